This is an optimization exercise on Yosys and OpenROAD, whose aim is small area and a short achievable clock period, not a production implementation.
Where RTL was checked, it was by simulation tests only, not by an equivalence proof against the original.
The runs stand in the order in which they began. Some may have run side by side, so a run need not build on the results above it, and the first need not be the original design.
Some runs may be left out. An edit can pass the tests and still lose a function that they never use.
Only the layout flow was run in runs 2 and 3; the RTL was not checked for function there.
No activity file was given, so power comes from the tool's default toggle rates.

--- design/flow/config.mk ---
export PLATFORM = sky130hd
export DESIGN_NAME = router
export DESIGN_NICKNAME = router
export VERILOG_FILES = /design/flow/design.v
export SDC_FILE = /design/flow/constraint.sdc
export NUM_CORES = 4
export LEC_CHECK = 0
export CAP_MARGIN = 20
export CORE_MARGIN = 2
export CORE_UTILIZATION = 35
export PLACE_DENSITY = 0.5
export SLEW_MARGIN = 20
--- design/flow/constraint.sdc ---
create_clock -name core_clock -period 8.0 [get_ports {clk}]
set_input_delay 1.6000 -clock core_clock [delete_from_list [all_inputs] [get_ports {clk}]]
set_output_delay 1.6000 -clock core_clock [all_outputs]
set_load 0.01 [all_outputs]
--- design/flow/design.v ---
`timescale 1ns/10ps
`default_nettype none
package noc_pkg;
        localparam int NUM_PORTS = 5;    
        typedef enum logic [2:0] {
                NORTH,
                SOUTH,
                EAST,
                WEST,
                LOCAL
        } port_e;
        typedef logic [NUM_PORTS-1:0] port_vec_t;        
        typedef logic [3:0] coord_t;                     
        typedef logic [7:0] payload_t;
        typedef struct packed {
                coord_t x;
                coord_t y;
        } node_addr_t;
        typedef struct packed {
                coord_t   dest_x;
                coord_t   dest_y;
                payload_t payload;
        } flit_t;
endpackage
`default_nettype wire
`timescale 1ns/10ps
`default_nettype none
module input_fifo #(
        parameter int FIFO_DEPTH = 4
) (
        input  wire logic     clk,
        input  wire logic     reset_i,
        input  wire logic     push_i,
        input  noc_pkg::flit_t flit_i,
        input  wire logic     pop_i,
        output noc_pkg::flit_t head_o,
        output logic          nonempty_o
);
        logic [15:0] mem [0:3];
        logic [1:0]  rd_ptr;
        logic [1:0]  wr_ptr;
        logic        last;                       
        assign head_o = mem[rd_ptr];
        assign last   = (rd_ptr + 2'd1 == wr_ptr);
        always_ff @(posedge clk) begin
                if (push_i)
                        mem[wr_ptr] <= flit_i;
        end
        always_ff @(posedge clk) begin
                if (reset_i) begin
                        rd_ptr     <= '0;
                        wr_ptr     <= '0;
                        nonempty_o <= 1'b0;
                end else begin
                        if (push_i)
                                wr_ptr <= wr_ptr + 2'd1;
                        if (pop_i)
                                rd_ptr <= rd_ptr + 2'd1;
                        nonempty_o <= push_i | (nonempty_o & ~(pop_i & last));
                end
        end
endmodule
`default_nettype wire
`timescale 1ns/10ps
`default_nettype none
module route_compute (
        input  noc_pkg::flit_t      head_i,
        input  noc_pkg::node_addr_t location_i,
        output noc_pkg::port_vec_t  req_o
);
        logic x_greater;
        logic x_less;
        logic y_greater;
        logic y_less;
        assign x_greater = (head_i.dest_x > location_i.x);
        assign x_less    = (head_i.dest_x < location_i.x);
        assign y_greater = (head_i.dest_y > location_i.y);
        assign y_less    = (head_i.dest_y < location_i.y);
        assign req_o[noc_pkg::EAST]  = x_greater;
        assign req_o[noc_pkg::WEST]  = x_less;
        assign req_o[noc_pkg::NORTH] = ~x_greater & ~x_less & y_greater;
        assign req_o[noc_pkg::SOUTH] = ~x_greater & ~x_less & y_less;
        assign req_o[noc_pkg::LOCAL] = ~x_greater & ~x_less & ~y_greater & ~y_less;
endmodule
`default_nettype wire
`timescale 1ns/10ps
`default_nettype none
module credit_counter #(
        parameter int FIFO_DEPTH = 4
) (
        input  wire logic         clk,
        input  wire logic         reset_i,
        input  noc_pkg::port_vec_t send_i,
        input  noc_pkg::port_vec_t credit_i,
        output noc_pkg::port_vec_t credit_avail_o
);
        for (genvar o = 0; o < noc_pkg::NUM_PORTS; o++) begin : g_out
                logic [2:0] count;       
                always_ff @(posedge clk) begin
                        if (reset_i)
                                count <= 3'd4;
                        else if (send_i[o] != credit_i[o])
                                count <= send_i[o] ? count - 3'd1 : count + 3'd1;
                end
                assign credit_avail_o[o] = (count != 3'd0);
        end
endmodule
`default_nettype wire
`timescale 1ns/10ps
`default_nettype none
module switch_alloc (
        input  wire logic         clk,
        input  wire logic         reset_i,
        input  wire logic [24:0]  req_i,                 
        input  noc_pkg::port_vec_t credit_avail_i,
        output logic      [24:0]  grant_o,               
        output noc_pkg::port_vec_t pop_o
);
        for (genvar o = 0; o < 5; o++) begin : g_out
                logic [4:0] req;
                logic [2:0] rr_ptr;
                logic [4:0] pick [0:4];                  
                logic [4:0] grant;
                for (genvar i = 0; i < 5; i++) begin : g_req
                        assign req[i] = req_i[5*i + o];
                end
                for (genvar p = 0; p < 5; p++) begin : g_pick
                        always_comb begin
                                pick[p] = '0;
                                for (int k = 4; k >= 0; k--) begin
                                        if (req[(p + k) % 5])
                                                pick[p] = 5'b1 << ((p + k) % 5);
                                end
                        end
                end
                always_comb begin
                        case (rr_ptr)
                                3'd0:    grant = pick[0];
                                3'd1:    grant = pick[1];
                                3'd2:    grant = pick[2];
                                3'd3:    grant = pick[3];
                                default: grant = pick[4];
                        endcase
                        if (!credit_avail_i[o])
                                grant = '0;
                end
                assign grant_o[5*o +: 5] = grant;
                always_ff @(posedge clk) begin
                        if (reset_i)
                                rr_ptr <= 3'd0;
                        else if (grant != '0)
                                rr_ptr <= {grant[3], grant[2] | grant[1], grant[2] | grant[0]};
                end
        end
        always_comb begin
                pop_o = '0;
                for (int o = 0; o < 5; o++)
                        pop_o = pop_o | grant_o[5*o +: 5];
        end
endmodule
`default_nettype wire
`timescale 1ns/10ps
`default_nettype none
module crossbar (
        input  wire logic         clk,
        input  wire logic         reset_i,
        input  wire logic [79:0]  head_i,                
        input  wire logic [24:0]  grant_i,               
        output logic      [79:0]  flit_o,                
        output noc_pkg::port_vec_t valid_o
);
        for (genvar o = 0; o < 5; o++) begin : g_out
                logic [15:0] sel;
                always_comb begin
                        sel = '0;
                        for (int i = 0; i < 5; i++)
                                sel = sel | ({16{grant_i[5*o + i]}} & head_i[16*i +: 16]);
                end
                always_ff @(posedge clk)
                        flit_o[16*o +: 16] <= sel;
        end
        always_ff @(posedge clk) begin
                if (reset_i) begin
                        valid_o <= '0;
                end else begin
                        for (int o = 0; o < 5; o++)
                                valid_o[o] <= |grant_i[5*o +: 5];
                end
        end
endmodule
`default_nettype wire
`timescale 1ns/10ps
`default_nettype none
module router (
        input  wire logic        clk,
        input  wire logic        reset_i,
        input  wire logic [7:0]  location_i,             
        input  wire logic [79:0] flit_i,                 
        input  wire logic [4:0]  valid_i,
        output logic      [4:0]  credit_o,
        output logic      [79:0] flit_o,                 
        output logic      [4:0]  valid_o,
        input  wire logic [4:0]  credit_i
);
        localparam int FIFO_DEPTH = 4;
        logic [79:0] head;                       
        logic [24:0] req;                        
        noc_pkg::port_vec_t   credit_avail;
        logic [24:0] grant;
        noc_pkg::port_vec_t   send;
        noc_pkg::port_vec_t   pop;
        for (genvar p = 0; p < noc_pkg::NUM_PORTS; p++) begin : g_port
                noc_pkg::flit_t     head_p;
                logic               nonempty_p;
                noc_pkg::port_vec_t req_p;
                input_fifo #(
                        .FIFO_DEPTH (FIFO_DEPTH)
                ) u_fifo (
                        .clk        (clk),
                        .reset_i    (reset_i),
                        .push_i     (valid_i[p]),
                        .flit_i     (flit_i[16*p +: 16]),
                        .pop_i      (pop[p]),
                        .head_o     (head_p),
                        .nonempty_o (nonempty_p)
                );
                route_compute u_route (
                        .head_i     (head_p),
                        .location_i (location_i),
                        .req_o      (req_p)
                );
                assign head[16*p +: 16] = head_p;
                assign req[5*p +: 5]    = nonempty_p ? req_p : 5'b0;
        end
        credit_counter #(
                .FIFO_DEPTH (FIFO_DEPTH)
        ) u_credit (
                .clk            (clk),
                .reset_i        (reset_i),
                .send_i         (send),
                .credit_i       (credit_i),
                .credit_avail_o (credit_avail)
        );
        switch_alloc u_alloc (
                .clk            (clk),
                .reset_i        (reset_i),
                .req_i          (req),
                .credit_avail_i (credit_avail),
                .grant_o        (grant),
                .pop_o          (pop)
        );
        for (genvar o = 0; o < noc_pkg::NUM_PORTS; o++) begin : g_send
                assign send[o] = |grant[5*o +: 5];
        end
        crossbar u_xbar (
                .clk     (clk),
                .reset_i (reset_i),
                .head_i  (head),
                .grant_i (grant),
                .flit_o  (flit_o),
                .valid_o (valid_o)
        );
        assign credit_o = pop;   
endmodule
`default_nettype wire
--- design/flow/run.sh ---
#!/bin/bash
# synth_recipe.tcl (not shown) runs the flow's synth.tcl, then flattens the netlist and writes it again
# the make line also repeats each setting of config.mk as NAME=value (left out here)
make -C /OpenROAD-flow-scripts/flow DESIGN_CONFIG=/design/flow/config.mk WORK_HOME=/design/flow/orfs CLKGATE_MAP_FILE= SYNTH_SCRIPT=/design/flow/synth_recipe.tcl finish
==> summary.txt, run 1 <==
Worst setup SP type=flop; antenna violations before repair=0; syn avg cell area=13.7 µm²; drt via density=5.77; TritonCTS Buffers=51; critical setup path kind=flop to output port; Worst-Margin Slew=1030 ps; area share of xor/xnor cells in the synthesized design=0.991%; Leak Pwr=8.88 nW; met3 Use GR=4.27%; die height=249 µm; area delta synth->final=21.2%; compound-cell area share of the yosys netlist=12.8%; routed vias=14500; Final min period=7390 ps; Die W=249 µm; Initial Util=35.4%; YS warnings=9; met2 GRT Util=34.4%; Mapped Cells=1526; final worst slack=615 ps; cts-stage hold buffer count=0; router iterations before antenna repair=31; Area contributors post-synth=edfxtp_1 (46%), dfxtp_1 (14%), mux4_2 (8.6%), a22oi_1 (3.7%), ha_1 (3.6%); Wirelength per Cell=26.6 µm; Pwr Total=0.00774 W; Async SR Flop Fraction=0%; number of buffers added on ports=189; Resize count post-CTS=0; WL final=67000 µm; simple-gate share of the synthesized area=10.4%; Multi-input gate area=7860 µm²; Yosys top cell area share=45.9%; ant diodes=0; Worst Path Required=6400 ps; CP max FO=10; Slew Viols, Final=0; max-cap viol count=0; top_reg_cell synth=edfxtp_1; largest family of logic cells by synthesized area=compound AO/OA/AOI/OAI gates; CORE AREA=59100 µm²; final weighted congestion in routability-driven placement=0.929; GRT busiest layer=met2; first-pass GRT wire length=97100 µm; mux cell area share after synthesis=8.89%; area leader, netlist=edfxtp_1; synth cell count leaders=edfxtp_1 (320), dfxtp_1 (150), nand2_1 (130), a22oi_1 (104), mux4_2 (80); Tcrit/Tclk final=92.3%; reg2reg setup slack=2160 ps; sequential share of the synthesized area=60.2%; DP Wirelength=47600 µm; Layout Nets=1871; Data arrival, critical path=5790 ps; vias in the first global route=14300; post-synthesis adder-cell area fraction=4.02%; RSZ-0062 raised after global routing=false; Syn Nets=1691; CTS Buffer Depth=3; global route overflow=0; HP Class=flop to flop; Slew headroom=31.1%; die area=61800 µm²; num ports=190; crit end category=output port; Worst-Skew Late Latency=590 ps; H-Tree Depth=2; DRC violations left=0; Rows=89; clk root buf=clkbuf_16; postcts setup bufs=0; 1st-iter DRT viols=1901; Post-synth EDFFs=320; Cell variety after synth=85; setup TNS=0 ps; final hold vios=0; FF+latch area=12600 µm²; maximum clock frequency=135 MHz; synthesized flop and latch total=470; worst slack, placed=715 ps; Clock Skew=20.6 ps; gr usage total=21.2%; setup violators final=0; mapped cell area=21000 µm²; post-route ant nets=0; pwr/cell area=304 nW/µm²; Clock Pin Slew Worst Setup and Hold Paths=60 ps; met1 usage in global routing=28.1%; outcome=timing/DRC/antenna clean; top-count cell post-synth=edfxtp_1; fraction of layout cells with a size suffix above 1=13.3%; TritonCTS clock tree=built; fill cell count=5450; clock sink count=470; largest net degree at the start of global routing=86; peak supply drop=0.176 mV
==> path summary, 6_finish.rpt <==
kind                                           startpoint                                 endpoint  cells past startpoint
setup / recovery                                     flop                              credit_o[0]                     11
hold reg to reg   u_credit.g_out[2].count[1]$_SDFFE_PP0P_  u_credit.g_out[2].count[1]$_SDFFE_PP0P_                      2
hold / removal    u_credit.g_out[2].count[1]$_SDFFE_PP0P_  u_credit.g_out[2].count[1]$_SDFFE_PP0P_                      2
setup reg to reg                                     flop  u_credit.g_out[2].count[2]$_SDFFE_PP1P_                     16
==> sequential cells by signal, indices dropped and copies added, names as in the netlist, named ones only <==
name / cells
g_port.u_fifo.mem: 320
u_xbar.flit_o: 80
u_alloc.g_out.rr_ptr: 15
u_credit.g_out.count: 15
g_port.u_fifo.rd_ptr: 10
g_port.u_fifo.wr_ptr: 10
g_port.u_fifo.nonempty_o: 5
u_xbar.valid_o: 5
==> power by group <==
group | leakage, nW | switching (W) | internal [W] | total [W]
registers | 4.17 | 0.000215 | 0.00284 | 0.00305
logic | 3.90 | 0.00143 | 0.000952 | 0.00239
clock network | 0.815 | 0.000956 | 0.00134 | 0.00230
==> through the flow <==
| step | hold slack (ps) | util (%) | instances | cell area [µm²] |
|---|---|---|---|---|
| 3_3_place_gp | 513 | 40.2 | 2426 | 23800 |
| 3_5_place_dp | 519 | 40.2 | 2426 | 23800 |
| 5_1_grt | 594 | 43.0 | 2521 | 25400 |
| 6_report | 535 | 43.0 | 2521 | 25400 |
| 4_1_cts | 534 | 43.0 | 2521 | 25400 |
| 2_1_floorplan | 487 | - | 1526 | 21000 |
==> final cells by class <==
| type | count | share of cell area (%) |
|---|---|---|
| Sequential cell | 470 | 49.6 |
| Multi-Input combinational cell | 915 | 30.9 |
| Timing Repair Buffer | 226 | 8.53 |
| Clock buffer | 72 | 5.61 |
| Tap cell | 773 | 3.81 |
| Clock inverter | 23 | 0.862 |
| Inverter | 42 | 0.621 |
==> metal layers <==
metal | part of all wire [%] | wire, µm
met5 | 0 | 0
met4 | 3.7 | 2480
met3 | 8.5 | 5710
met2 | 47 | 31400
met1 | 41 | 27400
==> cell usage in the layout, fill, tap and decap left out, types with 51 or more instances in the layout <==
cell               n
edfxtp_1         320
clkdlybuf4s50_1  188
dfxtp_1          150
nand2_1          130
a22oi_1          104
mux4_2            80
nor2_1            78
a222oi_1          61
ha_1              61
clkbuf_16         51
==> worst max-delay path, cell delays in order (launching register included) <==
cell	delay, ps
dfxtp_1	830
buf_4	290
mux4_2	640
ha_1	350
and4b_1	210
a211oi_1	480
nor3b_1	590
o32ai_1	200
o211a_1	200
or2_1	270
or4_4	580
clkdlybuf4s50_1	550
==> cells by family (layout without fill, tap and decap cells) <==
group           count (synthesis)  count (layout)
flops                         470             470
fa+ha+maj                      65              65
mux                            86              86
compound gates                332             332
xor+xnor                       19              19
buf+inv                       141             363
simple gates                  413             413
==> run 2: changes to the inputs <==
--- a/design/flow/design.v
+++ b/design/flow/design.v
@@ -33,29 +33,37 @@
         input  wire logic     push_i,
         input  noc_pkg::flit_t flit_i,
         input  wire logic     pop_i,
-        output noc_pkg::flit_t head_o,
+        output logic [7:0]    head_dest_o,       
+        output noc_pkg::flit_t prev_o,           
         output logic          nonempty_o
 );
         logic [15:0] mem [0:3];
-        logic [1:0]  rd_ptr;
+        logic [3:0]  rd_oh;                      
         logic [1:0]  wr_ptr;
         logic        last;                       
-        assign head_o = mem[rd_ptr];
-        assign last   = (rd_ptr + 2'd1 == wr_ptr);
+        always_comb begin
+                head_dest_o = '0;
+                prev_o      = '0;
+                for (int k = 0; k < 4; k++) begin
+                        head_dest_o = head_dest_o | ({8{rd_oh[k]}} & mem[k][15:8]);
+                        prev_o      = prev_o | ({16{rd_oh[(k + 1) % 4]}} & mem[k]);
+                end
+        end
+        assign last = rd_oh[(wr_ptr - 2'd1) % 4] ;
         always_ff @(posedge clk) begin
                 if (push_i)
                         mem[wr_ptr] <= flit_i;
         end
         always_ff @(posedge clk) begin
                 if (reset_i) begin
-                        rd_ptr     <= '0;
+                        rd_oh      <= 4'b0001;
                         wr_ptr     <= '0;
                         nonempty_o <= 1'b0;
                 end else begin
                         if (push_i)
                                 wr_ptr <= wr_ptr + 2'd1;
                         if (pop_i)
-                                rd_ptr <= rd_ptr + 2'd1;
+                                rd_oh <= {rd_oh[2:0], rd_oh[3]};
                         nonempty_o <= push_i | (nonempty_o & ~(pop_i & last));
                 end
         end
@@ -64,7 +72,7 @@
 `timescale 1ns/10ps
 `default_nettype none
 module route_compute (
-        input  noc_pkg::flit_t      head_i,
+        input  wire logic [7:0]     dest_i,      
         input  noc_pkg::node_addr_t location_i,
         output noc_pkg::port_vec_t  req_o
 );
@@ -72,10 +80,10 @@
         logic x_less;
         logic y_greater;
         logic y_less;
-        assign x_greater = (head_i.dest_x > location_i.x);
-        assign x_less    = (head_i.dest_x < location_i.x);
-        assign y_greater = (head_i.dest_y > location_i.y);
-        assign y_less    = (head_i.dest_y < location_i.y);
+        assign x_greater = (dest_i[7:4] > location_i.x);
+        assign x_less    = (dest_i[7:4] < location_i.x);
+        assign y_greater = (dest_i[3:0] > location_i.y);
+        assign y_less    = (dest_i[3:0] < location_i.y);
         assign req_o[noc_pkg::EAST]  = x_greater;
         assign req_o[noc_pkg::WEST]  = x_less;
         assign req_o[noc_pkg::NORTH] = ~x_greater & ~x_less & y_greater;
@@ -164,28 +172,25 @@
 module crossbar (
         input  wire logic         clk,
         input  wire logic         reset_i,
-        input  wire logic [79:0]  head_i,                
+        input  wire logic [79:0]  prev_i,                
         input  wire logic [24:0]  grant_i,               
         output logic      [79:0]  flit_o,                
         output noc_pkg::port_vec_t valid_o
 );
+        logic [24:0] sel;                                
+        always_ff @(posedge clk) begin
+                if (reset_i)
+                        sel <= '0;
+                else
+                        sel <= grant_i;
+        end
         for (genvar o = 0; o < 5; o++) begin : g_out
-                logic [15:0] sel;
                 always_comb begin
-                        sel = '0;
+                        flit_o[16*o +: 16] = '0;
                         for (int i = 0; i < 5; i++)
-                                sel = sel | ({16{grant_i[5*o + i]}} & head_i[16*i +: 16]);
-                end
-                always_ff @(posedge clk)
-                        flit_o[16*o +: 16] <= sel;
-        end
-        always_ff @(posedge clk) begin
-                if (reset_i) begin
-                        valid_o <= '0;
-                end else begin
-                        for (int o = 0; o < 5; o++)
-                                valid_o[o] <= |grant_i[5*o +: 5];
-                end
+                                flit_o[16*o +: 16] = flit_o[16*o +: 16] | ({16{sel[5*o + i]}} & prev_i[16*i +: 16]);
+                end
+                assign valid_o[o] = |sel[5*o +: 5];
         end
 endmodule
 `default_nettype wire
@@ -203,14 +208,14 @@
         input  wire logic [4:0]  credit_i
 );
         localparam int FIFO_DEPTH = 4;
-        logic [79:0] head;                       
+        logic [79:0] prev;                       
         logic [24:0] req;                        
         noc_pkg::port_vec_t   credit_avail;
         logic [24:0] grant;
         noc_pkg::port_vec_t   send;
         noc_pkg::port_vec_t   pop;
         for (genvar p = 0; p < noc_pkg::NUM_PORTS; p++) begin : g_port
-                noc_pkg::flit_t     head_p;
+                logic [7:0]         dest_p;
                 logic               nonempty_p;
                 noc_pkg::port_vec_t req_p;
                 input_fifo #(
@@ -221,15 +226,15 @@
                         .push_i     (valid_i[p]),
                         .flit_i     (flit_i[16*p +: 16]),
                         .pop_i      (pop[p]),
-                        .head_o     (head_p),
+                        .head_dest_o (dest_p),
+                        .prev_o     (prev[16*p +: 16]),
                         .nonempty_o (nonempty_p)
                 );
                 route_compute u_route (
-                        .head_i     (head_p),
+                        .dest_i     (dest_p),
                         .location_i (location_i),
                         .req_o      (req_p)
                 );
-                assign head[16*p +: 16] = head_p;
                 assign req[5*p +: 5]    = nonempty_p ? req_p : 5'b0;
         end
         credit_counter #(
@@ -255,7 +260,7 @@
         crossbar u_xbar (
                 .clk     (clk),
                 .reset_i (reset_i),
-                .head_i  (head),
+                .prev_i  (prev),
                 .grant_i (grant),
                 .flit_o  (flit_o),
                 .valid_o (valid_o)
--- a/design/flow/config.mk
+++ b/design/flow/config.mk
@@ -7,6 +7,7 @@
 export LEC_CHECK = 0
 export CAP_MARGIN = 20
 export CORE_MARGIN = 2
-export CORE_UTILIZATION = 35
-export PLACE_DENSITY = 0.5
+export CORE_UTILIZATION = 50
+export PLACE_DENSITY = 0.65
+export SETUP_SLACK_MARGIN = 3.0
 export SLEW_MARGIN = 20
==> summary.txt, run 2 <==
Tcrit/Tclk final=74.7% (was 92.3%); router iterations before antenna repair=13 (was 31); Leak Pwr=9.16 nW (was 8.88 nW); area delta synth->final=22.0% (was 21.2%); largest net degree at the start of global routing=67 (was 86); Rows=74 (was 89); routed vias=17200 (was 14500); WP buf/inv=6 (was 2); FF+latch area=11400 µm² (was 12600 µm²); outcome=timing/DRC/antenna clean (unchanged); critical setup path kind=primary input to output port (was flop to output port); max FFs per register=320 (unchanged); YS warnings=9 (unchanged); pwr/cell area=297 nW/µm² (was 304 nW/µm²); Slew Viols, Final=0 (unchanged); drt via density=6.78 (was 5.77); WL final=70900 µm (was 67000 µm); 1st-iter DRT viols=2844 (was 1901); Data arrival, critical path=4380 ps (was 5790 ps); first-pass GRT wire length=104000 µm (was 97100 µm); top-count cell post-synth=edfxtp_1 (unchanged); gr usage total=31.9% (was 21.2%); reg2reg setup slack=3170 ps (was 2160 ps); Int Pwr=0.00464 W (was 0.00513 W); vias in the first global route=16200 (was 14300); maximum clock frequency=167 MHz (was 135 MHz); die height=207 µm (was 249 µm); synth cell count leaders=edfxtp_1 (320), a22oi_1 (303), nand2_1 (264), clkbuf_1 (125), dfxtp_1 (90) (was edfxtp_1 (320), dfxtp_1 (150), nand2_1 (130), a22oi_1 (104), mux4_2 (80)); peak supply drop=0.171 mV (was 0.176 mV); CORE AREA=40700 µm² (was 59100 µm²); setup violators final=0 (unchanged); Clock Skew=33.0 ps (was 20.6 ps); cts-stage hold buffer count=0 (unchanged); Layout Nets=2135 (was 1871); number of buffers added on ports=189 (unchanged); Top Registers=g_port.u_fifo.mem x320, u_xbar.sel x25, g_port.u_fifo.rd_oh x20 (was g_port.u_fifo.mem x320, u_xbar.flit_o x80); TritonCTS clock tree=built (unchanged); RSZ-0062 raised after global routing=true (was false); H-Tree Depth=2 (unchanged); Clock Pin Slew Worst Setup and Hold Paths=60 ps (about the same); TritonCTS Buffers=44 (was 51); Post-synth EDFFs=320 (unchanged); Worst path top cell family by delay=simple AND/OR/NAND/NOR gates (unchanged); setup TNS=0 ps (unchanged); synthesized flop and latch total=410 (was 470); Initial Util=50.6% (was 35.4%); top_reg_cell synth=edfxtp_1 (unchanged); slowest stage delay, CP=570 ps (was 830 ps); Worst-Margin Slew=948 ps (was 1030 ps); cell repeated most along the worst path=buf_6; worst path cell trace=buf_6 -> clkinvlp_4 -> ha_4 -> nand3_4 -> o221a_4 -> or4_4 -> o311a_1 -> nor3_1 -> or4_1 -> buf_6 -> nand2_4 -> nor3b_4 -> buf_6 -> inv_6 -> buf_6 (was buf_4 -> mux4_2 -> ha_1 -> and4b_1 -> a211oi_1 -> nor3b_1 -> o32ai_1 -> o211a_1 -> or2_1 -> or4_4 -> clkdlybuf4s50_1); Worst Path Required=6400 ps (about the same); Area contributors post-synth=edfxtp_1 (47%), a22oi_1 (11%), dfxtp_1 (8.7%), nand2_1 (4.8%), a222oi_1 (3.9%) (was edfxtp_1 (46%), dfxtp_1 (14%), mux4_2 (8.6%), a22oi_1 (3.7%), ha_1 (3.6%)); DRC violations left=0 (unchanged); CP max FO=5 (was 10); syn avg cell area=11.4 µm² (was 13.7 µm²); area leader, netlist=edfxtp_1 (unchanged); mapped cell area=20600 µm² (was 21000 µm²); die area=42900 µm² (was 61800 µm²); Slew headroom=36.7% (was 31.1%); Slowest cell on crit path=or4_4 (was dfxtp_1); fill cell count=3299 (was 5450); Seq pwr share=36.2% (was 39.4%); clock sink count=410 (was 470); global route overflow=0 (unchanged); HP Class=flop to flop (unchanged); Final min period=5980 ps (was 7390 ps); DP Wirelength=48900 µm (was 47600 µm); CTS Buffer Depth=3 (unchanged); commonest non-fill, non-tap cell in the layout=edfxtp_1 (unchanged); Logic pwr share=37.6% (was 30.9%); commonest non-fill, non-tap cells in the layout=edfxtp_1 (320), a22oi_1 (302), nand2_1 (259) (was edfxtp_1 (320), clkdlybuf4s50_1 (188), dfxtp_1 (150)); crit end category=output port (unchanged); num ports=190 (unchanged); worst hold slack=503 ps (was 535 ps); Mapped Cells=1814 (was 1526); Syn Nets=1979 (was 1691); Pwr Total=0.00748 W (was 0.00774 W); Switching Fraction=37.9% (was 33.7%); Multi-input gate area=9050 µm² (was 7860 µm²); final weighted congestion in routability-driven placement=0.947 (was 0.929); Async SR Flop Fraction=0% (unchanged); sequential share of the synthesized area=55.3% (was 60.2%); switching component of the power=0.00284 W (was 0.00261 W); fraction of layout cells with a size suffix above 1=13.5% (was 13.3%); Top reg by flops=g_port.u_fifo.mem (unchanged); post-route ant nets=0 (unchanged); Clk network pwr share=26.2% (was 29.7%); antenna violations before repair=1 (was 0); max-cap viol count=0 (unchanged); Cell variety after synth=90 (was 85); Die W=207 µm (was 249 µm); final hold vios=0 (unchanged); Worst-Skew Late Latency=580 ps (was 590 ps); Wirelength per Cell=27.9 µm (was 26.6 µm); clk root buf=clkbuf_16 (unchanged); Yosys top cell area share=46.6% (was 45.9%); Worst setup SP type=primary input (was flop)
## run 2: per-layer routing
metal	global-route usage (%)	vias to the layer above	routed length, µm
met5	0	-	0
met4	15.4	0	3700
met3	6.96	208	7820
met2	48.4	1066	31400
met1	43.7	8396	28000
li1	-	7523	-
## run 2: worst register-to-register path, delay by kind of cell, from the launching register on
family / cells / cell delay (ps)
and+or+nand+nor: 7 / 1240
buffers and inverters: 4 / 870
adders and majority gates: 2 / 710
DFF: 1 / 670
AOI/OAI and AO/OA: 6 / 1260
## run 2: power groups by stage
stage          clock network (W)  registers (W)  logic [W]
3_5_place_dp                   0        0.00273    0.00248
6_report                 0.00196        0.00271    0.00281
4_1_cts                  0.00198        0.00269    0.00268
3_3_place_gp                   0        0.00273    0.00244
2_1_floorplan                  0        0.00256    0.00159
5_1_grt                  0.00206        0.00272    0.00298
## run 2: path summary, 6_finish.rpt
check / startpoint / cells past startpoint / end
max: location_i[6] / 15 / credit_o[0]
min: g_port[2].u_fifo.rd_oh[0]$_SDFFE_PP1P_ / 2 / g_port[2].u_fifo.rd_oh[1]$_SDFFE_PP0P_
max reg2reg: g_port[1].u_fifo.rd_oh[3]$_SDFFE_PP0P_ / 19 / u_credit.g_out[0].count[1]$_SDFFE_PP0P_
min reg2reg: g_port[2].u_fifo.rd_oh[0]$_SDFFE_PP1P_ / 2 / g_port[2].u_fifo.rd_oh[1]$_SDFFE_PP0P_
## run 2: layout make-up
class	instances	share of cell area, %
clock buffer	68	5.05
clock inverter	12	0.408
tap	532	2.64
inverter	40	0.706
timing repair buffer	263	9.87
sequential	410	45.3
multi-input combinational	1211	36.0
antenna	1	0.00994
## run 2: what timing repair did
action | 4_1_cts | 5_1_grt
setup buffers | 32 | 11
pin swaps | 29 | 32
endpoints found under the setup margin | 15 | 15
resized for setup | 124 | 47
## run 2: logic make-up after synthesis
logic type,share of synthesized area (%)
flops,55.3
xor+xnor,0.473
fa+ha+maj,4.09
buf+inv,3.72
simple gates,12.2
mux,1.47
compound gates,22.7
## run 2: stage by stage
| step | instance area [µm²] | setup WS, ps | util [%] | instances |
|---|---|---|---|---|
| 2_1_floorplan | 20700 | 2390 | - | 1814 |
| 3_3_place_gp | 22800 | 820 | 56.1 | 2413 |
| 3_5_place_dp | 22800 | 732 | 56.1 | 2413 |
| 4_1_cts | 24900 | 1990 | 61.2 | 2525 |
| 5_1_grt | 25200 | 1890 | 61.8 | 2537 |
| 6_report | 25200 | 2020 | 61.8 | 2537 |
==> run 3: changes to the inputs <==
--- a/design/flow/design.v
+++ b/design/flow/design.v
@@ -61,7 +61,7 @@
                         nonempty_o <= 1'b0;
                 end else begin
                         if (push_i)
-                                wr_ptr <= wr_ptr + 2'd1;
+                                wr_ptr <= {wr_ptr[1] ^ wr_ptr[0], ~wr_ptr[0]};
                         if (pop_i)
                                 rd_oh <= {rd_oh[2:0], rd_oh[3]};
                         nonempty_o <= push_i | (nonempty_o & ~(pop_i & last));
@@ -103,14 +103,16 @@
         output noc_pkg::port_vec_t credit_avail_o
 );
         for (genvar o = 0; o < noc_pkg::NUM_PORTS; o++) begin : g_out
-                logic [2:0] count;       
+                logic [2:0] used;
                 always_ff @(posedge clk) begin
                         if (reset_i)
-                                count <= 3'd4;
-                        else if (send_i[o] != credit_i[o])
-                                count <= send_i[o] ? count - 3'd1 : count + 3'd1;
-                end
-                assign credit_avail_o[o] = (count != 3'd0);
+                                used <= 3'd0;
+                        else if (send_i[o] && !credit_i[o])
+                                used <= {used[1] & used[0], used[1] ^ used[0], ~used[0]};
+                        else if (credit_i[o] && !send_i[o])
+                                used <= {1'b0, used[2] | (used[1] & used[0]), ~used[0]};
+                end
+                assign credit_avail_o[o] = ~used[2];
         end
 endmodule
 `default_nettype wire
@@ -178,11 +180,15 @@
         output noc_pkg::port_vec_t valid_o
 );
         logic [24:0] sel;                                
+        always_ff @(posedge clk)
+                sel <= grant_i;
         always_ff @(posedge clk) begin
-                if (reset_i)
-                        sel <= '0;
-                else
-                        sel <= grant_i;
+                if (reset_i) begin
+                        valid_o <= '0;
+                end else begin
+                        for (int o = 0; o < 5; o++)
+                                valid_o[o] <= |grant_i[5*o +: 5];
+                end
         end
         for (genvar o = 0; o < 5; o++) begin : g_out
                 always_comb begin
@@ -190,7 +196,6 @@
                         for (int i = 0; i < 5; i++)
                                 flit_o[16*o +: 16] = flit_o[16*o +: 16] | ({16{sel[5*o + i]}} & prev_i[16*i +: 16]);
                 end
-                assign valid_o[o] = |sel[5*o +: 5];
         end
 endmodule
 `default_nettype wire
==> design/flow/flow/run.sh (new file) <==
#!/bin/bash
# Standard layout, with the smallest buffer on every port instead of the
# flow's default pick.
set -euo pipefail
export BUFFER_PORTS_ARGS="-buffer_cell sky130_fd_sc_hd__buf_1"
bash standard.sh > standard_flow.log 2>&1
==> design/flow/standard.sh (new file) <==
#!/bin/bash
# synth_recipe.tcl (not shown) runs the flow's synth.tcl, then flattens the netlist and writes it again
# the make line also repeats each setting of config.mk as NAME=value (left out here)
make -C /OpenROAD-flow-scripts/flow DESIGN_CONFIG=/design/flow/config.mk WORK_HOME=/design/flow/orfs CLKGATE_MAP_FILE= SYNTH_SCRIPT=/design/flow/synth_recipe.tcl "${@:-finish}"
removed: design/flow/run.sh
==> summary.txt, run 3 <==
Top Registers=g_port.u_fifo.mem x320, u_xbar.sel x25, g_port.u_fifo.rd_oh x20 (unchanged); area leader, netlist=edfxtp_1 (unchanged); routed vias=16700 (was 17200); TritonCTS Buffers=43 (was 44); RR Endpoint=g_port[3].u_fifo.nonempty_o$_SDFF_PP0_ (was u_credit.g_out[0].count[1]$_SDFFE_PP0P_); sequential share of the synthesized area=56.8% (was 55.3%); clk root buf=clkbuf_16 (unchanged); post-route ant nets=0 (unchanged); FF+latch area=11500 µm² (was 11400 µm²); Clock Pin Slew Worst Setup and Hold Paths=60 ps (about the same); Wirelength per Cell=27.7 µm (was 27.9 µm); DRC violations left=0 (unchanged); Clock Skew=18.7 ps (was 33.0 ps); Worst R2R Start=g_port[0].u_fifo.rd_oh[0]$_SDFFE_PP1P_ (was g_port[1].u_fifo.rd_oh[3]$_SDFFE_PP0P_); final hold vios=0 (unchanged); vias in the first global route=15700 (was 16200); Final Cell Area=23800 µm² (was 25200 µm²); Syn Nets=1912 (was 1979); RSZ-0062 raised after global routing=true (unchanged); pwr/cell area=316 nW/µm² (was 297 nW/µm²); Post-synth EDFFs=320 (unchanged); Final min period=6010 ps (was 5980 ps); CTS Buffer Depth=3 (unchanged); Worst Path Required=6400 ps (about the same); gr usage total=32.5% (was 31.9%); DP Wirelength=47500 µm (was 48900 µm); reg2reg setup slack=2110 ps (was 3170 ps); commonest non-fill, non-tap cells in the layout=edfxtp_1 (320), a22oi_1 (302), nand2_1 (241) (was edfxtp_1 (320), a22oi_1 (302), nand2_1 (259)); Rows=73 (was 74); Top reg by flops=g_port.u_fifo.mem (unchanged); maximum clock frequency=166 MHz (was 167 MHz); Cell variety after synth=92 (was 90); Worst setup SP type=primary input (unchanged); Layout Nets=2106 (was 2135); worst slack, placed=1600 ps (was 732 ps); Pwr Total=0.00750 W (was 0.00748 W); cts-stage hold buffer count=0 (unchanged); area delta synth->final=17.2% (was 22.0%); Data arrival, critical path=4410 ps (was 4380 ps); Worst-Margin Slew=984 ps (was 948 ps); Worst Setup EP=credit_o[3] (was credit_o[0]); Leak Pwr=8.86 nW (was 9.16 nW); top_reg_cell synth=edfxtp_1 (unchanged); H-Tree Depth=2 (unchanged); post-place instance area=21500 µm² (was 22800 µm²); Initial Util=50.8% (was 50.6%); largest net degree at the start of global routing=55 (was 67); syn avg cell area=11.6 µm² (was 11.4 µm²); critical path startpoint=location_i[7] (was location_i[6]); global route overflow=0 (unchanged); die height=205 µm (was 207 µm); mapped cell area=20300 µm² (was 20600 µm²); 1st-iter DRT viols=2853 (was 2844); critical setup path kind=primary input to output port (unchanged); Tcrit/Tclk final=75.1% (was 74.7%); commonest non-fill, non-tap cell in the layout=edfxtp_1 (unchanged); reg2reg path depth=30 (was 19); die area=42200 µm² (was 42900 µm²); max FFs per register=320 (unchanged); router iterations before antenna repair=11 (was 13); Die W=205 µm (was 207 µm); Area contributors post-synth=edfxtp_1 (47%), a22oi_1 (11%), dfxtp_1 (9.4%), nand2_1 (4.6%), ha_1 (4.3%) (was edfxtp_1 (47%), a22oi_1 (11%), dfxtp_1 (8.7%), nand2_1 (4.8%), a222oi_1 (3.9%)); WL final=69200 µm (was 70900 µm); top-count cell post-synth=edfxtp_1 (unchanged); Yosys top cell area share=47.4% (was 46.6%); Slew headroom=34.3% (was 36.7%); YS warnings=9 (unchanged); final worst slack=1990 ps (was 2020 ps); Slew Viols, Final=0 (unchanged); final weighted congestion in routability-driven placement=0.943 (was 0.947); peak supply drop=0.262 mV (was 0.171 mV); Async SR Flop Fraction=0% (unchanged); HP Class=flop to flop (unchanged); antenna violations before repair=2 (was 1); CORE AREA=39900 µm² (was 40700 µm²); number of buffers added on ports=189 (unchanged); Mapped Cells=1742 (was 1814); TritonCTS clock tree=built (unchanged); drt via density=6.67 (was 6.78); setup TNS=0 ps (unchanged); clock sink count=415 (was 410); first-pass GRT wire length=100000 µm (was 104000 µm); Multi-input gate area=8560 µm² (was 9050 µm²); crit end category=output port (unchanged); synthesized flop and latch total=415 (was 410); max-cap viol count=0 (unchanged); synth cell count leaders=edfxtp_1 (320), a22oi_1 (302), nand2_1 (246), clkbuf_1 (106), dfxtp_1 (95) (was edfxtp_1 (320), a22oi_1 (303), nand2_1 (264), clkbuf_1 (125), dfxtp_1 (90)); fraction of layout cells with a size suffix above 1=13.4% (was 13.5%); CP max FO=5 (unchanged); outcome=timing/DRC/antenna clean (unchanged); fill cell count=3177 (was 3299); Worst-Skew Late Latency=590 ps (was 580 ps); num ports=190 (unchanged); setup violators final=0 (unchanged)
==> run 3: cell types whose count changed after synthesis, moves of 9 or more <==
cell and delta:
a21o_1 +9, a21oi_1 +11, a31oi_1 -14, buf_1 -10, clkbuf_1 -19, ha_1 +9
inv_1 +11, nand2_1 -18, nand3_1 -19, nor2_1 +21, nor2b_1 -14, nor3_1 -15
==> run 3: worst max-delay path, cell delays in order <==
cell and delay [ps]:
buf_8 70, clkinvlp_4 80, buf_12 150, ha_4 290, a21o_1 160, nand2_2 110, a221o_1 470, o211ai_1 290
a2111oi_2 120, or2_4 280, nor4b_4 440, inv_2 90, buf_6 140, buf_6 110
==> run 3: kinds of logic (layout without fill, tap and decap cells) <==
group,Yosys count,after routing,share of synthesized area [%]
AOI/OAI and AO/OA,580,580,22.9
and+or+nand+nor,460,460,10.3
DFF,415,415,56.8
buffers and inverters,177,406,3.41
adders and majority gates,70,70,4.32
muxes,30,30,1.79
xor gates and xnor gates,10,10,0.432
other,0,2,0
==> run 3: routing by layer <==
metal  vias to the layer above  share of wire [%]  global-route usage [%]
met1                      8166                 40                    44.1
li1                       7351                  -                       -
met2                       962                 45                    49.4
met3                       173                 10                    7.70
met5                         -                  0                       0
met4                         0                5.2                    15.3
==> run 3: repair_timing <==
item	4_1_cts	5_1_grt
hold endpoints to repair	0	0
setup endpoints to repair	5	7
pin swaps	39	17
resized for setup	77	19
setup buffers	47	10
==> run 3: layout make-up <==
cell class / count / share of cell area [%]
clock buffers: 55 / 4.97
diodes: 2 / 0.0211
well taps: 525 / 2.76
multi-input cells: 1150 / 36.0
inverters: 57 / 0.937
clock inverters: 25 / 1.02
flip-flops and latches: 415 / 48.4
repair buffers: 269 / 5.86
==> run 3: worst min-delay path by stage <==
stage / endpoint / start / cells past startpoint
after CTS: u_credit.g_out[2].used[1]$_SDFFE_PP0P_ / u_credit.g_out[2].used[1]$_SDFFE_PP0P_ / 2
after detailed placement: u_credit.g_out[2].used[1]$_SDFFE_PP0P_ / u_credit.g_out[2].used[1]$_SDFFE_PP0P_ / 2
after global routing: u_credit.g_out[2].used[1]$_SDFFE_PP0P_ / u_credit.g_out[2].used[1]$_SDFFE_PP0P_ / 2
final: u_credit.g_out[2].used[1]$_SDFFE_PP0P_ / u_credit.g_out[2].used[1]$_SDFFE_PP0P_ / 2
after global placement: u_credit.g_out[2].used[1]$_SDFFE_PP0P_ / u_credit.g_out[2].used[1]$_SDFFE_PP0P_ / 2
after floorplan: u_credit.g_out[0].used[1]$_SDFFE_PP0P_ / u_credit.g_out[0].used[1]$_SDFFE_PP0P_ / 2
==> run 3: through the flow <==
step                utilization, %  instances  hold slack, ps
finish                        59.6       2498             504
detailed placement            53.7       2359             485
global placement              53.7       2359             474
global route                  59.5       2496             525
floorplan                        -       1742             463
CTS                           59.2       2486             512
==> run 3: report_power, final <==
part           internal [W]  switching, W  leakage [nW]
logic              0.000945       0.00178          4.45
registers           0.00249      0.000268          3.72
clock network       0.00115      0.000866         0.701
==> run 4: changes to the inputs <==
--- a/design/flow/design.v
+++ b/design/flow/design.v
@@ -74,21 +74,23 @@
 module route_compute (
         input  wire logic [7:0]     dest_i,      
         input  noc_pkg::node_addr_t location_i,
-        output noc_pkg::port_vec_t  req_o
+        output noc_pkg::port_vec_t  req_o,
+        output logic [3:0]          cmp_o        
 );
-        logic x_greater;
         logic x_less;
-        logic y_greater;
+        logic x_same;
         logic y_less;
-        assign x_greater = (dest_i[7:4] > location_i.x);
-        assign x_less    = (dest_i[7:4] < location_i.x);
-        assign y_greater = (dest_i[3:0] > location_i.y);
-        assign y_less    = (dest_i[3:0] < location_i.y);
-        assign req_o[noc_pkg::EAST]  = x_greater;
+        logic y_same;
+        assign cmp_o = {x_less, x_same, y_less, y_same};
+        assign x_less = (dest_i[7:4] < location_i.x);
+        assign x_same = (dest_i[7:4] == location_i.x);
+        assign y_less = (dest_i[3:0] < location_i.y);
+        assign y_same = (dest_i[3:0] == location_i.y);
+        assign req_o[noc_pkg::EAST]  = ~x_less & ~x_same;
         assign req_o[noc_pkg::WEST]  = x_less;
-        assign req_o[noc_pkg::NORTH] = ~x_greater & ~x_less & y_greater;
-        assign req_o[noc_pkg::SOUTH] = ~x_greater & ~x_less & y_less;
-        assign req_o[noc_pkg::LOCAL] = ~x_greater & ~x_less & ~y_greater & ~y_less;
+        assign req_o[noc_pkg::NORTH] = x_same & ~y_less & ~y_same;
+        assign req_o[noc_pkg::SOUTH] = x_same & y_less;
+        assign req_o[noc_pkg::LOCAL] = x_same & y_same;
 endmodule
 `default_nettype wire
 `timescale 1ns/10ps
@@ -122,50 +124,93 @@
         input  wire logic         clk,
         input  wire logic         reset_i,
         input  wire logic [24:0]  req_i,                 
+        input  noc_pkg::port_vec_t nonempty_i,
+        input  wire logic [39:0]  dest_i,                
+        input  wire logic [19:0]  cmp_i,                 
         input  noc_pkg::port_vec_t credit_avail_i,
         output logic      [24:0]  grant_o,               
-        output noc_pkg::port_vec_t pop_o
+        output noc_pkg::port_vec_t pop_o,
+        output logic      [24:0]  last_o                 
 );
+        logic [24:0] masks;                              
         for (genvar o = 0; o < 5; o++) begin : g_out
-                logic [4:0] req;
-                logic [2:0] rr_ptr;
-                logic [4:0] pick [0:4];                  
+                logic [3:0] above;                       
+                logic [4:0] mask;
                 logic [4:0] grant;
-                for (genvar i = 0; i < 5; i++) begin : g_req
-                        assign req[i] = req_i[5*i + o];
-                end
-                for (genvar p = 0; p < 5; p++) begin : g_pick
-                        always_comb begin
-                                pick[p] = '0;
-                                for (int k = 4; k >= 0; k--) begin
-                                        if (req[(p + k) % 5])
-                                                pick[p] = 5'b1 << ((p + k) % 5);
-                                end
-                        end
-                end
-                always_comb begin
-                        case (rr_ptr)
-                                3'd0:    grant = pick[0];
-                                3'd1:    grant = pick[1];
-                                3'd2:    grant = pick[2];
-                                3'd3:    grant = pick[3];
-                                default: grant = pick[4];
-                        endcase
-                        if (!credit_avail_i[o])
-                                grant = '0;
+                assign mask = {1'b1, above};
+                assign masks[5*o +: 5] = mask;
+                assign last_o[5*o +: 5] = {above[0],
+                                           ~above[3],
+                                           above[3] & ~above[2],
+                                           above[2] & ~above[1],
+                                           above[1] & ~above[0]};
+                for (genvar i = 0; i < 5; i++) begin : g_grant
+                        assign grant[i] = pop_o[i] & req_i[5*i + o];
                 end
                 assign grant_o[5*o +: 5] = grant;
                 always_ff @(posedge clk) begin
                         if (reset_i)
-                                rr_ptr <= 3'd0;
+                                above <= 4'b1111;
                         else if (grant != '0)
-                                rr_ptr <= {grant[3], grant[2] | grant[1], grant[2] | grant[0]};
+                                above <= {grant[4] | grant[2] | grant[1] | grant[0],
+                                          grant[4] | grant[1] | grant[0],
+                                          grant[4] | grant[0],
+                                          grant[4]};
                 end
         end
+        pop_logic u_pop (
+                .nonempty_i     (nonempty_i),
+                .dest_i         (dest_i),
+                .cmp_i          (cmp_i),
+                .masks_i        (masks),
+                .credit_avail_i (credit_avail_i),
+                .pop_o          (pop_o)
+        );
+endmodule
+module pop_logic (
+        input  noc_pkg::port_vec_t nonempty_i,
+        input  wire logic [39:0]  dest_i,
+        input  wire logic [19:0]  cmp_i,
+        input  wire logic [24:0]  masks_i,
+        input  noc_pkg::port_vec_t credit_avail_i,
+        output noc_pkg::port_vec_t pop_o
+);
         always_comb begin
-                pop_o = '0;
-                for (int o = 0; o < 5; o++)
-                        pop_o = pop_o | grant_o[5*o +: 5];
+                for (int i = 0; i < 5; i++) begin
+                        logic xl, xs, xg, yl, ys, yg;
+                        logic pn, ps, pe, pw, pl;
+                        {xl, xs, yl, ys} = cmp_i[4*i +: 4];
+                        xg = ~xl & ~xs;
+                        yg = ~yl & ~ys;
+                        pn = credit_avail_i[noc_pkg::NORTH] & yg;
+                        ps = credit_avail_i[noc_pkg::SOUTH] & yl;
+                        pe = credit_avail_i[noc_pkg::EAST]  & xg;
+                        pw = credit_avail_i[noc_pkg::WEST]  & xl;
+                        pl = credit_avail_i[noc_pkg::LOCAL] & ys;
+                        for (int j = 0; j < 5; j++) begin
+                                if (j != i) begin
+                                        logic       jxl, jxs, jxg, jyl, jys, jyg;
+                                        logic       eqx, eqy;
+                                        logic [4:0] ahead;       
+                                        {jxl, jxs, jyl, jys} = cmp_i[4*j +: 4];
+                                        jxg = ~jxl & ~jxs;
+                                        jyg = ~jyl & ~jys;
+                                        eqx = jxs;
+                                        eqy = jys;
+                                        for (int o = 0; o < 5; o++) begin
+                                                ahead[o] = nonempty_i[j] &
+                                                           ((j < i) ? (masks_i[5*o + j] | ~masks_i[5*o + i])
+                                                                    : (masks_i[5*o + j] & ~masks_i[5*o + i]));
+                                        end
+                                        pn = pn & ~(ahead[noc_pkg::NORTH] & eqx & jyg);
+                                        ps = ps & ~(ahead[noc_pkg::SOUTH] & eqx & jyl);
+                                        pe = pe & ~(ahead[noc_pkg::EAST]  & jxg);
+                                        pw = pw & ~(ahead[noc_pkg::WEST]  & jxl);
+                                        pl = pl & ~(ahead[noc_pkg::LOCAL] & eqx & eqy);
+                                end
+                        end
+                        pop_o[i] = nonempty_i[i] & (pe | pw | (xs & (pn | ps | pl)));
+                end
         end
 endmodule
 `default_nettype wire
@@ -176,12 +221,12 @@
         input  wire logic         reset_i,
         input  wire logic [79:0]  prev_i,                
         input  wire logic [24:0]  grant_i,               
+        input  wire logic [24:0]  last_i,                
         output logic      [79:0]  flit_o,                
         output noc_pkg::port_vec_t valid_o
 );
-        logic [24:0] sel;                                
-        always_ff @(posedge clk)
-                sel <= grant_i;
+        logic [24:0] sel;
+        assign sel = last_i;
         always_ff @(posedge clk) begin
                 if (reset_i) begin
                         valid_o <= '0;
@@ -215,8 +260,12 @@
         localparam int FIFO_DEPTH = 4;
         logic [79:0] prev;                       
         logic [24:0] req;                        
+        logic [39:0] dest;                       
+        logic [19:0] cmp;                        
+        noc_pkg::port_vec_t   nonempty;
         noc_pkg::port_vec_t   credit_avail;
         logic [24:0] grant;
+        logic [24:0] last;
         noc_pkg::port_vec_t   send;
         noc_pkg::port_vec_t   pop;
         for (genvar p = 0; p < noc_pkg::NUM_PORTS; p++) begin : g_port
@@ -238,8 +287,11 @@
                 route_compute u_route (
                         .dest_i     (dest_p),
                         .location_i (location_i),
-                        .req_o      (req_p)
+                        .req_o      (req_p),
+                        .cmp_o      (cmp[4*p +: 4])
                 );
+                assign dest[8*p +: 8] = dest_p;
+                assign nonempty[p]    = nonempty_p;
                 assign req[5*p +: 5]    = nonempty_p ? req_p : 5'b0;
         end
         credit_counter #(
@@ -255,8 +307,12 @@
                 .clk            (clk),
                 .reset_i        (reset_i),
                 .req_i          (req),
+                .nonempty_i     (nonempty),
+                .dest_i         (dest),
+                .cmp_i          (cmp),
                 .credit_avail_i (credit_avail),
                 .grant_o        (grant),
+                .last_o         (last),
                 .pop_o          (pop)
         );
         for (genvar o = 0; o < noc_pkg::NUM_PORTS; o++) begin : g_send
@@ -267,6 +323,7 @@
                 .reset_i (reset_i),
                 .prev_i  (prev),
                 .grant_i (grant),
+                .last_i  (last),
                 .flit_o  (flit_o),
                 .valid_o (valid_o)
         );
==> design/flow/flow/run.sh (replaced) <==
#!/bin/bash
# Standard layout, with the smallest buffer on every port instead of the
# flow's default pick, and global routing steered off the lowest layers.
set -euo pipefail
here=$(cd "$(dirname "${BASH_SOURCE[0]}")" && pwd)
export BUFFER_PORTS_ARGS="-buffer_cell sky130_fd_sc_hd__buf_1"
export FASTROUTE_TCL="$here/fastroute.tcl"
bash standard.sh > standard_flow.log 2>&1
==> design/flow/flow/fastroute.tcl (new file) <==
# Global routing resources: keep more of met1 and met2 free for pin access
# and push longer routes up to met3 and met4.
set_global_routing_layer_adjustment met1 0.45
set_global_routing_layer_adjustment met2 0.35
set_global_routing_layer_adjustment met3-met5 0.15

set_routing_layers -clock met3-met5
set_routing_layers -signal met1-met5
--- a/design/flow/config.mk
+++ b/design/flow/config.mk
@@ -7,7 +7,10 @@
 export LEC_CHECK = 0
 export CAP_MARGIN = 20
 export CORE_MARGIN = 2
-export CORE_UTILIZATION = 50
-export PLACE_DENSITY = 0.65
+export CORE_UTILIZATION = 55
+export CTS_BUF_LIST = sky130_fd_sc_hd__clkbuf_8
+export CTS_CLUSTER_DIAMETER = 50
+export CTS_CLUSTER_SIZE = 16
+export PLACE_DENSITY = 0.75
 export SETUP_SLACK_MARGIN = 3.0
 export SLEW_MARGIN = 20
==> summary.txt, run 4 <==
synthesized flop and latch total=395 (was 415); area delta synth->final=16.4% (was 17.2%); max-cap viol count=0 (unchanged); reg2reg setup slack=3330 ps (was 2110 ps); critical path startpoint=location_i[1] (was location_i[7]); die area=37300 µm² (was 42200 µm²); Initial Util=55.5% (was 50.8%); area leader, netlist=edfxtp_1 (unchanged); met1 usage in global routing=64.3% (was 44.1%); commonest non-fill, non-tap cell in the layout=edfxtp_1 (unchanged); Slew Viols, Final=0 (unchanged); DRC violations left=0 (unchanged); die height=193 µm (was 205 µm); clk root buf=clkbuf_8 (was clkbuf_16); max FFs per register=320 (unchanged); Top reg by flops=g_port.u_fifo.mem (unchanged); routed vias=16400 (was 16700); CORE AREA=35400 µm² (was 39900 µm²); fraction of layout cells with a size suffix above 1=16.4% (was 13.4%); CTS Buffer Depth=3 (unchanged); critical setup path kind=primary input to output port (unchanged); Tcrit/Tclk final=67.0% (was 75.1%); Clock Skew=43.4 ps (was 18.7 ps); Wirelength per Cell=29.6 µm (was 27.7 µm); Top Registers=g_port.u_fifo.mem x320, g_port.u_fifo.rd_oh x20, u_alloc.g_out.above x20 (was g_port.u_fifo.mem x320, u_xbar.sel x25, g_port.u_fifo.rd_oh x20); hold path start=g_port[1].u_fifo.rd_oh[3]$_SDFFE_PP0P_ (was u_credit.g_out[2].used[1]$_SDFFE_PP0P_); Die W=193 µm (was 205 µm); met2 GRT Util=66.4% (was 49.4%); pwr/cell area=290 nW/µm² (was 316 nW/µm²); maximum clock frequency=187 MHz (was 166 MHz); TritonCTS Buffers=38 (was 43); crit end category=output port (unchanged); ant diodes=0 (was 2); global route overflow=0 (unchanged); Mapped Cells=1680 (was 1742); Leak Pwr=8.18 nW (was 8.86 nW); fill cell count=2719 (was 3177); setup TNS=0 ps (unchanged); Post-synth EDFFs=320 (unchanged); vias in the first global route=16100 (was 15700); gr usage total=44.5% (was 32.5%); clock sink count=395 (was 415); top-count cell post-synth=edfxtp_1 (unchanged); WL final=70300 µm (was 69200 µm); commonest non-fill, non-tap cells in the layout=edfxtp_1 (320), a22oi_1 (236), nand2_1 (216) (was edfxtp_1 (320), a22oi_1 (302), nand2_1 (241)); RSZ-0062 raised after global routing=true (unchanged); YS warnings=5 (was 9); Cell variety after synth=86 (was 92); drt via density=6.92 (was 6.67); top_reg_cell synth=edfxtp_1 (unchanged); final weighted congestion in routability-driven placement=1.02 (was 0.943); CP max FO=5 (unchanged); GRT busiest layer=met2 (unchanged); HP Class=flop to flop (unchanged); Data arrival, critical path=3760 ps (was 4410 ps); syn avg cell area=11.7 µm² (was 11.6 µm²); Worst-Margin Slew=1230 ps (was 984 ps); Layout Utilization=64.7% (was 59.6%); Syn Nets=1850 (was 1912); Final min period=5360 ps (was 6010 ps); TritonCTS clock tree=built (unchanged); Clock Pin Slew Worst Setup and Hold Paths=90 ps (was 60 ps); final hold vios=0 (unchanged); Rows=69 (was 73); Area contributors post-synth=edfxtp_1 (49%), a22oi_1 (9.0%), dfxtp_1 (7.6%), ha_1 (4.5%), nand2_1 (4.2%) (was edfxtp_1 (47%), a22oi_1 (11%), dfxtp_1 (9.4%), nand2_1 (4.6%), ha_1 (4.3%)); Layout Nets=2052 (was 2106); number of buffers added on ports=189 (unchanged); mapped cell area=19700 µm² (was 20300 µm²); H-Tree Depth=2 (unchanged); num ports=190 (unchanged); Worst Path Required=6400 ps (about the same); Worst R2R Start=g_port[3].u_fifo.rd_oh[0]$_SDFFE_PP1P_ (was g_port[0].u_fifo.rd_oh[0]$_SDFFE_PP1P_); Worst setup SP type=primary input (unchanged); DP Wirelength=49900 µm (was 47500 µm); largest net degree at the start of global routing=54 (was 55); post-route ant nets=0 (unchanged); Worst-Skew Late Latency=650 ps (was 590 ps); Async SR Flop Fraction=0% (unchanged); met3 Use GR=21.0% (was 7.70%); first-pass GRT wire length=101000 µm (was 100000 µm); peak supply drop=0.192 mV (was 0.262 mV); sequential share of the synthesized area=56.5% (was 56.8%); antenna violations before repair=3 (was 2); Yosys top cell area share=48.9% (was 47.4%); setup violators final=0 (unchanged); synth cell count leaders=edfxtp_1 (320), a22oi_1 (236), nand2_1 (219), nor2_1 (94), clkbuf_1 (80) (was edfxtp_1 (320), a22oi_1 (302), nand2_1 (246), clkbuf_1 (106), dfxtp_1 (95)); router iterations before antenna repair=10 (was 11); outcome=timing/DRC/antenna clean (unchanged); 1st-iter DRT viols=1849 (was 2853); Slew headroom=18.1% (was 34.3%)
## run 4: timing repair
action                     4_1_cts  5_1_grt
cloned                           0        0
setup buffers                   33       21
hold buffers                     0        0
pin swaps                       47       46
setup endpoints to repair       11        8
hold endpoints to repair         0        0
resized for setup              130       71
## run 4: kinds of logic after synthesis
kind of cell / synth area share [%]
xor gates and xnor gates: 0.445
AOI/OAI and AO/OA: 22.9
buffers and inverters: 3.44
adders and majority gates: 4.45
muxes: 1.64
DFF: 56.5
and+or+nand+nor: 10.7
## run 4: layout make-up
class / instances / area [µm²] / area share (%)
Clock buffer: 42 / 578 / 2.52
Inverter: 50 / 233 / 1.02
Clock inverter: 28 / 204 / 0.891
Tap cell: 461 / 577 / 2.52
Sequential cell: 395 / 11100 / 48.7
Timing Repair Buffer: 273 / 1420 / 6.20
Multi-Input combinational cell: 1124 / 8740 / 38.2
## run 4: power by group
part,switching [W],internal [W]
Clock,0.000755,0.000520
Combinational,0.00188,0.000962
Sequential,0.000163,0.00236
Total,0.00280,0.00384
## run 4: per-layer routing
layer	up-vias	share of wire [%]
met5	-	0.15
met4	2	7.3
met3	295	14
met2	1061	43
met1	7930	36
li1	7142	-
## run 4: worst paths after layout
path	end	cells past startpoint
max reg2reg	u_credit.g_out[3].used[1]$_SDFFE_PP0P_	19
min reg2reg	g_port[1].u_fifo.rd_oh[0]$_SDFFE_PP1P_	2
max	credit_o[2]	13
min	g_port[1].u_fifo.rd_oh[0]$_SDFFE_PP1P_	2
## run 4: worst max-delay path, cell delays in order
cell and delay (ps):
buf_8 90, clkinv_8 80, ha_4 280, nor2b_4 150, o211ai_4 100, a2111oi_4 390, buf_4 200, a311oi_2 50
o2111ai_2 230, o211ai_2 150, a22oi_4 230, inv_2 70, buf_2 140
## run 4: per-stage QoR
step	setup WS (ps)	cell area (µm²)	power (W)	hold slack (ps)	instances
2_1_floorplan	2790	19700	0.00399	449	1680
4_1_cts	2650	22400	0.00643	490	2351
6_report	2640	22900	0.00665	488	2373
5_1_grt	2560	22900	0.00692	520	2373
3_5_place_dp	1950	20700	0.00497	466	2248
3_3_place_gp	2030	20700	0.00494	451	2248
==> run 5: changes to the inputs <==
==> design/flow/config.mk (replaced) <==
export PLATFORM = sky130hd
export DESIGN_NAME = router
export DESIGN_NICKNAME = router
export VERILOG_FILES = /design/flow/design.v
export SDC_FILE = /design/flow/constraint.sdc
export NUM_CORES = 4
export LEC_CHECK = 0
export ABC_AREA = 1
export CAP_MARGIN = 20
export CORE_MARGIN = 2
export CORE_UTILIZATION = 50
export CTS_BUF_LIST = sky130_fd_sc_hd__clkbuf_8
export CTS_CLUSTER_DIAMETER = 50
export CTS_CLUSTER_SIZE = 16
export PLACE_DENSITY = 0.65
export SETUP_SLACK_MARGIN = 3.0
export SLEW_MARGIN = 20
==> summary.txt, run 5 <==
top-count cell post-synth=nand2_1 (was edfxtp_1); Leak Pwr=9.41 nW (was 8.18 nW); WL met3=9650 µm (was 9780 µm); Tcrit/Tclk final=63.0% (was 67.0%); crit end category=output port (unchanged); Post-synth EDFFs=320 (unchanged); syn avg cell area=9.61 µm² (was 11.7 µm²); mux cell area share after synthesis=0% (was 1.64%); Multi-input gate area=8700 µm² (was 8740 µm²); critical path startpoint=location_i[3] (was location_i[1]); largest family of logic cells by synthesized area=compound AO/OA/AOI/OAI gates (unchanged); Pwr Total=0.00859 W (was 0.00665 W); drt via density=6.19 (was 6.92); Clock Skew=63.9 ps (was 43.4 ps); TritonCTS clock tree=built (unchanged); Cell variety after synth=40 (was 86); commonest non-fill, non-tap cell in the layout=nand2_1 (was edfxtp_1); Worst setup SP type=primary input (unchanged); largest net degree at the start of global routing=38 (was 54); clk root buf=clkbuf_8 (unchanged); Async SR Flop Fraction=0% (unchanged); outcome=timing/DRC/antenna clean (unchanged); CTS Buffer Depth=3 (unchanged); die area=42600 µm² (was 37300 µm²); gr usage total=43.5% (was 44.5%); routed vias=18300 (was 16400); Top Registers=g_port.u_fifo.mem x320, g_port.u_fifo.rd_oh x20, u_alloc.g_out.above x20 (unchanged); post-route ant nets=0 (unchanged); max-cap viol count=0 (unchanged); Area contributors post-synth=edfxtp_1 (47%), nand2_1 (7.7%), dfxtp_1 (7.3%), a221oi_1 (4.6%), ha_1 (4.3%) (was edfxtp_1 (49%), a22oi_1 (9.0%), dfxtp_1 (7.6%), ha_1 (4.5%), nand2_1 (4.2%)); Data arrival, critical path=3440 ps (was 3760 ps); met2 routed WL=32800 µm (was 30000 µm); DP Wirelength=54300 µm (was 49900 µm); vias in the first global route=18100 (was 16100); reg2reg setup slack=3670 ps (was 3330 ps); TritonCTS Buffers=42 (was 38); Syn Nets=2302 (was 1850); commonest non-fill, non-tap cells in the layout=nand2_1 (389), edfxtp_1 (320), inv_1 (210) (was edfxtp_1 (320), a22oi_1 (236), nand2_1 (216)); DRC violations left=0 (unchanged); YS warnings=5 (unchanged); fill cell count=3455 (was 2719); synth cell count leaders=nand2_1 (418), edfxtp_1 (320), inv_1 (226), nor2_1 (162), a21oi_1 (126) (was edfxtp_1 (320), a22oi_1 (236), nand2_1 (219), nor2_1 (94), clkbuf_1 (80)); synthesized flop and latch total=395 (unchanged); Mapped Cells=2132 (was 1680); Metal-1 WL=29300 µm (was 25200 µm); simple-gate share of the synthesized area=16.6% (was 10.7%); top_reg_cell synth=edfxtp_1 (unchanged); Worst R2R Start=g_port[2].u_fifo.rd_oh[2]$_SDFFE_PP0P_ (was g_port[3].u_fifo.rd_oh[0]$_SDFFE_PP1P_); RSZ-0062 raised after global routing=true (unchanged); Worst-Margin Slew=1240 ps (was 1230 ps); Layout Nets=2549 (was 2052); CORE AREA=40600 µm² (was 35400 µm²); final hold vios=0 (unchanged); first-pass GRT wire length=113000 µm (was 101000 µm); compound-cell area share of the yosys netlist=17.9% (was 22.9%); max FFs per register=320 (unchanged); mapped cell area=20500 µm² (was 19700 µm²); antenna violations before repair=3 (unchanged); Layout Utilization=59.6% (was 64.7%); die height=206 µm (was 193 µm); H-Tree Depth=2 (unchanged); Hold Path Depth=2 (unchanged); sequential share of the synthesized area=54.2% (was 56.5%); hold path start=g_port[1].u_fifo.nonempty_o$_SDFF_PP0_ (was g_port[1].u_fifo.rd_oh[3]$_SDFFE_PP0P_); Initial Util=50.4% (was 55.5%); FF+latch area=11200 µm² (was 11100 µm²); Top reg by flops=g_port.u_fifo.mem (unchanged); Yosys top cell area share=46.9% (was 48.9%); pwr/cell area=355 nW/µm² (was 290 nW/µm²); critical setup path kind=primary input to output port (unchanged); peak supply drop=0.235 mV (was 0.192 mV); Clock Pin Slew Worst Setup and Hold Paths=100 ps (was 90 ps); setup violators final=0 (unchanged); clock sink count=395 (unchanged); Slew Viols, Final=0 (unchanged); Rows=74 (was 69); num ports=190 (unchanged); CP max FO=5 (unchanged); Final min period=5040 ps (was 5360 ps); 1st-iter DRT viols=1442 (was 1849); reg2reg path depth=26 (was 19); WL final=78200 µm (was 70300 µm); Worst Path Required=6400 ps (about the same); post-synthesis adder-cell area fraction=4.27% (was 4.45%); top layer in use=met5 (unchanged); fraction of layout cells with a size suffix above 1=16.9% (was 16.4%); area leader, netlist=edfxtp_1 (unchanged); area delta synth->final=18.2% (was 16.4%); setup TNS=0 ps (unchanged); number of buffers added on ports=189 (unchanged); area share of xor/xnor cells in the synthesized design=0.214% (was 0.445%); Slew headroom=17.5% (was 18.1%); router iterations before antenna repair=5 (was 10); Worst-Skew Late Latency=680 ps (was 650 ps); Wirelength per Cell=26.5 µm (was 29.6 µm); Die W=206 µm (was 193 µm); maximum clock frequency=198 MHz (was 187 MHz); global route overflow=0 (unchanged); HP Class=flop to flop (unchanged); final weighted congestion in routability-driven placement=1.03 (was 1.02)
run 5: cell families (layout without fill, tap and decap cells):
| logic type | Yosys count | after routing |
|---|---|---|
| buf+inv | 345 | 625 |
| flops | 395 | 395 |
| fa+ha+maj | 70 | 70 |
| xor+xnor | 5 | 5 |
| other cells | 0 | 3 |
| simple gates | 772 | 772 |
| compound gates | 545 | 545 |
run 5: path summary, 6_finish.rpt:
path / endpoint
setup reg to reg: u_credit.g_out[3].used[1]$_SDFFE_PP0P_
hold / removal: g_port[1].u_fifo.nonempty_o$_SDFF_PP0_
setup / recovery: credit_o[1]
hold reg to reg: g_port[1].u_fifo.nonempty_o$_SDFF_PP0_
run 5: area by class of cell:
| class | instances | area share, % |
|---|---|---|
| timing repair buffer | 305 | 6.90 |
| clock inverter | 34 | 1.73 |
| antenna | 3 | 0.0310 |
| sequential | 395 | 46.1 |
| clock buffer | 43 | 2.44 |
| tap | 532 | 2.75 |
| multi-input combinational | 1392 | 35.9 |
| timing repair inverter | 1 | 0.0207 |
| inverter | 242 | 4.12 |
run 5: what timing repair did:
action,in CTS,in global routing
setup buffers,72,12
setup endpoints to repair,16,5
hold buffers,0,0
pin swaps,36,34
cloned,1,1
resized for setup,176,50
run 5: worst max-delay path: stages:
cell	delay [ps]
buf_2	120
inv_6	70
ha_1	320
nand2_1	70
inv_2	90
nand3_4	120
nor2_2	170
nand2_2	120
buf_4	180
o21ai_4	160
nand3_2	110
nand2_4	110
nand2_8	80
buf_6	130
run 5: where the power goes:
part           switching (W)  total (W)  internal [W]
registers           0.000242    0.00264       0.00240
logic                0.00294    0.00441       0.00147
clock network       0.000806    0.00154      0.000739
run 5: per-layer routing:
metal	GRT usage, %	vias up
met5	0	-
li1	-	8203
met4	28.7	2
met1	63.5	8651
met3	16.9	336
met2	64.3	1062
run 5: per-stage QoR:
step / area, µm² / hold WS [ps] / cells / worst slack, ps
after global placement: 21600 / 456 / 2777 / 2120
after global routing: 24200 / 511 / 2944 / 2940
after detailed placement: 21600 / 473 / 2780 / 2130
after CTS: 23900 / 488 / 2930 / 2980
final: 24200 / 484 / 2947 / 2960
after floorplan: 20500 / 478 / 2132 / 3220
==> run 6: changes to the inputs <==
--- a/design/flow/config.mk
+++ b/design/flow/config.mk
@@ -5,7 +5,6 @@
 export SDC_FILE = /design/flow/constraint.sdc
 export NUM_CORES = 4
 export LEC_CHECK = 0
-export ABC_AREA = 1
 export CAP_MARGIN = 20
 export CORE_MARGIN = 2
 export CORE_UTILIZATION = 50
==> summary.txt, run 6 <==
antenna violations before repair=3 (unchanged); num ports=190 (unchanged); final hold vios=0 (unchanged); Slew Viols, Final=0 (unchanged); first-pass GRT wire length=105000 µm (was 113000 µm); Final Cell Area=23100 µm² (was 24200 µm²); Pwr Total=0.00682 W (was 0.00859 W); Initial Util=50.8% (was 50.4%); TritonCTS clock tree=built (unchanged); Post-synth EDFFs=320 (unchanged); synthesized flop and latch total=395 (unchanged); cts-stage hold buffer count=0 (unchanged); Syn Nets=1850 (was 2302); setup TNS=0 ps (unchanged); die height=202 µm (was 206 µm); worst path cell trace=buf_8 -> clkinvlp_4 -> buf_12 -> ha_4 -> and4_2 -> nand4_1 -> a32o_2 -> a2bb2oi_4 -> a21oi_4 -> o21ai_4 -> inv_2 -> buf_6 (was buf_2 -> inv_6 -> ha_1 -> nand2_1 -> inv_2 -> nand3_4 -> nor2_2 -> nand2_2 -> buf_4 -> o21ai_4 -> nand3_2 -> nand2_4 -> nand2_8 -> buf_6); YS warnings=5 (unchanged); RSZ-0062 raised after global routing=true (unchanged); Die W=202 µm (was 206 µm); number of buffers added on ports=189 (unchanged); peak supply drop=0.215 mV (was 0.235 mV); Area contributors post-synth=edfxtp_1 (49%), a22oi_1 (9.0%), dfxtp_1 (7.6%), ha_1 (4.5%), nand2_1 (4.2%) (was edfxtp_1 (47%), nand2_1 (7.7%), dfxtp_1 (7.3%), a221oi_1 (4.6%), ha_1 (4.3%)); reg2reg setup slack=3310 ps (was 3670 ps); routed vias=16400 (was 18300); post-place instance area=20800 µm² (was 21600 µm²); Slew headroom=16.5% (was 17.5%); DP Wirelength=50600 µm (was 54300 µm); vias in the first global route=16600 (was 18100); TritonCTS Buffers=42 (unchanged); Data arrival, critical path=3890 ps (was 3440 ps); Worst path top cell family by delay=compound AO/OA/AOI/OAI gates (was simple AND/OR/NAND/NOR gates); fraction of layout cells with a size suffix above 1=16.7% (was 16.9%); die area=40900 µm² (was 42600 µm²); area leader, netlist=edfxtp_1 (unchanged); Top reg by flops=g_port.u_fifo.mem (unchanged); Async SR Flop Fraction=0% (unchanged); largest net degree at the start of global routing=54 (was 38); critical setup path kind=primary input to output port (unchanged); GRT busiest layer=met1 (was met2); Layout Nets=2065 (was 2549); Worst-Skew Late Latency=670 ps (was 680 ps); Wirelength per Cell=29.1 µm (was 26.5 µm); clk root buf=clkbuf_8 (unchanged); clock sink count=395 (unchanged); Cell variety after synth=86 (was 40); met1 usage in global routing=61.5% (was 63.5%); CTS Buffer Depth=3 (unchanged); outcome=timing/DRC/antenna clean (unchanged); slowest stage delay, CP=350 ps (was 320 ps); drt via density=6.69 (was 6.19); Layout Utilization=59.6% (about the same); top-count cell post-synth=edfxtp_1 (was nand2_1); met2 GRT Util=59.6% (was 64.3%); commonest non-fill, non-tap cell in the layout=edfxtp_1 (was nand2_1); gr usage total=40.9% (was 43.5%); HP Class=flop to flop (unchanged); commonest non-fill, non-tap cells in the layout=edfxtp_1 (320), a22oi_1 (236), nand2_1 (216) (was nand2_1 (389), edfxtp_1 (320), inv_1 (210)); sequential share of the synthesized area=56.5% (was 54.2%); global route overflow=0 (unchanged); Clock Skew=41.2 ps (was 63.9 ps); syn avg cell area=11.7 µm² (was 9.61 µm²); Final min period=5490 ps (was 5040 ps); max FFs per register=320 (unchanged); Mapped Cells=1680 (was 2132); Yosys top cell area share=48.9% (was 46.9%); met3 Use GR=17.1% (was 16.9%); Worst Path Required=6400 ps (about the same); Slowest cell on crit path=a32o_2 (was ha_1); pwr/cell area=295 nW/µm² (was 355 nW/µm²); setup violators final=0 (unchanged); router iterations before antenna repair=10 (was 5); WL final=71300 µm (was 78200 µm); final weighted congestion in routability-driven placement=1.00 (was 1.03); Top Registers=g_port.u_fifo.mem x320, g_port.u_fifo.rd_oh x20, u_alloc.g_out.above x20 (unchanged); max-cap viol count=0 (unchanged); synth cell count leaders=edfxtp_1 (320), a22oi_1 (236), nand2_1 (219), nor2_1 (94), clkbuf_1 (80) (was nand2_1 (418), edfxtp_1 (320), inv_1 (226), nor2_1 (162), a21oi_1 (126)); Rows=72 (was 74); CORE AREA=38700 µm² (was 40600 µm²); post-route ant nets=0 (unchanged); H-Tree Depth=2 (unchanged); maximum clock frequency=182 MHz (was 198 MHz); DRC violations left=0 (unchanged); Worst-Margin Slew=1250 ps (was 1240 ps); CP max FO=5 (unchanged); Worst setup SP type=primary input (unchanged); top_reg_cell synth=edfxtp_1 (unchanged); Leak Pwr=8.25 nW (was 9.41 nW); area delta synth->final=17.5% (was 18.2%); Tcrit/Tclk final=68.6% (was 63.0%); Clock Pin Slew Worst Setup and Hold Paths=90 ps (was 100 ps); crit end category=output port (unchanged); 1st-iter DRT viols=1523 (was 1442); mapped cell area=19700 µm² (was 20500 µm²); WP buf/inv=5 (unchanged)
[run 6: worst register-to-register path, stage by stage (launching register included)]
cell and delay (ps):
dfxtp_2 410, buf_4 240, a22oi_1 210, nand2_2 160
ha_4 310, nor2b_1 140, o211ai_1 110, buf_4 160
a211oi_4 360, buf_4 200, o31ai_1 110, a2bb2oi_2 260
o221ai_4 170, buf_4 230, nand2_1 260, o211ai_1 250
or2_2 330, ha_1 360, nor2_1 70, a21oi_1 120
nor2_1 50
[run 6: path summary, 6_finish.rpt]
path         depth (start not counted)                                endpoint                                   start
max                                 12                             credit_o[3]                           location_i[7]
min                                  1  u_alloc.g_out[2].above[2]$_SDFFE_PP1P_  u_alloc.g_out[2].above[2]$_SDFFE_PP1P_
max reg2reg                         20  u_credit.g_out[3].used[1]$_SDFFE_PP0P_  g_port[4].u_fifo.rd_oh[2]$_SDFFE_PP0P_
min reg2reg                          1  u_alloc.g_out[2].above[2]$_SDFFE_PP1P_  u_alloc.g_out[2].above[2]$_SDFFE_PP1P_
[run 6: metrics by stage]
step	std cells	hold WS, ps	worst slack, ps
6_report	2446	498	2510
5_1_grt	2445	522	2460
4_1_cts	2429	500	2510
3_5_place_dp	2308	471	1800
3_3_place_gp	2308	473	1890
2_1_floorplan	1680	449	2790
[run 6: kinds of logic after synthesis]
| kind of cell | Yosys count | synth area share [%] |
|---|---|---|
| buffers and inverters | 161 | 3.44 |
| AOI/OAI and AO/OA | 560 | 22.9 |
| adders and majority gates | 70 | 4.45 |
| and+or+nand+nor | 458 | 10.7 |
| muxes | 26 | 1.64 |
| xor gates and xnor gates | 10 | 0.445 |
| DFF | 395 | 56.5 |
[run 6: what timing repair did]
item | CTS | global route
gates cloned | 0 | 0
setup buffers | 45 | 15
setup endpoints to repair | 13 | 17
gates resized for setup | 130 | 35
pin swaps | 55 | 30
[run 6: where the power goes]
| part | internal, W | switching (W) |
|---|---|---|
| clock | 0.000622 | 0.000825 |
| combinational | 0.000956 | 0.00188 |
| sequential | 0.00236 | 0.000179 |
| total | 0.00394 | 0.00288 |
[run 6: layer usage]
layer | up-vias | routed length [µm]
met4 | 4 | 5670
met1 | 7942 | 27100
met2 | 942 | 29600
met5 | - | 24
met3 | 286 | 8880
li1 | 7180 | -
[run 6: final cells by class]
class | count | area [µm²]
Fill cell | 3202 | 15600
Sequential cell | 395 | 11100
Multi-Input combinational cell | 1124 | 8650
Timing Repair Buffer | 282 | 1530
Tap cell | 518 | 648
Clock buffer | 43 | 592
Clock inverter | 33 | 340
Inverter | 50 | 213
Antenna cell | 1 | 2.50
==> run 7: changes to the inputs <==
==> design/flow/config.mk (replaced) <==
export PLATFORM = sky130hd
export DESIGN_NAME = router
export DESIGN_NICKNAME = router
export VERILOG_FILES = /design/flow/design.v
export SDC_FILE = /design/flow/constraint.sdc
export NUM_CORES = 4
export LEC_CHECK = 0
export ABC_AREA = 1
export CAP_MARGIN = 20
export CORE_MARGIN = 2
export CORE_UTILIZATION = 55
export CTS_BUF_LIST = sky130_fd_sc_hd__clkbuf_8
export CTS_CLUSTER_DIAMETER = 50
export CTS_CLUSTER_SIZE = 16
export PLACE_DENSITY = 0.75
export SETUP_SLACK_MARGIN = 3.0
export SLEW_MARGIN = 20
==> summary.txt, run 7 <==
antenna violations before repair=3 (unchanged); outcome=timing/DRC/antenna clean (unchanged); critical path startpoint=location_i[6] (was location_i[7]); Slew headroom=16.3% (was 16.5%); Data arrival, critical path=3380 ps (was 3890 ps); Layout Nets=2544 (was 2065); commonest non-fill, non-tap cell in the layout=nand2_1 (was edfxtp_1); synth cell count leaders=nand2_1 (418), edfxtp_1 (320), inv_1 (226), nor2_1 (162), a21oi_1 (126) (was edfxtp_1 (320), a22oi_1 (236), nand2_1 (219), nor2_1 (94), clkbuf_1 (80)); num ports=190 (unchanged); Tcrit/Tclk final=62.3% (was 68.6%); final hold vios=0 (unchanged); HP Class=flop to flop (unchanged); peak supply drop=0.240 mV (was 0.215 mV); crit end category=output port (unchanged); H-Tree Depth=2 (unchanged); top_reg_cell synth=edfxtp_1 (unchanged); Top Registers=g_port.u_fifo.mem x320, g_port.u_fifo.rd_oh x20, u_alloc.g_out.above x20 (unchanged); worst slack, placed=2490 ps (was 1800 ps); Die W=197 µm (was 202 µm); Syn Nets=2302 (was 1850); DRC violations left=0 (unchanged); Slew Viols, Final=0 (unchanged); Initial Util=55.9% (was 50.8%); Area contributors post-synth=edfxtp_1 (47%), nand2_1 (7.7%), dfxtp_1 (7.3%), a221oi_1 (4.6%), ha_1 (4.3%) (was edfxtp_1 (49%), a22oi_1 (9.0%), dfxtp_1 (7.6%), ha_1 (4.5%), nand2_1 (4.2%)); drt via density=6.42 (was 6.69); Worst-Margin Slew=1250 ps (about the same); TritonCTS clock tree=built (unchanged); hold path start=u_credit.g_out[0].used[0]$_SDFFE_PP0P_ (was u_alloc.g_out[2].above[2]$_SDFFE_PP1P_); critical setup path kind=primary input to output port (unchanged); 1st-iter DRT viols=1601 (was 1523); largest net degree at the start of global routing=38 (was 54); fraction of layout cells with a size suffix above 1=17.7% (was 16.7%); reg2reg setup slack=3960 ps (was 3310 ps); maximum clock frequency=201 MHz (was 182 MHz); Rows=70 (was 72); fill cell count=2923 (was 3202); Worst-Skew Late Latency=660 ps (was 670 ps); gr usage total=46.5% (was 40.9%); Worst setup SP type=primary input (unchanged); Leak Pwr=9.34 nW (was 8.25 nW); YS warnings=5 (unchanged); setup TNS=0 ps (unchanged); first-pass GRT wire length=112000 µm (was 105000 µm); final worst slack=3020 ps (was 2510 ps); clock sink count=395 (unchanged); WL final=77200 µm (was 71300 µm); die area=38800 µm² (was 40900 µm²); commonest non-fill, non-tap cells in the layout=nand2_1 (386), edfxtp_1 (320), inv_1 (207) (was edfxtp_1 (320), a22oi_1 (236), nand2_1 (216)); syn avg cell area=9.61 µm² (was 11.7 µm²); Clock Pin Slew Worst Setup and Hold Paths=80 ps (was 90 ps); sequential share of the synthesized area=54.2% (was 56.5%); top-count cell post-synth=nand2_1 (was edfxtp_1); Post-synth EDFFs=320 (unchanged); Cell variety after synth=40 (was 86); max-cap viol count=0 (unchanged); die height=197 µm (was 202 µm); Min-Delay Endpoint=u_credit.g_out[0].used[0]$_SDFFE_PP0P_ (was u_alloc.g_out[2].above[2]$_SDFFE_PP1P_); Worst R2R Start=g_port[4].u_fifo.rd_oh[1]$_SDFFE_PP0P_ (was g_port[4].u_fifo.rd_oh[2]$_SDFFE_PP0P_); vias in the first global route=18300 (was 16600); Hold Path Depth=2 (was 1); Pwr Total=0.00851 W (was 0.00682 W); reg2reg path depth=24 (was 20); setup violators final=0 (unchanged); RR Endpoint=u_credit.g_out[0].used[1]$_SDFFE_PP0P_ (was u_credit.g_out[3].used[1]$_SDFFE_PP0P_); Mapped Cells=2132 (was 1680); TritonCTS Buffers=40 (was 42); max FFs per register=320 (unchanged); area leader, netlist=edfxtp_1 (unchanged); synthesized flop and latch total=395 (unchanged); Final min period=4980 ps (was 5490 ps); number of buffers added on ports=189 (unchanged); Worst Path Required=6400 ps (about the same); Top reg by flops=g_port.u_fifo.mem (unchanged); Clock Skew=49.4 ps (was 41.2 ps); routed vias=18400 (was 16400); final weighted congestion in routability-driven placement=1.04 (was 1.00); CP max FO=5 (unchanged); clk root buf=clkbuf_8 (unchanged); DP Wirelength=52600 µm (was 50600 µm); Yosys top cell area share=46.9% (was 48.9%); cts-stage hold buffer count=0 (unchanged); area delta synth->final=18.1% (was 17.5%); post-route ant nets=0 (unchanged); router iterations before antenna repair=6 (was 10); Wirelength per Cell=26.9 µm (was 29.1 µm); CORE AREA=36700 µm² (was 38700 µm²); global route overflow=0 (unchanged); pwr/cell area=352 nW/µm² (was 295 nW/µm²); CTS Buffer Depth=3 (unchanged); mapped cell area=20500 µm² (was 19700 µm²); Async SR Flop Fraction=0% (unchanged); RSZ-0062 raised after global routing=true (unchanged)
## run 7: changes by cell type after synthesis, moves of 26 or more
| cell | previous run | this run |
|---|---|---|
| o21ai_0 | 15 | 102 |
| a221o_1 | 7 | 33 |
| a21oi_1 | 51 | 126 |
| and2_1 | 34 | 0 |
| nand3_1 | 31 | 76 |
| a221oi_1 | 25 | 107 |
| a22oi_1 | 236 | 0 |
| nand2_1 | 219 | 418 |
| inv_1 | 47 | 226 |
| a222oi_1 | 60 | 0 |
| o22ai_1 | 3 | 57 |
| nor2_1 | 94 | 162 |
## run 7: layer usage
metal  vias up  global-route usage [%]  routed length, µm
met5         -                       0                 59
met1      8663                    66.0              27700
li1       8185                       -                  -
met2      1220                    69.1              32800
met4         6                    31.7               6390
met3       368                    19.2              10200
## run 7: worst max-delay path, stage by stage
cell and delay, ps:
buf_6 90, clkinv_8 70, ha_4 280, nand2_4 50, nor2_4 230, buf_6 170
nand3_2 60, nor2_2 150, nor2_1 60, nand4_1 150, nand3_2 130, nand2_4 100
nand2_8 80, buf_6 140
## run 7: timing repair
item,CTS,global route
endpoints found under the setup margin,16,11
gates cloned,3,2
gates resized for setup,144,123
setup buffers,51,32
pin swaps,22,48
## run 7: kinds of logic after synthesis
group	count (synthesis)	share of synthesized area (%)
simple gates	772	16.6
compound gates	545	17.9
flops	395	54.2
buf+inv	345	6.81
fa+ha+maj	70	4.27
xor+xnor	5	0.214
## run 7: worst max-delay path by stage
stage             endpoint  cells past startpoint
3_3_place_gp   credit_o[2]                     15
6_report       credit_o[1]                     14
3_5_place_dp   credit_o[2]                     15
5_1_grt        credit_o[1]                     15
4_1_cts        credit_o[3]                     15
2_1_floorplan  credit_o[4]                     16
## run 7: cell type report
class                   instances  area, µm²  area share, %
repair buffers                299       1670           6.90
flip-flops and latches        395      11200           46.1
diodes                          1       2.50         0.0103
inverters                     242        991           4.09
multi-input cells            1392       8880           36.7
repair inverters                4       20.0         0.0827
clock inverters                31        334           1.38
clock buffers                  40        551           2.27
well taps                     468        586           2.42
## run 7: power by group
part	switching, W	internal (W)	leakage, nW
registers	0.000255	0.00240	3.56
logic	0.00295	0.00148	5.32
clock network	0.000779	0.000641	0.460
total	0.00399	0.00452	9.34
## run 7: stage by stage
| stage | instance area, µm² | utilization (%) | instances | hold slack, ps |
|---|---|---|---|---|
| 6_report | 24200 | 66.0 | 2872 | 529 |
| 5_1_grt | 24200 | 66.0 | 2871 | 543 |
| 4_1_cts | 23200 | 63.4 | 2830 | 530 |
| 3_5_place_dp | 21500 | 58.5 | 2705 | 512 |
| 3_3_place_gp | 21500 | 58.5 | 2704 | 498 |
| 2_1_floorplan | 20500 | - | 2132 | 478 |
==> run 8: changes to the inputs <==
==> design/flow/flow/run.sh (replaced) <==
#!/bin/bash
# Standard layout, with these changes to how it is made:
# - the smallest buffer on every port instead of the flow's default pick;
# - global routing steered off the lowest layers (fastroute.tcl);
# - no half-adder cells, so the compare logic goes through abc as plain gates;
# - no dummy loads in the clock tree (same clustering as config.mk asks for).
set -euo pipefail
here=$(cd "$(dirname "${BASH_SOURCE[0]}")" && pwd)
export BUFFER_PORTS_ARGS="-buffer_cell sky130_fd_sc_hd__buf_1"
export FASTROUTE_TCL="$here/fastroute.tcl"
export CTS_ARGS="-sink_clustering_enable -repair_clock_nets -sink_clustering_size 16 -sink_clustering_max_diameter 50 -buf_list sky130_fd_sc_hd__clkbuf_8 -dont_use_dummy_load"

# The platform's don't-use list, plus the half adders.
dont_use="sky130_fd_sc_hd__probe_p_8 sky130_fd_sc_hd__probec_p_8 sky130_fd_sc_hd__lpflow_bleeder_1"
for n in 1 16 2 4 8; do
  dont_use+=" sky130_fd_sc_hd__lpflow_clkbufkapwr_$n sky130_fd_sc_hd__lpflow_clkinvkapwr_$n"
done
for n in 12 3 4 6 8; do dont_use+=" sky130_fd_sc_hd__lpflow_decapkapwr_$n"; done
dont_use+=" sky130_fd_sc_hd__lpflow_inputiso0n_1 sky130_fd_sc_hd__lpflow_inputiso0p_1"
dont_use+=" sky130_fd_sc_hd__lpflow_inputiso1n_1 sky130_fd_sc_hd__lpflow_inputiso1p_1"
dont_use+=" sky130_fd_sc_hd__lpflow_inputisolatch_1"
for n in 1 16 2 4 8; do dont_use+=" sky130_fd_sc_hd__lpflow_isobufsrc_$n"; done
dont_use+=" sky130_fd_sc_hd__lpflow_isobufsrckapwr_16"
for n in 1 2 4; do dont_use+=" sky130_fd_sc_hd__lpflow_lsbuf_lh_hl_isowell_tap_$n"; done
dont_use+=" sky130_fd_sc_hd__lpflow_lsbuf_lh_isowell_4"
for n in 1 2 4; do dont_use+=" sky130_fd_sc_hd__lpflow_lsbuf_lh_isowell_tap_$n"; done
dont_use+=" sky130_fd_sc_hd__ha_1 sky130_fd_sc_hd__ha_2 sky130_fd_sc_hd__ha_4"

sed -e "s|\"\${@:-finish}\"|DONT_USE_CELLS='$dont_use' \"\${@:-finish}\"|" standard.sh > standard_noha.sh
bash standard_noha.sh > standard_flow.log 2>&1
==> summary.txt, run 8 <==
area leader, netlist=edfxtp_1 (unchanged); Clock Skew=102 ps (was 49.4 ps); max FFs per register=320 (unchanged); Die W=198 µm (was 197 µm); num ports=190 (unchanged); CP max FO=6 (was 5); Cell variety after synth=37 (was 40); Final Cell Area=23100 µm² (was 24200 µm²); Layout Nets=2662 (was 2544); first-pass GRT wire length=112000 µm (about the same); Initial Util=56.2% (was 55.9%); 1st-iter DRT viols=1574 (was 1601); Tcrit/Tclk final=62.9% (was 62.3%); router iterations before antenna repair=10 (was 6); H-Tree Depth=2 (unchanged); peak supply drop=0.252 mV (was 0.240 mV); gr usage total=46.4% (was 46.5%); routed vias=18900 (was 18400); Yosys top cell area share=46.5% (was 46.9%); critical setup path kind=primary input to output port (unchanged); Clock Pin Slew Worst Setup and Hold Paths=70 ps (was 80 ps); top_reg_cell synth=edfxtp_1 (unchanged); Logic pwr share=48.8% (was 52.1%); clock sink count=395 (unchanged); post-place instance area=21700 µm² (was 21500 µm²); final hold vios=0 (unchanged); HP Class=flop to flop (unchanged); number of buffers added on ports=189 (unchanged); crit end category=output port (unchanged); DRC violations left=0 (unchanged); synthesized flop and latch total=395 (unchanged); final weighted congestion in routability-driven placement=1.12 (was 1.04); post-route ant nets=0 (unchanged); DP Wirelength=55500 µm (was 52600 µm); maximum clock frequency=199 MHz (was 201 MHz); antenna violations before repair=6 (was 3); Data arrival, critical path=3440 ps (was 3380 ps); TritonCTS Buffers=37 (was 40); Mapped Cells=2356 (was 2132); outcome=timing/DRC/antenna clean (unchanged); mapped cell area=20700 µm² (was 20500 µm²); slowest stage delay, CP=210 ps (was 280 ps); Syn Nets=2456 (was 2302); Final min period=5040 ps (was 4980 ps); commonest non-fill, non-tap cell in the layout=nand2_1 (unchanged); cell repeated most along the worst path=nand2_2 (was buf_6); Switching Fraction=46.3% (was 46.9%); Worst Path Required=6400 ps (about the same); Top Registers=g_port.u_fifo.mem x320, g_port.u_fifo.rd_oh x20, u_alloc.g_out.above x20 (unchanged); synth cell count leaders=nand2_1 (803), edfxtp_1 (320), nor2_1 (284), a221oi_1 (112), inv_1 (104) (was nand2_1 (418), edfxtp_1 (320), inv_1 (226), nor2_1 (162), a21oi_1 (126)); die height=198 µm (was 197 µm); Rows=70 (unchanged); Worst-Skew Late Latency=650 ps (was 660 ps); clk root buf=clkbuf_8 (unchanged); largest net degree at the start of global routing=36 (was 38); YS warnings=5 (unchanged); Clk network pwr share=14.8% (was 16.7%); Int Pwr=0.00375 W (was 0.00452 W); Area contributors post-synth=edfxtp_1 (47%), nand2_1 (15%), dfxtp_1 (7.3%), nor2_1 (5.2%), a221oi_1 (4.7%) (was edfxtp_1 (47%), nand2_1 (7.7%), dfxtp_1 (7.3%), a221oi_1 (4.6%), ha_1 (4.3%)); worst hold slack=492 ps (was 529 ps); fraction of layout cells with a size suffix above 1=13.6% (was 17.7%); Worst-Margin Slew=1250 ps (about the same); setup TNS=0 ps (unchanged); Worst setup SP type=primary input (unchanged); pwr/cell area=302 nW/µm² (was 352 nW/µm²); worst path cell trace=buf_12 -> clkinvlp_4 -> buf_6 -> o21ai_4 -> nand2_2 -> nor2_4 -> nand2_2 -> nand2_4 -> nor2_4 -> nand2_2 -> nand3b_1 -> nand2_1 -> nand2_1 -> nand2_1 -> nand2_2 -> nand2_4 -> buf_6 (was buf_6 -> clkinv_8 -> ha_4 -> nand2_4 -> nor2_4 -> buf_6 -> nand3_2 -> nor2_2 -> nor2_1 -> nand4_1 -> nand3_2 -> nand2_4 -> nand2_8 -> buf_6); switching component of the power=0.00323 W (was 0.00399 W); RSZ-0062 raised after global routing=true (unchanged); Seq pwr share=36.4% (was 31.2%); Slew headroom=16.7% (was 16.3%); max-cap viol count=0 (unchanged); TritonCTS clock tree=built (unchanged); area delta synth->final=11.8% (was 18.1%); Post-synth EDFFs=320 (unchanged); vias in the first global route=18300 (about the same); Slowest cell on crit path=clkinvlp_4 (was ha_4); WL final=76400 µm (was 77200 µm); Top reg by flops=g_port.u_fifo.mem (unchanged); drt via density=6.24 (was 6.42); CORE AREA=36800 µm² (was 36700 µm²); Leak Pwr=9.02 nW (was 9.34 nW); CTS Buffer Depth=3 (unchanged); top-count cell post-synth=nand2_1 (unchanged); setup violators final=0 (unchanged); sequential share of the synthesized area=53.8% (was 54.2%); commonest non-fill, non-tap cells in the layout=nand2_1 (769), edfxtp_1 (320), nor2_1 (255) (was nand2_1 (386), edfxtp_1 (320), inv_1 (207)); Wirelength per Cell=25.2 µm (was 26.9 µm); syn avg cell area=8.77 µm² (was 9.61 µm²); die area=39100 µm² (was 38800 µm²); Async SR Flop Fraction=0% (unchanged); global route overflow=0 (unchanged); Slew Viols, Final=0 (unchanged)
==> run 8: cell count changes after synthesis, moves of 18 or more <==
cell,previous run,this run
o211ai_1,72,90
nand4_1,44,70
a221o_1,33,0
o21ai_0,102,52
ha_1,70,0
inv_1,226,104
nand2_1,418,803
a21oi_1,126,53
o22ai_1,57,0
o21ai_1,12,35
nor2_1,162,284
==> run 8: final cells by class <==
type,count,area [µm²]
Fill cell,3120,13700
Sequential cell,395,11100
Multi-Input combinational cell,1726,8910
Timing Repair Buffer,280,1480
Tap cell,468,586
Clock buffer,37,509
Inverter,122,472
Antenna cell,5,12.5
==> run 8: path summary, 6_finish.rpt <==
| kind | slack [ps] | startpoint | end | cells after the start |
|---|---|---|---|---|
| setup reg to reg | 4240 | g_port[4].u_fifo.rd_oh[1]$_SDFFE_PP0P_ | u_credit.g_out[3].used[0]$_SDFFE_PP0P_ | 27 |
| setup / recovery | 2960 | location_i[6] | credit_o[1] | 17 |
| hold reg to reg | 490 | u_credit.g_out[3].used[2]$_SDFFE_PP0P_ | u_credit.g_out[3].used[2]$_SDFFE_PP0P_ | 2 |
| hold / removal | 490 | u_credit.g_out[3].used[2]$_SDFFE_PP0P_ | u_credit.g_out[3].used[2]$_SDFFE_PP0P_ | 2 |
==> run 8: metal layers <==
metal / part of all wire (%) / GRT usage (%) / vias up
met5: 0.27 / 3.32 / -
met4: 8.9 / 29.7 / 6
met1: 35 / 64.3 / 8770
met3: 15 / 23.4 / 369
li1: - / - / 8590
met2: 41 / 67.3 / 1190
==> run 8: critical path, delay by kind of cell <==
family,cells,cell delay [ps]
buffers and inverters,4,620
AOI/OAI and AO/OA,1,60
and+or+nand+nor,12,1160
==> run 8: kinds of logic after synthesis <==
group	share of synthesized area, %
flops	53.8
buf+inv	5.12
compound gates	13.4
simple gates	27.6
xor+xnor	0.0848
==> run 8: what timing repair did <==
item,4_1_cts,5_1_grt
hold buffers,0,0
pin swaps,24,45
hold endpoints to repair,0,0
setup buffers,27,18
resized for setup,81,64
setup endpoints to repair,5,5
gates cloned,0,1
==> run 8: metrics by stage <==
step	power, W	worst slack (ps)	utilization [%]	instances
global route	0.00728	2870	62.8	3029
detailed placement	0.00560	2240	58.9	2935
global placement	0.00557	2250	58.9	2935
finish	0.00698	2960	62.8	3033
CTS	0.00674	2990	61.5	2999
floorplan	0.00441	3350	-	2356
==> run 8: power by group through the flow <==
| stage | Combinational, W | Clock [W] | Sequential (W) |
|---|---|---|---|
| after detailed placement | 0.00303 | 0 | 0.00257 |
| after CTS | 0.00316 | 0.00104 | 0.00253 |
| after global routing | 0.00361 | 0.00112 | 0.00255 |
| final | 0.00341 | 0.00104 | 0.00254 |
| after floorplan | 0.00196 | 0 | 0.00244 |
| after global placement | 0.00300 | 0 | 0.00257 |
==> run 9: changes to the inputs <==
--- a/design/flow/config.mk
+++ b/design/flow/config.mk
@@ -13,5 +13,5 @@
 export CTS_CLUSTER_DIAMETER = 50
 export CTS_CLUSTER_SIZE = 16
 export PLACE_DENSITY = 0.75
-export SETUP_SLACK_MARGIN = 3.0
+export SETUP_SLACK_MARGIN = 3.8
 export SLEW_MARGIN = 20
==> summary.txt, run 9 <==
global route overflow=0 (unchanged); Cell variety after synth=37 (unchanged); TritonCTS clock tree=built (unchanged); WL final=81300 µm (was 76400 µm); Layout Utilization=65.5% (was 62.8%); Async SR Flop Fraction=0% (unchanged); Die W=198 µm (unchanged); first-pass GRT wire length=116000 µm (was 112000 µm); top-count cell post-synth=nand2_1 (unchanged); Layout Nets=2678 (was 2662); outcome=timing/DRC/antenna clean (unchanged); Slew headroom=31.1% (was 16.7%); fill cell count=2957 (was 3120); area leader, netlist=edfxtp_1 (unchanged); Final Non-Filler Cells=3045 (was 3033); DP Wirelength=56900 µm (was 55500 µm); commonest non-fill, non-tap cells in the layout=nand2_1 (774), edfxtp_1 (320), nor2_1 (238) (was nand2_1 (769), edfxtp_1 (320), nor2_1 (255)); DP Cell Count=2937 (was 2935); vias in the first global route=19000 (was 18300); mapped cell area=20700 µm² (unchanged); CP max FO=6 (unchanged); Clock Pin Slew Worst Setup and Hold Paths=70 ps (about the same); gr usage total=48.3% (was 46.4%); synth cell count leaders=nand2_1 (803), edfxtp_1 (320), nor2_1 (284), a221oi_1 (112), inv_1 (104) (unchanged); Final min period=4900 ps (was 5040 ps); Leak Pwr=9.30 nW (was 9.02 nW); Rows=70 (unchanged); top_reg_cell synth=edfxtp_1 (unchanged); worst hold slack=501 ps (was 492 ps); Top Registers=g_port.u_fifo.mem x320, g_port.u_fifo.rd_oh x20, u_alloc.g_out.above x20 (unchanged); sequential share of the synthesized area=53.8% (unchanged); H-Tree Depth=2 (unchanged); max FFs per register=320 (unchanged); final weighted congestion in routability-driven placement=1.08 (was 1.12); DRC violations left=0 (unchanged); peak supply drop=0.259 mV (was 0.252 mV); crit end category=output port (unchanged); Post-synth EDFFs=320 (unchanged); Area contributors post-synth=edfxtp_1 (47%), nand2_1 (15%), dfxtp_1 (7.3%), nor2_1 (5.2%), a221oi_1 (4.7%) (unchanged); die area=39100 µm² (unchanged); pwr/cell area=307 nW/µm² (was 302 nW/µm²); num ports=190 (unchanged); cell repeated most along the worst path=nand2_2 (unchanged); critical setup path kind=primary input to output port (unchanged); TritonCTS Buffers=36 (was 37); Data arrival, critical path=3300 ps (was 3440 ps); Clock Skew=72.5 ps (was 102 ps); clk root buf=clkbuf_8 (unchanged); drt via density=6.41 (was 6.24); final hold vios=0 (unchanged); number of buffers added on ports=189 (unchanged); router iterations before antenna repair=7 (was 10); CTS Buffer Depth=3 (unchanged); Worst-Margin Slew=1030 ps (was 1250 ps); area delta synth->final=16.7% (was 11.8%); Slew Viols, Final=0 (unchanged); maximum clock frequency=204 MHz (was 199 MHz); YS warnings=5 (unchanged); clock sink count=395 (unchanged); Slowest cell on crit path=clkinvlp_4 (unchanged); largest net degree at the start of global routing=36 (unchanged); max-cap viol count=0 (unchanged); Worst-Skew Late Latency=630 ps (was 650 ps); Syn Nets=2456 (unchanged); antenna violations before repair=6 (unchanged); post-route ant nets=0 (unchanged); worst path cell trace=buf_12 -> clkinvlp_4 -> buf_6 -> o21ai_4 -> nand3_4 -> nand2_2 -> nand2_2 -> nand2_4 -> nor2_2 -> nor2_1 -> nand3_1 -> nand2_1 -> inv_1 -> nand2_2 -> nand2_2 -> nand2_4 -> buf_6 (was buf_12 -> clkinvlp_4 -> buf_6 -> o21ai_4 -> nand2_2 -> nor2_4 -> nand2_2 -> nand2_4 -> nor2_4 -> nand2_2 -> nand3b_1 -> nand2_1 -> nand2_1 -> nand2_1 -> nand2_2 -> nand2_4 -> buf_6); setup violators final=0 (unchanged); Worst setup SP type=primary input (unchanged); RSZ-0062 raised after global routing=true (unchanged); Initial Util=56.2% (unchanged); HP Class=flop to flop (unchanged); slowest stage delay, CP=190 ps (was 210 ps); commonest non-fill, non-tap cell in the layout=nand2_1 (unchanged); cts-stage hold buffer count=0 (unchanged); Top reg by flops=g_port.u_fifo.mem (unchanged); fraction of layout cells with a size suffix above 1=18.4% (was 13.6%); setup TNS=0 ps (unchanged); Wirelength per Cell=26.7 µm (was 25.2 µm); Tcrit/Tclk final=61.3% (was 62.9%); Worst Path Required=6400 ps (about the same); routed vias=19500 (was 18900); Mapped Cells=2356 (unchanged); syn avg cell area=8.77 µm² (unchanged); synthesized flop and latch total=395 (unchanged); die height=198 µm (unchanged); Yosys top cell area share=46.5% (unchanged); CORE AREA=36800 µm² (unchanged); 1st-iter DRT viols=1732 (was 1574)
[run 9: metal layers]
metal  GRT usage (%)  wire length [µm]  vias up
met3            26.0             12900      434
met4            32.7              7700       12
met2            69.5             33200     1315
li1                -                 -     8631
met1            64.8             27400     9126
met5           0.128               112        -
[run 9: kinds of logic after synthesis]
family | Yosys count | synth area share, %
buf+inv | 236 | 5.12
simple gates | 1333 | 27.6
flops | 395 | 53.8
compound gates | 390 | 13.4
xor+xnor | 2 | 0.0848
[run 9: metrics by stage]
step	setup slack, ps	power, W	cell area [µm²]
5_1_grt	3010	0.00770	24100
2_1_floorplan	3430	0.00441	20700
6_report	3100	0.00740	24100
4_1_cts	3140	0.00685	23000
3_3_place_gp	2440	0.00556	21700
3_5_place_dp	2420	0.00561	21700
[run 9: cell type report]
| cell class | instances | area (µm²) | share of cell area, % |
|---|---|---|---|
| Antenna cell | 1 | 2.50 | 0.0104 |
| Clock buffer | 36 | 495 | 2.06 |
| Inverter | 122 | 484 | 2.01 |
| Multi-Input combinational cell | 1726 | 9630 | 39.9 |
| Sequential cell | 395 | 11100 | 46.3 |
| Tap cell | 468 | 586 | 2.43 |
| Timing Repair Buffer | 297 | 1760 | 7.28 |
[run 9: power breakdown]
| part | internal (W) | switching [W] | total, W |
|---|---|---|---|
| combinational | 0.00121 | 0.00258 | 0.00379 |
| sequential | 0.00236 | 0.000219 | 0.00258 |
| clock | 0.000403 | 0.000632 | 0.00103 |
| total | 0.00397 | 0.00343 | 0.00740 |
[run 9: timing repair]
item,in CTS,in global routing
pin swaps,50,86
setup buffers,31,37
gates cloned,1,1
gates resized for setup,146,183
endpoints found under the setup margin,87,73
[run 9: critical path: cells and delay by family]
family	cells	cell delay (ps)
AOI/OAI and AO/OA	1	70
buffers and inverters	5	620
and+or+nand+nor	11	1010
[run 9: path summary, 6_finish.rpt]
check                           cells past startpoint                                   start                                     end  slack [ps]
worst min register to register                      2  u_credit.g_out[3].used[2]$_SDFFE_PP0P_  u_credit.g_out[3].used[2]$_SDFFE_PP0P_         500
worst min-delay path                                2  u_credit.g_out[3].used[2]$_SDFFE_PP0P_  u_credit.g_out[3].used[2]$_SDFFE_PP0P_         500
worst max register to register                     24  g_port[3].u_fifo.rd_oh[3]$_SDFFE_PP0P_  u_credit.g_out[1].used[0]$_SDFFE_PP0P_        4260
worst max-delay path                               17                           location_i[1]                             credit_o[3]        3100
==> run 10: changes to the inputs <==
--- a/design/flow/flow/run.sh
+++ b/design/flow/flow/run.sh
@@ -2,13 +2,11 @@
 # Standard layout, with these changes to how it is made:
 # - the smallest buffer on every port instead of the flow's default pick;
 # - global routing steered off the lowest layers (fastroute.tcl);
-# - no half-adder cells, so the compare logic goes through abc as plain gates;
-# - no dummy loads in the clock tree (same clustering as config.mk asks for).
+# - no half-adder cells, so the compare logic goes through abc as plain gates.
 set -euo pipefail
 here=$(cd "$(dirname "${BASH_SOURCE[0]}")" && pwd)
 export BUFFER_PORTS_ARGS="-buffer_cell sky130_fd_sc_hd__buf_1"
 export FASTROUTE_TCL="$here/fastroute.tcl"
-export CTS_ARGS="-sink_clustering_enable -repair_clock_nets -sink_clustering_size 16 -sink_clustering_max_diameter 50 -buf_list sky130_fd_sc_hd__clkbuf_8 -dont_use_dummy_load"
 
 # The platform's don't-use list, plus the half adders.
 dont_use="sky130_fd_sc_hd__probe_p_8 sky130_fd_sc_hd__probec_p_8 sky130_fd_sc_hd__lpflow_bleeder_1"
--- a/design/flow/config.mk
+++ b/design/flow/config.mk
@@ -13,5 +13,5 @@
 export CTS_CLUSTER_DIAMETER = 50
 export CTS_CLUSTER_SIZE = 16
 export PLACE_DENSITY = 0.75
-export SETUP_SLACK_MARGIN = 3.8
+export SETUP_SLACK_MARGIN = 3.0
 export SLEW_MARGIN = 20
==> summary.txt, run 10 <==
Switching Fraction=45.9% (was 46.3%); DP Wirelength=55500 µm (was 56900 µm); peak supply drop=0.198 mV (was 0.259 mV); WL final=76300 µm (was 81300 µm); max FFs per register=320 (unchanged); clk root buf=clkbuf_8 (unchanged); Slew headroom=17.2% (was 31.1%); synth cell count leaders=nand2_1 (803), edfxtp_1 (320), nor2_1 (284), a221oi_1 (112), inv_1 (104) (unchanged); Clk network pwr share=18.4% (was 14.0%); simple-gate share of the synthesized area=27.6% (unchanged); top-count cell post-synth=nand2_1 (unchanged); largest net degree at the start of global routing=36 (unchanged); HP Class=flop to flop (unchanged); Slew Viols, Final=0 (unchanged); Cell variety after synth=37 (unchanged); synthesized flop and latch total=395 (unchanged); Seq pwr share=35.2% (was 34.8%); post-synthesis adder-cell area fraction=0% (unchanged); sequential share of the synthesized area=53.8% (unchanged); first-pass GRT wire length=112000 µm (was 116000 µm); setup violators final=0 (unchanged); fraction of layout cells with a size suffix above 1=13.4% (was 18.4%); CTS Buffer Depth=3 (unchanged); compound-cell area share of the yosys netlist=13.4% (unchanged); critical setup path kind=primary input to output port (unchanged); mapped cell area=20700 µm² (unchanged); switching component of the power=0.00331 W (was 0.00343 W); num ports=190 (unchanged); Worst setup SP type=primary input (unchanged); largest family of logic cells by synthesized area=simple AND/OR/NAND/NOR gates (unchanged); commonest non-fill, non-tap cells in the layout=nand2_1 (774), edfxtp_1 (320), nor2_1 (256) (was nand2_1 (774), edfxtp_1 (320), nor2_1 (238)); Layout Nets=2648 (was 2678); top_reg_cell synth=edfxtp_1 (unchanged); gr usage total=46.6% (was 48.3%); Clock Skew=38.0 ps (was 72.5 ps); fill cell count=3093 (was 2957); die area=39100 µm² (unchanged); Syn Nets=2456 (unchanged); Tcrit/Tclk final=62.4% (was 61.3%); drt via density=6.22 (was 6.41); Area contributors post-synth=edfxtp_1 (47%), nand2_1 (15%), dfxtp_1 (7.3%), nor2_1 (5.2%), a221oi_1 (4.7%) (unchanged); mux cell area share after synthesis=0% (unchanged); Worst-Margin Slew=1240 ps (was 1030 ps); RSZ-0062 raised after global routing=true (unchanged); Top reg by flops=g_port.u_fifo.mem (unchanged); die height=198 µm (unchanged); CORE AREA=36800 µm² (unchanged); Rows=70 (unchanged); clock sink count=395 (unchanged); pwr/cell area=310 nW/µm² (was 307 nW/µm²); global route overflow=0 (unchanged); Die W=198 µm (unchanged); routed vias=19000 (was 19500); number of buffers added on ports=189 (unchanged); crit end category=output port (unchanged); area delta synth->final=12.5% (was 16.7%); CP max FO=6 (unchanged); final hold vios=0 (unchanged); Clock Pin Slew Worst Setup and Hold Paths=90 ps (was 70 ps); antenna violations before repair=6 (unchanged); setup TNS=0 ps (unchanged); router iterations before antenna repair=8 (was 7); area leader, netlist=edfxtp_1 (unchanged); DRC violations left=0 (unchanged); Initial Util=56.2% (unchanged); Worst-Skew Late Latency=650 ps (was 630 ps); H-Tree Depth=2 (unchanged); worst hold slack=493 ps (was 501 ps); area share of xor/xnor cells in the synthesized design=0.0848% (unchanged); Final min period=4990 ps (was 4900 ps); max-cap viol count=0 (unchanged); YS warnings=5 (unchanged); 1st-iter DRT viols=1688 (was 1732); final weighted congestion in routability-driven placement=1.12 (was 1.08); Yosys top cell area share=46.5% (unchanged); Top Registers=g_port.u_fifo.mem x320, g_port.u_fifo.rd_oh x20, u_alloc.g_out.above x20 (unchanged); outcome=timing/DRC/antenna clean (unchanged); Logic pwr share=46.4% (was 51.2%); Worst Path Required=6400 ps (about the same); Wirelength per Cell=25.0 µm (was 26.7 µm); TritonCTS Buffers=37 (was 36); Data arrival, critical path=3390 ps (was 3300 ps); syn avg cell area=8.77 µm² (unchanged); Post-synth EDFFs=320 (unchanged); TritonCTS clock tree=built (unchanged); commonest non-fill, non-tap cell in the layout=nand2_1 (unchanged); Async SR Flop Fraction=0% (unchanged); Int Pwr=0.00390 W (was 0.00397 W); vias in the first global route=18400 (was 19000); maximum clock frequency=200 MHz (was 204 MHz); post-route ant nets=0 (unchanged); Leak Pwr=9.11 nW (was 9.30 nW); Mapped Cells=2356 (unchanged)
-- run 10: cell type report --
| cell class | instances | area [µm²] | share of cell area (%) |
|---|---|---|---|
| Sequential cell | 395 | 11100 | 47.9 |
| Clock inverter | 27 | 287 | 1.23 |
| Inverter | 122 | 469 | 2.02 |
| Tap cell | 468 | 586 | 2.52 |
| Clock buffer | 40 | 551 | 2.37 |
| Antenna cell | 4 | 10.0 | 0.0431 |
| Timing Repair Buffer | 267 | 1360 | 5.86 |
| Multi-Input combinational cell | 1725 | 8850 | 38.1 |
-- run 10: path summary, 6_finish.rpt --
| path | cells after the start | from | end | slack, ps |
|---|---|---|---|---|
| max | 17 | location_i[6] | credit_o[1] | 3010 |
| min | 2 | u_credit.g_out[3].used[2]$_SDFFE_PP0P_ | u_credit.g_out[3].used[2]$_SDFFE_PP0P_ | 490 |
| max reg2reg | 27 | g_port[4].u_fifo.rd_oh[1]$_SDFFE_PP0P_ | u_credit.g_out[3].used[0]$_SDFFE_PP0P_ | 4290 |
| min reg2reg | 2 | u_credit.g_out[3].used[2]$_SDFFE_PP0P_ | u_credit.g_out[3].used[2]$_SDFFE_PP0P_ | 490 |
-- run 10: per-layer routing --
metal	up-vias	global-route usage, %	wire length [µm]	share of wire [%]
met5	-	1.28	85	0.11
met4	4	31.0	6880	9.0
met2	1183	67.0	30800	40
met1	8803	65.9	27300	36
li1	8593	-	-	-
met3	368	22.3	11200	15
-- run 10: cells by family after synthesis --
kind of cell,after synthesis
xor gates and xnor gates,2
buffers and inverters,236
DFF,395
AOI/OAI and AO/OA,390
and+or+nand+nor,1333
-- run 10: power groups by stage --
stage	Combinational, W	Clock (W)	Sequential (W)
floorplan	0.00196	0	0.00244
global placement	0.00300	0	0.00257
detailed placement	0.00303	0	0.00257
CTS	0.00315	0.00134	0.00253
global route	0.00356	0.00141	0.00255
finish	0.00334	0.00133	0.00254
-- run 10: repair_timing --
item	in CTS	in global routing
setup buffers	23	11
hold buffers	0	0
pin swaps	23	30
resized for setup	74	50
endpoints found under the setup margin	5	5
-- run 10: critical path, cell delays in order --
cell        delay (ps)
buf_12             100
clkinvlp_4         200
buf_6              190
o21ai_4             50
nand2_2             80
nor2_4             140
nand2_2             80
nand2_4            110
nor2_4              60
nand2_2             70
nand3b_1           130
nand2_1            100
nand2_1             60
nand2_1             80
nand2_2             80
nand2_4            140
buf_6              110
-- run 10: through the flow --
stage	instances	cell area [µm²]	power [W]	setup slack (ps)	util, %
global placement	2935	21700	0.00557	2250	58.9
finish	3048	23200	0.00721	3010	63.2
CTS	3025	22900	0.00702	2990	62.2
detailed placement	2935	21700	0.00560	2240	58.9
floorplan	2356	20700	0.00441	3350	-
global route	3047	23200	0.00753	2880	63.1
==> run 11: changes to the inputs <==
--- a/design/flow/config.mk
+++ b/design/flow/config.mk
@@ -8,10 +8,10 @@
 export ABC_AREA = 1
 export CAP_MARGIN = 20
 export CORE_MARGIN = 2
-export CORE_UTILIZATION = 55
+export CORE_UTILIZATION = 60
 export CTS_BUF_LIST = sky130_fd_sc_hd__clkbuf_8
 export CTS_CLUSTER_DIAMETER = 50
 export CTS_CLUSTER_SIZE = 16
-export PLACE_DENSITY = 0.75
+export PLACE_DENSITY = 0.85
 export SETUP_SLACK_MARGIN = 3.0
 export SLEW_MARGIN = 20
==> summary.txt, run 11 <==
Multi-input gate area=8940 µm² (was 8850 µm²); DRC violations left=0 (unchanged); fill cell count=2580 (was 3093); first-pass GRT wire length=114000 µm (was 112000 µm); Layout Nets=2653 (was 2648); outcome=timing/DRC/antenna clean (unchanged); antenna violations before repair=10 (was 6); reg2reg setup slack=3920 ps (was 4290 ps); die area=35900 µm² (was 39100 µm²); final weighted congestion in routability-driven placement=1.06 (was 1.12); Initial Util=61.3% (was 56.2%); Mapped Cells=2356 (unchanged); num ports=190 (unchanged); sequential share of the synthesized area=53.8% (unchanged); max-cap viol count=0 (unchanged); 1st-iter DRT viols=1913 (was 1688); Rows=67 (was 70); critical setup path kind=primary input to output port (unchanged); Slew Viols, Final=0 (unchanged); routed vias=19500 (was 19000); vias in the first global route=19000 (was 18400); gr usage total=51.2% (was 46.6%); Pwr Total=0.00730 W (was 0.00721 W); Final min period=5030 ps (was 4990 ps); Clock Skew=66.9 ps (was 38.0 ps); largest net degree at the start of global routing=36 (unchanged); area leader, netlist=edfxtp_1 (unchanged); TritonCTS Buffers=39 (was 37); drt via density=6.43 (was 6.22); post-route ant nets=0 (unchanged); Wirelength per Cell=25.7 µm (was 25.0 µm); maximum clock frequency=199 MHz (was 200 MHz); CP max FO=6 (unchanged); CTS Buffer Depth=3 (unchanged); final hold vios=0 (unchanged); synthesized flop and latch total=395 (unchanged); setup violators final=0 (unchanged); Worst-Skew Late Latency=680 ps (was 650 ps); Worst-Margin Slew=1230 ps (was 1240 ps); setup TNS=0 ps (unchanged); Worst Path Required=6400 ps (about the same); TritonCTS clock tree=built (unchanged); Tcrit/Tclk final=62.8% (was 62.4%); die height=190 µm (was 198 µm); top_reg_cell synth=edfxtp_1 (unchanged); Top reg by flops=g_port.u_fifo.mem (unchanged); pwr/cell area=313 nW/µm² (was 310 nW/µm²); Final Cell Area=23300 µm² (was 23200 µm²); commonest non-fill, non-tap cell in the layout=nand2_1 (unchanged); router iterations before antenna repair=7 (was 8); RSZ-0062 raised after global routing=true (unchanged); Worst setup SP type=primary input (unchanged); top-count cell post-synth=nand2_1 (unchanged); syn avg cell area=8.77 µm² (unchanged); H-Tree Depth=2 (unchanged); HP Class=flop to flop (unchanged); Async SR Flop Fraction=0% (unchanged); synth cell count leaders=nand2_1 (803), edfxtp_1 (320), nor2_1 (284), a221oi_1 (112), inv_1 (104) (unchanged); peak supply drop=0.350 mV (was 0.198 mV); Data arrival, critical path=3430 ps (was 3390 ps); number of buffers added on ports=189 (unchanged); Cell variety after synth=37 (unchanged); Die W=190 µm (was 198 µm); Syn Nets=2456 (unchanged); Min-Delay Endpoint=u_credit.g_out[3].used[2]$_SDFFE_PP0P_ (unchanged); RR Endpoint=u_credit.g_out[2].used[0]$_SDFFE_PP0P_ (was u_credit.g_out[3].used[0]$_SDFFE_PP0P_); cts-stage hold buffer count=0 (unchanged); max FFs per register=320 (unchanged); Hold Path Depth=2 (unchanged); Post-synth EDFFs=320 (unchanged); Leak Pwr=9.19 nW (was 9.11 nW); Slew headroom=17.7% (was 17.2%); Worst R2R Start=u_alloc.g_out[3].above[3]$_SDFFE_PP1P_ (was g_port[4].u_fifo.rd_oh[1]$_SDFFE_PP0P_); YS warnings=5 (unchanged); mapped cell area=20700 µm² (unchanged); Yosys top cell area share=46.5% (unchanged); DP Wirelength=55400 µm (was 55500 µm); clock sink count=395 (unchanged); global route overflow=0 (unchanged); commonest non-fill, non-tap cells in the layout=nand2_1 (782), edfxtp_1 (320), nor2_1 (252) (was nand2_1 (774), edfxtp_1 (320), nor2_1 (256)); clk root buf=clkbuf_8 (unchanged); Top Registers=g_port.u_fifo.mem x320, g_port.u_fifo.rd_oh x20, u_alloc.g_out.above x20 (unchanged); CORE AREA=33700 µm² (was 36800 µm²); Area contributors post-synth=edfxtp_1 (47%), nand2_1 (15%), dfxtp_1 (7.3%), nor2_1 (5.2%), a221oi_1 (4.7%) (unchanged); hold path start=u_credit.g_out[3].used[2]$_SDFFE_PP0P_ (unchanged); area delta synth->final=12.9% (was 12.5%); FF+latch area=11100 µm² (about the same); crit end category=output port (unchanged); reg2reg path depth=20 (was 27); post-place instance area=21600 µm² (was 21700 µm²); WL final=78000 µm (was 76300 µm); Clock Pin Slew Worst Setup and Hold Paths=80 ps (was 90 ps); fraction of layout cells with a size suffix above 1=13.9% (was 13.4%)
-- run 11: cell counts after synthesis --
Identical to the previous run, type by type.
-- run 11: cell families (layout without fill, tap and decap cells) --
group	count (synthesis)	after routing	share of synthesized area [%]
other cells	0	6	0
buf+inv	236	462	5.12
compound gates	390	390	13.4
flops	395	395	53.8
simple gates	1333	1334	27.6
xor+xnor	2	2	0.0848
-- run 11: area by class of cell --
class,instances,share of cell area [%]
antenna,6,0.0644
sequential,395,47.7
tap,448,2.40
inverter,122,2.01
clock inverter,31,1.23
clock buffer,40,2.36
multi-input combinational,1726,38.4
timing repair buffer,269,5.87
-- run 11: metrics by stage --
step / utilization [%] / worst slack (ps) / cells / hold WS (ps)
floorplan: - / 3350 / 2356 / 457
global placement: 64.1 / 2330 / 2907 / 469
detailed placement: 64.1 / 2350 / 2909 / 476
CTS: 67.5 / 3000 / 3000 / 489
global route: 69.2 / 2910 / 3033 / 523
finish: 69.2 / 2970 / 3037 / 487
-- run 11: worst max path at each step --
stage / slack (ps) / cells after the start / start / endpoint
3_3_place_gp: 2330 / 16 / location_i[6] / credit_o[4]
6_report: 2970 / 15 / location_i[6] / credit_o[3]
4_1_cts: 3000 / 17 / location_i[5] / credit_o[4]
3_5_place_dp: 2350 / 16 / location_i[6] / credit_o[4]
2_1_floorplan: 3350 / 15 / location_i[0] / credit_o[4]
5_1_grt: 2910 / 15 / location_i[6] / credit_o[3]
-- run 11: power by group --
part           switching (W)  internal [W]
logic                0.00237      0.000976
clock network       0.000769      0.000576
registers           0.000257       0.00235
total                0.00339       0.00391
-- run 11: worst max-delay path, stage by stage --
cell	delay, ps
buf_4	150
inv_2	110
o21ai_1	120
nand2_1	120
nor2_4	160
nand2_4	90
inv_1	240
nand3_1	170
nand4_1	130
nand2_1	60
inv_1	70
nand2_2	70
nand2_2	110
nand2_4	80
buf_6	130
-- run 11: per-layer routing --
layer  part of all wire (%)  vias to the layer above  GRT usage [%]  wire, µm
met3                     16                      476           26.8     12400
met2                     41                     1449           73.5     31700
li1                       -                     8615              -         -
met1                     33                     8968           69.1     26000
met5                   0.16                        -           1.65       127
met4                    9.9                       10           36.0      7710
-- run 11: what timing repair did --
action | CTS | global route
setup buffers | 20 | 22
resized for setup | 61 | 85
pin swaps | 17 | 52
endpoints found under the setup margin | 5 | 5
cloned | 0 | 1
==> run 12: changes to the inputs <==
==> design/flow/config.mk (replaced) <==
export PLATFORM = sky130hd
export DESIGN_NAME = router
export DESIGN_NICKNAME = router
export VERILOG_FILES = /design/flow/design.v
export SDC_FILE = /design/flow/constraint.sdc
export NUM_CORES = 4
export LEC_CHECK = 0
export ABC_AREA = 1
export CAP_MARGIN = 20
export CORE_MARGIN = 2
export CORE_UTILIZATION = 55
export CTS_BUF_LIST = sky130_fd_sc_hd__clkbuf_4
export CTS_CLUSTER_DIAMETER = 40
export CTS_CLUSTER_SIZE = 10
export PLACE_DENSITY = 0.75
export SETUP_SLACK_MARGIN = 3.0
export SLEW_MARGIN = 20
==> summary.txt, run 12 <==
outcome=timing/DRC/antenna clean (unchanged); synth cell count leaders=nand2_1 (803), edfxtp_1 (320), nor2_1 (284), a221oi_1 (112), inv_1 (104) (unchanged); RSZ-0062 raised after global routing=true (unchanged); Post-synth EDFFs=320 (unchanged); Yosys top cell area share=46.5% (unchanged); fraction of layout cells with a size suffix above 1=15.1% (was 13.9%); post-route ant nets=0 (unchanged); antenna violations before repair=6 (was 10); reg2reg path depth=28 (was 20); final weighted congestion in routability-driven placement=1.12 (was 1.06); Worst-Skew Late Latency=860 ps (was 680 ps); Initial Util=56.2% (was 61.3%); Layout Nets=2672 (was 2653); top_reg_cell synth=edfxtp_1 (unchanged); global route overflow=0 (unchanged); peak supply drop=0.230 mV (was 0.350 mV); Area contributors post-synth=edfxtp_1 (47%), nand2_1 (15%), dfxtp_1 (7.3%), nor2_1 (5.2%), a221oi_1 (4.7%) (unchanged); Wirelength per Cell=24.9 µm (was 25.7 µm); Rows=70 (was 67); fill cell count=3091 (was 2580); HP Class=flop to flop (unchanged); Top Registers=g_port.u_fifo.mem x320, g_port.u_fifo.rd_oh x20, u_alloc.g_out.above x20 (unchanged); Min-Delay Endpoint=u_credit.g_out[3].used[2]$_SDFFE_PP0P_ (unchanged); maximum clock frequency=198 MHz (was 199 MHz); mapped cell area=20700 µm² (unchanged); max-cap viol count=0 (unchanged); crit end category=output port (unchanged); commonest non-fill, non-tap cell in the layout=nand2_1 (unchanged); DP Wirelength=55500 µm (was 55400 µm); first-pass GRT wire length=112000 µm (was 114000 µm); vias in the first global route=18500 (was 19000); area leader, netlist=edfxtp_1 (unchanged); critical setup path kind=primary input to output port (unchanged); syn avg cell area=8.77 µm² (unchanged); slowest stage delay, CP=210 ps (was 240 ps); hold path start=u_credit.g_out[3].used[2]$_SDFFE_PP0P_ (unchanged); DP Cell Count=2935 (was 2909); number of buffers added on ports=189 (unchanged); Top reg by flops=g_port.u_fifo.mem (unchanged); area delta synth->final=13.0% (was 12.9%); worst path cell trace=buf_12 -> clkinvlp_4 -> o21ai_4 -> nand2_2 -> nor2_4 -> buf_6 -> nand2_4 -> nand2_4 -> nor2_2 -> o21ai_0 -> nand2_1 -> nor2_1 -> nand2_1 -> nand2_1 -> nand2_2 -> nand2_4 -> buf_2 (was buf_4 -> inv_2 -> o21ai_1 -> nand2_1 -> nor2_4 -> nand2_4 -> inv_1 -> nand3_1 -> nand4_1 -> nand2_1 -> inv_1 -> nand2_2 -> nand2_2 -> nand2_4 -> buf_6); Worst R2R Start=g_port[1].u_fifo.rd_oh[0]$_SDFFE_PP1P_ (was u_alloc.g_out[3].above[3]$_SDFFE_PP1P_); Die W=198 µm (was 190 µm); YS warnings=5 (unchanged); final hold vios=0 (unchanged); Leak Pwr=9.19 nW (about the same); Worst Path Required=6400 ps (about the same); Final Non-Filler Cells=3087 (was 3037); Syn Nets=2456 (unchanged); mux cell area share after synthesis=0% (unchanged); CP max FO=6 (unchanged); TritonCTS Buffers=53 (was 39); synthesized flop and latch total=395 (unchanged); H-Tree Depth=2 (unchanged); clock sink count=395 (unchanged); Clock Skew=99.0 ps (was 66.9 ps); WL final=76800 µm (was 78000 µm); reg2reg setup slack=4370 ps (was 3920 ps); gr usage total=46.6% (was 51.2%); max FFs per register=320 (unchanged); router iterations before antenna repair=7 (unchanged); area share of xor/xnor cells in the synthesized design=0.0848% (unchanged); Final min period=5050 ps (was 5030 ps); CTS Buffer Depth=3 (unchanged); die area=39100 µm² (was 35900 µm²); Cell variety after synth=37 (unchanged); TritonCTS clock tree=built (unchanged); Slew Viols, Final=0 (unchanged); Hold Path Depth=2 (unchanged); post-synthesis adder-cell area fraction=0% (unchanged); Data arrival, critical path=3450 ps (was 3430 ps); Mapped Cells=2356 (unchanged); largest net degree at the start of global routing=36 (unchanged); drt via density=6.17 (was 6.43); Slowest cell on crit path=clkinvlp_4 (was inv_1); sequential share of the synthesized area=53.8% (unchanged); Async SR Flop Fraction=0% (unchanged); CORE AREA=36800 µm² (was 33700 µm²); 1st-iter DRT viols=1678 (was 1913); Clock Pin Slew Worst Setup and Hold Paths=100 ps (was 80 ps); Worst-Margin Slew=1270 ps (was 1230 ps); worst hold slack=492 ps (was 487 ps); Slew headroom=15.5% (was 17.7%); routed vias=19000 (was 19500); compound-cell area share of the yosys netlist=13.4% (unchanged); commonest non-fill, non-tap cells in the layout=nand2_1 (774), edfxtp_1 (320), nor2_1 (257) (was nand2_1 (782), edfxtp_1 (320), nor2_1 (252)); top-count cell post-synth=nand2_1 (unchanged); clk root buf=clkbuf_4 (was clkbuf_8); pwr/cell area=312 nW/µm² (was 313 nW/µm²); simple-gate share of the synthesized area=27.6% (unchanged); num ports=190 (unchanged); DRC violations left=0 (unchanged); largest family of logic cells by synthesized area=simple AND/OR/NAND/NOR gates (unchanged); Worst setup SP type=primary input (unchanged); Tcrit/Tclk final=63.2% (was 62.8%); die height=198 µm (was 190 µm); setup violators final=0 (unchanged); setup TNS=0 ps (unchanged); RR Endpoint=u_credit.g_out[2].used[0]$_SDFFE_PP0P_ (unchanged)
## run 12: cell types whose count changed in the layout (fill, tap and decap cells not counted), moves of 5 or more
cell,change
clkbuf_4,+82
clkbuf_8,-40
inv_1,-14
nand2_2,+10
nand2_1,-8
dfxtp_2,-6
nor2_4,-6
clkinv_1,+5
clkinvlp_4,+5
nor2_1,+5
## run 12: how the worst max path moves through the flow
stage                                                 startpoint          end  slack, ps
after floorplan                                    location_i[0]  credit_o[4]       3350
after global placement                             location_i[6]  credit_o[2]       2250
after detailed placement                           location_i[6]  credit_o[2]       2240
after CTS                                          location_i[7]  credit_o[2]       2990
after global routing      g_port[1].u_fifo.rd_oh[0]$_SDFFE_PP1P_  credit_o[2]       2830
final                                              location_i[6]  credit_o[2]       2950
## run 12: metrics by stage
stage	util, %	power [W]	cell area [µm²]	setup slack, ps
2_1_floorplan	-	0.00441	20700	3350
3_3_place_gp	58.9	0.00557	21700	2250
3_5_place_dp	58.9	0.00560	21700	2240
4_1_cts	62.2	0.00703	22900	2990
5_1_grt	63.5	0.00760	23300	2830
6_report	63.5	0.00727	23300	2950
## run 12: worst max-delay path: cells and delay by family
| kind | cells | cell delay (ps) |
|---|---|---|
| buffers and inverters | 4 | 590 |
| AOI/OAI and AO/OA | 2 | 220 |
| and+or+nand+nor | 11 | 1020 |
## run 12: repair_timing
item / in CTS / in global routing
endpoints found under the setup margin: 14 / 13
setup buffers: 21 / 18
cloned: 0 / 1
pin swaps: 24 / 32
hold buffers: 0 / 0
resized for setup: 81 / 62
## run 12: per-layer routing
layer  global-route usage [%]  routed length, µm
met5                     1.15                 80
met4                     29.4               6420
met3                     23.3              11800
met2                     67.8              31700
met1                     65.2              26900
## run 12: report_power, final
group,total [W],internal (W),switching (W)
combinational,0.00339,0.000978,0.00241
sequential,0.00254,0.00236,0.000187
clock,0.00134,0.000623,0.000718
## run 12: cell type report
cell class	count	area, µm²	share of cell area [%]
Timing Repair Buffer	274	1430	6.11
Multi-Input combinational cell	1726	8880	38.0
Clock inverter	21	246	1.06
Tap cell	468	586	2.51
Sequential cell	395	11100	47.7
Inverter	122	477	2.04
Antenna cell	3	7.51	0.0322
Clock buffer	78	586	2.51
## run 12: cell families after synthesis
logic type | after synthesis
buffers and inverters | 236
XOR/XNOR | 2
AND/OR/NAND/NOR | 1333
flip-flops | 395
AO/OA/AOI/OAI | 390
==> run 13: changes to the inputs <==
--- a/design/flow/flow/run.sh
+++ b/design/flow/flow/run.sh
@@ -2,7 +2,7 @@
 # Standard layout, with these changes to how it is made:
 # - the smallest buffer on every port instead of the flow's default pick;
 # - global routing steered off the lowest layers (fastroute.tcl);
-# - no half-adder cells, so the compare logic goes through abc as plain gates.
+# - no half-adder cells, so the compare logic goes through abc as plain gates;
 set -euo pipefail
 here=$(cd "$(dirname "${BASH_SOURCE[0]}")" && pwd)
 export BUFFER_PORTS_ARGS="-buffer_cell sky130_fd_sc_hd__buf_1"
@@ -24,5 +24,9 @@
 for n in 1 2 4; do dont_use+=" sky130_fd_sc_hd__lpflow_lsbuf_lh_isowell_tap_$n"; done
 dont_use+=" sky130_fd_sc_hd__ha_1 sky130_fd_sc_hd__ha_2 sky130_fd_sc_hd__ha_4"
 
+cp -r "$FLOW_HOME/scripts" scripts_abc
+cp "$here/abc_area.script" scripts_abc/abc_area.script
+export SCRIPTS_DIR="$PWD/scripts_abc"
+
 sed -e "s|\"\${@:-finish}\"|DONT_USE_CELLS='$dont_use' \"\${@:-finish}\"|" standard.sh > standard_noha.sh
 bash standard_noha.sh > standard_flow.log 2>&1
==> design/flow/flow/abc_area.script (new file) <==
strash
dch
map -B 0.9
topo
stime -c
upsize -c
dnsize -c
--- a/design/flow/config.mk
+++ b/design/flow/config.mk
@@ -9,9 +9,9 @@
 export CAP_MARGIN = 20
 export CORE_MARGIN = 2
 export CORE_UTILIZATION = 55
-export CTS_BUF_LIST = sky130_fd_sc_hd__clkbuf_4
-export CTS_CLUSTER_DIAMETER = 40
-export CTS_CLUSTER_SIZE = 10
+export CTS_BUF_LIST = sky130_fd_sc_hd__clkbuf_8
+export CTS_CLUSTER_DIAMETER = 50
+export CTS_CLUSTER_SIZE = 16
 export PLACE_DENSITY = 0.75
 export SETUP_SLACK_MARGIN = 3.0
 export SLEW_MARGIN = 20
==> summary.txt, run 13 <==
outcome=timing/DRC/antenna clean (unchanged); number of buffers added on ports=189 (unchanged); slowest stage delay, CP=170 ps (was 210 ps); Layout Nets=2640 (was 2672); largest net degree at the start of global routing=36 (unchanged); CORE AREA=35700 µm² (was 36800 µm²); Worst-Margin Slew=1250 ps (was 1270 ps); pwr/cell area=307 nW/µm² (was 312 nW/µm²); fraction of layout cells with a size suffix above 1=12.5% (was 15.1%); commonest non-fill, non-tap cells in the layout=nand2_1 (788), edfxtp_1 (320), nor2_1 (256) (was nand2_1 (774), edfxtp_1 (320), nor2_1 (257)); TritonCTS clock tree=built (unchanged); Syn Nets=2347 (was 2456); Slowest cell on crit path=buf_4 (was clkinvlp_4); H-Tree Depth=2 (unchanged); Area contributors post-synth=edfxtp_1 (48%), nand2_1 (15%), dfxtp_1 (7.5%), nor2_1 (5.5%), a221oi_1 (4.9%) (was edfxtp_1 (47%), nand2_1 (15%), dfxtp_1 (7.3%), nor2_1 (5.2%), a221oi_1 (4.7%)); first-pass GRT wire length=111000 µm (was 112000 µm); DP Cell Count=2927 (was 2935); antenna violations before repair=8 (was 6); Worst Path Required=6400 ps (about the same); Final Cell Area=23100 µm² (was 23300 µm²); Pwr Total=0.00709 W (was 0.00727 W); clk root buf=clkbuf_8 (was clkbuf_4); Worst path top cell family by delay=simple AND/OR/NAND/NOR gates (unchanged); Data arrival, critical path=3300 ps (was 3450 ps); worst slack, placed=2360 ps (was 2240 ps); maximum clock frequency=204 MHz (was 198 MHz); final worst slack=3100 ps (was 2950 ps); gr usage total=47.0% (was 46.6%); Tcrit/Tclk final=61.2% (was 63.2%); Worst setup SP type=primary input (unchanged); Clock Pin Slew Worst Setup and Hold Paths=90 ps (was 100 ps); die height=195 µm (was 198 µm); crit end category=output port (unchanged); Mapped Cells=2247 (was 2356); DP Wirelength=53300 µm (was 55500 µm); Logic pwr share=45.2% (was 46.6%); max FFs per register=320 (unchanged); die area=37800 µm² (was 39100 µm²); Seq pwr share=36.7% (was 35.0%); Cell variety after synth=30 (was 37); YS warnings=5 (unchanged); peak supply drop=0.209 mV (was 0.230 mV); CTS Buffer Depth=3 (unchanged); drt via density=6.24 (was 6.17); synth cell count leaders=nand2_1 (819), edfxtp_1 (320), nor2_1 (291), clkinv_1 (113), a221oi_1 (112) (was nand2_1 (803), edfxtp_1 (320), nor2_1 (284), a221oi_1 (112), inv_1 (104)); num ports=190 (unchanged); critical setup path kind=primary input to output port (unchanged); mapped cell area=20000 µm² (was 20700 µm²); critical path depth=15 (was 17); top-count cell post-synth=nand2_1 (unchanged); Top reg by flops=g_port.u_fifo.mem (unchanged); router iterations before antenna repair=7 (unchanged); Initial Util=56.0% (was 56.2%); DRC violations left=0 (unchanged); 1st-iter DRT viols=1684 (was 1678); Switching Fraction=45.5% (was 45.6%); worst path cell trace=buf_4 -> clkinv_4 -> o21ai_0 -> nand2_1 -> nor2_4 -> nand2_8 -> nor2_4 -> nand3_2 -> nor2_1 -> nor2_1 -> nand2_1 -> nand3_1 -> nand2_2 -> nand2_4 -> clkbuf_2 (was buf_12 -> clkinvlp_4 -> o21ai_4 -> nand2_2 -> nor2_4 -> buf_6 -> nand2_4 -> nand2_4 -> nor2_2 -> o21ai_0 -> nand2_1 -> nor2_1 -> nand2_1 -> nand2_1 -> nand2_2 -> nand2_4 -> buf_2); final weighted congestion in routability-driven placement=1.07 (was 1.12); sequential share of the synthesized area=55.6% (was 53.8%); routed vias=18900 (was 19000); FF+latch area=11100 µm² (about the same); fill cell count=2942 (was 3091); post-route ant nets=0 (unchanged); WP buf/inv=3 (was 4); switching component of the power=0.00322 W (was 0.00332 W); Int Pwr=0.00387 W (was 0.00396 W); area leader, netlist=edfxtp_1 (unchanged); setup violators final=0 (unchanged); clock sink count=395 (unchanged); commonest non-fill, non-tap cell in the layout=nand2_1 (unchanged); global route overflow=0 (unchanged); syn avg cell area=8.89 µm² (was 8.77 µm²); WL final=75300 µm (was 76800 µm); Wirelength per Cell=24.8 µm (was 24.9 µm); area delta synth->final=15.7% (was 13.0%); Post-synth EDFFs=320 (unchanged); CP max FO=7 (was 6); Slew Viols, Final=0 (unchanged); synthesized flop and latch total=395 (unchanged); Leak Pwr=8.61 nW (was 9.19 nW); Final min period=4900 ps (was 5050 ps); Async SR Flop Fraction=0% (unchanged); TritonCTS Buffers=36 (was 53); HP Class=flop to flop (unchanged); Slew headroom=16.6% (was 15.5%); Top Registers=g_port.u_fifo.mem x320, g_port.u_fifo.rd_oh x20, u_alloc.g_out.above x20 (unchanged); post-place instance area=21500 µm² (was 21700 µm²); Yosys top cell area share=48.1% (was 46.5%); Hold Path Depth=2 (unchanged); Multi-input gate area=8770 µm² (was 8880 µm²); final hold vios=0 (unchanged); Final Non-Filler Cells=3035 (was 3087); Die W=195 µm (was 198 µm); max-cap viol count=0 (unchanged); RSZ-0062 raised after global routing=true (unchanged); Clk network pwr share=18.2% (was 18.4%); reg2reg path depth=17 (was 28); setup TNS=0 ps (unchanged); Clock Skew=69.9 ps (was 99.0 ps); top_reg_cell synth=edfxtp_1 (unchanged); vias in the first global route=18700 (was 18500); Rows=69 (was 70); Worst-Skew Late Latency=660 ps (was 860 ps)
## run 13: area by class of cell
class	count	area share [%]
Sequential cell	395	48.2
Multi-Input combinational cell	1725	38.0
Timing Repair Buffer	260	5.73
Tap cell	461	2.50
Clock buffer	37	2.20
Inverter	122	2.16
Clock inverter	29	1.14
Antenna cell	6	0.0650
## run 13: stage by stage
stage          hold slack [ps]  utilization (%)
2_1_floorplan              455                -
3_3_place_gp               473             60.3
3_5_place_dp               480             60.3
4_1_cts                    492             63.4
5_1_grt                    517             64.8
6_report                   489             64.8
## run 13: kinds of logic (layout without fill, tap and decap cells)
logic type | Yosys count | in the layout | synth area share, %
AND/OR/NAND/NOR | 1333 | 1333 | 28.0
flip-flops | 395 | 395 | 55.6
AO/OA/AOI/OAI | 390 | 390 | 13.7
buffers and inverters | 127 | 448 | 2.48
XOR/XNOR | 2 | 2 | 0.0877
other | 0 | 6 | 0
## run 13: power groups by stage
stage               registers, W  logic [W]  clock network [W]
global route             0.00262    0.00342            0.00137
global placement         0.00262    0.00283                  0
finish                   0.00260    0.00320            0.00129
floorplan                0.00261    0.00164                  0
CTS                      0.00259    0.00296            0.00130
detailed placement       0.00263    0.00286                  0
## run 13: routing by layer
layer | share of wire, % | GRT usage [%]
met1 | 35 | 65.4
met2 | 42 | 68.8
met3 | 14 | 20.0
met4 | 9.5 | 34.9
met5 | 0 | 0
## run 13: worst min-delay path, cell delays in order (launching register included)
cell,delay (ps)
dfxtp_1,320
nand3_1,70
a21oi_1,50
## run 13: final timing paths
path                                     startpoint                                endpoint  slack [ps]
max                                   location_i[4]                             credit_o[0]        3100
min          u_credit.g_out[2].used[2]$_SDFFE_PP0P_  u_credit.g_out[2].used[2]$_SDFFE_PP0P_         490
max reg2reg  u_alloc.g_out[1].above[0]$_SDFFE_PP1P_  u_credit.g_out[0].used[0]$_SDFFE_PP0P_        4380
min reg2reg  u_credit.g_out[2].used[2]$_SDFFE_PP0P_  u_credit.g_out[2].used[2]$_SDFFE_PP0P_         490
## run 13: repair_timing
action | CTS | global route
hold buffers | 0 | 0
setup buffers | 13 | 19
pin swaps | 17 | 50
gates resized for setup | 73 | 101
setup endpoints to repair | 22 | 6
==> run 14: changes to the inputs <==
--- a/design/flow/config.mk
+++ b/design/flow/config.mk
@@ -13,5 +13,5 @@
 export CTS_CLUSTER_DIAMETER = 50
 export CTS_CLUSTER_SIZE = 16
 export PLACE_DENSITY = 0.75
-export SETUP_SLACK_MARGIN = 3.0
+export SETUP_SLACK_MARGIN = 3.4
 export SLEW_MARGIN = 20
==> summary.txt, run 14 <==
sequential share of the synthesized area=55.6% (unchanged); DRC violations left=0 (unchanged); global route overflow=0 (unchanged); Wirelength per Cell=24.7 µm (was 24.8 µm); final hold vios=0 (unchanged); Data arrival, critical path=3160 ps (was 3300 ps); WL final=75100 µm (was 75300 µm); CP max FO=6 (was 7); Clock Pin Slew Worst Setup and Hold Paths=90 ps (about the same); Clk network pwr share=19.4% (was 18.2%); clk root buf=clkbuf_8 (unchanged); final worst slack=3240 ps (was 3100 ps); Yosys top cell area share=48.1% (unchanged); Initial Util=56.0% (unchanged); Rows=69 (unchanged); area delta synth->final=19.2% (was 15.7%); die area=37800 µm² (unchanged); commonest non-fill, non-tap cell in the layout=nand2_1 (unchanged); Slew Viols, Final=0 (unchanged); Logic pwr share=43.8% (was 45.2%); Async SR Flop Fraction=0% (unchanged); 1st-iter DRT viols=1536 (was 1684); number of buffers added on ports=189 (unchanged); worst path cell trace=buf_12 -> clkinv_8 -> o21ai_0 -> nand2_1 -> nor2_4 -> nand2_4 -> nand2_1 -> nor2_2 -> nand2_1 -> nand2_2 -> nor2_2 -> nand2_1 -> nand2_2 -> nand2_2 -> nand2_4 -> buf_6 (was buf_4 -> clkinv_4 -> o21ai_0 -> nand2_1 -> nor2_4 -> nand2_8 -> nor2_4 -> nand3_2 -> nor2_1 -> nor2_1 -> nand2_1 -> nand3_1 -> nand2_2 -> nand2_4 -> clkbuf_2); syn avg cell area=8.89 µm² (unchanged); die height=195 µm (unchanged); Worst setup SP type=primary input (unchanged); antenna violations before repair=8 (unchanged); drt via density=6.28 (was 6.24); Syn Nets=2347 (unchanged); fill cell count=2922 (was 2942); H-Tree Depth=2 (unchanged); Die W=195 µm (unchanged); top-count cell post-synth=nand2_1 (unchanged); largest net degree at the start of global routing=36 (unchanged); Int Pwr=0.00406 W (was 0.00387 W); RSZ-0062 raised after global routing=true (unchanged); post-route ant nets=0 (unchanged); YS warnings=5 (unchanged); DP Wirelength=52000 µm (was 53300 µm); first-pass GRT wire length=111000 µm (about the same); TritonCTS clock tree=built (unchanged); switching component of the power=0.00331 W (was 0.00322 W); Cell variety after synth=30 (unchanged); synth cell count leaders=nand2_1 (819), edfxtp_1 (320), nor2_1 (291), clkinv_1 (113), a221oi_1 (112) (unchanged); Seq pwr share=36.9% (was 36.7%); pwr/cell area=310 nW/µm² (was 307 nW/µm²); setup violators final=0 (unchanged); Clock Skew=37.1 ps (was 69.9 ps); Slowest cell on crit path=nor2_4 (was buf_4); commonest non-fill, non-tap cells in the layout=nand2_1 (773), edfxtp_1 (320), nor2_1 (248) (was nand2_1 (788), edfxtp_1 (320), nor2_1 (256)); Worst path top cell family by delay=simple AND/OR/NAND/NOR gates (unchanged); Worst Path Required=6400 ps (about the same); TritonCTS Buffers=37 (was 36); max-cap viol count=0 (unchanged); synthesized flop and latch total=395 (unchanged); max FFs per register=320 (unchanged); Area contributors post-synth=edfxtp_1 (48%), nand2_1 (15%), dfxtp_1 (7.5%), nor2_1 (5.5%), a221oi_1 (4.9%) (unchanged); mapped cell area=20000 µm² (unchanged); final weighted congestion in routability-driven placement=1.09 (was 1.07); Switching Fraction=45.0% (was 45.5%); Worst-Margin Slew=1200 ps (was 1250 ps); vias in the first global route=18900 (was 18700); CTS Buffer Depth=3 (unchanged); fraction of layout cells with a size suffix above 1=15.7% (was 12.5%); maximum clock frequency=210 MHz (was 204 MHz); Top reg by flops=g_port.u_fifo.mem (unchanged); Tcrit/Tclk final=59.5% (was 61.2%); DP Cell Count=2913 (was 2927); cts-stage hold buffer count=0 (unchanged); clock sink count=395 (unchanged); Final Non-Filler Cells=3047 (was 3035); router iterations before antenna repair=6 (was 7); Post-synth EDFFs=320 (unchanged); Layout Utilization=66.7% (was 64.8%); WP buf/inv=3 (unchanged); cell repeated most along the worst path=nand2_1; Final min period=4760 ps (was 4900 ps); Layout Nets=2651 (was 2640); Pwr Total=0.00737 W (was 0.00709 W); Slew headroom=20.2% (was 16.6%); HP Class=flop to flop (unchanged); peak supply drop=0.249 mV (was 0.209 mV); outcome=timing/DRC/antenna clean (unchanged); worst slack, placed=2290 ps (was 2360 ps); CORE AREA=35700 µm² (unchanged); Leak Pwr=8.85 nW (was 8.61 nW); num ports=190 (unchanged); area leader, netlist=edfxtp_1 (unchanged); slowest stage delay, CP=160 ps (was 170 ps); Top Registers=g_port.u_fifo.mem x320, g_port.u_fifo.rd_oh x20, u_alloc.g_out.above x20 (unchanged); Mapped Cells=2247 (unchanged); Worst-Skew Late Latency=670 ps (was 660 ps); setup TNS=0 ps (unchanged); top_reg_cell synth=edfxtp_1 (unchanged); critical setup path kind=primary input to output port (unchanged); routed vias=19100 (was 18900); gr usage total=46.5% (was 47.0%); crit end category=output port (unchanged)
-- run 14: cell counts after synthesis --
No cell type changed its count.
-- run 14: metrics by stage --
| step | area [µm²] | hold slack, ps |
|---|---|---|
| 2_1_floorplan | 20000 | 455 |
| 3_3_place_gp | 21400 | 472 |
| 3_5_place_dp | 21400 | 481 |
| 4_1_cts | 23300 | 496 |
| 5_1_grt | 23800 | 525 |
| 6_report | 23800 | 490 |
-- run 14: kinds of logic (layout without fill, tap and decap cells) --
| logic type | after synthesis | count (layout) | synth area share [%] |
|---|---|---|---|
| AOI/OAI and AO/OA | 390 | 390 | 13.7 |
| xor gates and xnor gates | 2 | 2 | 0.0877 |
| buffers and inverters | 127 | 459 | 2.48 |
| DFF | 395 | 395 | 55.6 |
| other | 0 | 6 | 0 |
| and+or+nand+nor | 1333 | 1334 | 28.0 |
-- run 14: layout make-up --
class / count / area (µm²) / share of cell area (%)
tap: 461 / 577 / 2.42
inverter: 122 / 557 / 2.34
antenna: 6 / 15.0 / 0.0631
multi-input combinational: 1726 / 9090 / 38.2
clock inverter: 27 / 332 / 1.39
clock buffer: 41 / 564 / 2.37
timing repair buffer: 269 / 1480 / 6.21
sequential: 395 / 11200 / 47.0
-- run 14: timing repair --
item                       CTS  global route
setup buffers               38            12
gates cloned                 1             0
gates resized for setup    233            85
pin swaps                   78            64
setup endpoints to repair   83            35
-- run 14: worst paths after layout --
kind / from / endpoint / depth (start not counted) / slack [ps]
worst min-delay path: u_credit.g_out[2].used[2]$_SDFFE_PP0P_ / u_credit.g_out[2].used[2]$_SDFFE_PP0P_ / 2 / 490
worst min register to register: u_credit.g_out[2].used[2]$_SDFFE_PP0P_ / u_credit.g_out[2].used[2]$_SDFFE_PP0P_ / 2 / 490
worst max-delay path: location_i[4] / credit_o[3] / 16 / 3240
worst max register to register: g_port[2].u_fifo.rd_oh[2]$_SDFFE_PP0P_ / u_credit.g_out[0].used[0]$_SDFFE_PP0P_ / 22 / 4330
-- run 14: metal layers --
metal  routed length (µm)  GRT usage, %  part of all wire [%]  up-vias
met2                31000          67.2                    41     1222
met3                10500          21.8                    14      361
met1                26800          65.0                    36     8909
li1                     -             -                     -     8646
met5                   26             0                 0.035        -
met4                 6790          32.6                   9.0        4
-- run 14: power by group through the flow --
stage               Sequential, W  Combinational [W]  Clock, W
floorplan                 0.00261            0.00164         0
global placement          0.00271            0.00268         0
detailed placement        0.00272            0.00272         0
CTS                       0.00268            0.00298   0.00144
global route              0.00274            0.00343   0.00152
finish                    0.00272            0.00322   0.00143
-- run 14: worst min-delay path, stage by stage (launching register included) --
cell	delay (ps)
dfxtp_1	320
nand3_1	70
a21oi_1	50
==> run 15: changes to the inputs <==
--- a/design/flow/config.mk
+++ b/design/flow/config.mk
@@ -13,5 +13,5 @@
 export CTS_CLUSTER_DIAMETER = 50
 export CTS_CLUSTER_SIZE = 16
 export PLACE_DENSITY = 0.75
-export SETUP_SLACK_MARGIN = 3.4
+export SETUP_SLACK_MARGIN = 2.6
 export SLEW_MARGIN = 20
==> summary.txt, run 15 <==
Worst setup SP type=primary input (unchanged); CORE AREA=35700 µm² (unchanged); Async SR Flop Fraction=0% (unchanged); worst hold slack=488 ps (was 490 ps); top-count cell post-synth=nand2_1 (unchanged); Tcrit/Tclk final=65.4% (was 59.5%); Clk network pwr share=18.7% (was 19.4%); largest net degree at the start of global routing=36 (unchanged); Area contributors post-synth=edfxtp_1 (48%), nand2_1 (15%), dfxtp_1 (7.5%), nor2_1 (5.5%), a221oi_1 (4.9%) (unchanged); cts-stage hold buffer count=0 (unchanged); fill cell count=2988 (was 2922); Slew headroom=18.0% (was 20.2%); Mapped Cells=2247 (unchanged); Multi-input gate area=8470 µm² (was 9090 µm²); sequential share of the synthesized area=55.6% (unchanged); drt via density=6.25 (was 6.28); Rows=69 (unchanged); area delta synth->final=12.6% (was 19.2%); router iterations before antenna repair=5 (was 6); synth cell count leaders=nand2_1 (819), edfxtp_1 (320), nor2_1 (291), clkinv_1 (113), a221oi_1 (112) (unchanged); Slowest cell on crit path=clkinv_1 (was nor2_4); pwr/cell area=307 nW/µm² (was 310 nW/µm²); first-pass GRT wire length=110000 µm (was 111000 µm); area leader, netlist=edfxtp_1 (unchanged); syn avg cell area=8.89 µm² (unchanged); routed vias=18800 (was 19100); Initial Util=56.0% (unchanged); Final min period=5230 ps (was 4760 ps); met3 Use GR=18.8% (was 21.8%); final hold vios=0 (unchanged); DP Wirelength=53300 µm (was 52000 µm); RSZ-0062 raised after global routing=true (unchanged); Leak Pwr=8.37 nW (was 8.85 nW); post-route ant nets=0 (unchanged); Slew Viols, Final=0 (unchanged); synthesized flop and latch total=395 (unchanged); critical setup path kind=primary input to output port (unchanged); Syn Nets=2347 (unchanged); Layout Nets=2615 (was 2651); die area=37800 µm² (unchanged); Clock Pin Slew Worst Setup and Hold Paths=90 ps (about the same); H-Tree Depth=2 (unchanged); DP Cell Count=2927 (was 2913); Seq pwr share=37.7% (was 36.9%); Final Non-Filler Cells=3010 (was 3047); fraction of layout cells with a size suffix above 1=8.77% (was 15.7%); final weighted congestion in routability-driven placement=1.07 (was 1.09); Data arrival, critical path=3630 ps (was 3160 ps); top_reg_cell synth=edfxtp_1 (unchanged); Worst-Skew Late Latency=660 ps (was 670 ps); crit end category=output port (unchanged); WL final=74400 µm (was 75100 µm); commonest non-fill, non-tap cells in the layout=nand2_1 (815), edfxtp_1 (320), nor2_1 (269) (was nand2_1 (773), edfxtp_1 (320), nor2_1 (248)); Int Pwr=0.00377 W (was 0.00406 W); Top Registers=g_port.u_fifo.mem x320, g_port.u_fifo.rd_oh x20, u_alloc.g_out.above x20 (unchanged); max FFs per register=320 (unchanged); TritonCTS clock tree=built (unchanged); Worst-Margin Slew=1230 ps (was 1200 ps); peak supply drop=0.208 mV (was 0.249 mV); GRT busiest layer=met2 (unchanged); Top reg by flops=g_port.u_fifo.mem (unchanged); num ports=190 (unchanged); mapped cell area=20000 µm² (unchanged); number of buffers added on ports=189 (unchanged); max-cap viol count=0 (unchanged); clock sink count=395 (unchanged); met1 usage in global routing=65.0% (about the same); Yosys top cell area share=48.1% (unchanged); 1st-iter DRT viols=1469 (was 1536); HP Class=flop to flop (unchanged); slowest stage delay, CP=230 ps (was 160 ps); vias in the first global route=18500 (was 18900); Clock Skew=70.2 ps (was 37.1 ps); die height=195 µm (unchanged); clk root buf=clkbuf_8 (unchanged); met2 GRT Util=68.0% (was 67.2%); FF+latch area=11100 µm² (was 11200 µm²); setup violators final=0 (unchanged); gr usage total=46.4% (was 46.5%); outcome=timing/DRC/antenna clean (unchanged); Switching Fraction=45.4% (was 45.0%); commonest non-fill, non-tap cell in the layout=nand2_1 (unchanged); Cell variety after synth=30 (unchanged); Die W=195 µm (unchanged); DRC violations left=0 (unchanged); TritonCTS Buffers=36 (was 37); worst path cell trace=clkbuf_2 -> clkinv_2 -> o21ai_0 -> o21ai_0 -> nor2_1 -> nand2_1 -> nand2_1 -> clkinv_1 -> nand3_1 -> nand4_1 -> nand3_1 -> nand2_2 -> nand2_4 -> buf_1 (was buf_12 -> clkinv_8 -> o21ai_0 -> nand2_1 -> nor2_4 -> nand2_4 -> nand2_1 -> nor2_2 -> nand2_1 -> nand2_2 -> nor2_2 -> nand2_1 -> nand2_2 -> nand2_2 -> nand2_4 -> buf_6); global route overflow=0 (unchanged); setup TNS=0 ps (unchanged); Wirelength per Cell=24.7 µm (about the same); maximum clock frequency=191 MHz (was 210 MHz); Worst Path Required=6400 ps (about the same); CTS Buffer Depth=3 (unchanged); antenna violations before repair=8 (unchanged); CP max FO=13 (was 6); YS warnings=5 (unchanged); Logic pwr share=43.7% (was 43.8%); Post-synth EDFFs=320 (unchanged); switching component of the power=0.00313 W (was 0.00331 W)
run 15: cell counts after synthesis:
Identical to the previous run, type by type.
run 15: final timing paths:
kind	to	startpoint	slack, ps	cells after the start
worst max-delay path	credit_o[1]	location_i[3]	2770	14
worst min-delay path	u_credit.g_out[2].used[2]$_SDFFE_PP0P_	u_credit.g_out[2].used[2]$_SDFFE_PP0P_	490	2
worst max register to register	u_credit.g_out[0].used[0]$_SDFFE_PP0P_	g_port[2].u_fifo.rd_oh[2]$_SDFFE_PP0P_	4220	19
worst min register to register	u_credit.g_out[2].used[2]$_SDFFE_PP0P_	u_credit.g_out[2].used[2]$_SDFFE_PP0P_	490	2
run 15: power by group through the flow:
stage	Combinational, W	Clock, W	Sequential (W)
after global routing	0.00321	0.00137	0.00261
after detailed placement	0.00286	0	0.00263
after CTS	0.00287	0.00130	0.00259
after global placement	0.00283	0	0.00262
after floorplan	0.00164	0	0.00261
final	0.00301	0.00129	0.00260
run 15: per-layer routing:
| metal | part of all wire, % | vias to the layer above | wire length (µm) |
|---|---|---|---|
| met4 | 9.7 | 6 | 7250 |
| met1 | 36 | 8744 | 26700 |
| met3 | 13 | 377 | 9690 |
| met2 | 41 | 1148 | 30700 |
| li1 | - | 8551 | - |
| met5 | 0.046 | - | 34 |
run 15: cell type report:
| type | count | share of cell area, % |
|---|---|---|
| clock buffer | 37 | 2.26 |
| clock inverter | 29 | 1.17 |
| timing repair buffer | 235 | 4.74 |
| multi-input combinational | 1725 | 37.7 |
| inverter | 122 | 2.07 |
| sequential | 395 | 49.5 |
| antenna | 6 | 0.0668 |
| tap | 461 | 2.56 |
run 15: per-stage QoR:
| stage | instance area [µm²] | power [W] | util [%] | worst slack (ps) |
|---|---|---|---|---|
| after floorplan | 20000 | 0.00426 | - | 3380 |
| after global placement | 21500 | 0.00545 | 60.3 | 2330 |
| after detailed placement | 21500 | 0.00549 | 60.3 | 2360 |
| after CTS | 22300 | 0.00675 | 62.6 | 2580 |
| after global routing | 22500 | 0.00720 | 63.1 | 2550 |
| final | 22500 | 0.00690 | 63.1 | 2770 |
run 15: timing repair:
action / CTS / global route
hold endpoints to repair: 0 / 0
setup endpoints to repair: 5 / 5
setup buffers: 0 / 5
pin swaps: 0 / 4
resized for setup: 22 / 21
run 15: kinds of logic after synthesis:
family	share of synthesized area (%)
XOR/XNOR	0.0877
AO/OA/AOI/OAI	13.7
buffers and inverters	2.48
flip-flops	55.6
AND/OR/NAND/NOR	28.0
run 15: worst max-delay path, delay by kind of cell:
kind | cells | cell delay [ps]
and+or+nand+nor | 8 | 1070
buffers and inverters | 4 | 720
AOI/OAI and AO/OA | 2 | 220
==> run 16: changes to the inputs <==
--- a/design/flow/config.mk
+++ b/design/flow/config.mk
@@ -9,9 +9,9 @@
 export CAP_MARGIN = 20
 export CORE_MARGIN = 2
 export CORE_UTILIZATION = 55
-export CTS_BUF_LIST = sky130_fd_sc_hd__clkbuf_8
-export CTS_CLUSTER_DIAMETER = 50
-export CTS_CLUSTER_SIZE = 16
+export CTS_BUF_LIST = sky130_fd_sc_hd__clkbuf_16
+export CTS_CLUSTER_DIAMETER = 80
+export CTS_CLUSTER_SIZE = 30
 export PLACE_DENSITY = 0.75
-export SETUP_SLACK_MARGIN = 2.6
+export SETUP_SLACK_MARGIN = 3.0
 export SLEW_MARGIN = 20
==> summary.txt, run 16 <==
outcome=timing/DRC/antenna clean (unchanged); Wirelength per Cell=24.9 µm (was 24.7 µm); global route overflow=0 (unchanged); first-pass GRT wire length=111000 µm (was 110000 µm); top_reg_cell synth=edfxtp_1 (unchanged); DP Cell Count=2927 (unchanged); largest net degree at the start of global routing=36 (unchanged); final weighted congestion in routability-driven placement=1.07 (unchanged); max FFs per register=320 (unchanged); number of buffers added on ports=189 (unchanged); Worst setup SP type=primary input (unchanged); setup violators final=0 (unchanged); Final min period=4940 ps (was 5230 ps); Hold Path Depth=2 (unchanged); gr usage total=46.6% (was 46.4%); synthesized flop and latch total=395 (unchanged); Multi-input gate area=8790 µm² (was 8470 µm²); Worst-Margin Slew=1260 ps (was 1230 ps); Rows=69 (unchanged); worst path cell trace=clkbuf_4 -> clkinv_2 -> o21ai_1 -> nand2_1 -> nor2_4 -> nand2_2 -> nand2_4 -> buf_4 -> nor2_1 -> nor2_1 -> nand4_1 -> nand3_1 -> nand2_2 -> nand2_4 -> clkbuf_2 (was clkbuf_2 -> clkinv_2 -> o21ai_0 -> o21ai_0 -> nor2_1 -> nand2_1 -> nand2_1 -> clkinv_1 -> nand3_1 -> nand4_1 -> nand3_1 -> nand2_2 -> nand2_4 -> buf_1); Initial Util=56.0% (unchanged); area leader, netlist=edfxtp_1 (unchanged); RSZ-0062 raised after global routing=true (unchanged); Clock Skew=50.2 ps (was 70.2 ps); Top Registers=g_port.u_fifo.mem x320, g_port.u_fifo.rd_oh x20, u_alloc.g_out.above x20 (unchanged); mapped cell area=20000 µm² (unchanged); Worst Path Required=6400 ps (about the same); Cell variety after synth=30 (unchanged); slowest stage delay, CP=160 ps (was 230 ps); Layout Nets=2629 (was 2615); Tcrit/Tclk final=61.7% (was 65.4%); Final Non-Filler Cells=3011 (was 3010); Clock Pin Slew Worst Setup and Hold Paths=90 ps (about the same); routed vias=18900 (was 18800); Slew Viols, Final=0 (unchanged); Slowest cell on crit path=clkbuf_4 (was clkinv_1); fraction of layout cells with a size suffix above 1=12.1% (was 8.77%); DRC violations left=0 (unchanged); FF+latch area=11100 µm² (about the same); Area contributors post-synth=edfxtp_1 (48%), nand2_1 (15%), dfxtp_1 (7.5%), nor2_1 (5.5%), a221oi_1 (4.9%) (unchanged); antenna violations before repair=5 (was 8); fill cell count=2918 (was 2988); HP Class=flop to flop (unchanged); max-cap viol count=0 (unchanged); syn avg cell area=8.89 µm² (unchanged); Leak Pwr=8.60 nW (was 8.37 nW); final hold vios=0 (unchanged); H-Tree Depth=1 (was 2); reg2reg path depth=23 (was 19); die height=195 µm (unchanged); drt via density=6.28 (was 6.25); Slew headroom=16.2% (was 18.0%); Die W=195 µm (unchanged); commonest non-fill, non-tap cell in the layout=nand2_1 (unchanged); synth cell count leaders=nand2_1 (819), edfxtp_1 (320), nor2_1 (291), clkinv_1 (113), a221oi_1 (112) (unchanged); top-count cell post-synth=nand2_1 (unchanged); maximum clock frequency=203 MHz (was 191 MHz); 1st-iter DRT viols=1613 (was 1469); vias in the first global route=18600 (was 18500); peak supply drop=0.206 mV (was 0.208 mV); die area=37800 µm² (unchanged); Worst-Skew Late Latency=600 ps (was 660 ps); Top reg by flops=g_port.u_fifo.mem (unchanged); clk root buf=clkbuf_16 (was clkbuf_8); CORE AREA=35700 µm² (unchanged); Yosys top cell area share=48.1% (unchanged); WL final=75100 µm (was 74400 µm); TritonCTS clock tree=built (unchanged); TritonCTS Buffers=22 (was 36); clock sink count=395 (unchanged); pwr/cell area=310 nW/µm² (was 307 nW/µm²); Post-synth EDFFs=320 (unchanged); YS warnings=5 (unchanged); setup TNS=0 ps (unchanged); Syn Nets=2347 (unchanged); Async SR Flop Fraction=0% (unchanged); sequential share of the synthesized area=55.6% (unchanged); critical setup path kind=primary input to output port (unchanged); router iterations before antenna repair=6 (was 5); CP max FO=7 (was 13); post-route ant nets=0 (unchanged); Data arrival, critical path=3340 ps (was 3630 ps); DP Wirelength=53300 µm (unchanged); num ports=190 (unchanged); crit end category=output port (unchanged); commonest non-fill, non-tap cells in the layout=nand2_1 (790), edfxtp_1 (320), nor2_1 (256) (was nand2_1 (815), edfxtp_1 (320), nor2_1 (269)); area delta synth->final=16.0% (was 12.6%); cts-stage hold buffer count=0 (unchanged); Mapped Cells=2247 (unchanged); CTS Buffer Depth=3 (unchanged)
==> run 16: worst paths after layout <==
kind	from	endpoint	slack, ps
setup / recovery	location_i[2]	credit_o[1]	3060
hold / removal	u_credit.g_out[2].used[2]$_SDFFE_PP0P_	u_credit.g_out[2].used[2]$_SDFFE_PP0P_	490
setup reg to reg	g_port[2].u_fifo.rd_oh[3]$_SDFFE_PP0P_	u_credit.g_out[3].used[0]$_SDFFE_PP0P_	4290
hold reg to reg	u_credit.g_out[2].used[2]$_SDFFE_PP0P_	u_credit.g_out[2].used[2]$_SDFFE_PP0P_	490
==> run 16: worst max-delay path: cells and delay by family <==
family | cells | cell delay, ps
AOI/OAI and AO/OA | 1 | 120
buffers and inverters | 4 | 520
and+or+nand+nor | 10 | 1070
==> run 16: metrics by stage <==
stage / util, % / cell area (µm²) / total power [W] / setup WS (ps) / hold slack [ps]
after floorplan: - / 20000 / 0.00426 / 3380 / 455
after global placement: 60.3 / 21500 / 0.00545 / 2330 / 473
after detailed placement: 60.3 / 21500 / 0.00549 / 2360 / 480
after CTS: 63.6 / 22700 / 0.00694 / 3020 / 492
after global routing: 64.9 / 23100 / 0.00749 / 2970 / 516
final: 65.0 / 23200 / 0.00718 / 3060 / 489
==> run 16: area by class of cell <==
type	count	share of cell area [%]
Timing Repair Buffer	262	5.65
Multi-Input combinational cell	1726	37.9
Clock buffer	22	2.38
Inverter	122	2.14
Antenna cell	6	0.0648
Clock inverter	17	1.26
Sequential cell	395	48.1
Tap cell	461	2.49
==> run 16: where the power goes <==
group | internal [W] | switching, W | leakage [nW]
clock network | 0.000624 | 0.000760 | 0.409
registers | 0.00236 | 0.000247 | 3.55
logic | 0.000949 | 0.00224 | 4.64
total | 0.00393 | 0.00325 | 8.60
==> run 16: per-layer routing <==
metal  vias up  part of all wire, %  GRT usage, %
met5         -                    0             0
met4         0                   10          33.4
met3       368                   14          18.8
met2      1163                   42          69.2
met1      8797                   35          66.0
li1       8588                    -             -
==> run 16: kinds of logic (layout without fill, tap and decap cells) <==
group | Yosys count | after routing | synth area share [%]
AOI/OAI and AO/OA | 390 | 390 | 13.7
xor gates and xnor gates | 2 | 2 | 0.0877
buffers and inverters | 127 | 423 | 2.48
DFF | 395 | 395 | 55.6
and+or+nand+nor | 1333 | 1334 | 28.0
other | 0 | 6 | 0
==> run 16: timing repair <==
item / in CTS / in global routing
setup buffers: 13 / 19
pin swaps: 17 / 49
gates resized for setup: 73 / 103
setup endpoints to repair: 14 / 5
cloned: 0 / 1
==> run 17: changes to the inputs <==
--- a/design/flow/config.mk
+++ b/design/flow/config.mk
@@ -9,9 +9,9 @@
 export CAP_MARGIN = 20
 export CORE_MARGIN = 2
 export CORE_UTILIZATION = 55
-export CTS_BUF_LIST = sky130_fd_sc_hd__clkbuf_16
-export CTS_CLUSTER_DIAMETER = 80
-export CTS_CLUSTER_SIZE = 30
+export CTS_BUF_LIST = sky130_fd_sc_hd__clkbuf_8
+export CTS_CLUSTER_DIAMETER = 50
+export CTS_CLUSTER_SIZE = 16
 export PLACE_DENSITY = 0.75
-export SETUP_SLACK_MARGIN = 3.0
+export SETUP_SLACK_MARGIN = 3.2
 export SLEW_MARGIN = 20
==> summary.txt, run 17 <==
Die W=195 µm (unchanged); Top Registers=g_port.u_fifo.mem x320, g_port.u_fifo.rd_oh x20, u_alloc.g_out.above x20 (unchanged); area delta synth->final=17.8% (was 16.0%); Layout Nets=2655 (was 2629); CP max FO=21 (was 7); TritonCTS Buffers=36 (was 22); Cell variety after synth=30 (unchanged); RSZ-0062 raised after global routing=true (unchanged); Worst setup SP type=flop (was primary input); Rows=69 (unchanged); top layer in use=met5 (was met4); 1st-iter DRT viols=1712 (was 1613); DRC violations left=0 (unchanged); pwr/cell area=306 nW/µm² (was 310 nW/µm²); max-cap viol count=0 (unchanged); Initial Util=56.0% (unchanged); worst path cell trace=buf_4 -> clkinv_1 -> nor2_2 -> nor2_1 -> nand3_1 -> nand4_1 -> nand2_1 -> inv_2 -> nand2_1 -> nand2_2 -> nand2_4 -> buf_2 (was clkbuf_4 -> clkinv_2 -> o21ai_1 -> nand2_1 -> nor2_4 -> nand2_2 -> nand2_4 -> buf_4 -> nor2_1 -> nor2_1 -> nand4_1 -> nand3_1 -> nand2_2 -> nand2_4 -> clkbuf_2); worst hold slack=489 ps (about the same); WP buf/inv=4 (unchanged); Slew headroom=16.4% (was 16.2%); final weighted congestion in routability-driven placement=1.07 (unchanged); Post-synth EDFFs=320 (unchanged); synthesized flop and latch total=395 (unchanged); Syn Nets=2347 (unchanged); maximum clock frequency=206 MHz (was 203 MHz); max FFs per register=320 (unchanged); num ports=190 (unchanged); final hold vios=0 (unchanged); Top reg by flops=g_port.u_fifo.mem (unchanged); largest net degree at the start of global routing=36 (unchanged); Leak Pwr=8.78 nW (was 8.60 nW); Yosys top cell area share=48.1% (unchanged); clk root buf=clkbuf_8 (was clkbuf_16); Worst path top cell family by delay=simple AND/OR/NAND/NOR gates (unchanged); top-count cell post-synth=nand2_1 (unchanged); fill cell count=2936 (was 2918); YS warnings=5 (unchanged); DP Wirelength=53300 µm (unchanged); first-pass GRT wire length=112000 µm (was 111000 µm); Hold Path Depth=2 (unchanged); Async SR Flop Fraction=0% (unchanged); setup TNS=0 ps (unchanged); syn avg cell area=8.89 µm² (unchanged); setup violators final=0 (unchanged); mapped cell area=20000 µm² (unchanged); Clock Skew=65.9 ps (was 50.2 ps); router iterations before antenna repair=6 (unchanged); Slowest cell on crit path=nor2_2 (was clkbuf_4); Mapped Cells=2247 (unchanged); Final Cell Area=23500 µm² (was 23200 µm²); vias in the first global route=18900 (was 18600); crit end category=output port (unchanged); post-place instance area=21500 µm² (unchanged); met2 routed WL=31400 µm (was 31200 µm); reg2reg path depth=16 (was 23); HP Class=flop to flop (unchanged); number of buffers added on ports=189 (unchanged); Clock Pin Slew Worst Setup and Hold Paths=100 ps (was 90 ps); cts-stage hold buffer count=0 (unchanged); WL final=75700 µm (was 75100 µm); Slew Viols, Final=0 (unchanged); Layout Utilization=66.0% (was 65.0%); top_reg_cell synth=edfxtp_1 (unchanged); TritonCTS clock tree=built (unchanged); Area contributors post-synth=edfxtp_1 (48%), nand2_1 (15%), dfxtp_1 (7.5%), nor2_1 (5.5%), a221oi_1 (4.9%) (unchanged); gr usage total=47.2% (was 46.6%); Tcrit/Tclk final=60.7% (was 61.7%); clock sink count=395 (unchanged); Final min period=4850 ps (was 4940 ps); sequential share of the synthesized area=55.6% (unchanged); cell repeated most along the worst path=nand2_1; WL met3=10100 µm (was 10300 µm); H-Tree Depth=2 (was 1); global route overflow=0 (unchanged); Worst-Margin Slew=1250 ps (was 1260 ps); RR Endpoint=u_credit.g_out[0].used[0]$_SDFFE_PP0P_ (was u_credit.g_out[3].used[0]$_SDFFE_PP0P_); antenna violations before repair=3 (was 5); Min-Delay Endpoint=u_credit.g_out[2].used[2]$_SDFFE_PP0P_ (unchanged); reg2reg setup slack=4380 ps (was 4290 ps); Wirelength per Cell=24.8 µm (was 24.9 µm); Data arrival, critical path=3250 ps (was 3340 ps); Worst Path Required=6400 ps (about the same); die area=37800 µm² (unchanged); fraction of layout cells with a size suffix above 1=14.8% (was 12.1%); routed vias=19100 (was 18900); Metal-1 WL=26700 µm (was 26100 µm); die height=195 µm (unchanged); commonest non-fill, non-tap cells in the layout=nand2_1 (775), edfxtp_1 (320), nor2_1 (247) (was nand2_1 (790), edfxtp_1 (320), nor2_1 (256)); hold path start=u_credit.g_out[2].used[2]$_SDFFE_PP0P_ (unchanged); drt via density=6.27 (was 6.28); CTS Buffer Depth=3 (unchanged); outcome=timing/DRC/antenna clean (unchanged); commonest non-fill, non-tap cell in the layout=nand2_1 (unchanged); Worst-Skew Late Latency=660 ps (was 600 ps); synth cell count leaders=nand2_1 (819), edfxtp_1 (320), nor2_1 (291), clkinv_1 (113), a221oi_1 (112) (unchanged); critical setup path kind=flop to output port (was primary input to output port); Pwr Total=0.00720 W (was 0.00718 W); post-route ant nets=0 (unchanged); CORE AREA=35700 µm² (unchanged); slowest stage delay, CP=930 ps (was 160 ps); Worst R2R Start=u_alloc.g_out[4].above[3]$_SDFFE_PP1P_ (was g_port[2].u_fifo.rd_oh[3]$_SDFFE_PP0P_); area leader, netlist=edfxtp_1 (unchanged); peak supply drop=0.208 mV (was 0.206 mV)
-- run 17: final cells by class --
type	count	area, µm²	share of cell area [%]
inverter	122	532	2.26
clock buffer	37	509	2.17
sequential	395	11100	47.4
multi-input combinational	1726	8980	38.2
timing repair buffer	274	1500	6.37
antenna	4	10.0	0.0426
tap	461	577	2.45
clock inverter	29	263	1.12
-- run 17: report_power, final --
part           internal, W  leakage, nW  switching (W)
sequential         0.00236         3.56       0.000246
clock             0.000556        0.435       0.000734
combinational      0.00100         4.78        0.00230
-- run 17: cell families after synthesis --
family / Yosys count / synth area share, %
buf+inv: 127 / 2.48
compound gates: 390 / 13.7
flops: 395 / 55.6
xor+xnor: 2 / 0.0877
simple gates: 1333 / 28.0
-- run 17: worst reg2reg max path: cells and delay by family, from the launching register on --
family          cells  cell delay (ps)
compound gates      1              160
flops               1              330
buf+inv             3              520
simple gates       12             2530
-- run 17: what timing repair did --
action,4_1_cts,5_1_grt
setup endpoints to repair,42,24
cloned,1,0
pin swaps,48,46
setup buffers,30,14
gates resized for setup,162,109
-- run 17: how the worst max path moves through the flow --
| stage | start | to | slack, ps | cells past startpoint |
|---|---|---|---|---|
| 6_report | u_alloc.g_out[4].above[3]$_SDFFE_PP1P_ | credit_o[3] | 3150 | 12 |
| 5_1_grt | g_port[4].u_fifo.rd_oh[0]$_SDFFE_PP1P_ | credit_o[3] | 3020 | 19 |
| 4_1_cts | u_alloc.g_out[0].above[3]$_SDFFE_PP1P_ | credit_o[3] | 3130 | 12 |
| 3_5_place_dp | location_i[5] | credit_o[2] | 2360 | 15 |
| 3_3_place_gp | location_i[5] | credit_o[2] | 2330 | 15 |
| 2_1_floorplan | location_i[6] | credit_o[3] | 3380 | 16 |
-- run 17: per-stage QoR --
step           worst slack, ps  instances
3_5_place_dp              2360       2927
5_1_grt                   3020       3044
2_1_floorplan             3380       2247
6_report                  3150       3048
3_3_place_gp              2330       2925
4_1_cts                   3130       3024
-- run 17: metal layers --
metal | global-route usage (%) | vias to the layer above
met4 | 36.1 | 4
li1 | - | 8646
met2 | 69.1 | 1204
met3 | 19.4 | 404
met5 | 0.766 | -
met1 | 65.8 | 8852
==> run 18: changes to the inputs <==
--- a/design/flow/config.mk
+++ b/design/flow/config.mk
@@ -8,10 +8,10 @@
 export ABC_AREA = 1
 export CAP_MARGIN = 20
 export CORE_MARGIN = 2
-export CORE_UTILIZATION = 55
+export CORE_UTILIZATION = 60
 export CTS_BUF_LIST = sky130_fd_sc_hd__clkbuf_8
 export CTS_CLUSTER_DIAMETER = 50
 export CTS_CLUSTER_SIZE = 16
-export PLACE_DENSITY = 0.75
-export SETUP_SLACK_MARGIN = 3.2
+export PLACE_DENSITY = 0.8
+export SETUP_SLACK_MARGIN = 3.0
 export SLEW_MARGIN = 20
==> summary.txt, run 18 <==
die area=34800 µm² (was 37800 µm²); Area contributors post-synth=edfxtp_1 (48%), nand2_1 (15%), dfxtp_1 (7.5%), nor2_1 (5.5%), a221oi_1 (4.9%) (unchanged); commonest non-fill, non-tap cell in the layout=nand2_1 (unchanged); routed vias=19500 (was 19100); first-pass GRT wire length=112000 µm (about the same); top_reg_cell synth=edfxtp_1 (unchanged); Mapped Cells=2247 (unchanged); global route overflow=0 (unchanged); Worst Path Required=6400 ps (about the same); CTS Buffer Depth=3 (unchanged); Cell variety after synth=30 (unchanged); Slew Viols, Final=0 (unchanged); die height=186 µm (was 195 µm); cts-stage hold buffer count=0 (unchanged); synthesized flop and latch total=395 (unchanged); worst hold slack=487 ps (was 489 ps); area delta synth->final=15.7% (was 17.8%); Data arrival, critical path=3350 ps (was 3250 ps); setup TNS=0 ps (unchanged); YS warnings=5 (unchanged); commonest non-fill, non-tap cells in the layout=nand2_1 (792), edfxtp_1 (320), nor2_1 (254) (was nand2_1 (775), edfxtp_1 (320), nor2_1 (247)); router iterations before antenna repair=7 (was 6); max-cap viol count=0 (unchanged); TritonCTS clock tree=built (unchanged); Layout Utilization=70.8% (was 66.0%); critical setup path kind=primary input to output port (was flop to output port); Rows=66 (was 69); Worst setup SP type=primary input (was flop); Tcrit/Tclk final=61.9% (was 60.7%); Worst Setup EP=credit_o[2] (was credit_o[3]); outcome=timing/DRC/antenna clean (unchanged); fraction of layout cells with a size suffix above 1=12.5% (was 14.8%); Pwr Total=0.00715 W (was 0.00720 W); H-Tree Depth=2 (unchanged); peak supply drop=0.314 mV (was 0.208 mV); gr usage total=50.9% (was 47.2%); Wirelength per Cell=25.1 µm (was 24.8 µm); drt via density=6.47 (was 6.27); 1st-iter DRT viols=2035 (was 1712); critical path startpoint=location_i[6] (was u_alloc.g_out[4].above[3]$_SDFFE_PP1P_); Final min period=4950 ps (was 4850 ps); reg2reg setup slack=4250 ps (was 4380 ps); maximum clock frequency=202 MHz (was 206 MHz); setup violators final=0 (unchanged); HP Class=flop to flop (unchanged); hold path start=u_credit.g_out[2].used[2]$_SDFFE_PP0P_ (unchanged); CP max FO=6 (was 21); Die W=186 µm (was 195 µm); RR Endpoint=u_credit.g_out[0].used[0]$_SDFFE_PP0P_ (unchanged); antenna violations before repair=3 (unchanged); DP Wirelength=52000 µm (was 53300 µm); max FFs per register=320 (unchanged); RSZ-0062 raised after global routing=true (unchanged); Worst-Margin Slew=1250 ps (about the same); Syn Nets=2347 (unchanged); final hold vios=0 (unchanged); Async SR Flop Fraction=0% (unchanged); reg2reg path depth=16 (unchanged); mapped cell area=20000 µm² (unchanged); final weighted congestion in routability-driven placement=1.04 (was 1.07); num ports=190 (unchanged); top-count cell post-synth=nand2_1 (unchanged); post-route ant nets=0 (unchanged); Initial Util=61.2% (was 56.0%); pwr/cell area=310 nW/µm² (was 306 nW/µm²); crit end category=output port (unchanged); Worst-Skew Late Latency=640 ps (was 660 ps); area leader, netlist=edfxtp_1 (unchanged); DRC violations left=0 (unchanged); syn avg cell area=8.89 µm² (unchanged); clock sink count=395 (unchanged); Slew headroom=16.9% (was 16.4%); TritonCTS Buffers=37 (was 36); sequential share of the synthesized area=55.6% (unchanged); WL final=75500 µm (was 75700 µm); largest net degree at the start of global routing=36 (unchanged); Clock Skew=55.3 ps (was 65.9 ps); Leak Pwr=8.63 nW (was 8.78 nW); Hold Path Depth=2 (unchanged); Top Registers=g_port.u_fifo.mem x320, g_port.u_fifo.rd_oh x20, u_alloc.g_out.above x20 (unchanged); Post-synth EDFFs=320 (unchanged); Layout Nets=2640 (was 2655); CORE AREA=32600 µm² (was 35700 µm²); Worst R2R Start=u_alloc.g_out[4].above[3]$_SDFFE_PP1P_ (unchanged); Top reg by flops=g_port.u_fifo.mem (unchanged); vias in the first global route=19200 (was 18900); number of buffers added on ports=189 (unchanged); clk root buf=clkbuf_8 (unchanged); Clock Pin Slew Worst Setup and Hold Paths=70 ps (was 100 ps); Yosys top cell area share=48.1% (unchanged); synth cell count leaders=nand2_1 (819), edfxtp_1 (320), nor2_1 (291), clkinv_1 (113), a221oi_1 (112) (unchanged)
==> run 18: cell types whose count changed in the layout (fill, tap and decap cells not counted), moves of 6 or more <==
cell     delta
o21ai_0     +8
nand3_1     +6
buf_6       -9
dfxtp_1     +6
nand2_2    -19
nand2_1    +17
nor2_2     -10
nor2_1      +7
dfxtp_4     -6
==> run 18: metal layers <==
metal	wire [µm]	share of wire (%)	GRT usage [%]	vias up
met1	25300	33	68.4	8956
met4	7550	10	37.2	4
met5	39	0.052	0.549	-
li1	-	-	-	8609
met3	12100	16	26.5	474
met2	30600	40	72.9	1455
==> run 18: worst min-delay path by stage <==
stage | endpoint | slack [ps]
final | u_credit.g_out[2].used[2]$_SDFFE_PP0P_ | 490
after CTS | u_credit.g_out[2].used[2]$_SDFFE_PP0P_ | 490
after floorplan | u_credit.g_out[2].used[2]$_SDFFE_PP0P_ | 450
after detailed placement | u_credit.g_out[2].used[2]$_SDFFE_PP0P_ | 480
after global placement | u_credit.g_out[2].used[2]$_SDFFE_PP0P_ | 480
after global routing | u_credit.g_out[2].used[2]$_SDFFE_PP0P_ | 510
==> run 18: layout make-up <==
type	instances	area (µm²)
flip-flops and latches	395	11100
well taps	442	553
diodes	2	5.00
clock inverters	30	299
multi-input cells	1725	8820
clock buffers	37	509
inverters	122	493
fillers	2493	9510
repair buffers	259	1300
==> run 18: repair_timing <==
item,in CTS,in global routing
pin swaps,22,36
resized for setup,91,76
setup buffers,17,14
endpoints found under the hold margin,0,0
setup endpoints to repair,22,8
==> run 18: power by group <==
part           leakage, nW  switching [W]  internal (W)
combinational         4.63        0.00229      0.000969
clock                0.449       0.000739      0.000592
sequential            3.55       0.000210       0.00235
total                 8.63        0.00324       0.00392
==> run 18: per-stage QoR <==
| stage | setup slack (ps) | instance area (µm²) | cells |
|---|---|---|---|
| finish | 3050 | 23100 | 3012 |
| global route | 2940 | 23100 | 3010 |
| CTS | 3010 | 22700 | 2991 |
| detailed placement | 2020 | 21500 | 2907 |
| global placement | 2020 | 21500 | 2905 |
| floorplan | 3380 | 20000 | 2247 |
==> run 18: cell families after synthesis <==
family | after synthesis | share of synthesized area (%)
and+or+nand+nor | 1333 | 28.0
DFF | 395 | 55.6
xor gates and xnor gates | 2 | 0.0877
buffers and inverters | 127 | 2.48
AOI/OAI and AO/OA | 390 | 13.7
==> run 18: critical path: stages <==
cell and delay, ps:
buf_6 130, clkinv_4 100, o21ai_1 110, nand2_1 120, nor2_4 140, nand2_4 100
nor2_4 170, buf_4 160, nand2_1 80, nand2_1 80, nand2_1 70, nand2_1 70
nand3_1 90, nand2_2 120, nand2_8 70, clkbuf_2 130
==> run 19: changes to the inputs <==
--- a/design/flow/flow/run.sh
+++ b/design/flow/flow/run.sh
@@ -3,10 +3,12 @@
 # - the smallest buffer on every port instead of the flow's default pick;
 # - global routing steered off the lowest layers (fastroute.tcl);
 # - no half-adder cells, so the compare logic goes through abc as plain gates;
+# - no dummy loads in the clock tree (same clustering as config.mk asks for).
 set -euo pipefail
 here=$(cd "$(dirname "${BASH_SOURCE[0]}")" && pwd)
 export BUFFER_PORTS_ARGS="-buffer_cell sky130_fd_sc_hd__buf_1"
 export FASTROUTE_TCL="$here/fastroute.tcl"
+export CTS_ARGS="-sink_clustering_enable -repair_clock_nets -sink_clustering_size 16 -sink_clustering_max_diameter 50 -buf_list sky130_fd_sc_hd__clkbuf_8 -dont_use_dummy_load"
 
 # The platform's don't-use list, plus the half adders.
 dont_use="sky130_fd_sc_hd__probe_p_8 sky130_fd_sc_hd__probec_p_8 sky130_fd_sc_hd__lpflow_bleeder_1"
--- a/design/flow/config.mk
+++ b/design/flow/config.mk
@@ -8,10 +8,10 @@
 export ABC_AREA = 1
 export CAP_MARGIN = 20
 export CORE_MARGIN = 2
-export CORE_UTILIZATION = 60
+export CORE_UTILIZATION = 55
 export CTS_BUF_LIST = sky130_fd_sc_hd__clkbuf_8
 export CTS_CLUSTER_DIAMETER = 50
 export CTS_CLUSTER_SIZE = 16
-export PLACE_DENSITY = 0.8
+export PLACE_DENSITY = 0.75
 export SETUP_SLACK_MARGIN = 3.0
 export SLEW_MARGIN = 20
==> summary.txt, run 19 <==
Wirelength per Cell=24.8 µm (was 25.1 µm); Slew Viols, Final=0 (unchanged); Yosys top cell area share=48.1% (unchanged); slowest stage delay, CP=170 ps (about the same); largest family of logic cells by synthesized area=simple AND/OR/NAND/NOR gates (unchanged); worst slack, placed=2360 ps (was 2020 ps); fraction of layout cells with a size suffix above 1=11.6% (was 12.5%); Worst setup SP type=primary input (unchanged); Hold Path Depth=2 (unchanged); top-count cell post-synth=nand2_1 (unchanged); first-pass GRT wire length=111000 µm (was 112000 µm); post-place instance area=21500 µm² (about the same); Area contributors post-synth=edfxtp_1 (48%), nand2_1 (15%), dfxtp_1 (7.5%), nor2_1 (5.5%), a221oi_1 (4.9%) (unchanged); worst path cell trace=clkbuf_4 -> inv_4 -> o21ai_1 -> nand2_1 -> nor2_4 -> nand2_2 -> nand2_4 -> buf_4 -> nor2_1 -> nor2_1 -> nand4_1 -> nand3_1 -> nand2_2 -> nand2_4 -> clkbuf_2 (was buf_6 -> clkinv_4 -> o21ai_1 -> nand2_1 -> nor2_4 -> nand2_4 -> nor2_4 -> buf_4 -> nand2_1 -> nand2_1 -> nand2_1 -> nand2_1 -> nand3_1 -> nand2_2 -> nand2_8 -> clkbuf_2); area delta synth->final=14.3% (was 15.7%); TritonCTS Buffers=36 (was 37); compound-cell area share of the yosys netlist=13.7% (unchanged); simple-gate share of the synthesized area=28.0% (unchanged); Mapped Cells=2247 (unchanged); global route overflow=0 (unchanged); YS warnings=5 (unchanged); TritonCTS clock tree=built (unchanged); sequential share of the synthesized area=55.6% (unchanged); max FFs per register=320 (unchanged); reg2reg setup slack=4380 ps (was 4250 ps); RSZ-0062 raised after global routing=false (was true); WL final=74600 µm (was 75500 µm); synth cell count leaders=nand2_1 (819), edfxtp_1 (320), nor2_1 (291), clkinv_1 (113), a221oi_1 (112) (unchanged); post-synthesis adder-cell area fraction=0% (unchanged); area share of xor/xnor cells in the synthesized design=0.0877% (unchanged); router iterations before antenna repair=6 (was 7); antenna violations before repair=8 (was 3); Worst-Skew Late Latency=640 ps (about the same); RR Endpoint=u_credit.g_out[0].used[0]$_SDFFE_PP0P_ (unchanged); crit end category=output port (unchanged); final hold vios=0 (unchanged); vias in the first global route=18600 (was 19200); HP Class=flop to flop (unchanged); largest net degree at the start of global routing=36 (unchanged); routed vias=18800 (was 19500); maximum clock frequency=204 MHz (was 202 MHz); commonest non-fill, non-tap cells in the layout=nand2_1 (793), edfxtp_1 (320), nor2_1 (258) (was nand2_1 (792), edfxtp_1 (320), nor2_1 (254)); Final Cell Area=22800 µm² (was 23100 µm²); outcome=timing/DRC/antenna clean (unchanged); drt via density=6.25 (was 6.47); Layout Nets=2640 (unchanged); 1st-iter DRT viols=1646 (was 2035); Top Registers=g_port.u_fifo.mem x320, g_port.u_fifo.rd_oh x20, u_alloc.g_out.above x20 (unchanged); number of buffers added on ports=189 (unchanged); gr usage total=46.7% (was 50.9%); Leak Pwr=8.43 nW (was 8.63 nW); synthesized flop and latch total=395 (unchanged); Cell variety after synth=30 (unchanged); DP Wirelength=53300 µm (was 52000 µm); Slowest cell on crit path=clkbuf_4 (was nor2_4); Clock Skew=91.5 ps (was 55.3 ps); Async SR Flop Fraction=0% (unchanged); syn avg cell area=8.89 µm² (unchanged); reg2reg path depth=17 (was 16); Min-Delay Endpoint=u_credit.g_out[2].used[2]$_SDFFE_PP0P_ (unchanged); CORE AREA=35700 µm² (was 32600 µm²); Clock Pin Slew Worst Setup and Hold Paths=90 ps (was 70 ps); Post-synth EDFFs=320 (unchanged); DRC violations left=0 (unchanged); top_reg_cell synth=edfxtp_1 (unchanged); CP max FO=7 (was 6); clock sink count=395 (unchanged); Data arrival, critical path=3310 ps (was 3350 ps); num ports=190 (unchanged); final weighted congestion in routability-driven placement=1.07 (was 1.04); Top reg by flops=g_port.u_fifo.mem (unchanged); mapped cell area=20000 µm² (unchanged); pwr/cell area=299 nW/µm² (was 310 nW/µm²); Worst Path Required=6400 ps (about the same); critical setup path kind=primary input to output port (unchanged); Tcrit/Tclk final=61.3% (was 61.9%); max-cap viol count=0 (unchanged); Syn Nets=2347 (unchanged); Worst R2R Start=u_alloc.g_out[1].above[0]$_SDFFE_PP1P_ (was u_alloc.g_out[4].above[3]$_SDFFE_PP1P_); peak supply drop=0.202 mV (was 0.314 mV); die area=37800 µm² (was 34800 µm²); setup TNS=0 ps (unchanged); final worst slack=3090 ps (was 3050 ps); post-route ant nets=0 (unchanged); critical path startpoint=location_i[3] (was location_i[6]); Final min period=4910 ps (was 4950 ps); Die W=195 µm (was 186 µm); Initial Util=56.0% (was 61.2%); Slew headroom=17.6% (was 16.9%); commonest non-fill, non-tap cell in the layout=nand2_1 (unchanged); Worst-Margin Slew=1230 ps (was 1250 ps); setup violators final=0 (unchanged); clk root buf=clkbuf_8 (unchanged); mux cell area share after synthesis=0% (unchanged); Rows=69 (was 66); area leader, netlist=edfxtp_1 (unchanged); CTS Buffer Depth=3 (unchanged); hold path start=u_credit.g_out[2].used[2]$_SDFFE_PP0P_ (unchanged); die height=195 µm (was 186 µm); H-Tree Depth=2 (unchanged)
[run 19: cell types whose count changed in the layout (fill, tap and decap cells not counted), moves of 5 or more]
cell	delta
nand2_4	-7
buf_6	+5
nand2_2	+5
clkinv_2	-6
buf_4	-7
nor2_4	-5
inv_1	-11
[run 19: metal layers]
layer	GRT usage, %	wire [µm]	vias to the layer above
met5	2.81	190	-
met4	34.0	7160	8
met1	65.6	26500	8698
li1	-	-	8574
met3	18.8	9670	371
met2	69.2	31100	1120
[run 19: logic make-up (layout without fill, tap and decap cells)]
logic type,Yosys count,count (layout)
simple gates,1333,1333
compound gates,390,390
other cells,0,5
xor+xnor,2,2
buf+inv,127,418
flops,395,395
[run 19: critical path, delay by kind of cell]
family | cells | cell delay [ps]
buffers and inverters | 4 | 510
AO/OA/AOI/OAI | 1 | 110
AND/OR/NAND/NOR | 10 | 1100
[run 19: final cells by class]
type                            count  area (µm²)
Clock buffer                       36         495
Inverter                          122         503
Timing Repair Buffer              260        1330
Multi-Input combinational cell   1725        8760
Fill cell                        2972       12800
Sequential cell                   395       11100
Antenna cell                        5        12.5
Tap cell                          461         577
[run 19: power breakdown]
part	internal (W)	switching (W)	total, W
clock	0.000403	0.000623	0.00103
combinational	0.000954	0.00223	0.00319
sequential	0.00236	0.000244	0.00260
[run 19: worst max-delay path by stage]
| stage | to | slack (ps) | depth (start not counted) |
|---|---|---|---|
| detailed placement | credit_o[2] | 2360 | 15 |
| floorplan | credit_o[3] | 3380 | 16 |
| global placement | credit_o[2] | 2330 | 15 |
| global route | credit_o[3] | 2970 | 15 |
| finish | credit_o[1] | 3090 | 15 |
| CTS | credit_o[3] | 3020 | 17 |
[run 19: what timing repair did]
| action | CTS | global route |
|---|---|---|
| resized for setup | 72 | 99 |
| endpoints found under the setup margin | 12 | 5 |
| pin swaps | 17 | 45 |
| setup buffers | 13 | 18 |
| hold buffers | 0 | 0 |
| hold endpoints to repair | 0 | 0 |
| gates cloned | 0 | 0 |
[run 19: per-stage QoR]
| step | total power, W | instances | util (%) | hold WS (ps) |
|---|---|---|---|---|
| global placement | 0.00545 | 2925 | 60.3 | 473 |
| CTS | 0.00658 | 2976 | 62.6 | 492 |
| finish | 0.00682 | 3004 | 64.0 | 489 |
| floorplan | 0.00426 | 2247 | - | 455 |
| detailed placement | 0.00549 | 2927 | 60.3 | 480 |
| global route | 0.00713 | 3000 | 64.0 | 517 |
==> run 20: changes to the inputs <==
--- a/design/flow/config.mk
+++ b/design/flow/config.mk
@@ -15,3 +15,4 @@
 export PLACE_DENSITY = 0.75
 export SETUP_SLACK_MARGIN = 3.0
 export SLEW_MARGIN = 20
+export TNS_END_PERCENT = 0
==> summary.txt, run 20 <==
RSZ-0062 raised after global routing=true (was false); top_reg_cell synth=edfxtp_1 (unchanged); Tcrit/Tclk final=61.8% (was 61.3%); Async SR Flop Fraction=0% (unchanged); WL final=74800 µm (was 74600 µm); Worst setup SP type=primary input (unchanged); Final min period=4950 ps (was 4910 ps); Mapped Cells=2247 (unchanged); worst hold slack=489 ps (about the same); HP Class=flop to flop (unchanged); sequential share of the synthesized area=55.6% (unchanged); Die W=195 µm (unchanged); antenna violations before repair=7 (was 8); outcome=timing/DRC/antenna clean (unchanged); max-cap viol count=0 (unchanged); fraction of layout cells with a size suffix above 1=12.0% (was 11.6%); syn avg cell area=8.89 µm² (unchanged); mapped cell area=20000 µm² (unchanged); post-route ant nets=0 (unchanged); global route overflow=0 (unchanged); fill cell count=2972 (unchanged); Top reg by flops=g_port.u_fifo.mem (unchanged); largest net degree at the start of global routing=36 (unchanged); num ports=190 (unchanged); peak supply drop=0.203 mV (was 0.202 mV); Initial Util=56.0% (unchanged); gr usage total=46.6% (was 46.7%); Worst Path Required=6400 ps (about the same); die height=195 µm (unchanged); crit end category=output port (unchanged); Top Registers=g_port.u_fifo.mem x320, g_port.u_fifo.rd_oh x20, u_alloc.g_out.above x20 (unchanged); Syn Nets=2347 (unchanged); vias in the first global route=18600 (about the same); slowest stage delay, CP=210 ps (was 170 ps); synth cell count leaders=nand2_1 (819), edfxtp_1 (320), nor2_1 (291), clkinv_1 (113), a221oi_1 (112) (unchanged); Pwr Total=0.00685 W (was 0.00682 W); routed vias=18900 (was 18800); CTS Buffer Depth=3 (unchanged); Slowest cell on crit path=nor2_4 (was clkbuf_4); area delta synth->final=14.6% (was 14.3%); 1st-iter DRT viols=1626 (was 1646); Area contributors post-synth=edfxtp_1 (48%), nand2_1 (15%), dfxtp_1 (7.5%), nor2_1 (5.5%), a221oi_1 (4.9%) (unchanged); Clock Skew=89.3 ps (was 91.5 ps); CP max FO=8 (was 7); Final Non-Filler Cells=3008 (was 3004); Worst-Margin Slew=1300 ps (was 1230 ps); Post-synth EDFFs=320 (unchanged); Clock Pin Slew Worst Setup and Hold Paths=90 ps (about the same); final weighted congestion in routability-driven placement=1.07 (unchanged); max FFs per register=320 (unchanged); Data arrival, critical path=3350 ps (was 3310 ps); Cell variety after synth=30 (unchanged); TritonCTS clock tree=built (unchanged); commonest non-fill, non-tap cells in the layout=nand2_1 (790), edfxtp_1 (320), nor2_1 (257) (was nand2_1 (793), edfxtp_1 (320), nor2_1 (258)); Slew Viols, Final=0 (unchanged); area leader, netlist=edfxtp_1 (unchanged); Layout Nets=2646 (was 2640); commonest non-fill, non-tap cell in the layout=nand2_1 (unchanged); Wirelength per Cell=24.9 µm (was 24.8 µm); first-pass GRT wire length=111000 µm (about the same); YS warnings=5 (unchanged); final hold vios=0 (unchanged); setup violators final=0 (unchanged); DP Wirelength=53300 µm (unchanged); TritonCTS Buffers=36 (unchanged); maximum clock frequency=202 MHz (was 204 MHz); pwr/cell area=299 nW/µm² (about the same); die area=37800 µm² (unchanged); CORE AREA=35700 µm² (unchanged); H-Tree Depth=2 (unchanged); Yosys top cell area share=48.1% (unchanged); critical setup path kind=primary input to output port (unchanged); Slew headroom=13.5% (was 17.6%); top-count cell post-synth=nand2_1 (unchanged); drt via density=6.29 (was 6.25); Rows=69 (unchanged); router iterations before antenna repair=6 (unchanged); Worst-Skew Late Latency=630 ps (was 640 ps); DRC violations left=0 (unchanged); Leak Pwr=8.47 nW (was 8.43 nW); synthesized flop and latch total=395 (unchanged); worst path cell trace=buf_6 -> clkinv_4 -> o21ai_4 -> nand2_2 -> nor2_4 -> buf_4 -> nand2_1 -> nand2_4 -> clkinv_1 -> a21oi_2 -> nand4_1 -> nand2_2 -> nand2_2 -> nand2_4 -> buf_4 (was clkbuf_4 -> inv_4 -> o21ai_1 -> nand2_1 -> nor2_4 -> nand2_2 -> nand2_4 -> buf_4 -> nor2_1 -> nor2_1 -> nand4_1 -> nand3_1 -> nand2_2 -> nand2_4 -> clkbuf_2); setup TNS=0 ps (unchanged); cell repeated most along the worst path=nand2_2; DP Cell Count=2927 (unchanged); clk root buf=clkbuf_8 (unchanged); number of buffers added on ports=189 (unchanged); Multi-input gate area=8780 µm² (was 8760 µm²); FF+latch area=11100 µm² (about the same); clock sink count=395 (unchanged)
-- run 20: cell counts after synthesis --
Identical to the previous run, type by type.
-- run 20: routing by layer --
layer | part of all wire, % | vias to the layer above | global-route usage, % | wire, µm
li1 | - | 8582 | - | -
met1 | 35 | 8794 | 65.5 | 26400
met2 | 42 | 1165 | 69.0 | 31400
met3 | 13 | 378 | 18.6 | 9770
met4 | 9.5 | 6 | 34.2 | 7110
met5 | 0.23 | - | 2.81 | 172
-- run 20: final cells by class --
| cell class | instances | share of cell area (%) |
|---|---|---|
| Timing Repair Buffer | 266 | 6.04 |
| Tap cell | 461 | 2.52 |
| Clock buffer | 36 | 2.17 |
| Inverter | 122 | 2.19 |
| Multi-Input combinational cell | 1725 | 38.4 |
| Antenna cell | 3 | 0.0328 |
| Sequential cell | 395 | 48.7 |
-- run 20: worst paths after layout --
path | from | endpoint | slack [ps] | depth (start not counted)
worst max-delay path | location_i[7] | credit_o[3] | 3050 | 15
worst min-delay path | u_credit.g_out[2].used[2]$_SDFFE_PP0P_ | u_credit.g_out[2].used[2]$_SDFFE_PP0P_ | 490 | 2
worst max register to register | u_alloc.g_out[0].above[3]$_SDFFE_PP1P_ | u_credit.g_out[3].used[0]$_SDFFE_PP0P_ | 4300 | 20
worst min register to register | u_credit.g_out[2].used[2]$_SDFFE_PP0P_ | u_credit.g_out[2].used[2]$_SDFFE_PP0P_ | 490 | 2
-- run 20: report_power, final --
part / switching, W / internal, W / total [W]
registers: 0.000242 / 0.00236 / 0.00260
logic: 0.00225 / 0.000970 / 0.00322
clock network: 0.000623 / 0.000403 / 0.00103
total: 0.00311 / 0.00373 / 0.00685
-- run 20: cell families (layout without fill, tap and decap cells) --
logic type / count (synthesis) / after routing / share of synthesized area, %
AND/OR/NAND/NOR: 1333 / 1333 / 28.0
buffers and inverters: 127 / 424 / 2.48
AO/OA/AOI/OAI: 390 / 390 / 13.7
other: 0 / 3 / 0
XOR/XNOR: 2 / 2 / 0.0877
flip-flops: 395 / 395 / 55.6
-- run 20: timing repair --
action                                  CTS  global route
endpoints found under the setup margin   12             6
pin swaps                                15            51
hold buffers                              0             0
setup buffers                            12            25
gates resized for setup                  72           110
-- run 20: stage by stage --
step,worst slack [ps],util [%],instance area [µm²]
6_report,3050,64.2,22900
5_1_grt,2950,64.2,22900
4_1_cts,2980,62.6,22300
3_5_place_dp,2360,60.3,21500
3_3_place_gp,2330,60.3,21500
2_1_floorplan,3380,-,20000
-- run 20: worst max-delay path: cells and delay by family --
family,cells,cell delay (ps)
AO/OA/AOI/OAI,2,220
buffers and inverters,5,590
AND/OR/NAND/NOR,8,920
==> run 21: changes to the inputs <==
--- a/design/flow/design.v
+++ b/design/flow/design.v
@@ -49,7 +49,7 @@
                         prev_o      = prev_o | ({16{rd_oh[(k + 1) % 4]}} & mem[k]);
                 end
         end
-        assign last = rd_oh[(wr_ptr - 2'd1) % 4] ;
+        assign last = rd_oh[(wr_ptr - 2'd1) % 4];
         always_ff @(posedge clk) begin
                 if (push_i)
                         mem[wr_ptr] <= flit_i;
@@ -125,7 +125,6 @@
         input  wire logic         reset_i,
         input  wire logic [24:0]  req_i,                 
         input  noc_pkg::port_vec_t nonempty_i,
-        input  wire logic [39:0]  dest_i,                
         input  wire logic [19:0]  cmp_i,                 
         input  noc_pkg::port_vec_t credit_avail_i,
         output logic      [24:0]  grant_o,               
@@ -160,7 +159,6 @@
         end
         pop_logic u_pop (
                 .nonempty_i     (nonempty_i),
-                .dest_i         (dest_i),
                 .cmp_i          (cmp_i),
                 .masks_i        (masks),
                 .credit_avail_i (credit_avail_i),
@@ -169,7 +167,6 @@
 endmodule
 module pop_logic (
         input  noc_pkg::port_vec_t nonempty_i,
-        input  wire logic [39:0]  dest_i,
         input  wire logic [19:0]  cmp_i,
         input  wire logic [24:0]  masks_i,
         input  noc_pkg::port_vec_t credit_avail_i,
@@ -190,23 +187,20 @@
                         for (int j = 0; j < 5; j++) begin
                                 if (j != i) begin
                                         logic       jxl, jxs, jxg, jyl, jys, jyg;
-                                        logic       eqx, eqy;
                                         logic [4:0] ahead;       
                                         {jxl, jxs, jyl, jys} = cmp_i[4*j +: 4];
                                         jxg = ~jxl & ~jxs;
                                         jyg = ~jyl & ~jys;
-                                        eqx = jxs;
-                                        eqy = jys;
                                         for (int o = 0; o < 5; o++) begin
                                                 ahead[o] = nonempty_i[j] &
                                                            ((j < i) ? (masks_i[5*o + j] | ~masks_i[5*o + i])
                                                                     : (masks_i[5*o + j] & ~masks_i[5*o + i]));
                                         end
-                                        pn = pn & ~(ahead[noc_pkg::NORTH] & eqx & jyg);
-                                        ps = ps & ~(ahead[noc_pkg::SOUTH] & eqx & jyl);
+                                        pn = pn & ~(ahead[noc_pkg::NORTH] & jxs & jyg);
+                                        ps = ps & ~(ahead[noc_pkg::SOUTH] & jxs & jyl);
                                         pe = pe & ~(ahead[noc_pkg::EAST]  & jxg);
                                         pw = pw & ~(ahead[noc_pkg::WEST]  & jxl);
-                                        pl = pl & ~(ahead[noc_pkg::LOCAL] & eqx & eqy);
+                                        pl = pl & ~(ahead[noc_pkg::LOCAL] & jxs & jys);
                                 end
                         end
                         pop_o[i] = nonempty_i[i] & (pe | pw | (xs & (pn | ps | pl)));
@@ -260,7 +254,6 @@
         localparam int FIFO_DEPTH = 4;
         logic [79:0] prev;                       
         logic [24:0] req;                        
-        logic [39:0] dest;                       
         logic [19:0] cmp;                        
         noc_pkg::port_vec_t   nonempty;
         noc_pkg::port_vec_t   credit_avail;
@@ -290,7 +283,6 @@
                         .req_o      (req_p),
                         .cmp_o      (cmp[4*p +: 4])
                 );
-                assign dest[8*p +: 8] = dest_p;
                 assign nonempty[p]    = nonempty_p;
                 assign req[5*p +: 5]    = nonempty_p ? req_p : 5'b0;
         end
@@ -308,7 +300,6 @@
                 .reset_i        (reset_i),
                 .req_i          (req),
                 .nonempty_i     (nonempty),
-                .dest_i         (dest),
                 .cmp_i          (cmp),
                 .credit_avail_i (credit_avail),
                 .grant_o        (grant),
--- a/design/flow/config.mk
+++ b/design/flow/config.mk
@@ -15,4 +15,3 @@
 export PLACE_DENSITY = 0.75
 export SETUP_SLACK_MARGIN = 3.0
 export SLEW_MARGIN = 20
-export TNS_END_PERCENT = 0
==> summary.txt, run 21 <==
largest net degree at the start of global routing=36 (unchanged); routed vias=18800 (was 18900); Top reg by flops=g_port.u_fifo.mem (unchanged); DP Wirelength=53300 µm (unchanged); TritonCTS Buffers=36 (unchanged); Yosys top cell area share=48.1% (unchanged); maximum clock frequency=204 MHz (was 202 MHz); Leak Pwr=8.43 nW (was 8.47 nW); commonest non-fill, non-tap cell in the layout=nand2_1 (unchanged); Wirelength per Cell=24.8 µm (was 24.9 µm); pwr/cell area=299 nW/µm² (about the same); Hold Path Depth=2 (unchanged); Data arrival, critical path=3310 ps (was 3350 ps); peak supply drop=0.202 mV (was 0.203 mV); Mapped Cells=2247 (unchanged); hold path start=u_credit.g_out[2].used[2]$_SDFFE_PP0P_ (unchanged); drt via density=6.25 (was 6.29); Layout Nets=2640 (was 2646); crit end category=output port (unchanged); final weighted congestion in routability-driven placement=1.07 (unchanged); Seq pwr share=38.2% (was 38.0%); number of buffers added on ports=189 (unchanged); FF+latch area=11100 µm² (about the same); commonest non-fill, non-tap cells in the layout=nand2_1 (793), edfxtp_1 (320), nor2_1 (258) (was nand2_1 (790), edfxtp_1 (320), nor2_1 (257)); Worst Path Required=6400 ps (about the same); Tcrit/Tclk final=61.3% (was 61.8%); RSZ-0062 raised after global routing=false (was true); CTS Buffer Depth=3 (unchanged); Final Non-Filler Cells=3004 (was 3008); synthesized flop and latch total=395 (unchanged); Rows=69 (unchanged); Slew Viols, Final=0 (unchanged); area delta synth->final=14.3% (was 14.6%); outcome=timing/DRC/antenna clean (unchanged); max-cap viol count=0 (unchanged); H-Tree Depth=2 (unchanged); worst hold slack=489 ps (about the same); first-pass GRT wire length=111000 µm (about the same); post-route ant nets=0 (unchanged); Clk network pwr share=15.1% (was 15.0%); Multi-input gate area=8760 µm² (was 8780 µm²); Syn Nets=2347 (unchanged); Switching Fraction=45.5% (about the same); Min-Delay Endpoint=u_credit.g_out[2].used[2]$_SDFFE_PP0P_ (unchanged); reg2reg setup slack=4380 ps (was 4300 ps); Area contributors post-synth=edfxtp_1 (48%), nand2_1 (15%), dfxtp_1 (7.5%), nor2_1 (5.5%), a221oi_1 (4.9%) (unchanged); Worst R2R Start=u_alloc.g_out[1].above[0]$_SDFFE_PP1P_ (was u_alloc.g_out[0].above[3]$_SDFFE_PP1P_); antenna violations before repair=8 (was 7); setup violators final=0 (unchanged); Worst setup SP type=primary input (unchanged); Async SR Flop Fraction=0% (unchanged); YS warnings=5 (unchanged); critical setup path kind=primary input to output port (unchanged); Clock Pin Slew Worst Setup and Hold Paths=90 ps (about the same); setup TNS=0 ps (unchanged); vias in the first global route=18600 (about the same); syn avg cell area=8.89 µm² (unchanged); Die W=195 µm (unchanged); clock sink count=395 (unchanged); Post-synth EDFFs=320 (unchanged); Slew headroom=17.6% (was 13.5%); Final min period=4910 ps (was 4950 ps); Cell variety after synth=30 (unchanged); reg2reg path depth=17 (was 20); Logic pwr share=46.8% (was 47.0%); clk root buf=clkbuf_8 (unchanged); CORE AREA=35700 µm² (unchanged); 1st-iter DRT viols=1646 (was 1626); Top Registers=g_port.u_fifo.mem x320, g_port.u_fifo.rd_oh x20, u_alloc.g_out.above x20 (unchanged); HP Class=flop to flop (unchanged); Initial Util=56.0% (unchanged); fraction of layout cells with a size suffix above 1=11.6% (was 12.0%); die area=37800 µm² (unchanged); synth cell count leaders=nand2_1 (819), edfxtp_1 (320), nor2_1 (291), clkinv_1 (113), a221oi_1 (112) (unchanged); top_reg_cell synth=edfxtp_1 (unchanged); top-count cell post-synth=nand2_1 (unchanged); fill cell count=2972 (unchanged); RR Endpoint=u_credit.g_out[0].used[0]$_SDFFE_PP0P_ (was u_credit.g_out[3].used[0]$_SDFFE_PP0P_); die height=195 µm (unchanged); Worst-Skew Late Latency=640 ps (was 630 ps); WL final=74600 µm (was 74800 µm); switching component of the power=0.00310 W (was 0.00311 W); final hold vios=0 (unchanged); mapped cell area=20000 µm² (unchanged); Worst-Margin Slew=1230 ps (was 1300 ps); global route overflow=0 (unchanged); DRC violations left=0 (unchanged); CP max FO=7 (was 8); TritonCTS clock tree=built (unchanged); cts-stage hold buffer count=0 (unchanged); router iterations before antenna repair=6 (unchanged); num ports=190 (unchanged); gr usage total=46.7% (was 46.6%); max FFs per register=320 (unchanged); area leader, netlist=edfxtp_1 (unchanged); Clock Skew=91.5 ps (was 89.3 ps); sequential share of the synthesized area=55.6% (unchanged); DP Cell Count=2927 (unchanged); Int Pwr=0.00371 W (was 0.00373 W)
run 21: cell counts after synthesis:
No cell type changed its count.
run 21: worst max path at each step:
stage | start | end | slack [ps] | cells past startpoint
5_1_grt | location_i[1] | credit_o[3] | 2970 | 15
3_3_place_gp | location_i[5] | credit_o[2] | 2330 | 15
2_1_floorplan | location_i[6] | credit_o[3] | 3380 | 16
3_5_place_dp | location_i[5] | credit_o[2] | 2360 | 15
6_report | location_i[3] | credit_o[1] | 3090 | 15
4_1_cts | location_i[7] | credit_o[3] | 3020 | 17
run 21: power groups by stage:
stage | Clock (W) | Sequential [W] | Combinational (W)
3_3_place_gp | 0 | 0.00262 | 0.00283
5_1_grt | 0.00110 | 0.00262 | 0.00341
3_5_place_dp | 0 | 0.00263 | 0.00286
2_1_floorplan | 0 | 0.00261 | 0.00164
6_report | 0.00103 | 0.00260 | 0.00319
4_1_cts | 0.00104 | 0.00259 | 0.00296
run 21: layer usage:
| metal | track usage (%) | up-vias | routed length [µm] |
|---|---|---|---|
| li1 | - | 8574 | - |
| met5 | 2.81 | - | 190 |
| met2 | 69.2 | 1120 | 31100 |
| met1 | 65.6 | 8698 | 26500 |
| met3 | 18.8 | 371 | 9670 |
| met4 | 34.0 | 8 | 7160 |
run 21: cell type report:
cell class | count | share of cell area (%)
flip-flops and latches | 395 | 48.8
inverters | 122 | 2.20
diodes | 5 | 0.0548
repair buffers | 260 | 5.84
well taps | 461 | 2.53
multi-input cells | 1725 | 38.4
clock buffers | 36 | 2.17
run 21: per-stage QoR:
stage,cell area [µm²],worst slack [ps],power [W],util (%)
after global routing,22800,2970,0.00713,64.0
after floorplan,20000,3380,0.00426,-
after detailed placement,21500,2360,0.00549,60.3
after global placement,21500,2330,0.00545,60.3
final,22800,3090,0.00682,64.0
after CTS,22300,3020,0.00658,62.6
run 21: kinds of logic after synthesis:
| logic type | count (synthesis) | synth area share [%] |
|---|---|---|
| and+or+nand+nor | 1333 | 28.0 |
| buffers and inverters | 127 | 2.48 |
| DFF | 395 | 55.6 |
| xor gates and xnor gates | 2 | 0.0877 |
| AOI/OAI and AO/OA | 390 | 13.7 |
run 21: what timing repair did:
action	4_1_cts	5_1_grt
hold endpoints to repair	0	0
pin swaps	17	45
endpoints found under the setup margin	12	5
cloned	0	0
resized for setup	72	99
setup buffers	13	18
run 21: critical path, stage by stage:
cell	delay, ps
clkbuf_4	170
inv_4	60
o21ai_1	110
nand2_1	120
nor2_4	150
nand2_2	90
nand2_4	150
buf_4	140
nor2_1	40
nor2_1	120
nand4_1	130
nand3_1	130
nand2_2	80
nand2_4	90
clkbuf_2	140

==> what the ideal ports hide <==
The results above use ideal ports. As a check the final layouts listed here were re-extracted and re-timed, cells and wires unchanged.
Step 1, drivers: a clkbuf_16 drives clk and a buf_2 each remaining input, both assumed.
Step 2 times the ports against the registers' clock, not the clock port: input delays grow and output delays shrink by t, the midpoint of the rising clock arrivals with the driver on.
Slacks: ideal ports / drivers / drivers and shift; pairs: ideal ports / drivers.
run	shift t [ns]	slack for setup (ns)	hold WS [ns]	worst register clock-pin slew, ns
run 1	0.643	0.615 / 0.552 / 0.678	0.535 / 0.535 / 0.535	0.06 / 0.06
run 2	0.625	2.024 / 1.984 / 1.984	0.503 / 0.503 / 0.503	0.07 / 0.07
run 3	0.641	1.992 / 1.941 / 1.364	0.504 / 0.504 / 0.504	0.07 / 0.07
run 4	0.687	2.642 / 2.585 / 2.512	0.488 / 0.488 / 0.488	0.10 / 0.10
run 5	0.704	2.962 / 2.941 / 2.933	0.484 / 0.484 / 0.484	0.10 / 0.10
run 6	0.701	2.514 / 2.463 / 2.463	0.498 / 0.498 / 0.498	0.10 / 0.10
run 7	0.692	3.017 / 2.969 / 2.969	0.529 / 0.529 / 0.529	0.10 / 0.10
run 8	0.652	2.965 / 2.903 / 2.903	0.492 / 0.492 / 0.492	0.10 / 0.10
run 9	0.649	3.096 / 3.010 / 3.010	0.501 / 0.501 / 0.501	0.10 / 0.10
run 10	0.681	3.009 / 2.947 / 2.947	0.493 / 0.493 / 0.493	0.10 / 0.10
run 11	0.696	2.973 / 2.922 / 2.922	0.487 / 0.487 / 0.487	0.10 / 0.10
run 12	0.869	2.948 / 2.885 / 2.885	0.492 / 0.492 / 0.492	0.12 / 0.12
run 13	0.682	3.103 / 3.033 / 3.033	0.489 / 0.489 / 0.489	0.10 / 0.10
run 14	0.701	3.236 / 3.154 / 3.154	0.490 / 0.490 / 0.490	0.10 / 0.10
run 15	0.683	2.770 / 2.671 / 2.671	0.488 / 0.488 / 0.488	0.10 / 0.10
run 16	0.629	3.064 / 2.979 / 2.979	0.489 / 0.489 / 0.489	0.11 / 0.11
run 17	0.683	3.148 / 3.073 / 3.073	0.489 / 0.489 / 0.489	0.10 / 0.10
run 18	0.663	3.050 / 2.986 / 2.986	0.487 / 0.487 / 0.487	0.10 / 0.10
run 19	0.645	3.092 / 2.994 / 2.994	0.489 / 0.489 / 0.489	0.10 / 0.10
run 20	0.643	3.055 / 2.993 / 2.993	0.489 / 0.489 / 0.489	0.10 / 0.10
run 21	0.645	3.092 / 2.994 / 2.994	0.489 / 0.489 / 0.489	0.10 / 0.10
After both steps every run listed still meets setup and hold. For run 3, which loses most, drivers alone change the setup slack by -0.051 ns; drivers and shift together by -0.628 ns.
